Background: an optimization exercise with open tools, aiming at small area. Do not read the settings as production practice.
At most, simulation tests tie the RTL to the original design; equivalence was not proved.
Runs are listed by start time; runs that overlapped did not see each other's results, and the first one shown may already differ from the original design.
Some runs may be left out. An edit can pass the tests and still lose a function that they never use.
No functional check of the RTL was part of runs 10, 11 and 13.
No activity file was given, so power comes from the tool's default toggle rates.

==> design/flow/config.mk <==
export PLATFORM = sky130hd
export DESIGN_NAME = classifier_top
export DESIGN_NICKNAME = classifier_top
export VERILOG_FILES = /design/flow/design.v
export SDC_FILE = /design/flow/constraint.sdc
export NUM_CORES = 4
export LEC_CHECK = 0
export ABC_AREA = 1
export CAP_MARGIN = 40
export CORE_MARGIN = 2
export CORE_UTILIZATION = 60
export CTS_BUF_LIST = sky130_fd_sc_hd__clkbuf_4 sky130_fd_sc_hd__clkbuf_8
export SLEW_MARGIN = 30
==> design/flow/constraint.sdc <==
create_clock -name core_clock -period 10.0 [get_ports {clk}]
set_input_delay 2.0000 -clock core_clock [delete_from_list [all_inputs] [get_ports {clk}]]
set_output_delay 2.0000 -clock core_clock [all_outputs]
set_load 0.01 [all_outputs]
==> design/flow/design.v <==
package nn_pkg;
  localparam int PREC = 18;
  typedef logic signed [PREC-1:0] act_t;
  localparam int NUM_CLASSES = 10;
  localparam int NUM_LEDS    = 8;
  typedef logic [3:0]  neuron_id_t;
  typedef logic [16:0] img_id_t;
  typedef logic [16:0] count_t;
  typedef logic [9:0]  epoch_t;
  typedef enum logic [1:0] {
    ST_IDLE    = 2'd0,
    ST_COLLECT = 2'd1,
    ST_RANK    = 2'd2,
    ST_REPORT  = 2'd3
  } layer_state_e;
endpackage
module classifier_top #(
  parameter int LANES       = 2,
  parameter int CYCLE_WIDTH = 32
) (
  input  logic                              clk,
  input  logic                              reset,
  input  logic                              start_i,
  input  logic                              img_valid_i,
  input  nn_pkg::img_id_t                   img_id_i,
  input  nn_pkg::neuron_id_t                img_label_i,
  input  logic                              training_mode_i,
  input  logic                              act_valid_i,
  input  nn_pkg::act_t       [LANES-1:0]    act_i,
  input  nn_pkg::neuron_id_t [LANES-1:0]    neuron_id_i,
  output logic                              img_ready_o,
  output logic                              result_valid_o,
  output logic                              correct_o,
  output logic [nn_pkg::NUM_LEDS-1:0]       led_o,
  output nn_pkg::count_t                    num_correct_train_o,
  output nn_pkg::count_t                    num_correct_test_o,
  output nn_pkg::epoch_t                    epoch_o,
  output logic [CYCLE_WIDTH-1:0]            active_cycles_o,
  output logic [CYCLE_WIDTH-1:0]            idle_cycles_o
);
  localparam int N      = nn_pkg::NUM_CLASSES;
  localparam int W      = nn_pkg::PREC;
  localparam int STAGES = 5;
  nn_pkg::layer_state_e state;
  nn_pkg::layer_state_e next_state;
  logic                 accept;
  logic                 collect;
  logic                 busy;
  logic                 complete;
  nn_pkg::neuron_id_t   ctx_label;
  logic                 ctx_training_mode;
  assign accept  = (state == nn_pkg::ST_IDLE) && img_valid_i && start_i;
  assign collect = (state == nn_pkg::ST_COLLECT);
  assign busy    = (state != nn_pkg::ST_IDLE);
  always_comb begin
    case (state)
      nn_pkg::ST_IDLE:    next_state = accept ? nn_pkg::ST_COLLECT : nn_pkg::ST_IDLE;
      nn_pkg::ST_COLLECT: next_state = complete ? nn_pkg::ST_RANK : nn_pkg::ST_COLLECT;
      nn_pkg::ST_RANK:    next_state = result_valid_o ? nn_pkg::ST_REPORT : nn_pkg::ST_RANK;
      nn_pkg::ST_REPORT:  next_state = nn_pkg::ST_IDLE;
      default:            next_state = nn_pkg::ST_IDLE;
    endcase
  end
  always_ff @(posedge clk) begin
    if (reset) begin
      state <= nn_pkg::ST_IDLE;
    end else begin
      state <= next_state;
    end
  end
  always_ff @(posedge clk) begin
    if (accept) begin
      ctx_label         <= img_label_i;
      ctx_training_mode <= training_mode_i;
    end
  end
  assign img_ready_o = !busy;
  nn_pkg::act_t [N-1:0] acts;
  logic                 beat;
  logic [N-1:0]         wr0;
  logic [N-1:0]         wr1;
  logic [N-1:0]         hold;
  assign beat = collect && act_valid_i;
  always_comb begin
    for (int k = 0; k < N; k++) begin
      wr1[k]  = beat && (neuron_id_i[1] == k);
      wr0[k]  = beat && (neuron_id_i[0] == k) && (neuron_id_i[1] != k);
      hold[k] = !(wr0[k] || wr1[k]);
    end
  end
  nn_pkg::act_t [N-1:0] acts_next;
  always_comb begin
    for (int k = 0; k < N; k++) begin
      acts_next[k] = ({W{wr1[k]}}  & act_i[1]) |
                     ({W{wr0[k]}}  & act_i[0]) |
                     ({W{hold[k]}} & acts[k]);
    end
  end
  always_ff @(posedge clk) begin
    acts <= acts_next;
  end
  always_ff @(posedge clk) begin
    if (reset) begin
      complete <= 1'b0;
    end else begin
      complete <= beat && (neuron_id_i[1] == nn_pkg::neuron_id_t'(N - 1));
    end
  end
  localparam int HI = 8;    
  logic [N-1:0]      cand_hi;
  logic [N-1:0]      cand_mid;
  logic [N-1:0]      cand_lo;
  logic [HI-1:0]     mkey_hi;
  logic [HI-1:0]     mkey_mid;
  logic [W-HI-1:0]   mkey_lo;
  nn_pkg::act_t      max_v;
  logic              eq0;
  logic              eq1;
  logic [N-1:0]      match_q;
  logic [STAGES-1:0] vld;
  logic              label_hit;
  logic              other_hit;
  always_comb begin
    cand_hi = '1;
    for (int i = W - 1; i >= W - HI; i--) begin
      logic [N-1:0] bits;
      for (int k = 0; k < N; k++) begin
        bits[k] = (i == W - 1) ? !acts_next[k][i] : acts_next[k][i];
      end
      mkey_hi[i-(W-HI)] = |(cand_hi & bits);
      cand_hi = cand_hi & (bits | {N{!mkey_hi[i-(W-HI)]}});
    end
  end
  always_ff @(posedge clk) begin
    cand_mid <= cand_hi;
    mkey_mid <= mkey_hi;
  end
  always_comb begin
    cand_lo = cand_mid;
    for (int i = W - HI - 1; i >= 0; i--) begin
      logic [N-1:0] bits;
      for (int k = 0; k < N; k++) begin
        bits[k] = acts[k][i];
      end
      mkey_lo[i] = |(cand_lo & bits);
      cand_lo = cand_lo & (bits | {N{!mkey_lo[i]}});
    end
  end
  assign max_v = {!mkey_mid[HI-1], mkey_mid[HI-2:0], mkey_lo};
  assign eq0   = (act_i[0] == max_v);
  assign eq1   = (act_i[1] == max_v);
  always_ff @(posedge clk) begin
    if (collect || vld[STAGES-1]) begin
      for (int k = 0; k < N; k++) begin
        match_q[k] <= wr1[k] ? eq1 : (wr0[k] ? eq0 : cand_lo[k]);
      end
    end
  end
  always_ff @(posedge clk) begin
    if (reset) begin
      vld <= '0;
    end else begin
      vld <= {vld[STAGES-2:0], complete};
    end
  end
  always_comb begin
    label_hit = 1'b0;
    other_hit = 1'b0;
    for (int k = 0; k < N; k++) begin
      if (k == ctx_label) begin
        label_hit = match_q[k];
      end else begin
        other_hit = other_hit | match_q[k];
      end
    end
  end
  always_ff @(posedge clk) begin
    if (reset) begin
      result_valid_o <= 1'b0;
      correct_o      <= 1'b0;
      led_o          <= '0;
    end else begin
      result_valid_o <= vld[STAGES-1];
      if (vld[STAGES-1]) begin
        correct_o <= label_hit && !other_hit;
        led_o     <= match_q[nn_pkg::NUM_LEDS-1:0];
      end
    end
  end
  logic        prev_nz;
  logic        new_epoch;
  logic        id_zero;
  logic        hit;
  logic [10:0] ep_c;
  logic [9:0]  ep_s;
  logic [17:0] tr_c;
  logic [16:0] tr_s;
  logic [17:0] te_c;
  logic [16:0] te_s;
  assign id_zero = (img_id_i == '0);
  assign hit     = result_valid_o && correct_o;
  always_ff @(posedge clk) begin
    if (reset) begin
      prev_nz   <= 1'b0;
      new_epoch <= 1'b0;
    end else begin
      new_epoch <= accept && id_zero && prev_nz;
      if (accept) begin
        prev_nz <= !id_zero;
      end
    end
  end
  always_comb begin
    ep_c[0] = new_epoch;
    for (int i = 0; i < 10; i++) begin
      ep_s[i]   = epoch_o[i] ^ ep_c[i];
      ep_c[i+1] = epoch_o[i] & ep_c[i];
    end
    tr_c[0] = hit && ctx_training_mode;
    te_c[0] = hit && !ctx_training_mode;
    for (int i = 0; i < 17; i++) begin
      tr_s[i]   = num_correct_train_o[i] ^ tr_c[i];
      tr_c[i+1] = num_correct_train_o[i] & tr_c[i];
      te_s[i]   = num_correct_test_o[i] ^ te_c[i];
      te_c[i+1] = num_correct_test_o[i] & te_c[i];
    end
  end
  always_ff @(posedge clk) begin
    if (reset) begin
      epoch_o <= '0;
    end else begin
      epoch_o <= ep_s;
    end
  end
  always_ff @(posedge clk) begin
    if (reset || new_epoch) begin
      num_correct_train_o <= '0;
      num_correct_test_o  <= '0;
    end else begin
      num_correct_train_o <= tr_s;
      num_correct_test_o  <= te_s;
    end
  end
  logic                   clr;
  logic [CYCLE_WIDTH:0]   act_c;
  logic [CYCLE_WIDTH:0]   idl_c;
  logic [CYCLE_WIDTH-1:0] act_s;
  logic [CYCLE_WIDTH-1:0] idl_s;
  assign clr = reset || !start_i;
  always_comb begin
    act_c[0] = busy;
    idl_c[0] = !busy;
    for (int i = 0; i < CYCLE_WIDTH; i++) begin
      act_s[i]   = active_cycles_o[i] ^ act_c[i];
      act_c[i+1] = active_cycles_o[i] & act_c[i];
      idl_s[i]   = idle_cycles_o[i] ^ idl_c[i];
      idl_c[i+1] = idle_cycles_o[i] & idl_c[i];
    end
  end
  always_ff @(posedge clk) begin
    if (clr) begin
      active_cycles_o <= '0;
      idle_cycles_o   <= '0;
    end else begin
      active_cycles_o <= act_s;
      idle_cycles_o   <= idl_s;
    end
  end
endmodule
==> design/flow/run.sh <==
#!/bin/bash
# synth_recipe.tcl (not shown) runs the flow's synth.tcl, then flattens the netlist and writes it again
# the make line also repeats each setting of config.mk as NAME=value (left out here)
make -C /OpenROAD-flow-scripts/flow DESIGN_CONFIG=/design/flow/config.mk WORK_HOME=/design/flow/orfs CLKGATE_MAP_FILE= SYNTH_SCRIPT=/design/flow/synth_recipe.tcl finish
==> metrics.log, run 1 <==
[metrics] unrepaired setup endpoints after global routing: false
[metrics] initial core utilization: 61.3%
[metrics] DIE HEIGHT: between 150 and 200 um
[metrics] area grow syn2layout: 18.6%
[metrics] aggregate negative setup slack: 0 ns
[metrics] Worst-Margin Slew: between 0.7 and 0.8 ns
[metrics] slew margin rel.: 49.3%
[metrics] Setup CP Type: in2reg
[metrics] Synth Register Bits: 341
[metrics] Die X-Extent: 179 um
[metrics] arrival time of the worst setup path: 9.40 ns
[metrics] per-cell routed wire length: 18.7 um
[metrics] crit start category: input pin
[metrics] largest voltage drop on the vdd net: slightly below 0.2 mV
[metrics] routability congestion estimate from global placement: between 0.9 and 1
[metrics] hpwl dp: 41,200 um
[metrics] number of buffer cells added on primary ports: roughly 190
[metrics] post-layout util: 72.7%
[metrics] count of cell types in the netlist: 63
[metrics] final hold slack: 0.403 ns
[metrics] buffers inserted during post-CTS setup optimization: 0
[metrics] Via density: 5.70
[metrics] drc violations: 0
[metrics] achievable clock frequency: 112 MHz
[metrics] first drt pass iteration count: 5
[metrics] vias in the first global route: about 17k
[metrics] Period Utilization, post-route: 89.0%
[metrics] synthesized area: 0.0183 mm^2
[metrics] Root Buffer Master: clkbuf_8
[metrics] Clk Latency, worst-skew pair: roughly 0.62 ns
[metrics] top library cells by usage in the layout, fill and taps aside: inv_1, nand2_1, dfxtp_1, nor2_1, clkdlybuf4s50_1
[metrics] fraction of the yosys area taken by sequential cells: a little under two fifths
[metrics] number of cells after detailed placement: roughly 3.0k
[metrics] total overflow reported by the global router: 0
[metrics] class of the worst hold path: reg2reg
[metrics] Maximum Capacitance Violations: 0
[metrics] sinks on the clock net: 341
[metrics] Finished Cell Area: 0.0217 mm^2
[metrics] Die Area: 0.0319 mm^2
[metrics] clock transition at the registers of the reported paths: roughly 0.060 ns
[metrics] final-report setup violation count: 0
[metrics] most frequent CP cell: nand2_1
[metrics] WP buf/inv: 8
[metrics] layout cell share with drive strength beyond 1: between 10% and 20%
[metrics] maximum number of pins on one net before global-route repair: 65
[metrics] Detail Route Antenna Nets: 0
[metrics] Post-Synthesis Cells: 2,431
[metrics] count of hold-fix buffers inserted at cts: 0
[metrics] fillcell total: 2,405
[metrics] Avg Synthesized Cell Area: ~7.5 um^2
[metrics] core area: 0.0299 mm^2
[metrics] number of hold-slack violations in the final timing report: 0
[metrics] TritonCTS clock tree: built
[metrics] Max H-tree Level: 2
[metrics] overall track demand over capacity in global routing: 35.6%
[metrics] I/O pin count: 190
[metrics] final instance count without filler cells: 3,068
[metrics] cell type of the slowest stage on the worst timing path: clkdlybuf4s50_1
[metrics] Gates resized, CTS repair: 0
[metrics] clock tree buffer depth: 3
[metrics] status: no timing/DRC/antenna violations
[metrics] worst clock skew: 0.0355 ns
[metrics] cell area after placement: 0.0205 mm^2
[metrics] Worst path max stage delay: ~0.53 ns
[metrics] first-pass GRT wire length: 87,900 um
[metrics] TritonCTS buffer count: 57
[metrics] initial antenna violation count: 1
[metrics] most common library cell in the layout ignoring fill and taps: inv_1
[metrics] via total after detailed routing: 17.5k
[metrics] power per cell area: 221 mW/mm^2
[metrics] Initial DRC Count: 1,695
[metrics] Worst EP required: ~11 ns
[metrics] number of nets in the layout: 2,804
[metrics] gate family responsible for the most delay along the worst path: simple AND/OR/NAND/NOR gates
[metrics] total routed wirelength: 57,500 um
[metrics] number of warning messages in the yosys log: 1
[metrics] Tmin final: about 8.9 ns
[metrics] type of destination of the critical path: register
[metrics] row cnt: between 60 and 70
[metrics] Pleak: 0.0107 uW
[metrics] largest driver fanout on the critical path: 19
[metrics] Final Slew Violations: 0
## worst min-delay path: stages (launching register included)
cell and delay [ns]:
dfxtp_1 0.29, inv_1 0.04, nor2_1 0.03
## area by class of cell
class                           instances  area [um^2]  area share, %
Multi-Input combinational cell       1488         8910           41.0
Sequential cell                       341         6980           32.1
Timing Repair Buffer                  224         2150           9.92
Inverter                              518         1950           8.99
Clock buffer                           96         1170           5.39
Tap cell                              390          488           2.25
Clock inverter                         10         62.6          0.288
Antenna cell                            1         2.50         0.0115
## cell families (layout without fill, tap and decap cells)
group,after synthesis,in the layout,share of synthesized area (%)
AND/OR/NAND/NOR,1048,1048,28.2
buffers and inverters,602,848,13.3
flip-flops,341,341,38.1
AO/OA/AOI/OAI,317,317,12.4
adder cells (fa/ha/maj),103,103,7.04
XOR/XNOR,20,20,0.957
other,0,1,0
## power breakdown
part           internal, uW  switching, uW  total, uW
logic                   554           1190       1740
registers              1610            124       1730
clock network           737            582       1320
total                  2900           1900       4800
## path summary, 6_finish.rpt
| kind | startpoint | end | slack, ns | depth (start not counted) |
|---|---|---|---|---|
| min reg2reg | vld[1]$_SDFF_PP0_ | vld[2]$_SDFF_PP0_ | 0.40 | 2 |
| max reg2reg | cand_mid[2]$_DFF_P_ | match_q[6]$_DFFE_PP_ | 2.23 | 54 |
| min | vld[1]$_SDFF_PP0_ | vld[2]$_SDFF_PP0_ | 0.40 | 2 |
| max | neuron_id_i[6] | cand_mid[1]$_DFF_P_ | 1.10 | 49 |
## sequential cells by signal (all words and copies together), names as in the netlist, 4 cells and up, named ones only
name	count
active_cycles_o	32
acts	180
cand_mid	10
ctx_label	4
epoch_o	10
idle_cycles_o	32
led_o	8
match_q	10
mkey_mid	8
num_correct_test_o	17
num_correct_train_o	17
vld	5
## synthesized netlist by cell type, drive strengths merged
master	count	area share, %
xnor2	9	0.43
nand3	167	6.0
o22ai	9	0.31
a21oi	25	0.70
dfxtp	326	36
xor2	11	0.53
clkbuf	59	1.2
edfxtp	15	2.5
inv	516	11
nor4b	2	0.18
nand4	27	1.0
and2	5	0.18
and3	3	0.10
nor3b	2	0.082
nor4	9	0.38
o2111a	1	0.061
nor3	28	1.1
or4	2	0.082
buf	25	1.4
clkinv	2	0.041
o221ai	84	4.1
a22oi	56	2.3
o21a	2	0.082
o21ai	98	2.8
o2111ai	2	0.096
nand3b	15	0.64
a2111oi	1	0.048
a221oi	33	1.6
or2	3	0.10
o211ai	4	0.16
a21boi	1	0.041
nand2	535	12
o32ai	1	0.048
nor2	250	5.9
ha	103	7.0
## layer usage
metal | global-route usage, % | part of all wire, %
met3 | 7.68 | 11
met2 | 57.0 | 44
met1 | 44.5 | 38
met5 | 0 | 0
met4 | 20.3 | 6.0
## metrics by stage
stage | power, uW | setup WS [ns]
detailed placement | 3470 | 0.571
global placement | 3430 | 0.854
finish | 4800 | 1.10
floorplan | 3230 | 2.84
CTS | 4790 | 1.22
global route | 5080 | 0.262
==> run 2: changes to the inputs <==
--- a/design/flow/design.v
+++ b/design/flow/design.v
@@ -15,4 +15,13 @@
   } layer_state_e;
 endpackage
+module argmax_tree (
+  input  logic [nn_pkg::NUM_CLASSES-1:0] cand_i,
+  input  logic [nn_pkg::NUM_CLASSES-1:0] bits_i,
+  output logic                           any_o,
+  output logic [nn_pkg::NUM_CLASSES-1:0] cand_o
+);
+  assign any_o  = |(cand_i & bits_i);
+  assign cand_o = cand_i & (bits_i | {nn_pkg::NUM_CLASSES{!any_o}});
+endmodule
 module classifier_top #(
   parameter int LANES       = 2,
@@ -121,30 +130,28 @@
   logic              label_hit;
   logic              other_hit;
-  always_comb begin
-    cand_hi = '1;
-    for (int i = W - 1; i >= W - HI; i--) begin
-      logic [N-1:0] bits;
-      for (int k = 0; k < N; k++) begin
-        bits[k] = (i == W - 1) ? !acts_next[k][i] : acts_next[k][i];
-      end
-      mkey_hi[i-(W-HI)] = |(cand_hi & bits);
-      cand_hi = cand_hi & (bits | {N{!mkey_hi[i-(W-HI)]}});
-    end
-  end
+  logic [N-1:0] ch [W:W-HI];
+  assign ch[W] = '1;
+  for (genvar i = W - 1; i >= W - HI; i--) begin : g_hi
+    logic [N-1:0] bits;
+    for (genvar k = 0; k < N; k++) begin : g_entry
+      assign bits[k] = (i == W - 1) ? !acts_next[k][i] : acts_next[k][i];
+    end
+    argmax_tree u_step (.cand_i(ch[i+1]), .bits_i(bits), .any_o(mkey_hi[i-(W-HI)]), .cand_o(ch[i]));
+  end
+  assign cand_hi = ch[W-HI];
   always_ff @(posedge clk) begin
     cand_mid <= cand_hi;
     mkey_mid <= mkey_hi;
   end
-  always_comb begin
-    cand_lo = cand_mid;
-    for (int i = W - HI - 1; i >= 0; i--) begin
-      logic [N-1:0] bits;
-      for (int k = 0; k < N; k++) begin
-        bits[k] = acts[k][i];
-      end
-      mkey_lo[i] = |(cand_lo & bits);
-      cand_lo = cand_lo & (bits | {N{!mkey_lo[i]}});
-    end
-  end
+  logic [N-1:0] cl [W-HI:0];
+  assign cl[W-HI] = cand_mid;
+  for (genvar i = W - HI - 1; i >= 0; i--) begin : g_lo
+    logic [N-1:0] bits;
+    for (genvar k = 0; k < N; k++) begin : g_entry
+      assign bits[k] = acts[k][i];
+    end
+    argmax_tree u_step (.cand_i(cl[i+1]), .bits_i(bits), .any_o(mkey_lo[i]), .cand_o(cl[i]));
+  end
+  assign cand_lo = cl[0];
   assign max_v = {!mkey_mid[HI-1], mkey_mid[HI-2:0], mkey_lo};
   assign eq0   = (act_i[0] == max_v);
--- a/design/flow/config.mk
+++ b/design/flow/config.mk
@@ -12,2 +12,3 @@
 export CTS_BUF_LIST = sky130_fd_sc_hd__clkbuf_4 sky130_fd_sc_hd__clkbuf_8
 export SLEW_MARGIN = 30
+export SYNTH_HIERARCHICAL = 1
==> metrics.log, run 2 <==
[metrics] Most used DFF post-synth: dfxtp_1
[metrics] initial antenna violation count: 0 (-1)
[metrics] Via density: 5.99 (+5.0%)
[metrics] type of destination of the critical path: register
[metrics] Initial DRC Count: 1,599 (-5.7%)
[metrics] Setup CP Type: in2reg
[metrics] proportion of netlist area held by the largest area contributor: 37.4% (+1.7 points)
[metrics] largest voltage drop on the vdd net: 0.185 mV (-5.9%)
[metrics] register with the most flip-flops: acts
[metrics] clock share of power: 29.4% (+1.9 points)
[metrics] first drt pass iteration count: 6 (+1)
[metrics] total overflow reported by the global router: 0 (unchanged)
[metrics] per-cell routed wire length: 18.9 um (+0.82%)
[metrics] Worst-Margin Slew: 0.779 ns (+0.0192 ns)
[metrics] hpwl dp: 37,000 um (-10%)
[metrics] TritonCTS clock tree: built
[metrics] class of the worst hold path: reg2reg
[metrics] most numerous cell in the Yosys netlist: nand2_1
[metrics] aggregate negative setup slack: 0 ns (unchanged)
[metrics] power per cell area: 229 mW/mm^2 (+3.6%)
[metrics] DIE HEIGHT: 175 um (-2.3%)
[metrics] status: no timing/DRC/antenna violations
[metrics] top cells by area, synth: dfxtp_1, nand2_1, o221ai_1, ha_1, nand4_1
[metrics] Avg Synthesized Cell Area: 7.73 um^2 (+2.6%)
[metrics] total power: 4680 uW (-2.3%)
[metrics] area grow syn2layout: 17.3%
[metrics] cell area after placement: 0.0192 mm^2 (-6.4%)
[metrics] Final Slew Violations: 0 (unchanged)
[metrics] final hold slack: 0.405 ns (+0.00243 ns)
[metrics] Post-Synthesis Cells: 2,259 (-7.1%)
[metrics] WP buf/inv: 7 (-1)
[metrics] unrepaired setup endpoints after global routing: false
[metrics] arrival time of the worst setup path: 9.82 ns (+0.42 ns)
[metrics] row cnt: 62 (-1.6%)
[metrics] worst clock skew: 0.0182 ns (-0.0173 ns)
[metrics] via total after detailed routing: 17.0k (-2.8%)
[metrics] P_int: 2920 uW (+0.82%)
[metrics] clock tree buffer depth: 3 (unchanged)
[metrics] buffers inserted during post-CTS setup optimization: 0 (unchanged)
[metrics] gate family responsible for the most delay along the worst path: simple AND/OR/NAND/NOR gates
[metrics] post-layout util: 71.3% (-1.4 points)
[metrics] switching fraction of total power: 37.6% (-2.0 points)
[metrics] core area: 0.0287 mm^2 (-3.9%)
[metrics] initial core utilization: 60.8% (-0.48 points)
[metrics] count of hold-fix buffers inserted at cts: 0 (unchanged)
[metrics] cell type of the slowest stage on the worst timing path: a221oi_1
[metrics] Period Utilization, post-route: 92.9% (+3.9 points)
[metrics] drc violations: 0 (unchanged)
[metrics] Synth Register Bits: 341 (unchanged)
[metrics] first-pass GRT wire length: 83,600 um (-4.8%)
[metrics] most frequent CP cell: nand2_1
[metrics] layout cell share with drive strength beyond 1: 8.80% (-4.3 points)
[metrics] crit start category: input pin
[metrics] sinks on the clock net: 341 (unchanged)
[metrics] biggest regs: acts x180, active_cycles_o x32, idle_cycles_o x32
[metrics] Worst path max stage delay: 0.52 ns (about the same)
[metrics] Root Buffer Master: clkbuf_8
[metrics] clock transition at the registers of the reported paths: 0.06 ns (about the same)
[metrics] number of nets in the layout: 2,584 (-7.8%)
[metrics] vias in the first global route: 15.9k (-4.6%)
[metrics] Finished Cell Area: 0.0205 mm^2 (-5.7%)
[metrics] cell taking the most area after synthesis: dfxtp_1
[metrics] maximum number of pins on one net before global-route repair: 65 (unchanged)
[metrics] largest driver fanout on the critical path: 19 (unchanged)
[metrics] Tmin final: 9.29 ns (+0.387 ns)
[metrics] I/O pin count: 190 (unchanged)
[metrics] proportion of power drawn by flip-flops and latches: 35.8% (-0.3 points)
[metrics] Commonest cells post-synth: nand2_1, dfxtp_1, inv_1, nand4_1, nor2_1
[metrics] TritonCTS buffer count: 55 (-3.5%)
[metrics] Die X-Extent: 175 um (-2.3%)
[metrics] Max H-tree Level: 2 (unchanged)
[metrics] async set-reset flop share out of synthesis: 0% (unchanged)
[metrics] synthesized area: 0.0175 mm^2 (-4.7%)
[metrics] slew margin rel.: 47.9% (-1.4 points)
[metrics] ANT cells: 0 (-1)
[metrics] achievable clock frequency: 108 MHz (-4.2%)
[metrics] number of flops mapped to enable cells by yosys: 15 (unchanged)
[metrics] fraction of the yosys area taken by sequential cells: 40.0% (+1.9 points)
[metrics] flip-flop count of the largest register after layout: 180 (unchanged)
[metrics] number of hold-slack violations in the final timing report: 0 (unchanged)
[metrics] Maximum Capacitance Violations: 0 (unchanged)
[metrics] count of cell types in the netlist: 44 (-30%)
[metrics] Clk Latency, worst-skew pair: 0.60 ns (-0.02 ns)
[metrics] most common library cell in the layout ignoring fill and taps: nand2_1
[metrics] Die Area: 0.0305 mm^2 (-4.6%)
[metrics] Detail Route Antenna Nets: 0 (unchanged)
[metrics] switching power: 1760 uW (-7.1%)
[metrics] number of warning messages in the yosys log: 11 (+10)
[metrics] final-report setup violation count: 0 (unchanged)
[metrics] routability congestion estimate from global placement: 0.949 (-1.6%)
[metrics] overall track demand over capacity in global routing: 34.3% (-1.3 points)
[metrics] total routed wirelength: 53,600 um (-6.7%)
[metrics] number of buffer cells added on primary ports: 189 (unchanged)
[metrics] combinational share of power: 34.8% (-1.6 points)
[metrics] Worst EP required: 10.54 ns (+0.04 ns)
[metrics] Pleak: 0.00982 uW (-8.0%)
[metrics] Gates resized, CTS repair: 0 (unchanged)
[metrics] top library cells by usage in the layout, fill and taps aside: nand2_1, dfxtp_1, inv_1, nand4_1, clkdlybuf4s50_1
==> run 2: cell count changes in the layout (fill, tap and decap cells not counted), moves of 53 or more <==
cell / before / now
o221ai_1: 82 / 161
nand2_2: 64 / 4
inv_1: 487 / 223
nand4_1: 25 / 206
a22oi_1: 56 / 3
nand3_1: 127 / 60
nand2_1: 455 / 669
==> run 2: cell families (layout without fill, tap and decap cells) <==
group           count (synthesis)  count (layout)  share of synthesized area (%)
simple gates                 1186            1186                           30.3
buf+inv                       390             567                           10.7
flops                         341             341                           40.0
compound gates                224             224                           11.0
fa+ha+maj                     103             103                           7.38
xor+xnor                       14              14                          0.702
other cells                     1              20                         0.0215
==> run 2: routing by layer <==
layer	GRT usage (%)	wire, um	vias up
met4	17.3	2600	0
li1	-	-	8016
met5	0	0	-
met3	6.46	5270	200
met1	43.4	21200	7844
met2	56.3	24500	937
==> run 2: metrics by stage <==
stage | worst slack, ns | std cells
after floorplan | 3.00 | 2278
after global placement | 0.456 | 2736
after detailed placement | 0.472 | 2736
after CTS | 1.02 | 2838
after global routing | 0.00513 | 2839
final | 0.715 | 2839
==> run 2: cell type report <==
| cell class | count | area (um^2) |
|---|---|---|
| multi-input combinational | 1547 | 8710 |
| fill | 2373 | 8230 |
| sequential | 341 | 6980 |
| timing repair buffer | 213 | 2080 |
| clock buffer | 84 | 1090 |
| inverter | 252 | 946 |
| tap | 384 | 480 |
| clock inverter | 18 | 198 |
==> run 2: tightest hold or removal path, stage by stage (launching register included) <==
cell and delay (ns):
dfxtp_1 0.30, inv_1 0.04, nor2_1 0.03
==> run 2: worst paths after layout <==
check | cells past startpoint | end | slack, ns | from
hold / removal | 2 | vld[3]$_SDFF_PP0_ | 0.41 | vld[2]$_SDFF_PP0_
setup reg to reg | 56 | match_q[8]$_DFFE_PP_ | 1.55 | cand_mid[8]$_DFF_P_
hold reg to reg | 2 | vld[3]$_SDFF_PP0_ | 0.41 | vld[2]$_SDFF_PP0_
setup / recovery | 49 | cand_mid[3]$_DFF_P_ | 0.71 | act_valid_i
==> run 2: power groups by stage <==
stage               clock network (uW)  logic, uW  registers, uW
finish                            1380       1630           1680
global placement                     0       1540           1700
CTS                               1390       1590           1670
global route                      1450       1810           1690
floorplan                            0       1370           1670
detailed placement                   0       1580           1700
==> run 2: per-module statistics from Yosys, one instance, submodules excluded <==
module / times used / area [um^2] / flip-flops and latches / cells
classifier_top: 1 / 13700 / 341 / 1503
argmax_tree: 18 / 208 / 0 / 42
==> run 3: changes to the inputs <==
--- a/design/flow/design.v
+++ b/design/flow/design.v
@@ -15,13 +15,4 @@
   } layer_state_e;
 endpackage
-module argmax_tree (
-  input  logic [nn_pkg::NUM_CLASSES-1:0] cand_i,
-  input  logic [nn_pkg::NUM_CLASSES-1:0] bits_i,
-  output logic                           any_o,
-  output logic [nn_pkg::NUM_CLASSES-1:0] cand_o
-);
-  assign any_o  = |(cand_i & bits_i);
-  assign cand_o = cand_i & (bits_i | {nn_pkg::NUM_CLASSES{!any_o}});
-endmodule
 module classifier_top #(
   parameter int LANES       = 2,
@@ -130,28 +121,30 @@
   logic              label_hit;
   logic              other_hit;
-  logic [N-1:0] ch [W:W-HI];
-  assign ch[W] = '1;
-  for (genvar i = W - 1; i >= W - HI; i--) begin : g_hi
-    logic [N-1:0] bits;
-    for (genvar k = 0; k < N; k++) begin : g_entry
-      assign bits[k] = (i == W - 1) ? !acts_next[k][i] : acts_next[k][i];
-    end
-    argmax_tree u_step (.cand_i(ch[i+1]), .bits_i(bits), .any_o(mkey_hi[i-(W-HI)]), .cand_o(ch[i]));
-  end
-  assign cand_hi = ch[W-HI];
+  always_comb begin
+    cand_hi = '1;
+    for (int i = W - 1; i >= W - HI; i--) begin
+      logic [N-1:0] bits;
+      for (int k = 0; k < N; k++) begin
+        bits[k] = (i == W - 1) ? !acts_next[k][i] : acts_next[k][i];
+      end
+      mkey_hi[i-(W-HI)] = |(cand_hi & bits);
+      cand_hi = cand_hi & (bits | {N{!mkey_hi[i-(W-HI)]}});
+    end
+  end
   always_ff @(posedge clk) begin
     cand_mid <= cand_hi;
     mkey_mid <= mkey_hi;
   end
-  logic [N-1:0] cl [W-HI:0];
-  assign cl[W-HI] = cand_mid;
-  for (genvar i = W - HI - 1; i >= 0; i--) begin : g_lo
-    logic [N-1:0] bits;
-    for (genvar k = 0; k < N; k++) begin : g_entry
-      assign bits[k] = acts[k][i];
-    end
-    argmax_tree u_step (.cand_i(cl[i+1]), .bits_i(bits), .any_o(mkey_lo[i]), .cand_o(cl[i]));
-  end
-  assign cand_lo = cl[0];
+  always_comb begin
+    cand_lo = cand_mid;
+    for (int i = W - HI - 1; i >= 0; i--) begin
+      logic [N-1:0] bits;
+      for (int k = 0; k < N; k++) begin
+        bits[k] = acts[k][i];
+      end
+      mkey_lo[i] = |(cand_lo & bits);
+      cand_lo = cand_lo & (bits | {N{!mkey_lo[i]}});
+    end
+  end
   assign max_v = {!mkey_mid[HI-1], mkey_mid[HI-2:0], mkey_lo};
   assign eq0   = (act_i[0] == max_v);
==> design/flow/flow/run.sh (new file) <==
#!/bin/bash
# Standard layout (standard synthesis, placement, routing) with two changes:
# the port buffers use the smallest buffer cell, and clock tree synthesis
# inserts no dummy loads and clusters up to 20 sinks per leaf buffer.
set -euo pipefail
CTS="-sink_clustering_enable -repair_clock_nets"
CTS="$CTS -buf_list {sky130_fd_sc_hd__clkbuf_4 sky130_fd_sc_hd__clkbuf_8}"
CTS="$CTS -dont_use_dummy_load -sink_clustering_size 20 -sink_clustering_max_diameter 50"
bash standard.sh \
  "BUFFER_PORTS_ARGS=-buffer_cell sky130_fd_sc_hd__buf_1" \
  "CTS_ARGS=$CTS" \
  finish > standard_flow.log 2>&1
==> design/flow/standard.sh (new file) <==
#!/bin/bash
# synth_recipe.tcl (not shown) runs the flow's synth.tcl, then flattens the netlist and writes it again
# the make line also repeats each setting of config.mk as NAME=value (left out here)
make -C /OpenROAD-flow-scripts/flow DESIGN_CONFIG=/design/flow/config.mk WORK_HOME=/design/flow/orfs CLKGATE_MAP_FILE= SYNTH_SCRIPT=/design/flow/synth_recipe.tcl "${@:-finish}"
--- a/design/flow/config.mk
+++ b/design/flow/config.mk
@@ -12,3 +12,2 @@
 export CTS_BUF_LIST = sky130_fd_sc_hd__clkbuf_4 sky130_fd_sc_hd__clkbuf_8
 export SLEW_MARGIN = 30
-export SYNTH_HIERARCHICAL = 1
removed: design/flow/run.sh
==> metrics.log, run 3 <==
[metrics] Period Utilization, post-route: 88.0% (-4.9 points)
[metrics] class of the worst hold path: reg2reg
[metrics] Via density: 5.70 (-4.9%)
[metrics] TritonCTS clock tree: built
[metrics] total routed wirelength: 55,700 um (+3.9%)
[metrics] WP buf/inv: 9 (+2)
[metrics] top library cells by usage in the layout, fill and taps aside: inv_1, nand2_1, dfxtp_1, nor2_1, buf_1
[metrics] Gates resized, CTS repair: 0 (unchanged)
[metrics] crit path launch: neuron_id_i[7]
[metrics] layer carrying the most global-route usage: met2
[metrics] gate family responsible for the most delay along the worst path: simple AND/OR/NAND/NOR gates
[metrics] count of hold-fix buffers inserted at cts: 0 (unchanged)
[metrics] status: no timing/DRC/antenna violations
[metrics] buffers inserted during post-CTS setup optimization: 0 (unchanged)
[metrics] count of cell types in the netlist: 63 (+43%)
[metrics] clock transition at the registers of the reported paths: 0.09 ns (+0.03 ns)
[metrics] biggest regs: acts x180, active_cycles_o x32, idle_cycles_o x32
[metrics] maximum number of pins on one net before global-route repair: 65 (unchanged)
[metrics] largest driver fanout on the critical path: 19 (unchanged)
[metrics] endpoint of the worst setup timing path: cand_mid[4]$_DFF_P_
[metrics] top cells by area, synth: dfxtp_1, inv_1, nand2_1, ha_1, nor2_1
[metrics] achievable clock frequency: 114 MHz (+5.5%)
[metrics] Max H-tree Level: 2 (unchanged)
[metrics] number of warning messages in the yosys log: 1 (-10)
[metrics] number of hold-slack violations in the final timing report: 0 (unchanged)
[metrics] first drt pass iteration count: 6 (unchanged)
[metrics] number of buffer cells added on primary ports: 189 (unchanged)
[metrics] final instance count without filler cells: 2,996 (+5.5%)
[metrics] Die Area: 0.0319 mm^2 (+4.8%)
[metrics] Clk Latency, worst-skew pair: 0.57 ns (-0.03 ns)
[metrics] cell taking the most area after synthesis: dfxtp_1
[metrics] first-pass GRT wire length: 84,900 um (+1.5%)
[metrics] async set-reset flop share out of synthesis: 0% (unchanged)
[metrics] power per cell area: 215 mW/mm^2 (-6.2%)
[metrics] via total after detailed routing: 17.1k (+0.40%)
[metrics] Most used DFF post-synth: dfxtp_1
[metrics] launching point of the worst reg2reg path: cand_mid[6]$_DFF_P_
[metrics] vias in the first global route: 16.2k (+1.8%)
[metrics] cell type of the slowest stage on the worst timing path: nand2_1
[metrics] initial core utilization: 61.3% (+0.48 points)
[metrics] post-layout util: 66.3% (-5.1 points)
[metrics] Commonest cells post-synth: inv_1, nand2_1, dfxtp_1, nor2_1, nand3_1
[metrics] Avg Synthesized Cell Area: 7.53 um^2 (-2.5%)
[metrics] drc violations: 0 (unchanged)
[metrics] Detail Route Antenna Nets: 0 (unchanged)
[metrics] final-report setup violation count: 0 (unchanged)
[metrics] overall track demand over capacity in global routing: 34.4% (+0.073 points)
[metrics] minimum setup slack among reg-to-reg paths: 2.05 ns (+0.50 ns)
[metrics] proportion of netlist area held by the largest area contributor: 35.6% (-1.7 points)
[metrics] layout cell share with drive strength beyond 1: 10.7% (+1.9 points)
[metrics] R2R depth: 53 (-5.4%)
[metrics] Root Buffer Master: clkbuf_8
[metrics] crit start category: input pin
[metrics] logic depth of the worst path, buffers included: 50 (+2.0%)
[metrics] endpoint of the most critical register-to-register path: match_q[7]$_DFFE_PP_
[metrics] final hold slack: 0.389 ns (-0.0160 ns)
[metrics] worst clock skew: 0.0658 ns (+0.0476 ns)
[metrics] Setup CP Type: in2reg
[metrics] initial antenna violation count: 2 (+2)
[metrics] flip-flop count of the largest register after layout: 180 (unchanged)
[metrics] Post-Synthesis Cells: 2,431 (+7.6%)
[metrics] hold path startpoint: complete$_SDFF_PP0_
[metrics] Die X-Extent: 179 um (+2.4%)
[metrics] row cnt: 63 (+1.6%)
[metrics] Final Slew Violations: 0 (unchanged)
[metrics] slew margin rel.: 37.3% (-11 points)
[metrics] arrival time of the worst setup path: 9.24 ns (-0.58 ns)
[metrics] area grow syn2layout: 8.09%
[metrics] unrepaired setup endpoints after global routing: false
[metrics] Synth Register Bits: 341 (unchanged)
[metrics] GR met2 Demand/Resource: 55.8% (-0.59 points)
[metrics] global-route track usage on met1: 42.6% (-0.78 points)
[metrics] largest voltage drop on the vdd net: 0.148 mV (-20%)
[metrics] TritonCTS buffer count: 38 (-31%)
[metrics] fraction of the yosys area taken by sequential cells: 38.1% (-1.9 points)
[metrics] per-cell routed wire length: 18.6 um (-1.5%)
[metrics] routability congestion estimate from global placement: 0.980 (+3.2%)
[metrics] most frequent CP cell: nand2_1
[metrics] hpwl dp: 40,400 um (+9.3%)
[metrics] Worst-Margin Slew: 0.941 ns (+0.161 ns)
[metrics] crit path setup slack, layout: 1.20 ns (+0.487 ns)
[metrics] type of destination of the critical path: register
[metrics] most numerous cell in the Yosys netlist: inv_1
[metrics] DIE HEIGHT: 179 um (+2.4%)
[metrics] Placement Setup Slack: 0.842 ns (+0.371 ns)
[metrics] register with the most flip-flops: acts
[metrics] synthesized area: 0.0183 mm^2 (+4.9%)
[metrics] number of flops mapped to enable cells by yosys: 15 (unchanged)
[metrics] number of nets in the layout: 2,781 (+7.6%)
[metrics] Worst EP required: 10.44 ns (-0.10 ns)
[metrics] total overflow reported by the global router: 0 (unchanged)
[metrics] sinks on the clock net: 341 (unchanged)
[metrics] number of cells after detailed placement: 2,955 (+8.0%)
[metrics] Pleak: 0.00981 uW (about the same)
[metrics] Worst path max stage delay: 0.44 ns (-0.08 ns)
[metrics] Tmin final: 8.80 ns (-0.487 ns)
[metrics] I/O pin count: 190 (unchanged)
[metrics] most common library cell in the layout ignoring fill and taps: inv_1
[metrics] Maximum Capacitance Violations: 0 (unchanged)
[metrics] Initial DRC Count: 1,630 (+1.9%)
[metrics] met3 capacity usage during global routing: 7.63% (+1.2 points)
[metrics] core area: 0.0299 mm^2 (+4.1%)
[metrics] clock tree buffer depth: 3 (unchanged)
[metrics] aggregate negative setup slack: 0 ns (unchanged)
==> run 3: cell families after synthesis <==
kind of cell / synth area share [%]
AOI/OAI and AO/OA: 12.4
and+or+nand+nor: 28.2
xor gates and xnor gates: 0.957
buffers and inverters: 13.3
DFF: 38.1
adders and majority gates: 7.04
==> run 3: tightest hold or removal path: cells and delay by family (launching register included) <==
family	cells	cell delay (ns)
flops	1	0.30
buf+inv	1	0.04
simple gates	1	0.04
==> run 3: worst min-delay path by stage <==
stage | endpoint | slack (ns) | cells past startpoint
after detailed placement | vld[1]$_SDFF_PP0_ | 0.40 | 2
final | vld[0]$_SDFF_PP0_ | 0.39 | 2
after floorplan | vld[1]$_SDFF_PP0_ | 0.39 | 2
after global placement | vld[1]$_SDFF_PP0_ | 0.39 | 2
after CTS | vld[0]$_SDFF_PP0_ | 0.38 | 2
after global routing | vld[0]$_SDFF_PP0_ | 0.39 | 2
==> run 3: cell type report <==
type,count,area (um^2)
Antenna cell,1,2.50
Clock buffer,38,523
Fill cell,2645,10100
Inverter,518,1950
Multi-Input combinational cell,1488,8910
Sequential cell,341,6980
Tap cell,390,488
Timing Repair Buffer,220,946
==> run 3: routing by layer <==
metal	wire, um	vias up
li1	-	8151
met3	5860	222
met5	13	-
met1	22000	7807
met4	3210	2
met2	24600	883
==> run 3: report_power, final <==
part,internal [uW],switching [uW],total (uW)
sequential,1610,122,1730
combinational,532,1200,1730
clock,338,456,794
total,2480,1770,4250
==> run 3: metrics by stage <==
stage | total power [uW] | area, um^2
floorplan | 3230 | 18300
global placement | 3410 | 19200
detailed placement | 3440 | 19200
CTS | 4240 | 19800
global route | 4530 | 19800
finish | 4250 | 19800
==> run 4: changes to the inputs <==
--- a/design/flow/design.v
+++ b/design/flow/design.v
@@ -15,4 +15,13 @@
   } layer_state_e;
 endpackage
+module argmax_tree (
+  input  logic [nn_pkg::NUM_CLASSES-1:0] cand_i,
+  input  logic [nn_pkg::NUM_CLASSES-1:0] bits_i,
+  output logic                           any_o,
+  output logic [nn_pkg::NUM_CLASSES-1:0] cand_o
+);
+  assign any_o  = |(cand_i & bits_i);
+  assign cand_o = cand_i & (bits_i | {nn_pkg::NUM_CLASSES{!any_o}});
+endmodule
 module classifier_top #(
   parameter int LANES       = 2,
@@ -121,30 +130,28 @@
   logic              label_hit;
   logic              other_hit;
-  always_comb begin
-    cand_hi = '1;
-    for (int i = W - 1; i >= W - HI; i--) begin
-      logic [N-1:0] bits;
-      for (int k = 0; k < N; k++) begin
-        bits[k] = (i == W - 1) ? !acts_next[k][i] : acts_next[k][i];
-      end
-      mkey_hi[i-(W-HI)] = |(cand_hi & bits);
-      cand_hi = cand_hi & (bits | {N{!mkey_hi[i-(W-HI)]}});
-    end
-  end
+  logic [N-1:0] ch [W:W-HI];
+  assign ch[W] = '1;
+  for (genvar i = W - 1; i >= W - HI; i--) begin : g_hi
+    logic [N-1:0] bits;
+    for (genvar k = 0; k < N; k++) begin : g_entry
+      assign bits[k] = (i == W - 1) ? !acts_next[k][i] : acts_next[k][i];
+    end
+    argmax_tree u_step (.cand_i(ch[i+1]), .bits_i(bits), .any_o(mkey_hi[i-(W-HI)]), .cand_o(ch[i]));
+  end
+  assign cand_hi = ch[W-HI];
   always_ff @(posedge clk) begin
     cand_mid <= cand_hi;
     mkey_mid <= mkey_hi;
   end
-  always_comb begin
-    cand_lo = cand_mid;
-    for (int i = W - HI - 1; i >= 0; i--) begin
-      logic [N-1:0] bits;
-      for (int k = 0; k < N; k++) begin
-        bits[k] = acts[k][i];
-      end
-      mkey_lo[i] = |(cand_lo & bits);
-      cand_lo = cand_lo & (bits | {N{!mkey_lo[i]}});
-    end
-  end
+  logic [N-1:0] cl [W-HI:0];
+  assign cl[W-HI] = cand_mid;
+  for (genvar i = W - HI - 1; i >= 0; i--) begin : g_lo
+    logic [N-1:0] bits;
+    for (genvar k = 0; k < N; k++) begin : g_entry
+      assign bits[k] = acts[k][i];
+    end
+    argmax_tree u_step (.cand_i(cl[i+1]), .bits_i(bits), .any_o(mkey_lo[i]), .cand_o(cl[i]));
+  end
+  assign cand_lo = cl[0];
   assign max_v = {!mkey_mid[HI-1], mkey_mid[HI-2:0], mkey_lo};
   assign eq0   = (act_i[0] == max_v);
--- a/design/flow/flow/run.sh
+++ b/design/flow/flow/run.sh
@@ -2,5 +2,6 @@
 # Standard layout (standard synthesis, placement, routing) with two changes:
 # the port buffers use the smallest buffer cell, and clock tree synthesis
-# inserts no dummy loads and clusters up to 20 sinks per leaf buffer.
+# inserts no dummy loads and clusters up to 20 sinks per leaf buffer, and
+# non-critical gates are downsized after global routing.
 set -euo pipefail
 CTS="-sink_clustering_enable -repair_clock_nets"
@@ -10,3 +11,4 @@
   "BUFFER_PORTS_ARGS=-buffer_cell sky130_fd_sc_hd__buf_1" \
   "CTS_ARGS=$CTS" \
+  "RECOVER_POWER=100" \
   finish > standard_flow.log 2>&1
--- a/design/flow/config.mk
+++ b/design/flow/config.mk
@@ -12,2 +12,3 @@
 export CTS_BUF_LIST = sky130_fd_sc_hd__clkbuf_4 sky130_fd_sc_hd__clkbuf_8
 export SLEW_MARGIN = 30
+export SYNTH_HIERARCHICAL = 1
==> metrics.log, run 4 <==
[metrics] status: failed layout checks
[metrics] layout check faults: capacitance limit, slew limit
[metrics] arrival time of the worst setup path: 9.35 ns (+0.11 ns)
[metrics] achievable clock frequency: 112 MHz (-1.1%)
[metrics] sinks on the clock net: 341 (unchanged)
[metrics] aggregate negative setup slack: 0 ns (unchanged)
[metrics] largest voltage drop on the vdd net: 0.178 mV (+20%)
[metrics] Worst EP required: 10.46 ns (+0.02 ns)
[metrics] class of the worst hold path: reg2reg
[metrics] area grow syn2layout: 5.15%
[metrics] top cells by area, synth: dfxtp_1, nand2_1, o221ai_1, ha_1, nand4_1
[metrics] row cnt: 62 (-1.6%)
[metrics] crit path setup slack, layout: 1.11 ns (-0.0940 ns)
[metrics] via total after detailed routing: 16.5k (-3.2%)
[metrics] Die Area: 0.0305 mm^2 (-4.6%)
[metrics] core area: 0.0287 mm^2 (-3.9%)
[metrics] number of buffer cells added on primary ports: 189 (unchanged)
[metrics] overall track demand over capacity in global routing: 32.8% (-1.5 points)
[metrics] Final Slew Violations: 79 (+79)
[metrics] vias in the first global route: 15.4k (-4.7%)
[metrics] Die X-Extent: 175 um (-2.3%)
[metrics] Worst-Margin Slew: 1.86 ns (+0.916 ns)
[metrics] met3 wirelength from detailed routing: 4840 um (-17%)
[metrics] cell type of the slowest stage on the worst timing path: inv_1
[metrics] clock tree buffer depth: 3 (unchanged)
[metrics] clock transition at the registers of the reported paths: 0.09 ns (about the same)
[metrics] initial core utilization: 60.8% (-0.48 points)
[metrics] TritonCTS buffer count: 37 (-2.6%)
[metrics] proportion of netlist area held by the largest area contributor: 37.4% (+1.7 points)
[metrics] Clk Latency, worst-skew pair: 0.58 ns (about the same)
[metrics] buffers inserted during post-CTS setup optimization: 0 (unchanged)
[metrics] final-report setup violation count: 0 (unchanged)
[metrics] largest driver fanout on the critical path: 19 (unchanged)
[metrics] async set-reset flop share out of synthesis: 0% (unchanged)
[metrics] most frequent CP cell: nand2_1
[metrics] number of hold-slack violations in the final timing report: 0 (unchanged)
[metrics] TritonCTS clock tree: built
[metrics] Pleak: 0.00889 uW (-9.4%)
[metrics] biggest regs: acts x180, active_cycles_o x32, idle_cycles_o x32
[metrics] Max H-tree Level: 2 (unchanged)
[metrics] unrepaired setup endpoints after global routing: false
[metrics] type of destination of the critical path: register
[metrics] top sig layer: met4
[metrics] Gates resized, CTS repair: 0 (unchanged)
[metrics] drc violations: 0 (unchanged)
[metrics] register with the most flip-flops: acts
[metrics] Via density: 5.96 (+4.7%)
[metrics] Post-Synthesis Cells: 2,259 (-7.1%)
[metrics] Avg Synthesized Cell Area: 7.73 um^2 (+2.6%)
[metrics] fraction of the yosys area taken by sequential cells: 40.0% (+1.9 points)
[metrics] Most used DFF post-synth: dfxtp_1
[metrics] met1 wire length: 21,000 um (-4.5%)
[metrics] crit start category: input pin
[metrics] top library cells by usage in the layout, fill and taps aside: nand2_1, dfxtp_1, inv_1, nand4_1, buf_1
[metrics] most common library cell in the layout ignoring fill and taps: nand2_1
[metrics] Synth Register Bits: 341 (unchanged)
[metrics] I/O pin count: 190 (unchanged)
[metrics] Worst path max stage delay: 0.55 ns (+0.11 ns)
[metrics] DIE HEIGHT: 175 um (-2.3%)
[metrics] number of flops mapped to enable cells by yosys: 15 (unchanged)
[metrics] Tmin final: 8.89 ns (+0.0940 ns)
[metrics] total routed wirelength: 51,000 um (-8.5%)
[metrics] minimum setup slack among reg-to-reg paths: 1.51 ns (-0.54 ns)
[metrics] number of nets in the layout: 2,563 (-7.8%)
[metrics] worst clock skew: 0.0509 ns (-0.0149 ns)
[metrics] maximum number of pins on one net before global-route repair: 44 (-32%)
[metrics] Placement Setup Slack: 0.904 ns (+0.0611 ns)
[metrics] number of warning messages in the yosys log: 11 (+10)
[metrics] most numerous cell in the Yosys netlist: nand2_1
[metrics] Initial DRC Count: 1,363 (-16%)
[metrics] first-pass GRT wire length: 79,800 um (-6.0%)
[metrics] cell taking the most area after synthesis: dfxtp_1
[metrics] ANT cells: 0 (-1)
[metrics] per-cell routed wire length: 18.4 um (-1.0%)
[metrics] Setup CP Type: in2reg
[metrics] first drt pass iteration count: 6 (unchanged)
[metrics] count of hold-fix buffers inserted at cts: 0 (unchanged)
[metrics] post-layout util: 64.0% (-2.3 points)
[metrics] Commonest cells post-synth: nand2_1, dfxtp_1, inv_1, nand4_1, nor2_1
[metrics] routability congestion estimate from global placement: 0.980 (about the same)
[metrics] initial antenna violation count: 0 (-2)
[metrics] layout cell share with drive strength beyond 1: 4.57% (-6.1 points)
[metrics] Root Buffer Master: clkbuf_8
[metrics] hpwl dp: 36,000 um (-11%)
[metrics] power per cell area: 220 mW/mm^2 (+2.4%)
[metrics] total overflow reported by the global router: 0 (unchanged)
[metrics] synthesized area: 0.0175 mm^2 (-4.7%)
[metrics] Detail Route Antenna Nets: 0 (unchanged)
[metrics] Period Utilization, post-route: 88.9% (+0.94 points)
[metrics] Detail Route met2 WL: 23,000 um (-6.7%)
[metrics] slew margin rel.: -23.8% (-61 points)
[metrics] Maximum Capacitance Violations: 2 (+2)
[metrics] count of cell types in the netlist: 44 (-30%)
[metrics] flip-flop count of the largest register after layout: 180 (unchanged)
## run 4: cell families (layout without fill, tap and decap cells)
group | count (synthesis) | after routing | share of synthesized area [%]
compound gates | 224 | 224 | 11.0
xor+xnor | 14 | 14 | 0.702
fa+ha+maj | 103 | 103 | 7.38
buf+inv | 390 | 499 | 10.7
flops | 341 | 341 | 40.0
other cells | 1 | 20 | 0.0215
simple gates | 1186 | 1186 | 30.3
## run 4: per-stage QoR
stage / instance area (um^2) / hold slack (ns) / power (uW) / std cells
2_1_floorplan: 17500 / 0.388 / 3040 / 2278
3_3_place_gp: 17900 / 0.392 / 3210 / 2731
3_5_place_dp: 18000 / 0.403 / 3240 / 2733
4_1_cts: 18500 / 0.389 / 4020 / 2770
5_1_grt: 18400 / 0.405 / 4300 / 2771
6_report: 18400 / 0.389 / 4040 / 2771
## run 4: path summary, 6_finish.rpt
path / startpoint / endpoint / cells after the start
max: neuron_id_i[6] / cand_mid[7]$_DFF_P_ / 52
min: vld[1]$_SDFF_PP0_ / vld[2]$_SDFF_PP0_ / 2
max reg2reg: cand_mid[9]$_DFF_P_ / match_q[9]$_DFFE_PP_ / 56
min reg2reg: vld[1]$_SDFF_PP0_ / vld[2]$_SDFF_PP0_ / 2
## run 4: metal layers
metal | vias to the layer above | GRT usage (%)
met4 | 0 | 14.4
li1 | 7938 | -
met5 | - | 0
met3 | 185 | 5.66
met2 | 818 | 54.7
met1 | 7583 | 42.0
## run 4: final cells by class
class                           instances  area [um^2]
Timing Repair Buffer                  210          856
Sequential cell                       341         6980
Multi-Input combinational cell       1547         8590
Inverter                              252          946
Tap cell                              384          480
Clock buffer                           37          509
Fill cell                            2657        10300
## run 4: Yosys stat by module (local to each module, per instance)
module	copies in the design	cell area (um^2)
classifier_top	1	13700
argmax_tree	18	208
## run 4: worst max-delay path, delay by kind of cell
| kind | cells | cell delay (ns) |
|---|---|---|
| buf+inv | 10 | 2.05 |
| simple gates | 42 | 5.31 |
## run 4: where the power goes
part	switching (uW)	internal [uW]	total, uW
clock network	454	330	784
logic	1060	516	1580
registers	91.9	1580	1670
==> run 5: changes to the inputs <==
--- a/design/flow/design.v
+++ b/design/flow/design.v
@@ -17,10 +17,31 @@
 module argmax_tree (
   input  logic [nn_pkg::NUM_CLASSES-1:0] cand_i,
-  input  logic [nn_pkg::NUM_CLASSES-1:0] bits_i,
-  output logic                           any_o,
+  input  logic [nn_pkg::NUM_CLASSES-1:0] key_i,
+  output logic                           nany_o
+);
+  assign nany_o = !(|(cand_i & key_i));
+endmodule
+module argmax_keep_odd (
+  input  logic [nn_pkg::NUM_CLASSES-1:0] cand_i,
+  input  logic [nn_pkg::NUM_CLASSES-1:0] key_i,
+  input  logic                           nany_i,
+  output logic [nn_pkg::NUM_CLASSES-1:0] elim_o
+);
+  assign elim_o = ~(cand_i & (key_i | {nn_pkg::NUM_CLASSES{nany_i}}));
+endmodule
+module argmax_any_even (
+  input  logic [nn_pkg::NUM_CLASSES-1:0] elim_i,
+  input  logic [nn_pkg::NUM_CLASSES-1:0] nkey_i,
+  output logic                           nany_o
+);
+  assign nany_o = &(elim_i | nkey_i);
+endmodule
+module argmax_keep_even (
+  input  logic [nn_pkg::NUM_CLASSES-1:0] elim_i,
+  input  logic [nn_pkg::NUM_CLASSES-1:0] nkey_i,
+  input  logic                           nany_i,
   output logic [nn_pkg::NUM_CLASSES-1:0] cand_o
 );
-  assign any_o  = |(cand_i & bits_i);
-  assign cand_o = cand_i & (bits_i | {nn_pkg::NUM_CLASSES{!any_o}});
+  assign cand_o = ~(elim_i | (nkey_i & ~{nn_pkg::NUM_CLASSES{nany_i}}));
 endmodule
 module classifier_top #(
@@ -98,9 +119,14 @@
     end
   end
+  localparam nn_pkg::act_t FLIP = 18'h35555;
   nn_pkg::act_t [N-1:0] acts_next;
+  nn_pkg::act_t         lane0;
+  nn_pkg::act_t         lane1;
+  assign lane0 = act_i[0] ^ FLIP;
+  assign lane1 = act_i[1] ^ FLIP;
   always_comb begin
     for (int k = 0; k < N; k++) begin
-      acts_next[k] = ({W{wr1[k]}}  & act_i[1]) |
-                     ({W{wr0[k]}}  & act_i[0]) |
+      acts_next[k] = ({W{wr1[k]}}  & lane1) |
+                     ({W{wr0[k]}}  & lane0) |
                      ({W{hold[k]}} & acts[k]);
     end
@@ -131,27 +157,39 @@
   logic              other_hit;
   logic [N-1:0] ch [W:W-HI];
+  logic [W-1:0] nany;
   assign ch[W] = '1;
-  for (genvar i = W - 1; i >= W - HI; i--) begin : g_hi
+  for (genvar i = W - 1; i >= 0; i--) begin : g_bit
     logic [N-1:0] bits;
+    logic [N-1:0] prev;
     for (genvar k = 0; k < N; k++) begin : g_entry
-      assign bits[k] = (i == W - 1) ? !acts_next[k][i] : acts_next[k][i];
-    end
-    argmax_tree u_step (.cand_i(ch[i+1]), .bits_i(bits), .any_o(mkey_hi[i-(W-HI)]), .cand_o(ch[i]));
+      assign bits[k] = (i >= W - HI) ? acts_next[k][i] : acts[k][i];
+    end
+    if (i >= W - HI) begin : g_hi
+      assign prev = ch[i+1];
+    end else if (i == W - HI - 1) begin : g_first_lo
+      assign prev = cand_mid;
+    end else begin : g_lo
+      assign prev = g_bit[i+1].next;
+    end
+    logic [N-1:0] next;
+    if (i % 2 == 1) begin : g_odd
+      argmax_tree     u_any  (.cand_i(prev), .key_i(bits), .nany_o(nany[i]));
+      argmax_keep_odd u_keep (.cand_i(prev), .key_i(bits), .nany_i(nany[i]), .elim_o(next));
+    end else begin : g_even
+      argmax_any_even  u_any  (.elim_i(prev), .nkey_i(bits), .nany_o(nany[i]));
+      argmax_keep_even u_keep (.elim_i(prev), .nkey_i(bits), .nany_i(nany[i]), .cand_o(next));
+    end
+    if (i >= W - HI) begin : g_hi_out
+      assign ch[i] = next;
+    end
   end
   assign cand_hi = ch[W-HI];
+  assign mkey_hi = ~nany[W-1:W-HI];
+  assign mkey_lo = ~nany[W-HI-1:0];
+  assign cand_lo = g_bit[0].next;
   always_ff @(posedge clk) begin
     cand_mid <= cand_hi;
     mkey_mid <= mkey_hi;
   end
-  logic [N-1:0] cl [W-HI:0];
-  assign cl[W-HI] = cand_mid;
-  for (genvar i = W - HI - 1; i >= 0; i--) begin : g_lo
-    logic [N-1:0] bits;
-    for (genvar k = 0; k < N; k++) begin : g_entry
-      assign bits[k] = acts[k][i];
-    end
-    argmax_tree u_step (.cand_i(cl[i+1]), .bits_i(bits), .any_o(mkey_lo[i]), .cand_o(cl[i]));
-  end
-  assign cand_lo = cl[0];
   assign max_v = {!mkey_mid[HI-1], mkey_mid[HI-2:0], mkey_lo};
   assign eq0   = (act_i[0] == max_v);
==> design/flow/flow/run.sh (replaced) <==
#!/bin/bash
# Standard layout (standard synthesis, placement, routing) with these changes:
# the port buffers use the smallest buffer cell, and clock tree synthesis
# inserts no dummy loads and clusters up to 20 sinks per leaf buffer.
set -euo pipefail
CTS="-sink_clustering_enable -repair_clock_nets"
CTS="$CTS -buf_list {sky130_fd_sc_hd__clkbuf_4 sky130_fd_sc_hd__clkbuf_8}"
CTS="$CTS -dont_use_dummy_load -sink_clustering_size 20 -sink_clustering_max_diameter 50"
bash standard.sh \
  "BUFFER_PORTS_ARGS=-buffer_cell sky130_fd_sc_hd__buf_1" \
  "CTS_ARGS=$CTS" \
  finish > standard_flow.log 2>&1
==> metrics.log, run 5 <==
[metrics] Detail Route met2 WL: 21,900 um (-4.6%)
[metrics] Finished Cell Area: 0.0176 mm^2 (-4.0%)
[metrics] biggest regs: acts x180, active_cycles_o x32, idle_cycles_o x32
[metrics] TritonCTS buffer count: 37 (unchanged)
[metrics] gate family responsible for the most delay along the worst path: simple AND/OR/NAND/NOR gates
[metrics] number of warning messages in the yosys log: 8 (-3)
[metrics] crit path setup slack, layout: 0.838 ns (-0.270 ns)
[metrics] number of cells after detailed placement: 2,489 (-8.9%)
[metrics] vias in the first global route: 14.1k (-8.8%)
[metrics] core area: 0.0260 mm^2 (-9.5%)
[metrics] sinks on the clock net: 341 (unchanged)
[metrics] first drt pass iteration count: 8 (+2)
[metrics] routability congestion estimate from global placement: 1.01 (+3.2%)
[metrics] Synth Register Bits: 341 (unchanged)
[metrics] R2R depth: 63 (+13%)
[metrics] total overflow reported by the global router: 0 (unchanged)
[metrics] largest driver fanout on the critical path: 14 (-5)
[metrics] most frequent CP cell: nand2_1
[metrics] via total after detailed routing: 14.8k (-10%)
[metrics] per-cell routed wire length: 18.6 um (+1.0%)
[metrics] met3 wirelength from detailed routing: 4920 um (+1.7%)
[metrics] total power: 3600 uW (-11%)
[metrics] met1 wire length: 18,500 um (-12%)
[metrics] number of flops mapped to enable cells by yosys: 15 (unchanged)
[metrics] overall track demand over capacity in global routing: 33.1% (+0.30 points)
[metrics] I/O pin count: 190 (unchanged)
[metrics] fraction of the yosys area taken by sequential cells: 44.1% (+4.1 points)
[metrics] minimum setup slack among reg-to-reg paths: 0.84 ns (-0.67 ns)
[metrics] Root Buffer Master: clkbuf_8
[metrics] clock tree buffer depth: 3 (unchanged)
[metrics] layout cell share with drive strength beyond 1: 7.53% (+3.0 points)
[metrics] status: no timing/DRC/antenna violations
[metrics] Placement Setup Slack: -0.540 ns (-1.44 ns)
[metrics] Tmin final: 9.16 ns (+0.270 ns)
[metrics] Die Area: 0.0277 mm^2 (-9.1%)
[metrics] async set-reset flop share out of synthesis: 0% (unchanged)
[metrics] Worst Hold Depth: 2 (unchanged)
[metrics] cell type of the slowest stage on the worst timing path: o21ai_0
[metrics] synthesized area: 0.0158 mm^2 (-9.3%)
[metrics] count of hold-fix buffers inserted at cts: 0 (unchanged)
[metrics] Clk Latency, worst-skew pair: 0.57 ns (about the same)
[metrics] Pleak: 0.00768 uW (-14%)
[metrics] Maximum Capacitance Violations: 0 (-2)
[metrics] unrepaired setup endpoints after global routing: false
[metrics] number of buffer cells added on primary ports: 189 (unchanged)
[metrics] Period Utilization, post-route: 91.6% (+2.7 points)
[metrics] power per cell area: 204 mW/mm^2 (-7.1%)
[metrics] total routed wirelength: 47,000 um (-7.8%)
[metrics] endpoint of the most critical register-to-register path: match_q[9]$_DFFE_PP_
[metrics] Setup CP Type: reg2reg
[metrics] hpwl dp: 32,700 um (-9.2%)
[metrics] achievable clock frequency: 109 MHz (-2.9%)
[metrics] top cells by area, synth: dfxtp_1, o221ai_1, nand2_1, ha_1, nor2_1
[metrics] arrival time of the worst setup path: 9.57 ns (+0.22 ns)
[metrics] maximum number of pins on one net before global-route repair: 44 (unchanged)
[metrics] WP buf/inv: 8 (-2)
[metrics] TritonCTS clock tree: built
[metrics] count of cell types in the netlist: 43 (-2.3%)
[metrics] Commonest cells post-synth: nand2_1, dfxtp_1, nor2_1, o221ai_1, inv_1
[metrics] register with the most flip-flops: acts
[metrics] DIE HEIGHT: 166 um (-4.7%)
[metrics] final-report setup violation count: 0 (unchanged)
[metrics] number of hold-slack violations in the final timing report: 0 (unchanged)
[metrics] type of destination of the critical path: register
[metrics] Detail Route Antenna Nets: 0 (unchanged)
[metrics] Worst path max stage delay: 0.37 ns (-0.18 ns)
[metrics] most numerous cell in the Yosys netlist: nand2_1
[metrics] fillcell total: 2,243 (-16%)
[metrics] Post-Synthesis Cells: 1,969 (-13%)
[metrics] initial core utilization: 60.9% (+0.10 points)
[metrics] top sig layer: met5
[metrics] clock transition at the registers of the reported paths: 0.10 ns (about the same)
[metrics] number of nets in the layout: 2,368 (-7.6%)
[metrics] area grow syn2layout: 11.3%
[metrics] row cnt: 59 (-4.8%)
[metrics] cell area after placement: 0.0171 mm^2 (-5.1%)
[metrics] first-pass GRT wire length: 74,000 um (-7.3%)
[metrics] cell taking the most area after synthesis: dfxtp_1
[metrics] Worst Hold Path EP: vld[4]$_SDFF_PP0_
[metrics] proportion of netlist area held by the largest area contributor: 41.2% (+3.8 points)
[metrics] most common library cell in the layout ignoring fill and taps: nand2_1
[metrics] Initial DRC Count: 1,113 (-18%)
[metrics] Die X-Extent: 166 um (-4.7%)
[metrics] top library cells by usage in the layout, fill and taps aside: nand2_1, dfxtp_1, nor2_1, buf_1, o221ai_1
[metrics] hold path startpoint: vld[3]$_SDFF_PP0_
[metrics] class of the worst hold path: reg2reg
[metrics] buffers inserted during post-CTS setup optimization: 0 (unchanged)
[metrics] crit start category: register
[metrics] flip-flop count of the largest register after layout: 180 (unchanged)
[metrics] initial antenna violation count: 5 (+5)
[metrics] Max H-tree Level: 2 (unchanged)
[metrics] Most used DFF post-synth: dfxtp_1
[metrics] launching point of the worst reg2reg path: cand_mid[9]$_DFF_P_
[metrics] Avg Synthesized Cell Area: 8.04 um^2 (+4.0%)
[metrics] final instance count without filler cells: 2,529 (-8.7%)
[metrics] Final Slew Violations: 0 (-100%)
[metrics] Via density: 5.86 (-1.8%)
[metrics] Worst-Margin Slew: 0.784 ns (-1.07 ns)
[metrics] worst clock skew: 0.0447 ns (-0.00623 ns)
[metrics] slew margin rel.: 47.5% (+71 points)
[metrics] largest voltage drop on the vdd net: 0.150 mV (-16%)
[metrics] post-layout util: 67.8% (+3.9 points)
[metrics] drc violations: 0 (unchanged)
[metrics] Worst EP required: 10.40 ns (-0.06 ns)
==> run 5: timing repair <==
action | 4_1_cts | 5_1_grt
resized for setup | 3 | 18
endpoints found under the setup margin | 10 | 10
gates cloned | 0 | 0
==> run 5: metrics by stage <==
| step | hold slack [ns] | TNS (ns) |
|---|---|---|
| after floorplan | 0.388 | 0 |
| after global placement | 0.390 | -4.94 |
| after detailed placement | 0.398 | -4.82 |
| after CTS | 0.413 | 0 |
| after global routing | 0.434 | 0 |
| final | 0.409 | 0 |
==> run 5: final cells by class <==
| class | count | area, um^2 | area share [%] |
|---|---|---|---|
| flip-flops and latches | 341 | 6980 | 39.6 |
| multi-input cells | 1356 | 7800 | 44.3 |
| clock buffers | 37 | 509 | 2.89 |
| well taps | 335 | 419 | 2.38 |
| repair buffers | 240 | 1090 | 6.18 |
| diodes | 2 | 5.00 | 0.0284 |
| inverters | 218 | 818 | 4.64 |
==> run 5: cells by family after synthesis <==
group | Yosys count | synth area share, %
simple gates | 817 | 22.2
flops | 341 | 44.1
buf+inv | 291 | 7.35
other cells | 1 | 0.0237
fa+ha+maj | 103 | 8.14
xor+xnor | 20 | 1.11
compound gates | 396 | 17.1
==> run 5: tightest hold or removal path: cells and delay by family (launching register included) <==
kind | cells | cell delay, ns
buffers and inverters | 1 | 0.04
AND/OR/NAND/NOR | 1 | 0.03
flip-flops | 1 | 0.30
==> run 5: how the worst max path moves through the flow <==
| stage | from | endpoint | slack (ns) | cells after the start |
|---|---|---|---|---|
| final | cand_mid[9]$_DFF_P_ | match_q[9]$_DFFE_PP_ | 0.84 | 63 |
| after global routing | acts[117]$_DFF_P_ | match_q[2]$_DFFE_PP_ | 0.08 | 63 |
| after CTS | cand_mid[9]$_DFF_P_ | match_q[2]$_DFFE_PP_ | 0.18 | 60 |
| after detailed placement | cand_mid[9]$_DFF_P_ | match_q[9]$_DFFE_PP_ | -0.54 | 62 |
| after global placement | cand_mid[9]$_DFF_P_ | match_q[9]$_DFFE_PP_ | -0.55 | 60 |
| after floorplan | neuron_id_i[3] | cand_mid[1]$_DFF_P_ | 2.23 | 56 |
==> run 5: per-module statistics from Yosys, one instance, submodules excluded <==
module | times used | flops+latches
classifier_top | 1 | 341
argmax_any_even | 9 | 0
argmax_keep_even | 9 | 0
argmax_tree | 9 | 0
argmax_keep_odd | 9 | 0
==> run 5: layer usage <==
metal / track usage [%] / vias up
met2: 56.7 / 741
met1: 40.4 / 6784
met3: 8.03 / 145
li1: - / 7138
met5: 0 / -
met4: 12.9 / 6
==> run 5: power by group <==
group	leakage [uW]	internal [uW]	total [uW]	switching (uW)
Clock	0.000266	330	776	446
Sequential	0.00281	1570	1670	104
Combinational	0.00460	384	1150	770
==> run 6: changes to the inputs <==
--- a/design/flow/design.v
+++ b/design/flow/design.v
@@ -45,4 +45,12 @@
   assign cand_o = ~(elim_i | (nkey_i & ~{nn_pkg::NUM_CLASSES{nany_i}}));
 endmodule
+module argmax_top_bit (
+  input  logic [nn_pkg::NUM_CLASSES-1:0] key_i,
+  output logic                           nany_o,
+  output logic [nn_pkg::NUM_CLASSES-1:0] elim_o
+);
+  assign nany_o = !(|key_i);
+  assign elim_o = ~(key_i | {nn_pkg::NUM_CLASSES{nany_o}});
+endmodule
 module classifier_top #(
   parameter int LANES       = 2,
@@ -173,5 +181,7 @@
     end
     logic [N-1:0] next;
-    if (i % 2 == 1) begin : g_odd
+    if (i == W - 1) begin : g_top
+      argmax_top_bit u_top (.key_i(bits), .nany_o(nany[i]), .elim_o(next));
+    end else if (i % 2 == 1) begin : g_odd
       argmax_tree     u_any  (.cand_i(prev), .key_i(bits), .nany_o(nany[i]));
       argmax_keep_odd u_keep (.cand_i(prev), .key_i(bits), .nany_i(nany[i]), .elim_o(next));
==> design/flow/flow/run.sh (replaced) <==
#!/bin/bash
# Standard layout (standard synthesis, placement, routing) with these changes:
# the port buffers use the smallest buffer cell, and clock tree synthesis
# inserts no dummy loads and clusters up to 8 sinks per leaf buffer.
set -euo pipefail
CTS="-sink_clustering_enable -repair_clock_nets"
CTS="$CTS -buf_list {sky130_fd_sc_hd__clkbuf_4}"
CTS="$CTS -dont_use_dummy_load -sink_clustering_size 8 -sink_clustering_max_diameter 40"
bash standard.sh \
  "BUFFER_PORTS_ARGS=-buffer_cell sky130_fd_sc_hd__buf_1" \
  "CTS_ARGS=$CTS" \
  finish > standard_flow.log 2>&1
--- a/design/flow/config.mk
+++ b/design/flow/config.mk
@@ -9,6 +9,6 @@
 export CAP_MARGIN = 40
 export CORE_MARGIN = 2
-export CORE_UTILIZATION = 60
-export CTS_BUF_LIST = sky130_fd_sc_hd__clkbuf_4 sky130_fd_sc_hd__clkbuf_8
+export CORE_UTILIZATION = 70
+export PLACE_DENSITY = 0.75
 export SLEW_MARGIN = 30
 export SYNTH_HIERARCHICAL = 1
==> metrics.log, run 6 <==
[metrics] status: no timing/DRC/antenna violations
[metrics] clock share of power: 19.1% (-2.5 points)
[metrics] TritonCTS clock tree: built
[metrics] Commonest cells post-synth: nand2_1, nor2_1, dfxtp_1, o221ai_1, inv_1
[metrics] Synth Register Bits: 341 (unchanged)
[metrics] switching power: 1360 uW (+3.0%)
[metrics] synthesized area: 0.0158 mm^2 (-0.26%)
[metrics] top cells by area, synth: dfxtp_1, o221ai_1, nand2_1, ha_1, nor2_1
[metrics] Worst path max stage delay: 0.38 ns (about the same)
[metrics] cell taking the most area after synthesis: dfxtp_1
[metrics] overall track demand over capacity in global routing: 37.9% (+4.7 points)
[metrics] I/O pin count: 190 (unchanged)
[metrics] fraction of the yosys area taken by sequential cells: 44.2% (+0.12 points)
[metrics] initial antenna violation count: 5 (unchanged)
[metrics] achievable clock frequency: 110 MHz (+0.60%)
[metrics] Via density: 6.18 (+5.5%)
[metrics] maximum number of pins on one net before global-route repair: 65 (+48%)
[metrics] most frequent CP cell: nand2_1
[metrics] Root Buffer Master: clkbuf_4
[metrics] initial core utilization: 71.9% (+11 points)
[metrics] power per cell area: 206 mW/mm^2 (+0.96%)
[metrics] Clk Latency, worst-skew pair: 0.72 ns (+0.15 ns)
[metrics] area grow syn2layout: 8.72%
[metrics] number of buffer cells added on primary ports: 189 (unchanged)
[metrics] vias in the first global route: 14.4k (+2.0%)
[metrics] post-layout util: 78.2% (+10 points)
[metrics] hold path startpoint: vld[0]$_SDFF_PP0_
[metrics] slew margin rel.: 41.3% (-6.2 points)
[metrics] biggest regs: acts x180, active_cycles_o x32, idle_cycles_o x32
[metrics] buffers inserted during post-CTS setup optimization: 0 (unchanged)
[metrics] number of hold-slack violations in the final timing report: 0 (unchanged)
[metrics] Final Slew Violations: 0 (unchanged)
[metrics] unrepaired setup endpoints after global routing: false
[metrics] first-pass GRT wire length: 72,200 um (-2.5%)
[metrics] via total after detailed routing: 15.1k (+1.9%)
[metrics] Pleak: 0.00745 uW (-2.9%)
[metrics] Die Area: 0.0238 mm^2 (-14%)
[metrics] Most used DFF post-synth: dfxtp_1
[metrics] P_int: 2180 uW (-4.4%)
[metrics] cell type of the slowest stage on the worst timing path: dfxtp_1
[metrics] final-report setup violation count: 0 (unchanged)
[metrics] async set-reset flop share out of synthesis: 0% (unchanged)
[metrics] Worst Hold Path EP: vld[1]$_SDFF_PP0_
[metrics] clock transition at the registers of the reported paths: 0.09 ns (about the same)
[metrics] routability congestion estimate from global placement: 0.986 (-2.5%)
[metrics] TritonCTS buffer count: 51 (+38%)
[metrics] number of warning messages in the yosys log: 8 (unchanged)
[metrics] largest voltage drop on the vdd net: 0.149 mV (-0.52%)
[metrics] number of nets in the layout: 2,331 (-1.6%)
[metrics] Die X-Extent: 154 um (-7.4%)
[metrics] arrival time of the worst setup path: 9.61 ns (+0.04 ns)
[metrics] Period Utilization, post-route: 91.1% (-0.54 points)
[metrics] drc violations: 0 (unchanged)
[metrics] Avg Synthesized Cell Area: 8.06 um^2 (+0.25%)
[metrics] Tmin final: 9.11 ns (-0.0545 ns)
[metrics] crit start category: register
[metrics] Worst Hold Depth: 2 (unchanged)
[metrics] Setup CP Type: reg2reg
[metrics] number of flops mapped to enable cells by yosys: 15 (unchanged)
[metrics] proportion of netlist area held by the largest area contributor: 41.3% (+0.11 points)
[metrics] class of the worst hold path: reg2reg
[metrics] switching fraction of total power: 38.4% (+1.7 points)
[metrics] top library cells by usage in the layout, fill and taps aside: nand2_1, nor2_1, dfxtp_1, buf_1, o221ai_1
[metrics] largest driver fanout on the critical path: 14 (unchanged)
[metrics] Initial DRC Count: 1,545 (+39%)
[metrics] clock tree buffer depth: 3 (unchanged)
[metrics] Worst-Margin Slew: 0.877 ns (+0.0921 ns)
[metrics] first drt pass iteration count: 8 (unchanged)
[metrics] row cnt: 54 (-8.5%)
[metrics] hpwl dp: 31,400 um (-3.8%)
[metrics] cell area after placement: 0.0167 mm^2 (-2.0%)
[metrics] most common library cell in the layout ignoring fill and taps: nand2_1
[metrics] Maximum Capacitance Violations: 0 (unchanged)
[metrics] type of destination of the critical path: register
[metrics] sinks on the clock net: 341 (unchanged)
[metrics] flip-flop count of the largest register after layout: 180 (unchanged)
[metrics] R2R depth: 63 (unchanged)
[metrics] Worst EP required: 10.50 ns (+0.10 ns)
[metrics] Finished Cell Area: 0.0172 mm^2 (-2.6%)
[metrics] most numerous cell in the Yosys netlist: nand2_1
[metrics] per-cell routed wire length: 18.8 um (+1.3%)
[metrics] proportion of power drawn by flip-flops and latches: 47.3% (+0.9 points)
[metrics] total routed wirelength: 45,900 um (-2.2%)
[metrics] Detail Route Antenna Nets: 0 (unchanged)
[metrics] DIE HEIGHT: 154 um (-7.4%)
[metrics] launching point of the worst reg2reg path: cand_mid[8]$_DFF_P_
[metrics] register with the most flip-flops: acts
[metrics] Post-Synthesis Cells: 1,959 (-0.51%)
[metrics] total overflow reported by the global router: 0 (unchanged)
[metrics] Max H-tree Level: 2 (unchanged)
[metrics] endpoint of the most critical register-to-register path: match_q[3]$_DFFE_PP_
[metrics] core area: 0.0220 mm^2 (-15%)
[metrics] layout cell share with drive strength beyond 1: 7.42% (-0.10 points)
[metrics] fillcell total: 1,654 (-26%)
[metrics] combinational share of power: 33.6% (+1.5 points)
[metrics] minimum setup slack among reg-to-reg paths: 0.89 ns (+0.05 ns)
[metrics] count of cell types in the netlist: 42 (-2.3%)
[metrics] worst clock skew: 0.0920 ns (+0.0473 ns)
[run 6: changes by cell type after synthesis, sizes merged]
cell / change
nand4: -1
nand3: +1
nand2: -13
inv: -1
nor2: +14
conb: -1
buf: +1
o21ai: -10
[run 6: layer usage]
metal | routed length (um) | GRT usage [%] | vias up | part of all wire, %
li1 | - | - | 7068 | -
met1 | 17700 | 48.7 | 6834 | 38
met2 | 20600 | 61.6 | 975 | 45
met3 | 5560 | 7.96 | 210 | 12
met4 | 2140 | 17.3 | 2 | 4.7
met5 | 16 | 0 | - | 0.035
[run 6: critical path: cells and delay by family (launching register included)]
kind | cells | cell delay [ns]
compound gates | 9 | 2.54
xor+xnor | 1 | 0.13
buf+inv | 9 | 0.94
flops | 1 | 0.38
simple gates | 44 | 4.83
[run 6: kinds of logic after synthesis]
group	share of synthesized area (%)
AO/OA/AOI/OAI	16.8
XOR/XNOR	1.11
flip-flops	44.2
adder cells (fa/ha/maj)	8.16
buffers and inverters	7.42
AND/OR/NAND/NOR	22.3
[run 6: final cells by class]
class                   count  area, um^2  share of cell area (%)
flip-flops and latches    341        6980                    40.6
repair buffers            219         936                    5.45
diodes                      6        15.0                  0.0875
multi-input cells        1327        7690                    44.8
clock buffers              51         383                    2.23
well taps                 280         350                    2.04
inverters                 217         815                    4.75
[run 6: worst max path at each step]
stage                              from              endpoint  slack, ns  cells past startpoint
floorplan             acts[171]$_DFF_P_  match_q[0]$_DFFE_PP_       2.31                     62
finish              cand_mid[8]$_DFF_P_  match_q[3]$_DFFE_PP_       0.89                     63
global placement      acts[171]$_DFF_P_  match_q[1]$_DFFE_PP_      -0.42                     62
detailed placement  cand_mid[2]$_DFF_P_  match_q[6]$_DFFE_PP_      -0.45                     62
global route          acts[171]$_DFF_P_  match_q[4]$_DFFE_PP_       0.12                     63
CTS                   acts[171]$_DFF_P_  match_q[6]$_DFFE_PP_       0.02                     62
[run 6: stage by stage]
step                setup TNS [ns]  std cells  power [uW]  setup WS, ns  hold slack [ns]
floorplan                        0       1959        2510          2.31            0.388
global placement             -3.64       2382        2780        -0.425            0.389
detailed placement           -4.07       2384        2810        -0.453            0.394
CTS                              0       2435        3470        0.0166            0.405
global route                     0       2437        3730         0.120            0.421
finish                           0       2441        3540         0.892            0.404
[run 6: power groups by stage]
stage	Combinational (uW)	Sequential [uW]	Clock, uW
3_3_place_gp	1090	1690	0
4_1_cts	1120	1670	677
6_report	1190	1670	676
3_5_place_dp	1110	1700	0
5_1_grt	1310	1690	730
2_1_floorplan	840	1670	0
[run 6: timing repair]
item	in CTS	in global routing
hold buffers	0	0
gates resized for setup	2	19
endpoints found under the setup margin	10	10
[run 6: per-module statistics from Yosys, one instance, submodules excluded]
module            cells  copies in the design
classifier_top     1455                     1
argmax_top_bit       19                     1
argmax_tree          18                     8
argmax_any_even      18                     9
argmax_keep_even     11                     9
argmax_keep_odd      10                     8
==> run 7: changes to the inputs <==
--- a/design/flow/config.mk
+++ b/design/flow/config.mk
@@ -9,6 +9,5 @@
 export CAP_MARGIN = 40
 export CORE_MARGIN = 2
-export CORE_UTILIZATION = 70
-export PLACE_DENSITY = 0.75
+export CORE_UTILIZATION = 60
 export SLEW_MARGIN = 30
 export SYNTH_HIERARCHICAL = 1
==> metrics.log, run 7 <==
[metrics] Tmin final: 8.97 ns (-0.140 ns)
[metrics] number of hold-slack violations in the final timing report: 0 (unchanged)
[metrics] total routed wirelength: 45,700 um (-0.56%)
[metrics] number of cells after detailed placement: 2,436 (+2.2%)
[metrics] synthesized-area fraction occupied by ao, oa, aoi and oai cells: 16.8% (unchanged)
[metrics] flip-flop count of the largest register after layout: 180 (unchanged)
[metrics] arrival time of the worst setup path: 9.48 ns (-0.13 ns)
[metrics] fillcell total: 2,288 (+38%)
[metrics] Most used DFF post-synth: dfxtp_1
[metrics] number of flops mapped to enable cells by yosys: 15 (unchanged)
[metrics] number of buffer cells added on primary ports: 189 (unchanged)
[metrics] power per cell area: 206 mW/mm^2 (-0.29%)
[metrics] unrepaired setup endpoints after global routing: false
[metrics] synthesized area: 0.0158 mm^2 (unchanged)
[metrics] Detail Route Antenna Nets: 0 (unchanged)
[metrics] Via density: 5.87 (-5.0%)
[metrics] initial core utilization: 60.8% (-11 points)
[metrics] synthesized-area fraction occupied by xor and xnor cells: 1.11% (unchanged)
[metrics] cell taking the most area after synthesis: dfxtp_1
[metrics] achievable clock frequency: 112 MHz (+1.6%)
[metrics] Pleak: 0.00745 uW (about the same)
[metrics] cell type of the slowest stage on the worst timing path: nor3_4
[metrics] Placement Setup Slack: -0.427 ns (+0.0263 ns)
[metrics] number of warning messages in the yosys log: 8 (unchanged)
[metrics] async set-reset flop share out of synthesis: 0% (unchanged)
[metrics] dominant combinational cell family by area after synthesis: simple AND/OR/NAND/NOR gates
[metrics] Commonest cells post-synth: nand2_1, nor2_1, dfxtp_1, o221ai_1, inv_1
[metrics] top library cells by usage in the layout, fill and taps aside: nand2_1, nor2_1, dfxtp_1, buf_1, o221ai_1
[metrics] overall track demand over capacity in global routing: 32.3% (-5.6 points)
[metrics] vias in the first global route: 13.7k (-4.4%)
[metrics] minimum setup slack among reg-to-reg paths: 1.03 ns (+0.14 ns)
[metrics] adder-cell share of the synthesized area: 8.16% (unchanged)
[metrics] Register Area: 0.00698 mm^2 (unchanged)
[metrics] type of destination of the critical path: register
[metrics] area grow syn2layout: 9.10%
[metrics] Clk Latency, worst-skew pair: 0.75 ns (+0.03 ns)
[metrics] first-pass GRT wire length: 72,100 um (about the same)
[metrics] Period Utilization, post-route: 89.7% (-1.4 points)
[metrics] final-report setup violation count: 0 (unchanged)
[metrics] multiplexer share of the synthesized area: 0% (unchanged)
[metrics] routability congestion estimate from global placement: 0.983 (-0.27%)
[metrics] Max H-tree Level: 2 (unchanged)
[metrics] most common library cell in the layout ignoring fill and taps: nand2_1
[metrics] TritonCTS clock tree: built
[metrics] I/O pin count: 190 (unchanged)
[metrics] Avg Synthesized Cell Area: 8.06 um^2 (unchanged)
[metrics] drc violations: 0 (unchanged)
[metrics] final instance count without filler cells: 2,495 (+2.2%)
[metrics] crit start category: register
[metrics] fraction of the yosys area taken by sequential cells: 44.2% (unchanged)
[metrics] status: no timing/DRC/antenna violations
[metrics] Initial DRC Count: 1,312 (-15%)
[metrics] TritonCTS buffer count: 53 (+3.9%)
[metrics] most frequent CP cell: nand2_1
[metrics] Worst path max stage delay: 0.46 ns (+0.08 ns)
[metrics] proportion of netlist area held by the largest area contributor: 41.3% (unchanged)
[metrics] Maximum Capacitance Violations: 0 (unchanged)
[metrics] Worst EP required: 10.51 ns (about the same)
[metrics] initial antenna violation count: 6 (+1)
[metrics] per-cell routed wire length: 18.3 um (-2.7%)
[metrics] hpwl dp: 31,300 um (-0.36%)
[metrics] area of combinational cells with multiple inputs: 0.00768 mm^2 (about the same)
[metrics] crit path setup slack, layout: 1.03 ns (+0.140 ns)
[metrics] core area: 0.0260 mm^2 (+18%)
[metrics] register with the most flip-flops: acts
[metrics] Setup CP Type: reg2reg
[metrics] total overflow reported by the global router: 0 (unchanged)
[metrics] Root Buffer Master: clkbuf_4
[metrics] DIE HEIGHT: 166 um (+7.8%)
[metrics] via total after detailed routing: 14.6k (-2.9%)
[metrics] number of nets in the layout: 2,332 (+0.043%)
[metrics] clock transition at the registers of the reported paths: 0.09 ns (about the same)
[metrics] maximum number of pins on one net before global-route repair: 65 (unchanged)
[metrics] top cells by area, synth: dfxtp_1, o221ai_1, nand2_1, ha_1, nor2_1
[metrics] largest voltage drop on the vdd net: 0.148 mV (-0.43%)
[metrics] aggregate negative setup slack: 0 ns (unchanged)
[metrics] biggest regs: acts x180, active_cycles_o x32, idle_cycles_o x32
[metrics] Synth Register Bits: 341 (unchanged)
[metrics] most numerous cell in the Yosys netlist: nand2_1
[metrics] row cnt: 59 (+9.3%)
[metrics] count of cell types in the netlist: 42 (unchanged)
[metrics] count of hold-fix buffers inserted at cts: 0 (unchanged)
[metrics] Post-Synthesis Cells: 1,959 (unchanged)
[metrics] largest driver fanout on the critical path: 14 (unchanged)
[metrics] Final Slew Violations: 0 (unchanged)
[metrics] sinks on the clock net: 341 (unchanged)
[metrics] Worst-Margin Slew: 0.770 ns (-0.107 ns)
[metrics] Die X-Extent: 166 um (+7.8%)
[metrics] slew margin rel.: 48.5% (+7.1 points)
[metrics] simple-gate share of the synthesized area: 22.3% (unchanged)
[metrics] first drt pass iteration count: 8 (unchanged)
[metrics] clock tree buffer depth: 3 (unchanged)
[metrics] worst clock skew: 0.104 ns (+0.0124 ns)
[metrics] class of the worst hold path: reg2reg
[metrics] layout cell share with drive strength beyond 1: 7.42% (about the same)
[metrics] Die Area: 0.0276 mm^2 (+16%)
[run 7: cell count changes in the layout (fill, tap and decap cells not counted)]
cell / previous run / this run
nor2_1: 329 / 330
clkbuf_4: 51 / 53
o21ai_1: 7 / 10
nor2_4: 16 / 15
diode_2: 6 / 4
buf_6: 1 / 0
o21ai_0: 90 / 87
[run 7: area by class of cell]
type | count | share of cell area (%)
multi-input combinational | 1327 | 44.6
sequential | 341 | 40.5
timing repair buffer | 218 | 5.37
inverter | 217 | 4.73
tap | 335 | 2.43
clock buffer | 53 | 2.31
antenna | 4 | 0.0581
[run 7: final timing paths]
check / startpoint / endpoint / depth (start not counted)
max: cand_mid[9]$_DFF_P_ / match_q[4]$_DFFE_PP_ / 63
min: vld[0]$_SDFF_PP0_ / vld[1]$_SDFF_PP0_ / 2
min reg2reg: vld[0]$_SDFF_PP0_ / vld[1]$_SDFF_PP0_ / 2
max reg2reg: cand_mid[9]$_DFF_P_ / match_q[4]$_DFFE_PP_ / 63
[run 7: per-layer routing]
layer	vias up	track usage, %	wire length, um
met3	168	8.44	4580
li1	7098	-	-
met2	720	52.1	20300
met1	6652	41.5	18900
met4	6	12.9	1810
met5	-	0	41
[run 7: power breakdown]
group	switching, uW	internal (uW)	total [uW]
sequential	104	1560	1670
combinational	798	388	1190
clock	447	241	689
[run 7: kinds of logic (layout without fill, tap and decap cells)]
kind of cell / Yosys count / count (layout)
AOI/OAI and AO/OA: 386 / 386
xor gates and xnor gates: 20 / 20
adders and majority gates: 103 / 103
buffers and inverters: 291 / 488
DFF: 341 / 341
other: 0 / 4
and+or+nand+nor: 818 / 818
[run 7: stage by stage]
stage,utilization [%],cell area (um^2),hold WS [ns],total power [uW]
2_1_floorplan,-,15800,0.388,2510
3_3_place_gp,64.5,16800,0.394,2800
3_5_place_dp,64.5,16800,0.392,2810
4_1_cts,66.1,17200,0.403,3490
5_1_grt,66.3,17200,0.444,3760
6_report,66.3,17200,0.402,3540
[run 7: worst max-delay path: cells and delay by family, from the launching register on]
family                    cells  cell delay [ns]
AOI/OAI and AO/OA             9             2.40
and+or+nand+nor              45             4.97
xor gates and xnor gates      1             0.13
buffers and inverters         8             0.89
DFF                           1             0.35
[run 7: what timing repair did]
action,in CTS,in global routing
setup buffers,0,0
resized for setup,2,20
setup endpoints to repair,10,10
[run 7: Yosys stat by module, one instance, submodules excluded]
module	times used	flops+latches	cell area (um^2)
argmax_any_even	9	0	68.8
argmax_keep_even	9	0	53.8
argmax_keep_odd	8	0	50.0
argmax_top_bit	1	0	82.6
argmax_tree	8	0	70.1
classifier_top	1	341	13600
==> run 8: changes to the inputs <==
--- a/design/flow/config.mk
+++ b/design/flow/config.mk
@@ -7,7 +7,7 @@
 export LEC_CHECK = 0
 export ABC_AREA = 1
-export CAP_MARGIN = 40
+export CAP_MARGIN = 10
 export CORE_MARGIN = 2
 export CORE_UTILIZATION = 60
-export SLEW_MARGIN = 30
+export SLEW_MARGIN = 10
 export SYNTH_HIERARCHICAL = 1
==> metrics.log, run 8 <==
[metrics] status: no timing/DRC/antenna violations
[metrics] drc violations: 0 (unchanged)
[metrics] crit start category: register
[metrics] final hold slack: 0.403 ns (+0.000647 ns)
[metrics] per-cell routed wire length: 18.4 um (+0.23%)
[metrics] Worst EP required: 10.53 ns (+0.02 ns)
[metrics] worst clock skew: 0.0820 ns (-0.0224 ns)
[metrics] clock tree buffer depth: 3 (unchanged)
[metrics] achievable clock frequency: 111 MHz (-0.76%)
[metrics] proportion of netlist area held by the largest area contributor: 41.3% (unchanged)
[metrics] Detail Route Antenna Nets: 0 (unchanged)
[metrics] maximum number of pins on one net before global-route repair: 65 (unchanged)
[metrics] total overflow reported by the global router: 0 (unchanged)
[metrics] endpoint of the most critical register-to-register path: match_q[4]$_DFFE_PP_
[metrics] buffers inserted during post-CTS setup optimization: 0 (unchanged)
[metrics] count of hold-fix buffers inserted at cts: 0 (unchanged)
[metrics] Most used DFF post-synth: dfxtp_1
[metrics] TritonCTS buffer count: 53 (unchanged)
[metrics] slew margin rel.: 35.8% (-13 points)
[metrics] layout cell share with drive strength beyond 1: 7.34% (-0.086 points)
[metrics] initial core utilization: 60.8% (unchanged)
[metrics] Worst-Margin Slew: 0.956 ns (+0.186 ns)
[metrics] Pleak: 0.00745 uW (-0.11%)
[metrics] first-pass GRT wire length: 72,100 um (unchanged)
[metrics] count of cell types in the netlist: 42 (unchanged)
[metrics] fraction of the yosys area taken by sequential cells: 44.2% (unchanged)
[metrics] dominant combinational cell family by area after synthesis: simple AND/OR/NAND/NOR gates
[metrics] R2R depth: 63 (unchanged)
[metrics] Worst Hold Depth: 2 (unchanged)
[metrics] Worst path max stage delay: 0.35 ns (-0.11 ns)
[metrics] number of nets in the layout: 2,330 (-0.086%)
[metrics] gate family responsible for the most delay along the worst path: simple AND/OR/NAND/NOR gates
[metrics] area of combinational cells with multiple inputs: 0.00768 mm^2 (unchanged)
[metrics] multiplexer share of the synthesized area: 0% (unchanged)
[metrics] type of destination of the critical path: register
[metrics] synthesized area: 0.0158 mm^2 (unchanged)
[metrics] number of flops mapped to enable cells by yosys: 15 (unchanged)
[metrics] first drt pass iteration count: 5 (-3)
[metrics] overall track demand over capacity in global routing: 32.3% (unchanged)
[metrics] clock transition at the registers of the reported paths: 0.09 ns (about the same)
[metrics] Register Area: 0.00698 mm^2 (unchanged)
[metrics] top cells by area, synth: dfxtp_1, o221ai_1, nand2_1, ha_1, nor2_1
[metrics] hpwl dp: 31,300 um (unchanged)
[metrics] routability congestion estimate from global placement: 0.983 (unchanged)
[metrics] top library cells by usage in the layout, fill and taps aside: nand2_1, nor2_1, dfxtp_1, buf_1, o221ai_1
[metrics] launching point of the worst reg2reg path: cand_mid[9]$_DFF_P_
[metrics] async set-reset flop share out of synthesis: 0% (unchanged)
[metrics] I/O pin count: 190 (unchanged)
[metrics] synthesized-area fraction occupied by ao, oa, aoi and oai cells: 16.8% (unchanged)
[metrics] DIE HEIGHT: 166 um (unchanged)
[metrics] fillcell total: 2,291 (+0.13%)
[metrics] minimum setup slack among reg-to-reg paths: 0.96 ns (-0.07 ns)
[metrics] simple-gate share of the synthesized area: 22.3% (unchanged)
[metrics] Post-Synthesis Cells: 1,959 (unchanged)
[metrics] cell taking the most area after synthesis: dfxtp_1
[metrics] vias in the first global route: 13.7k (unchanged)
[metrics] power per cell area: 206 mW/mm^2 (about the same)
[metrics] core area: 0.0260 mm^2 (unchanged)
[metrics] register with the most flip-flops: acts
[metrics] total routed wirelength: 45,800 um (+0.15%)
[metrics] Finished Cell Area: 0.0172 mm^2 (about the same)
[metrics] endpoint of the worst setup timing path: match_q[4]$_DFFE_PP_
[metrics] unrepaired setup endpoints after global routing: false
[metrics] Avg Synthesized Cell Area: 8.06 um^2 (unchanged)
[metrics] class of the worst hold path: reg2reg
[metrics] Die X-Extent: 166 um (unchanged)
[metrics] biggest regs: acts x180, active_cycles_o x32, idle_cycles_o x32
[metrics] adder-cell share of the synthesized area: 8.16% (unchanged)
[metrics] via total after detailed routing: 14.7k (+0.19%)
[metrics] Final Slew Violations: 0 (unchanged)
[metrics] number of warning messages in the yosys log: 8 (unchanged)
[metrics] Root Buffer Master: clkbuf_4
[metrics] Clk Latency, worst-skew pair: 0.75 ns (about the same)
[metrics] most frequent CP cell: nand2_1
[metrics] cell area after placement: 0.0168 mm^2 (unchanged)
[metrics] initial antenna violation count: 6 (unchanged)
[metrics] Die Area: 0.0276 mm^2 (unchanged)
[metrics] logic depth of the worst path, buffers included: 63 (unchanged)
[metrics] Tmin final: 9.04 ns (+0.0688 ns)
[metrics] largest driver fanout on the critical path: 14 (unchanged)
[metrics] largest voltage drop on the vdd net: 0.147 mV (-1.2%)
[metrics] WP buf/inv: 8 (unchanged)
[metrics] most common library cell in the layout ignoring fill and taps: nand2_1
[metrics] Via density: 5.89 (+0.27%)
[metrics] TritonCTS clock tree: built
[metrics] cell type of the slowest stage on the worst timing path: dfxtp_1
[metrics] synthesized-area fraction occupied by xor and xnor cells: 1.11% (unchanged)
[metrics] final-report setup violation count: 0 (unchanged)
[metrics] flip-flop count of the largest register after layout: 180 (unchanged)
[metrics] number of buffer cells added on primary ports: 189 (unchanged)
[metrics] crit path launch: cand_mid[9]$_DFF_P_
[metrics] Period Utilization, post-route: 90.4% (+0.69 points)
[metrics] Max H-tree Level: 2 (unchanged)
[metrics] row cnt: 59 (unchanged)
[metrics] Commonest cells post-synth: nand2_1, nor2_1, dfxtp_1, o221ai_1, inv_1
[metrics] most numerous cell in the Yosys netlist: nand2_1
[metrics] sinks on the clock net: 341 (unchanged)
[metrics] Initial DRC Count: 1,336 (+1.8%)
[metrics] number of hold-slack violations in the final timing report: 0 (unchanged)
[metrics] arrival time of the worst setup path: 9.56 ns (+0.08 ns)
[metrics] Setup CP Type: reg2reg
[metrics] Synth Register Bits: 341 (unchanged)
[metrics] Maximum Capacitance Violations: 0 (unchanged)
[metrics] area grow syn2layout: 9.02% (about the same)
-- run 8: cell counts after synthesis --
Identical to the previous run, type by type.
-- run 8: cell type report --
cell class	count	area share (%)
multi-input cells	1327	44.6
repair buffers	216	5.30
clock buffers	53	2.31
well taps	335	2.44
inverters	217	4.73
diodes	4	0.0582
flip-flops and latches	341	40.5
-- run 8: worst min-delay path by stage --
stage                            from           endpoint  slack [ns]
floorplan           vld[0]$_SDFF_PP0_  vld[1]$_SDFF_PP0_        0.39
global placement    vld[1]$_SDFF_PP0_  vld[2]$_SDFF_PP0_        0.39
global route        vld[2]$_SDFF_PP0_  vld[3]$_SDFF_PP0_        0.44
finish              vld[0]$_SDFF_PP0_  vld[1]$_SDFF_PP0_        0.40
detailed placement  vld[0]$_SDFF_PP0_  vld[1]$_SDFF_PP0_        0.39
CTS                 vld[0]$_SDFF_PP0_  vld[1]$_SDFF_PP0_        0.40
-- run 8: worst min-delay path: cells and delay by family (launching register included) --
kind                   cells  cell delay, ns
AND/OR/NAND/NOR            1            0.03
flip-flops                 1            0.30
buffers and inverters      1            0.04
-- run 8: layer usage --
metal / GRT usage [%] / wire [um] / part of all wire [%]
met4: 12.9 / 1750 / 3.8
met3: 8.44 / 4560 / 10
met2: 52.1 / 20400 / 45
met5: 0 / 41 / 0.090
met1: 41.5 / 19000 / 42
-- run 8: logic make-up (layout without fill, tap and decap cells) --
kind of cell    count (synthesis)  count (layout)
xor+xnor                       20              20
buf+inv                       291             486
other cells                     0               4
compound gates                386             386
simple gates                  818             818
fa+ha+maj                     103             103
flops                         341             341
-- run 8: per-stage QoR --
step	power (uW)	worst slack (ns)	setup TNS, ns	cells	util, %
global route	3760	0.00708	0	2491	66.2
finish	3540	0.964	0	2493	66.2
CTS	3490	0.0148	0	2489	66.1
detailed placement	2810	-0.427	-3.92	2436	64.5
global placement	2800	-0.440	-3.63	2436	64.5
floorplan	2510	2.31	0	1959	-
-- run 8: per-module statistics from Yosys (local to each module, per instance) --
module	flip-flops and latches	times used	cells
argmax_top_bit	0	1	19
argmax_keep_odd	0	8	10
classifier_top	341	1	1455
argmax_any_even	0	9	18
argmax_keep_even	0	9	11
argmax_tree	0	8	18
-- run 8: power by group --
group          total, uW  switching, uW  internal [uW]
clock network        693            452            241
registers           1670            104           1560
logic               1180            794            384
-- run 8: what timing repair did --
| action | in CTS | in global routing |
|---|---|---|
| setup endpoints to repair | 10 | 10 |
| pin swaps | 0 | 1 |
| resized for setup | 2 | 16 |
==> run 9: changes to the inputs <==
--- a/design/flow/config.mk
+++ b/design/flow/config.mk
@@ -7,7 +7,8 @@
 export LEC_CHECK = 0
 export ABC_AREA = 1
-export CAP_MARGIN = 10
+export CAP_MARGIN = 40
 export CORE_MARGIN = 2
 export CORE_UTILIZATION = 60
-export SLEW_MARGIN = 10
+export GPL_TIMING_DRIVEN = 0
+export SLEW_MARGIN = 30
 export SYNTH_HIERARCHICAL = 1
==> metrics.log, run 9 <==
[metrics] largest voltage drop on the vdd net: 0.159 mV (+8.4%)
[metrics] simple-gate share of the synthesized area: 22.3% (unchanged)
[metrics] TritonCTS buffer count: 53 (unchanged)
[metrics] biggest regs: acts x180, active_cycles_o x32, idle_cycles_o x32
[metrics] Root Buffer Master: clkbuf_4
[metrics] total routed wirelength: 47,000 um (+2.8%)
[metrics] Worst-Margin Slew: 0.907 ns (-0.0492 ns)
[metrics] fillcell total: 2,329 (+1.7%)
[metrics] crit path setup slack, layout: 0.543 ns (-0.421 ns)
[metrics] proportion of netlist area held by the largest area contributor: 41.3% (unchanged)
[metrics] Placement Setup Slack: -0.925 ns (-0.498 ns)
[metrics] first drt pass iteration count: 6 (+1)
[metrics] type of destination of the critical path: register
[metrics] fraction of the yosys area taken by sequential cells: 44.2% (unchanged)
[metrics] Period Utilization, post-route: 94.6% (+4.2 points)
[metrics] sinks on the clock net: 341 (unchanged)
[metrics] Die X-Extent: 166 um (unchanged)
[metrics] Finished Cell Area: 0.0174 mm^2 (+1.3%)
[metrics] DIE HEIGHT: 166 um (unchanged)
[metrics] final hold slack: 0.406 ns (+0.00324 ns)
[metrics] number of flops mapped to enable cells by yosys: 15 (unchanged)
[metrics] Worst EP required: 10.35 ns (-0.18 ns)
[metrics] synthesized area: 0.0158 mm^2 (unchanged)
[metrics] Detail Route Antenna Nets: 0 (unchanged)
[metrics] area grow syn2layout: 10.4%
[metrics] post-layout util: 67.1% (+0.85 points)
[metrics] dominant combinational cell family by area after synthesis: simple AND/OR/NAND/NOR gates
[metrics] clock tree buffer depth: 3 (unchanged)
[metrics] layout cell share with drive strength beyond 1: 7.71% (+0.37 points)
[metrics] power per cell area: 209 mW/mm^2 (+1.4%)
[metrics] row cnt: 59 (unchanged)
[metrics] first-pass GRT wire length: 73,000 um (+1.2%)
[metrics] number of warning messages in the yosys log: 8 (unchanged)
[metrics] initial antenna violation count: 2 (-4)
[metrics] cell taking the most area after synthesis: dfxtp_1
[metrics] register with the most flip-flops: acts
[metrics] top library cells by usage in the layout, fill and taps aside: nand2_1, nor2_1, dfxtp_1, buf_1, o221ai_1
[metrics] routability congestion estimate from global placement: 0.963 (-2.0%)
[metrics] Post-Synthesis Cells: 1,959 (unchanged)
[metrics] via total after detailed routing: 15.0k (+2.0%)
[metrics] arrival time of the worst setup path: 9.81 ns (+0.25 ns)
[metrics] final-report setup violation count: 0 (unchanged)
[metrics] Pleak: 0.00751 uW (+0.81%)
[metrics] worst clock skew: 0.0904 ns (+0.00836 ns)
[metrics] Synth Register Bits: 341 (unchanged)
[metrics] Via density: 5.89 (about the same)
[metrics] status: no timing/DRC/antenna violations
[metrics] Setup CP Type: reg2reg
[metrics] largest driver fanout on the critical path: 14 (unchanged)
[metrics] cell type of the slowest stage on the worst timing path: xnor2_1
[metrics] synthesized-area fraction occupied by ao, oa, aoi and oai cells: 16.8% (unchanged)
[metrics] Maximum Capacitance Violations: 0 (unchanged)
[metrics] maximum number of pins on one net before global-route repair: 15 (-77%)
[metrics] async set-reset flop share out of synthesis: 0% (unchanged)
[metrics] Most used DFF post-synth: dfxtp_1
[metrics] Final Slew Violations: 0 (unchanged)
[metrics] Commonest cells post-synth: nand2_1, nor2_1, dfxtp_1, o221ai_1, inv_1
[metrics] number of hold-slack violations in the final timing report: 0 (unchanged)
[metrics] Max H-tree Level: 2 (unchanged)
[metrics] total overflow reported by the global router: 0 (unchanged)
[metrics] Tmin final: 9.46 ns (+0.421 ns)
[metrics] clock transition at the registers of the reported paths: 0.10 ns (about the same)
[metrics] achievable clock frequency: 106 MHz (-4.5%)
[metrics] Die Area: 0.0276 mm^2 (unchanged)
[metrics] most numerous cell in the Yosys netlist: nand2_1
[metrics] number of nets in the layout: 2,381 (+2.2%)
[metrics] top cells by area, synth: dfxtp_1, o221ai_1, nand2_1, ha_1, nor2_1
[metrics] multiplexer share of the synthesized area: 0% (unchanged)
[metrics] crit start category: register
[metrics] per-cell routed wire length: 18.5 um (+0.78%)
[metrics] overall track demand over capacity in global routing: 33.2% (+0.91 points)
[metrics] drc violations: 0 (unchanged)
[metrics] vias in the first global route: 13.9k (+0.90%)
[metrics] Clk Latency, worst-skew pair: 0.72 ns (-0.03 ns)
[metrics] synthesized-area fraction occupied by xor and xnor cells: 1.11% (unchanged)
[metrics] count of cell types in the netlist: 42 (unchanged)
[metrics] I/O pin count: 190 (unchanged)
[metrics] Worst path max stage delay: 0.46 ns (+0.11 ns)
[metrics] initial core utilization: 60.8% (unchanged)
[metrics] adder-cell share of the synthesized area: 8.16% (unchanged)
[metrics] Avg Synthesized Cell Area: 8.06 um^2 (unchanged)
[metrics] cell area after placement: 0.0169 mm^2 (+1.1%)
[metrics] slew margin rel.: 39.3% (+3.6 points)
[metrics] class of the worst hold path: reg2reg
[metrics] number of buffer cells added on primary ports: 189 (unchanged)
[metrics] TritonCTS clock tree: built
[metrics] aggregate negative setup slack: 0 ns (unchanged)
[metrics] most common library cell in the layout ignoring fill and taps: nand2_1
[metrics] flip-flop count of the largest register after layout: 180 (unchanged)
[metrics] Initial DRC Count: 1,638 (+23%)
[metrics] hpwl dp: 33,900 um (+8.3%)
[metrics] core area: 0.0260 mm^2 (unchanged)
-- run 9: cell counts after synthesis --
No cell type changed its count.
-- run 9: cell type report --
type	instances	area (um^2)	share of cell area, %
Multi-Input combinational cell	1327	7720	44.3
Sequential cell	341	6980	40.0
Inverter	217	815	4.67
Timing Repair Buffer	193	747	4.28
Tap cell	335	419	2.40
Clock buffer	53	398	2.28
Buffer	74	357	2.05
Antenna cell	2	5.00	0.0287
-- run 9: cells by family after synthesis --
kind of cell	count (synthesis)
AND/OR/NAND/NOR	818
AO/OA/AOI/OAI	386
flip-flops	341
buffers and inverters	291
adder cells (fa/ha/maj)	103
XOR/XNOR	20
-- run 9: path summary, 6_finish.rpt --
path                                     startpoint              endpoint  slack (ns)  depth (start not counted)
worst max-delay path            cand_mid[9]$_DFF_P_  match_q[0]$_DFFE_PP_        0.54                         62
worst min-delay path              vld[0]$_SDFF_PP0_     vld[1]$_SDFF_PP0_        0.41                          2
worst max register to register  cand_mid[9]$_DFF_P_  match_q[0]$_DFFE_PP_        0.54                         62
worst min register to register    vld[0]$_SDFF_PP0_     vld[1]$_SDFF_PP0_        0.41                          2
-- run 9: power breakdown --
group,total (uW),switching [uW],internal (uW)
clock,693,451,242
combinational,1270,879,395
sequential,1670,105,1560
total,3640,1430,2200
-- run 9: routing by layer --
layer  wire, um  global-route usage [%]  vias to the layer above
met3       4970                    6.58                      148
met2      20500                    52.0                      817
li1           -                       -                     7180
met4       1920                    13.3                        0
met5          0                       0                        -
met1      19600                    45.3                     6819
-- run 9: repair_timing --
| action | CTS | global route |
|---|---|---|
| hold buffers | 0 | 0 |
| pin swaps | 1 | 1 |
| resized for setup | 5 | 26 |
| setup endpoints to repair | 10 | 20 |
| setup buffers | 1 | 0 |
-- run 9: modules after synthesis, one instance, submodules excluded --
| module | flops+latches | cells inside | area, um^2 |
|---|---|---|---|
| classifier_top | 341 | 1455 | 13600 |
| argmax_tree | 0 | 18 | 70.1 |
| argmax_keep_odd | 0 | 10 | 50.0 |
| argmax_keep_even | 0 | 11 | 53.8 |
| argmax_top_bit | 0 | 19 | 82.6 |
| argmax_any_even | 0 | 18 | 68.8 |
-- run 9: per-stage QoR --
stage                     power [uW]  cells
after floorplan                 2510   1959
after global placement          2830   2483
after detailed placement        2860   2486
after CTS                       3560   2540
after global routing            3850   2541
final                           3640   2542
-- run 9: critical path, delay by kind of cell, from the launching register on --
kind            cells  cell delay, ns
flops               1            0.34
simple gates       46            5.75
compound gates      9            1.45
xor+xnor            1            0.46
buf+inv             6            1.09
==> run 10: changes to the inputs <==
--- a/design/flow/design.v
+++ b/design/flow/design.v
@@ -150,5 +150,5 @@
     end
   end
-  localparam int HI = 8;    
+  localparam int HI = 9;    
   logic [N-1:0]      cand_hi;
   logic [N-1:0]      cand_mid;
--- a/design/flow/config.mk
+++ b/design/flow/config.mk
@@ -10,5 +10,4 @@
 export CORE_MARGIN = 2
 export CORE_UTILIZATION = 60
-export GPL_TIMING_DRIVEN = 0
 export SLEW_MARGIN = 30
 export SYNTH_HIERARCHICAL = 1
==> metrics.log, run 10 <==
[metrics] status: no timing/DRC/antenna violations
[metrics] top cells by area, synth: dfxtp_1, o221ai_1, ha_1, nand2_1, nor2_1
[metrics] simple-gate share of the synthesized area: 22.0% (-0.33 points)
[metrics] Die Area: 0.0276 mm^2 (-0.19%)
[metrics] Worst-Margin Slew: 0.823 ns (-0.0835 ns)
[metrics] via total after detailed routing: 14.7k (-2.0%)
[metrics] arrival time of the worst setup path: 9.60 ns (-0.21 ns)
[metrics] total power: 3510 uW (-3.4%)
[metrics] dominant combinational cell family by area after synthesis: simple AND/OR/NAND/NOR gates
[metrics] first drt pass iteration count: 6 (unchanged)
[metrics] P_int: 2180 uW (-0.87%)
[metrics] proportion of power drawn by flip-flops and latches: 47.6% (+1.7 points)
[metrics] TritonCTS clock tree: built
[metrics] most common library cell in the layout ignoring fill and taps: nand2_1
[metrics] Tmin final: 9.10 ns (-0.359 ns)
[metrics] number of buffer cells added on primary ports: 189 (unchanged)
[metrics] async set-reset flop share out of synthesis: 0% (unchanged)
[metrics] Root Buffer Master: clkbuf_4
[metrics] Setup CP Type: reg2reg
[metrics] Final Slew Violations: 0 (unchanged)
[metrics] final-report setup violation count: 0 (unchanged)
[metrics] crit path setup slack, layout: 0.902 ns (+0.359 ns)
[metrics] slew margin rel.: 45.0% (+5.7 points)
[metrics] crit start category: register
[metrics] Placement Setup Slack: 0.0422 ns (+0.967 ns)
[metrics] TritonCTS buffer count: 53 (unchanged)
[metrics] class of the worst hold path: reg2reg
[metrics] Period Utilization, post-route: 91.0% (-3.6 points)
[metrics] number of cells after detailed placement: 2,428 (-2.3%)
[metrics] Commonest cells post-synth: nand2_1, nor2_1, dfxtp_1, o221ai_1, inv_1
[metrics] aggregate negative setup slack: 0 ns (unchanged)
[metrics] combinational share of power: 32.9% (-2.2 points)
[metrics] per-cell routed wire length: 18.9 um (+2.0%)
[metrics] count of hold-fix buffers inserted at cts: 0 (unchanged)
[metrics] switching power: 1330 uW (-7.3%)
[metrics] type of destination of the critical path: register
[metrics] Clk Latency, worst-skew pair: 0.73 ns (about the same)
[metrics] hpwl dp: 32,600 um (-4.0%)
[metrics] Max H-tree Level: 2 (unchanged)
[metrics] drc violations: 0 (unchanged)
[metrics] Pleak: 0.00737 uW (-1.9%)
[metrics] Most used DFF post-synth: dfxtp_1
[metrics] synthesized-area fraction occupied by xor and xnor cells: 1.50% (+0.39 points)
[metrics] row cnt: 59 (unchanged)
[metrics] Synth Register Bits: 342 (+0.29%)
[metrics] switching fraction of total power: 37.9% (-1.6 points)
[metrics] total overflow reported by the global router: 0 (unchanged)
[metrics] proportion of netlist area held by the largest area contributor: 41.5% (+0.21 points)
[metrics] total routed wirelength: 46,900 um (-0.31%)
[metrics] initial antenna violation count: 3 (+1)
[metrics] Avg Synthesized Cell Area: 8.08 um^2 (+0.22%)
[metrics] Detail Route Antenna Nets: 0 (unchanged)
[metrics] largest voltage drop on the vdd net: 0.162 mV (+2.1%)
[metrics] Post-Synthesis Cells: 1,951 (-0.41%)
[metrics] unrepaired setup endpoints after global routing: true
[metrics] number of flops mapped to enable cells by yosys: 15 (unchanged)
[metrics] clock tree buffer depth: 3 (unchanged)
[metrics] multiplexer share of the synthesized area: 0% (unchanged)
[metrics] count of cell types in the netlist: 39 (-7.1%)
[metrics] adder-cell share of the synthesized area: 8.18% (+0.016 points)
[metrics] Die X-Extent: 166 um (about the same)
[metrics] maximum number of pins on one net before global-route repair: 35 (+20)
[metrics] buffers inserted during post-CTS setup optimization: 0 (-1)
[metrics] final instance count without filler cells: 2,485 (-2.2%)
[metrics] DIE HEIGHT: 166 um (about the same)
[metrics] most numerous cell in the Yosys netlist: nand2_1
[metrics] routability congestion estimate from global placement: 0.953 (-1.1%)
[metrics] flip-flop count of the largest register after layout: 180 (unchanged)
[metrics] number of nets in the layout: 2,325 (-2.4%)
[metrics] number of warning messages in the yosys log: 8 (unchanged)
[metrics] Via density: 5.90 (+0.30%)
[metrics] fraction of the yosys area taken by sequential cells: 44.4% (+0.21 points)
[metrics] achievable clock frequency: 110 MHz (+3.9%)
[metrics] biggest regs: acts x180, active_cycles_o x32, idle_cycles_o x32
[metrics] register with the most flip-flops: acts
[metrics] worst clock skew: 0.107 ns (+0.0166 ns)
[metrics] I/O pin count: 190 (unchanged)
[metrics] area grow syn2layout: 9.04%
[metrics] overall track demand over capacity in global routing: 33.3% (+0.083 points)
[metrics] initial core utilization: 60.8% (about the same)
[metrics] first-pass GRT wire length: 73,600 um (+0.94%)
[metrics] top library cells by usage in the layout, fill and taps aside: nand2_1, nor2_1, dfxtp_1, buf_1, o221ai_1
[metrics] clock transition at the registers of the reported paths: 0.09 ns (about the same)
[metrics] sinks on the clock net: 342 (+0.29%)
[metrics] most frequent CP cell: nor2_1
[metrics] Initial DRC Count: 1,246 (-24%)
[metrics] power per cell area: 204 mW/mm^2 (-2.0%)
[metrics] layout cell share with drive strength beyond 1: 7.40% (-0.31 points)
[metrics] core area: 0.0259 mm^2 (-0.28%)
[metrics] Maximum Capacitance Violations: 0 (unchanged)
[metrics] clock share of power: 19.5% (+0.4 points)
[metrics] synthesized area: 0.0158 mm^2 (-0.19%)
[metrics] synthesized-area fraction occupied by ao, oa, aoi and oai cells: 16.5% (-0.29 points)
[metrics] number of hold-slack violations in the final timing report: 0 (unchanged)
[metrics] cell taking the most area after synthesis: dfxtp_1
[metrics] Worst path max stage delay: 0.39 ns (-0.07 ns)
[metrics] final hold slack: 0.357 ns (-0.0492 ns)
[metrics] Worst EP required: 10.50 ns (+0.15 ns)
[metrics] vias in the first global route: 13.9k (+0.39%)
[metrics] largest driver fanout on the critical path: 14 (unchanged)
[metrics] cell type of the slowest stage on the worst timing path: dfxtp_1
run 10: layout make-up:
type | instances | area, um^2
flip-flops and latches | 342 | 7000
diodes | 1 | 2.50
well taps | 335 | 419
repair buffers | 219 | 932
clock buffers | 53 | 398
fillers | 2287 | 8730
inverters | 218 | 818
multi-input cells | 1317 | 7620
run 10: power groups by stage:
stage | logic, uW | registers [uW] | clock network (uW)
4_1_cts | 1110 | 1670 | 703
5_1_grt | 1290 | 1690 | 754
2_1_floorplan | 821 | 1670 | 0
6_report | 1150 | 1670 | 686
3_5_place_dp | 1100 | 1700 | 0
3_3_place_gp | 1090 | 1690 | 0
run 10: per-module statistics from Yosys, one instance, submodules excluded:
module | copies in the design | cells | flops+latches
argmax_any_even | 9 | 18 | 0
argmax_keep_even | 9 | 11 | 0
argmax_keep_odd | 8 | 10 | 0
argmax_top_bit | 1 | 19 | 0
argmax_tree | 8 | 18 | 0
classifier_top | 1 | 1447 | 342
run 10: kinds of logic (layout without fill, tap and decap cells):
| kind of cell | count (synthesis) | count (layout) |
|---|---|---|
| adder cells (fa/ha/maj) | 103 | 103 |
| flip-flops | 342 | 342 |
| other | 0 | 1 |
| buffers and inverters | 292 | 490 |
| XOR/XNOR | 27 | 27 |
| AND/OR/NAND/NOR | 808 | 808 |
| AO/OA/AOI/OAI | 379 | 379 |
run 10: layer usage:
metal / vias to the layer above / GRT usage, % / share of wire (%)
li1: 7060 / - / -
met1: 6662 / 41.9 / 40
met2: 771 / 55.1 / 45
met3: 175 / 6.36 / 9.9
met4: 4 / 15.9 / 5.0
met5: - / 0 / 0.064
run 10: path summary, 6_finish.rpt:
kind                     startpoint              endpoint  slack (ns)  depth (start not counted)
setup / recovery   acts[80]$_DFF_P_  match_q[7]$_DFFE_PP_        0.90                         59
setup reg to reg   acts[80]$_DFF_P_  match_q[7]$_DFFE_PP_        0.90                         59
hold reg to reg   vld[1]$_SDFF_PP0_     vld[2]$_SDFF_PP0_        0.36                          2
hold / removal    vld[1]$_SDFF_PP0_     vld[2]$_SDFF_PP0_        0.36                          2
run 10: through the flow:
step / instance area (um^2) / utilization, %
after detailed placement: 16700 / 64.6
after floorplan: 15800 / -
final: 17200 / 66.3
after CTS: 17100 / 66.1
after global placement: 16700 / 64.6
after global routing: 17200 / 66.3
run 10: critical path, delay by kind of cell, from the launching register on:
kind	cells	cell delay (ns)
AOI/OAI and AO/OA	8	2.19
xor gates and xnor gates	1	0.13
buffers and inverters	9	1.26
DFF	1	0.39
and+or+nand+nor	41	4.87
run 10: timing repair:
| action | in CTS | in global routing |
|---|---|---|
| gates resized for setup | 0 | 11 |
| setup endpoints to repair | 0 | 21 |
| endpoints found under the hold margin | 0 | 0 |
==> run 11: changes to the inputs <==
--- a/design/flow/design.v
+++ b/design/flow/design.v
@@ -150,5 +150,5 @@
     end
   end
-  localparam int HI = 9;    
+  localparam int HI = 7;    
   logic [N-1:0]      cand_hi;
   logic [N-1:0]      cand_mid;
==> metrics.log, run 11 <==
[metrics] clock tree buffer depth: 3 (unchanged)
[metrics] register with the most flip-flops: acts
[metrics] cell taking the most area after synthesis: dfxtp_1
[metrics] class of the worst hold path: reg2reg
[metrics] P_int: 2260 uW (+3.4%)
[metrics] Post-Synthesis Cells: 1,950 (-0.051%)
[metrics] most frequent CP cell: nor2_1
[metrics] proportion of power drawn by flip-flops and latches: 45.5% (-2.1 points)
[metrics] Register Area: 0.00696 mm^2 (-0.54%)
[metrics] type of destination of the critical path: register
[metrics] routability congestion estimate from global placement: 0.988 (+3.7%)
[metrics] Setup CP Type: reg2reg
[metrics] switching fraction of total power: 39.6% (+1.7 points)
[metrics] per-cell routed wire length: 19.0 um (+0.58%)
[metrics] number of nets in the layout: 2,328 (+0.13%)
[metrics] drc violations: 0 (unchanged)
[metrics] fraction of the yosys area taken by sequential cells: 44.3% (-0.085 points)
[metrics] Period Utilization, post-route: 92.5% (+1.5 points)
[metrics] row cnt: 59 (unchanged)
[metrics] total routed wirelength: 47,200 um (+0.78%)
[metrics] total overflow reported by the global router: 0 (unchanged)
[metrics] Avg Synthesized Cell Area: 8.05 um^2 (-0.33%)
[metrics] area grow syn2layout: 11.1%
[metrics] arrival time of the worst setup path: 9.76 ns (+0.16 ns)
[metrics] first drt pass iteration count: 7 (+1)
[metrics] Detail Route Antenna Nets: 0 (unchanged)
[metrics] initial core utilization: 60.8% (about the same)
[metrics] Max H-tree Level: 2 (unchanged)
[metrics] top cells by area, synth: dfxtp_1, o221ai_1, nand2_1, nor2_1, ha_1
[metrics] status: no timing/DRC/antenna violations
[metrics] minimum setup slack among reg-to-reg paths: 0.75 ns (-0.15 ns)
[metrics] number of hold-slack violations in the final timing report: 0 (unchanged)
[metrics] DIE HEIGHT: 166 um (-0.19%)
[metrics] Die X-Extent: 166 um (-0.19%)
[metrics] count of cell types in the netlist: 39 (unchanged)
[metrics] area of combinational cells with multiple inputs: 0.00787 mm^2 (+3.3%)
[metrics] combinational share of power: 35.9% (+3.0 points)
[metrics] slew margin rel.: 41.3% (-3.7 points)
[metrics] number of warning messages in the yosys log: 8 (unchanged)
[metrics] vias in the first global route: 13.8k (-0.65%)
[metrics] hpwl dp: 32,200 um (-1.2%)
[metrics] biggest regs: acts x180, active_cycles_o x32, idle_cycles_o x32
[metrics] Via density: 5.94 (+0.57%)
[metrics] worst clock skew: 0.0806 ns (-0.0264 ns)
[metrics] Commonest cells post-synth: nand2_1, nor2_1, dfxtp_1, o221ai_1, inv_1
[metrics] initial antenna violation count: 3 (unchanged)
[metrics] power per cell area: 214 mW/mm^2 (+4.7%)
[metrics] core area: 0.0258 mm^2 (-0.28%)
[metrics] largest driver fanout on the critical path: 13 (-1)
[metrics] switching power: 1480 uW (+11%)
[metrics] overall track demand over capacity in global routing: 33.1% (-0.11 points)
[metrics] final-report setup violation count: 0 (unchanged)
[metrics] synthesized area: 0.0157 mm^2 (-0.38%)
[metrics] via total after detailed routing: 14.8k (+0.77%)
[metrics] most common library cell in the layout ignoring fill and taps: nand2_1
[metrics] Tmin final: 9.25 ns (+0.150 ns)
[metrics] Die Area: 0.0275 mm^2 (-0.37%)
[metrics] Most used DFF post-synth: dfxtp_1
[metrics] Clk Latency, worst-skew pair: 0.74 ns (about the same)
[metrics] first-pass GRT wire length: 73,400 um (-0.37%)
[metrics] sinks on the clock net: 340 (-0.58%)
[metrics] Worst EP required: 10.51 ns (about the same)
[metrics] Worst path max stage delay: 0.39 ns (about the same)
[metrics] Pleak: 0.00735 uW (-0.25%)
[metrics] Synth Register Bits: 340 (-0.58%)
[metrics] count of hold-fix buffers inserted at cts: 0 (unchanged)
[metrics] clock share of power: 18.7% (-0.8 points)
[metrics] maximum number of pins on one net before global-route repair: 65 (+86%)
[metrics] largest voltage drop on the vdd net: 0.145 mV (-11%)
[metrics] Maximum Capacitance Violations: 0 (unchanged)
[metrics] number of cells after detailed placement: 2,431 (+0.12%)
[metrics] layout cell share with drive strength beyond 1: 9.48% (+2.1 points)
[metrics] Worst-Margin Slew: 0.881 ns (+0.0575 ns)
[metrics] fillcell total: 2,269 (-0.79%)
[metrics] crit start category: register
[metrics] number of buffer cells added on primary ports: 189 (unchanged)
[metrics] flip-flop count of the largest register after layout: 180 (unchanged)
[metrics] TritonCTS clock tree: built
[metrics] most numerous cell in the Yosys netlist: nand2_1
[metrics] I/O pin count: 190 (unchanged)
[metrics] Final Slew Violations: 0 (unchanged)
[metrics] async set-reset flop share out of synthesis: 0% (unchanged)
[metrics] number of flops mapped to enable cells by yosys: 15 (unchanged)
[metrics] Initial DRC Count: 1,610 (+29%)
[metrics] clock transition at the registers of the reported paths: 0.09 ns (about the same)
[metrics] total power: 3730 uW (+6.3%)
[metrics] Root Buffer Master: clkbuf_4
[metrics] top library cells by usage in the layout, fill and taps aside: nand2_1, nor2_1, dfxtp_1, buf_1, o221ai_1
[metrics] TritonCTS buffer count: 53 (unchanged)
[metrics] achievable clock frequency: 108 MHz (-1.6%)
[metrics] proportion of netlist area held by the largest area contributor: 41.4% (-0.096 points)
[metrics] cell type of the slowest stage on the worst timing path: dfxtp_1
[metrics] final instance count without filler cells: 2,490 (+0.20%)
==> run 11: timing repair <==
item                                    in CTS  in global routing
gates resized for setup                      0                129
setup buffers                                0                  1
endpoints found under the setup margin       0                 10
==> run 11: stage by stage <==
stage	hold slack, ns	util (%)	worst slack, ns	instance area (um^2)	setup TNS (ns)
floorplan	0.388	-	1.89	15700	0
global placement	0.389	64.4	0.441	16600	0
detailed placement	0.400	64.5	0.134	16700	0
CTS	0.415	66.0	0.0107	17100	0
global route	0.427	67.5	-0.0516	17400	-0.242
finish	0.411	67.5	0.752	17400	0
==> run 11: path summary, 6_finish.rpt <==
kind	start	end	cells past startpoint
worst max-delay path	acts[118]$_DFF_P_	match_q[2]$_DFFE_PP_	72
worst min-delay path	vld[2]$_SDFF_PP0_	vld[3]$_SDFF_PP0_	2
worst max register to register	acts[118]$_DFF_P_	match_q[2]$_DFFE_PP_	72
worst min register to register	vld[2]$_SDFF_PP0_	vld[3]$_SDFF_PP0_	2
==> run 11: cell type report <==
type / count / area share (%)
Inverter: 209 / 4.53
Clock buffer: 53 / 2.28
Timing Repair inverter: 1 / 0.0430
Timing Repair Buffer: 226 / 5.66
Antenna cell: 3 / 0.0430
Multi-Input combinational cell: 1323 / 45.1
Tap cell: 335 / 2.40
Sequential cell: 340 / 39.9
==> run 11: cells by family after synthesis <==
logic type | count (synthesis) | share of synthesized area [%]
XOR/XNOR | 20 | 1.12
AO/OA/AOI/OAI | 389 | 17.1
flip-flops | 340 | 44.3
buffers and inverters | 287 | 7.84
adder cells (fa/ha/maj) | 103 | 8.21
AND/OR/NAND/NOR | 811 | 21.4
==> run 11: power by group through the flow <==
stage | logic, uW | clock network, uW | registers, uW
floorplan | 831 | 0 | 1670
global placement | 1130 | 0 | 1700
detailed placement | 1150 | 0 | 1700
CTS | 1150 | 708 | 1670
global route | 1480 | 765 | 1720
finish | 1340 | 697 | 1700
==> run 11: per-module statistics from Yosys (local to each module, per instance) <==
module | flops+latches | cells inside | cell area, um^2
classifier_top | 340 | 1446 | 13600
argmax_top_bit | 0 | 19 | 82.6
argmax_tree | 0 | 18 | 70.1
argmax_any_even | 0 | 18 | 68.8
argmax_keep_even | 0 | 11 | 53.8
argmax_keep_odd | 0 | 10 | 50.0
==> run 11: metal layers <==
| layer | routed length [um] | GRT usage (%) | vias to the layer above |
|---|---|---|---|
| met5 | 0 | 0 | - |
| met4 | 1750 | 13.1 | 0 |
| met3 | 4700 | 7.27 | 144 |
| met2 | 21500 | 53.8 | 772 |
| met1 | 19300 | 43.3 | 6804 |
| li1 | - | - | 7065 |
==> run 11: worst max-delay path: cells and delay by family (launching register included) <==
| family | cells | cell delay (ns) |
|---|---|---|
| AOI/OAI and AO/OA | 12 | 2.37 |
| buffers and inverters | 13 | 1.73 |
| DFF | 1 | 0.39 |
| and+or+nand+nor | 47 | 4.50 |
==> run 12: changes to the inputs <==
--- a/design/flow/design.v
+++ b/design/flow/design.v
@@ -150,7 +150,7 @@
     end
   end
-  localparam int HI = 7;    
+  localparam int HI = 9;    
   logic [N-1:0]      cand_hi;
-  logic [N-1:0]      cand_mid;
+  logic [N-1:0]      cand_mid;    
   logic [N-1:0]      cand_lo;
   logic [HI-1:0]     mkey_hi;
==> metrics.log, run 12 <==
[metrics] hpwl dp: 32,600 um (+1.2%)
[metrics] Root Buffer Master: clkbuf_4
[metrics] area grow syn2layout: 9.04%
[metrics] vias in the first global route: 13.9k (+0.66%)
[metrics] slew margin rel.: 45.0% (+3.7 points)
[metrics] switching power: 1330 uW (-9.9%)
[metrics] most frequent CP cell: nor2_1
[metrics] flip-flop count of the largest register after layout: 180 (unchanged)
[metrics] Maximum Capacitance Violations: 0 (unchanged)
[metrics] clock transition at the registers of the reported paths: 0.09 ns (about the same)
[metrics] Gates resized, CTS repair: 0 (unchanged)
[metrics] Worst path max stage delay: 0.39 ns (about the same)
[metrics] per-cell routed wire length: 18.9 um (-0.58%)
[metrics] Max H-tree Level: 2 (unchanged)
[metrics] proportion of power drawn by flip-flops and latches: 47.6% (+2.1 points)
[metrics] Pleak: 0.00737 uW (+0.25%)
[metrics] buffers inserted during post-CTS setup optimization: 0 (unchanged)
[metrics] adder-cell share of the synthesized area: 8.18% (-0.031 points)
[metrics] final-report setup violation count: 0 (unchanged)
[metrics] total routed wirelength: 46,900 um (-0.77%)
[metrics] Worst-Margin Slew: 0.823 ns (-0.0575 ns)
[metrics] type of destination of the critical path: register
[metrics] count of cell types in the netlist: 39 (unchanged)
[metrics] number of buffer cells added on primary ports: 189 (unchanged)
[metrics] unrepaired setup endpoints after global routing: true
[metrics] P_int: 2180 uW (-3.3%)
[metrics] count of hold-fix buffers inserted at cts: 0 (unchanged)
[metrics] clock tree buffer depth: 3 (unchanged)
[metrics] register with the most flip-flops: acts
[metrics] largest voltage drop on the vdd net: 0.162 mV (+12%)
[metrics] row cnt: 59 (unchanged)
[metrics] layout cell share with drive strength beyond 1: 7.40% (-2.1 points)
[metrics] number of hold-slack violations in the final timing report: 0 (unchanged)
[metrics] Synth Register Bits: 342 (+0.59%)
[metrics] Die X-Extent: 166 um (+0.19%)
[metrics] most common library cell in the layout ignoring fill and taps: nand2_1
[metrics] proportion of netlist area held by the largest area contributor: 41.5% (+0.096 points)
[metrics] TritonCTS clock tree: built
[metrics] core area: 0.0259 mm^2 (+0.29%)
[metrics] synthesized-area fraction occupied by ao, oa, aoi and oai cells: 16.5% (-0.63 points)
[metrics] power per cell area: 204 mW/mm^2 (-4.5%)
[metrics] simple-gate share of the synthesized area: 22.0% (+0.61 points)
[metrics] Placement Setup Slack: 0.0422 ns (-0.0914 ns)
[metrics] top cells by area, synth: dfxtp_1, o221ai_1, ha_1, nand2_1, nor2_1
[metrics] Setup CP Type: reg2reg
[metrics] Initial DRC Count: 1,246 (-23%)
[metrics] sinks on the clock net: 342 (+0.59%)
[metrics] Period Utilization, post-route: 91.0% (-1.5 points)
[metrics] dominant combinational cell family by area after synthesis: simple AND/OR/NAND/NOR gates
[metrics] most numerous cell in the Yosys netlist: nand2_1
[metrics] Via density: 5.90 (-0.56%)
[metrics] TritonCTS buffer count: 53 (unchanged)
[metrics] number of nets in the layout: 2,325 (-0.13%)
[metrics] top library cells by usage in the layout, fill and taps aside: nand2_1, nor2_1, dfxtp_1, buf_1, o221ai_1
[metrics] Die Area: 0.0276 mm^2 (+0.37%)
[metrics] worst clock skew: 0.107 ns (+0.0264 ns)
[metrics] initial core utilization: 60.8% (about the same)
[metrics] number of warning messages in the yosys log: 8 (unchanged)
[metrics] crit start category: register
[metrics] arrival time of the worst setup path: 9.60 ns (-0.16 ns)
[metrics] Post-Synthesis Cells: 1,951 (+0.051%)
[metrics] Final Slew Violations: 0 (unchanged)
[metrics] Worst EP required: 10.50 ns (about the same)
[metrics] cell type of the slowest stage on the worst timing path: dfxtp_1
[metrics] largest driver fanout on the critical path: 14 (+1)
[metrics] via total after detailed routing: 14.7k (-0.76%)
[metrics] total overflow reported by the global router: 0 (unchanged)
[metrics] cell area after placement: 0.0167 mm^2 (+0.51%)
[metrics] Detail Route Antenna Nets: 0 (unchanged)
[metrics] I/O pin count: 190 (unchanged)
[metrics] switching fraction of total power: 37.9% (-1.7 points)
[metrics] combinational share of power: 32.9% (-3.0 points)
[metrics] biggest regs: acts x180, active_cycles_o x32, idle_cycles_o x32
[metrics] cell taking the most area after synthesis: dfxtp_1
[metrics] multiplexer share of the synthesized area: 0% (unchanged)
[metrics] first-pass GRT wire length: 73,600 um (+0.37%)
[metrics] number of flops mapped to enable cells by yosys: 15 (unchanged)
[metrics] Commonest cells post-synth: nand2_1, nor2_1, dfxtp_1, o221ai_1, inv_1
[metrics] drc violations: 0 (unchanged)
[metrics] async set-reset flop share out of synthesis: 0% (unchanged)
[metrics] fraction of the yosys area taken by sequential cells: 44.4% (+0.085 points)
[metrics] routability congestion estimate from global placement: 0.953 (-3.5%)
[metrics] maximum number of pins on one net before global-route repair: 35 (-46%)
[metrics] status: no timing/DRC/antenna violations
[metrics] synthesized area: 0.0158 mm^2 (+0.38%)
[metrics] synthesized-area fraction occupied by xor and xnor cells: 1.50% (+0.38 points)
[metrics] Finished Cell Area: 0.0172 mm^2 (-1.5%)
[metrics] first drt pass iteration count: 6 (-1)
[metrics] Clk Latency, worst-skew pair: 0.73 ns (about the same)
[metrics] post-layout util: 66.3% (-1.2 points)
[metrics] Tmin final: 9.10 ns (-0.150 ns)
[metrics] clock share of power: 19.5% (+0.8 points)
[metrics] Avg Synthesized Cell Area: 8.08 um^2 (+0.33%)
[metrics] initial antenna violation count: 3 (unchanged)
[metrics] DIE HEIGHT: 166 um (+0.19%)
[metrics] achievable clock frequency: 110 MHz (+1.6%)
[metrics] overall track demand over capacity in global routing: 33.3% (+0.11 points)
[metrics] Most used DFF post-synth: dfxtp_1
[metrics] class of the worst hold path: reg2reg
[metrics] crit path setup slack, layout: 0.902 ns (+0.150 ns)
[run 12: metal layers]
metal / track usage [%] / part of all wire [%] / wire [um] / up-vias
li1: - / - / - / 7060
met4: 15.9 / 5.0 / 2340 / 4
met2: 55.1 / 45 / 21300 / 771
met3: 6.36 / 9.9 / 4620 / 175
met1: 41.9 / 40 / 18600 / 6662
met5: 0 / 0.064 / 30 / -
[run 12: final cells by class]
class | instances | area, um^2
timing repair buffer | 219 | 932
inverter | 218 | 818
clock buffer | 53 | 398
multi-input combinational | 1317 | 7620
fill | 2287 | 8730
tap | 335 | 419
sequential | 342 | 7000
antenna | 1 | 2.50
[run 12: Yosys stat by module (local to each module, per instance)]
module,copies in the design,flops+latches,area (um^2),cells inside
argmax_any_even,9,0,68.8,18
argmax_keep_even,9,0,53.8,11
argmax_tree,8,0,70.1,18
argmax_keep_odd,8,0,50.0,10
argmax_top_bit,1,0,82.6,19
classifier_top,1,342,13600,1447
[run 12: cell families after synthesis]
group,after synthesis
AND/OR/NAND/NOR,808
AO/OA/AOI/OAI,379
XOR/XNOR,27
buffers and inverters,292
flip-flops,342
adder cells (fa/ha/maj),103
[run 12: worst max-delay path: cells and delay by family, from the launching register on]
| kind | cells | cell delay, ns |
|---|---|---|
| AND/OR/NAND/NOR | 41 | 4.87 |
| AO/OA/AOI/OAI | 8 | 2.19 |
| buffers and inverters | 9 | 1.26 |
| flip-flops | 1 | 0.39 |
| XOR/XNOR | 1 | 0.13 |
[run 12: power groups by stage]
stage          logic [uW]  registers, uW  clock network (uW)
4_1_cts              1110           1670                 703
5_1_grt              1290           1690                 754
2_1_floorplan         821           1670                   0
6_report             1150           1670                 686
3_5_place_dp         1100           1700                   0
3_3_place_gp         1090           1690                   0
[run 12: worst paths after layout]
path | from | endpoint | slack (ns) | cells after the start
hold reg to reg | vld[1]$_SDFF_PP0_ | vld[2]$_SDFF_PP0_ | 0.36 | 2
setup reg to reg | acts[80]$_DFF_P_ | match_q[7]$_DFFE_PP_ | 0.90 | 59
hold / removal | vld[1]$_SDFF_PP0_ | vld[2]$_SDFF_PP0_ | 0.36 | 2
setup / recovery | acts[80]$_DFF_P_ | match_q[7]$_DFFE_PP_ | 0.90 | 59
[run 12: stage by stage]
| stage | power, uW | TNS, ns | std cells | hold slack, ns |
|---|---|---|---|---|
| after floorplan | 2490 | 0 | 1951 | 0.388 |
| after global placement | 2780 | 0 | 2428 | 0.390 |
| after detailed placement | 2800 | 0 | 2428 | 0.395 |
| after CTS | 3480 | 0 | 2481 | 0.357 |
| after global routing | 3740 | -0.125 | 2485 | 0.357 |
| final | 3510 | 0 | 2485 | 0.357 |
==> run 13: changes to the inputs <==
--- a/design/flow/design.v
+++ b/design/flow/design.v
@@ -150,5 +150,5 @@
     end
   end
-  localparam int HI = 9;    
+  localparam int HI = 10;    
   logic [N-1:0]      cand_hi;
   logic [N-1:0]      cand_mid;    
==> metrics.log, run 13 <==
[metrics] final hold slack: 0.412 ns (+0.0549 ns)
[metrics] Synth Register Bits: 343 (+0.29%)
[metrics] number of hold-slack violations in the final timing report: 0 (unchanged)
[metrics] cell type of the slowest stage on the worst timing path: a21oi_1
[metrics] proportion of netlist area held by the largest area contributor: 41.2% (-0.33 points)
[metrics] sinks on the clock net: 343 (+0.29%)
[metrics] top library cells by usage in the layout, fill and taps aside: nand2_1, nor2_1, dfxtp_1, buf_1, o221ai_1
[metrics] crit path setup slack, layout: 0.634 ns (-0.268 ns)
[metrics] Via density: 5.89 (-0.26%)
[metrics] area grow syn2layout: 12.3%
[metrics] aggregate negative setup slack: 0 ns (unchanged)
[metrics] biggest regs: acts x180, active_cycles_o x32, idle_cycles_o x32
[metrics] first drt pass iteration count: 5 (-1)
[metrics] Worst EP required: 10.64 ns (+0.14 ns)
[metrics] Placement Setup Slack: -0.382 ns (-0.425 ns)
[metrics] Detail Route Antenna Nets: 0 (unchanged)
[metrics] arrival time of the worst setup path: 10.01 ns (+0.41 ns)
[metrics] Clk Latency, worst-skew pair: 0.73 ns (about the same)
[metrics] Max H-tree Level: 2 (unchanged)
[metrics] Die Area: 0.0279 mm^2 (+1.1%)
[metrics] Gates resized, CTS repair: 0 (unchanged)
[metrics] Tmin final: 9.37 ns (+0.268 ns)
[metrics] number of flops mapped to enable cells by yosys: 15 (unchanged)
[metrics] Setup CP Type: in2reg
[metrics] number of nets in the layout: 2,396 (+3.1%)
[metrics] total overflow reported by the global router: 0 (unchanged)
[metrics] count of cell types in the netlist: 42 (+7.7%)
[metrics] largest voltage drop on the vdd net: 0.168 mV (+3.8%)
[metrics] initial antenna violation count: 8 (+5)
[metrics] total routed wirelength: 49,100 um (+4.7%)
[metrics] per-cell routed wire length: 19.2 um (+1.7%)
[metrics] maximum number of pins on one net before global-route repair: 65 (+86%)
[metrics] Period Utilization, post-route: 93.7% (+2.7 points)
[metrics] clock tree buffer depth: 3 (unchanged)
[metrics] largest driver fanout on the critical path: 11 (-3)
[metrics] TritonCTS clock tree: built
[metrics] vias in the first global route: 14.2k (+2.1%)
[metrics] Worst path max stage delay: 0.29 ns (-0.10 ns)
[metrics] hpwl dp: 34,000 um (+4.3%)
[metrics] status: no timing/DRC/antenna violations
[metrics] class of the worst hold path: reg2reg
[metrics] Initial DRC Count: 1,551 (+24%)
[metrics] flip-flop count of the largest register after layout: 180 (unchanged)
[metrics] power per cell area: 207 mW/mm^2 (+1.5%)
[metrics] total power: 3710 uW (+5.7%)
[metrics] crit start category: input pin
[metrics] drc violations: 0 (unchanged)
[metrics] I/O pin count: 190 (unchanged)
[metrics] Pleak: 0.00775 uW (+5.2%)
[metrics] most common library cell in the layout ignoring fill and taps: nand2_1
[metrics] Die X-Extent: 167 um (+0.54%)
[metrics] Maximum Capacitance Violations: 0 (unchanged)
[metrics] Post-Synthesis Cells: 1,965 (+0.72%)
[metrics] Avg Synthesized Cell Area: 8.11 um^2 (+0.38%)
[metrics] cell taking the most area after synthesis: dfxtp_1
[metrics] DIE HEIGHT: 167 um (+0.54%)
[metrics] most numerous cell in the Yosys netlist: nand2_1
[metrics] Root Buffer Master: clkbuf_4
[metrics] top cells by area, synth: dfxtp_1, o221ai_1, nand2_1, ha_1, nor2_1
[metrics] number of warning messages in the yosys log: 8 (unchanged)
[metrics] TritonCTS buffer count: 52 (-1.9%)
[metrics] achievable clock frequency: 107 MHz (-2.9%)
[metrics] worst clock skew: 0.0790 ns (-0.0280 ns)
[metrics] overall track demand over capacity in global routing: 34.4% (+1.2 points)
[metrics] Commonest cells post-synth: nand2_1, nor2_1, dfxtp_1, o221ai_1, inv_1
[metrics] buffers inserted during post-CTS setup optimization: 0 (unchanged)
[metrics] clock transition at the registers of the reported paths: 0.09 ns (about the same)
[metrics] WP buf/inv: 11 (+2)
[metrics] type of destination of the critical path: register
[metrics] Worst-Margin Slew: 0.867 ns (+0.0444 ns)
[metrics] Most used DFF post-synth: dfxtp_1
[metrics] unrepaired setup endpoints after global routing: true
[metrics] synthesized area: 0.0159 mm^2 (+1.1%)
[metrics] gate family responsible for the most delay along the worst path: simple AND/OR/NAND/NOR gates
[metrics] most frequent CP cell: nor2_1
[metrics] Final Slew Violations: 0 (unchanged)
[metrics] final-report setup violation count: 0 (unchanged)
[metrics] first-pass GRT wire length: 76,300 um (+3.6%)
[metrics] via total after detailed routing: 15.1k (+2.7%)
[metrics] row cnt: 59 (unchanged)
[metrics] async set-reset flop share out of synthesis: 0% (unchanged)
[metrics] register with the most flip-flops: acts
[metrics] count of hold-fix buffers inserted at cts: 0 (unchanged)
[metrics] fraction of the yosys area taken by sequential cells: 44.0% (-0.36 points)
[metrics] core area: 0.0261 mm^2 (+0.57%)
[metrics] routability congestion estimate from global placement: 0.992 (+4.1%)
[metrics] number of buffer cells added on primary ports: 189 (unchanged)
[metrics] slew margin rel.: 41.7% (-3.3 points)
[metrics] initial core utilization: 61.1% (+0.32 points)
[metrics] layout cell share with drive strength beyond 1: 11.4% (+4.0 points)
run 13: cell types whose count changed after synthesis, sizes merged, moves of 3 or more:
cell | previous run | this run
o21ai | 91 | 94
xor2 | 7 | 4
xnor2 | 20 | 15
nand2 | 343 | 359
o2111ai | 0 | 3
run 13: report_power, final:
part | internal (uW) | switching [uW] | total (uW) | leakage, uW
registers | 1570 | 94.8 | 1670 | 0.00283
clock network | 237 | 452 | 689 | 0.000239
logic | 479 | 874 | 1350 | 0.00468
total | 2290 | 1420 | 3710 | 0.00775
run 13: final cells by class:
| class | instances | area (um^2) |
|---|---|---|
| timing repair buffer | 276 | 1380 |
| antenna | 3 | 7.51 |
| multi-input combinational | 1330 | 7850 |
| clock buffer | 52 | 390 |
| fill | 2260 | 8170 |
| inverter | 219 | 822 |
| tap | 335 | 419 |
| sequential | 343 | 7020 |
run 13: metrics by stage:
step | area, um^2 | std cells | utilization, %
after global placement | 17300 | 2499 | 66.4
final | 17900 | 2558 | 68.6
after detailed placement | 17300 | 2499 | 66.4
after floorplan | 15900 | 1965 | -
after global routing | 17900 | 2557 | 68.6
after CTS | 17700 | 2551 | 67.9
run 13: logic make-up (layout without fill, tap and decap cells):
kind of cell	after synthesis	count (layout)	share of synthesized area, %
AND/OR/NAND/NOR	826	826	22.7
AO/OA/AOI/OAI	382	382	16.5
flip-flops	343	343	44.0
buffers and inverters	292	547	7.70
adder cells (fa/ha/maj)	103	103	8.09
XOR/XNOR	19	19	1.04
other	0	3	0
run 13: final timing paths:
check,cells after the start,end,start,slack (ns)
max reg2reg,59,cand_mid[8]$_DFF_P_,state[0]$_SDFF_PP0_,1.61
max,60,cand_mid[8]$_DFF_P_,neuron_id_i[6],0.63
min,2,vld[1]$_SDFF_PP0_,vld[0]$_SDFF_PP0_,0.41
min reg2reg,2,vld[1]$_SDFF_PP0_,vld[0]$_SDFF_PP0_,0.41
run 13: routing by layer:
layer / share of wire, % / up-vias / track usage (%)
li1: - / 7223 / -
met1: 40 / 6797 / 43.9
met2: 43 / 824 / 53.2
met3: 11 / 208 / 9.84
met4: 5.7 / 12 / 17.8
met5: 0.20 / - / 1.22
run 13: worst register-to-register path, delay by kind of cell (launching register included):
| family | cells | cell delay, ns |
|---|---|---|
| buffers and inverters | 8 | 0.96 |
| AOI/OAI and AO/OA | 10 | 2.41 |
| DFF | 1 | 0.36 |
| and+or+nand+nor | 41 | 4.63 |
run 13: Yosys stat by module (local to each module, per instance):
module | cells | area [um^2]
argmax_top_bit | 19 | 82.6
argmax_keep_even | 11 | 53.8
argmax_keep_odd | 10 | 50.0
argmax_tree | 18 | 70.1
argmax_any_even | 18 | 68.8
classifier_top | 1461 | 13800

-- what the ideal ports hide --
No port has a modelled driver above. Below, the same layouts with a new extraction and two added sets of constraints. Step 1 sets driving cells, clkbuf_16 on the clock port and buf_2 on the other inputs (assumed; they add their load-dependent delay and slew). Step 2 adds t to the input delays and takes it off the output delays; t is the mean of the earliest and latest rising clock arrival at the registers after step 1. Input paths then give back, and output paths get back, about the clock's delay inside the block. Slacks: no drivers / after step 1 / after step 2; pairs: no drivers / after step 1.
run | t, ns | setup WS [ns] | worst slew at a driven data input, ns
run 1 | 0.657 | 1.102 / 1.084 / 0.427 | 0.11
run 2 | 0.643 | 0.715 / 0.725 / 0.082 | 0.06
run 3 | 0.589 | 1.202 / 1.186 / 0.597 | 0.09
run 4 | 0.604 | 1.108 / 1.128 / 0.524 | 0.06
run 5 | 0.588 | 0.838 / 0.838 / 0.643 | 0.08
run 6 | 0.722 | 0.892 / 0.892 / 0.726 | 0.09
run 7 | 0.738 | 1.033 / 1.032 / 0.930 | 0.08
run 8 | 0.748 | 0.964 / 0.964 / 0.936 | 0.08
run 9 | 0.711 | 0.543 / 0.543 / 0.429 | 0.04
run 10 | 0.709 | 0.902 / 0.902 / 0.417 | 0.08
run 11 | 0.733 | 0.752 / 0.752 / 0.752 | 0.09
run 12 | 0.709 | 0.902 / 0.902 / 0.417 | 0.08
run 13 | 0.742 | 0.634 / 0.631 / -0.112 | 0.09
Met with ideal ports but missed after step 2: setup timing in run 13. The setup slack of run 13, which loses most, moves by -0.003 ns with the drivers and by -0.746 ns with both steps.
